What follows belongs to an exercise in optimizing a design on an open flow for small area, a short achievable clock period and few clock cycles; a production flow would make more cautious choices.
Where RTL was checked, it was by simulation tests only, not by an equivalence proof against the original.
The runs stand in the order in which they began. Some may have run side by side, so a run need not build on the results above it, and the first need not be the original design.
Not every run is shown, and edits may drop behaviour that the tests do not exercise.
The RTL of runs 4, 6 to 10, 13, 14 and 16 was laid out without a check of its function.
No activity file was given, so power comes from the tool's default toggle rates.

File: design/flow/config.mk
export PLATFORM = sky130hd
export DESIGN_NAME = sliding_window_event_assigner_core
export DESIGN_NICKNAME = sliding_window_event_assigner_core
export VERILOG_FILES = /design/flow/design.v
export SDC_FILE = /design/flow/constraint.sdc
export NUM_CORES = 4
export LEC_CHECK = 0
export CAP_MARGIN = 20
export CORE_MARGIN = 2
export CORE_UTILIZATION = 40
export SLEW_MARGIN = 20
File: design/flow/constraint.sdc
create_clock -name core_clock -period 10.0 [get_ports {clk}]
set_input_delay 2.0000 -clock core_clock [delete_from_list [all_inputs] [get_ports {clk}]]
set_output_delay 2.0000 -clock core_clock [all_outputs]
set_load 0.01 [all_outputs]
File: design/flow/design.v
`timescale 1ns / 1ps
package swea_pkg;
	localparam int TIME_W = 31;
	localparam int REF_W = 32;
	localparam int TAG_W = 31;
	localparam int RANK_CNT_W = 9;
	localparam int RANK_W = 8;
	localparam int MAX_WINDOWS_PER_EVENT = 32;
	localparam int ADDR_W = 4;
	localparam int DATA_W = 32;
	localparam logic [1:0] REG_SLIDE = 2'd0;
	localparam logic [1:0] REG_RANGE = 2'd1;
	localparam logic [1:0] REG_RANKS = 2'd2;
endpackage
`timescale 1ns / 1ps
module swea_div (
	input  logic [30:0] rem,      
	input  logic [1:0]  bits,     
	input  logic [30:0] d,        
	input  logic [32:0] d3,       
	output logic [30:0] rem_nxt,
	output logic [1:0]  digit
);
	logic [32:0] r4;
	logic [33:0] s1;
	logic [33:0] s2;
	logic [33:0] s3;
	always_comb begin
		r4 = {rem, bits};
		s1 = {1'b0, r4} - {3'b0, d};
		s2 = {1'b0, r4} - {2'b0, d, 1'b0};
		s3 = {1'b0, r4} - {1'b0, d3};
		if (!s3[33]) begin
			digit = 2'd3;
			rem_nxt = s3[30:0];
		end else if (!s2[33]) begin
			digit = 2'd2;
			rem_nxt = s2[30:0];
		end else if (!s1[33]) begin
			digit = 2'd1;
			rem_nxt = s1[30:0];
		end else begin
			digit = 2'd0;
			rem_nxt = r4[30:0];
		end
	end
endmodule
`timescale 1ns / 1ps
module sliding_window_event_assigner_core (
	input  logic                              clk,
	input  logic                              arst_n,
	input  logic                              evt_valid,
	output logic                              evt_ready,
	input  logic [swea_pkg::TIME_W-1:0]       evt_stamp,
	input  logic [swea_pkg::REF_W-1:0]        evt_ref,
	input  logic [swea_pkg::TAG_W-1:0]        evt_tag,
	input  logic                              evt_eom,
	output logic                              res_valid,
	input  logic                              res_ready,
	output logic                              res_kind,
	output logic [swea_pkg::TIME_W-1:0]       res_window_id,
	output logic [swea_pkg::RANK_W-1:0]       res_rank,
	output logic [swea_pkg::REF_W-1:0]        res_ref,
	output logic [swea_pkg::TAG_W-1:0]        res_tag,
	output logic [swea_pkg::TIME_W-1:0]       res_span_low,
	output logic [swea_pkg::TIME_W-1:0]       res_span_high,
	output logic                              res_last,
	input  logic                              psel,
	input  logic                              penable,
	input  logic                              pwrite,
	input  logic [swea_pkg::ADDR_W-1:0]       paddr,
	input  logic [swea_pkg::DATA_W-1:0]       pwdata,
	output logic [swea_pkg::DATA_W-1:0]       prdata,
	output logic                              pready
);
	localparam int TW = swea_pkg::TIME_W;
	localparam logic [2:0] S_IDLE  = 3'd0;  
	localparam logic [2:0] S_STEP  = 3'd1;  
	localparam logic [2:0] S_FIN   = 3'd2;  
	localparam logic [2:0] S_DONE  = 3'd3;  
	localparam logic [2:0] S_CBEG  = 3'd4;  
	localparam logic [2:0] S_CLOAD = 3'd5;  
	localparam logic [2:0] S_CCNT  = 3'd6;  
	localparam logic [2:0] S_CMOD  = 3'd7;  
	logic [TW-1:0] slide_q;
	logic [TW-1:0] range_q;
	logic [swea_pkg::RANK_CNT_W-1:0] rank_cnt_q;
	logic [32:0] d3_q;
	logic szero_q;        
	logic d1_q;           
	logic rzero_q;        
	logic r1_q;           
	logic czero_q;        
	logic [4:0] cm1_q;    
	logic [4:0] cm1mod_q; 
	logic [2:0] st_q;
	logic cfg_q;          
	logic [3:0] cnt_q;
	logic [30:0] rem_q;
	logic [30:0] qr_q;    
	logic [7:0] m_q;      
	logic valid_q;
	logic kind_q;
	logic first_q;
	logic pend_q;         
	logic eom_q;
	logic [4:0] left_q;   
	logic [TW-1:0] w_q;
	logic [7:0] rank_q;
	logic [swea_pkg::REF_W-1:0] ref_q;
	logic [swea_pkg::TAG_W-1:0] tag_q;
	logic [TW-1:0] low_q;
	logic [TW-1:0] high_q;
	logic evt_ready_q;
	logic pready_q;
	logic [1:0] rsel_q;
	logic [TW-1:0] d;
	logic [8:0] r;
	logic [TW-1:0] dividend;
	logic [30:0] step_rem;
	logic [1:0] step_digit;
	logic [1:0] tdig;
	logic [10:0] tx;
	logic [10:0] tx1;
	logic [10:0] tx2;
	logic [7:0] m_nxt;
	logic cfg_wr;
	logic accept;
	logic take;
	logic last_win;
	logic done_evt;
	logic [TW:0] old_diff;
	logic clip;
	logic [TW-1:0] oldest;
	logic [4:0] left0;
	logic [9:0] radj;
	logic [7:0] rank0;
	logic [8:0] rank_inc;
	logic [7:0] rank_nxt;
	logic valid_nxt;
	logic pend_nxt;
	logic start;
	logic [2:0] st_nxt;
	logic [33:0] d3_calc;
	assign d = {slide_q[TW-1:1], slide_q[0] | szero_q};
	assign r = rank_cnt_q[8] ? 9'd256 : rank_cnt_q;
	assign dividend = cfg_q ? range_q : evt_stamp;
	swea_div u_div (
		.rem     (rem_q),
		.bits    (qr_q[30:29]),
		.d       (d),
		.d3      (d3_q),
		.rem_nxt (step_rem),
		.digit   (step_digit)
	);
	always_comb begin
		if (st_q == S_CMOD) begin
			case (cnt_q[1:0])
				2'd2: tdig = {1'b0, cm1_q[4]};
				2'd1: tdig = cm1_q[3:2];
				default: tdig = cm1_q[1:0];
			endcase
		end else begin
			tdig = qr_q[1:0];
		end
		tx = {1'b0, m_q, tdig};
		tx1 = (tx >= {1'b0, r, 1'b0}) ? tx - {1'b0, r, 1'b0} : tx;
		tx2 = (tx1 >= {2'b0, r}) ? tx1 - {2'b0, r} : tx1;
		m_nxt = tx2[7:0];
	end
	always_comb begin
		old_diff = {1'b0, qr_q} - {27'b0, cm1_q};
		clip = old_diff[TW];
		oldest = clip ? '0 : old_diff[TW-1:0];
		left0 = clip ? qr_q[4:0] : cm1_q;
		radj = {2'b0, m_q} - {5'b0, cm1mod_q};
		if (radj[9]) radj = radj + {1'b0, r};
		rank0 = (clip || rzero_q) ? 8'd0 : radj[7:0];
	end
	always_comb begin
		cfg_wr = psel && penable && pready_q && pwrite;
		accept = evt_valid && evt_ready_q;
		start = (st_q == S_DONE) && (accept || pend_q);
		take = valid_q && res_ready;
		last_win = left_q == 5'd0;
		done_evt = take && (kind_q || (last_win && !eom_q));
		rank_inc = {1'b0, rank_q} + 9'd1;
		rank_nxt = (rzero_q || (rank_inc == r)) ? 8'd0 : rank_inc[7:0];
		d3_calc = {3'b0, d} + {2'b0, d, 1'b0};
	end
	always_comb begin
		st_nxt = st_q;
		case (st_q)
			S_IDLE: if (evt_valid && !czero_q) st_nxt = S_STEP;
			S_STEP: if (cnt_q == 4'd0) st_nxt = cfg_q ? S_CCNT : S_FIN;
			S_FIN: st_nxt = S_DONE;
			S_DONE: if (start) st_nxt = S_IDLE;
			S_CBEG: st_nxt = S_CLOAD;
			S_CLOAD: st_nxt = S_STEP;
			S_CCNT: st_nxt = S_CMOD;
			S_CMOD: if (cnt_q[1:0] == 2'd0) st_nxt = S_IDLE;
			default: st_nxt = S_IDLE;
		endcase
		if (cfg_wr && (paddr[3:2] != 2'd3)) st_nxt = S_CBEG;
	end
	always_comb begin
		valid_nxt = valid_q;
		pend_nxt = pend_q;
		if (start) begin
			valid_nxt = 1'b1;
			pend_nxt = 1'b0;
		end else if (accept) begin
			valid_nxt = czero_q && evt_eom;
			pend_nxt = !czero_q;
		end else if (done_evt) begin
			valid_nxt = 1'b0;
		end
		if (cfg_wr) pend_nxt = 1'b0;
	end
	always_ff @(posedge clk or negedge arst_n) begin
		if (!arst_n) begin
			st_q <= S_CBEG;
			pend_q <= 1'b0;
			valid_q <= 1'b0;
			evt_ready_q <= 1'b0;
			pready_q <= 1'b0;
			first_q <= 1'b0;
			slide_q <= TW'(1);
			range_q <= TW'(1);
			rank_cnt_q <= 9'd1;
			low_q <= '1;
			high_q <= '0;
		end else begin
			st_q <= st_nxt;
			valid_q <= valid_nxt;
			pend_q <= pend_nxt;
			evt_ready_q <= !valid_nxt && !pend_nxt
				&& ((st_nxt == S_IDLE) || (!czero_q && (st_nxt == S_DONE)));
			pready_q <= psel && penable && !pready_q;
			first_q <= start;
			if (cfg_wr) begin
				case (paddr[3:2])
					swea_pkg::REG_SLIDE: slide_q <= pwdata[TW-1:0];
					swea_pkg::REG_RANGE: range_q <= pwdata[TW-1:0];
					swea_pkg::REG_RANKS: rank_cnt_q <= pwdata[swea_pkg::RANK_CNT_W-1:0];
					default: begin
					end
				endcase
			end
			if (take && kind_q) begin
				low_q <= '1;
				high_q <= '0;
			end else if (first_q) begin
				if (w_q < low_q) low_q <= w_q;
				if (qr_q > high_q) high_q <= qr_q;
			end
		end
	end
	always_ff @(posedge clk) begin
		if (st_q == S_CLOAD) d3_q <= d3_calc[32:0];
		if (st_q == S_CBEG) begin
			szero_q <= slide_q == '0;
			d1_q <= slide_q[TW-1:1] == '0;
			rzero_q <= r == 9'd0;
			r1_q <= r == 9'd1;
		end
		if (st_q == S_CCNT) begin
			czero_q <= qr_q == '0;
			cm1_q <= (qr_q[30:5] != '0) ? 5'd31 : (qr_q[4:0] - 5'd1);
		end
		if (st_q == S_CMOD && cnt_q[1:0] == 2'd0) begin
			cm1mod_q <= m_nxt[4:0];
		end
		if (st_q == S_CBEG) cfg_q <= 1'b1;
		if (st_q == S_CMOD && cnt_q[1:0] == 2'd0) cfg_q <= 1'b0;
		if ((st_q == S_IDLE && st_nxt == S_STEP) || st_q == S_CLOAD) begin
			rem_q <= {30'b0, dividend[TW-1] & !d1_q};
			qr_q <= {dividend[TW-2:0], dividend[TW-1] & d1_q};
			m_q <= {7'b0, dividend[TW-1] & d1_q & !r1_q};
			cnt_q <= 4'd14;
		end else if (st_q == S_STEP) begin
			rem_q <= step_rem;
			qr_q <= {qr_q[28:0], step_digit};
			if (cnt_q != 4'd14) m_q <= m_nxt;
			cnt_q <= cnt_q - 4'd1;
		end else if (st_q == S_FIN) begin
			m_q <= m_nxt;
		end else if (st_q == S_CCNT) begin
			m_q <= 8'd0;
			cnt_q <= 4'd2;
		end else if (st_q == S_CMOD) begin
			m_q <= m_nxt;
			cnt_q <= cnt_q - 4'd1;
		end
		if (accept) begin
			eom_q <= evt_eom;
			ref_q <= evt_ref;
			tag_q <= evt_tag;
		end
		if (accept && czero_q) begin
			kind_q <= 1'b1;
		end else if (start) begin
			kind_q <= 1'b0;
			w_q <= oldest;
			left_q <= left0;
			rank_q <= rank0;
		end else if (take && !kind_q) begin
			if (!last_win) begin
				w_q <= w_q + TW'(1);
				rank_q <= rank_nxt;
				left_q <= left_q - 5'd1;
			end else begin
				kind_q <= 1'b1;
			end
		end
		rsel_q <= paddr[3:2];
	end
	always_comb begin
		case (rsel_q)
			swea_pkg::REG_SLIDE: prdata = {1'b0, slide_q};
			swea_pkg::REG_RANGE: prdata = {1'b0, range_q};
			swea_pkg::REG_RANKS: prdata = {23'b0, rank_cnt_q};
			default: prdata = '0;
		endcase
	end
	assign pready = pready_q;
	assign evt_ready = evt_ready_q;
	assign res_valid = valid_q;
	assign res_kind = kind_q;
	assign res_window_id = kind_q ? '0 : w_q;
	assign res_rank = kind_q ? '0 : rank_q;
	assign res_ref = kind_q ? '0 : ref_q;
	assign res_tag = tag_q;
	assign res_span_low = kind_q ? low_q : '0;
	assign res_span_high = kind_q ? high_q : '0;
	assign res_last = kind_q || (last_win && !eom_q);
endmodule
File: design/flow/run.sh
#!/bin/bash
# synth_recipe.tcl (not shown) runs the flow's synth.tcl, then flattens the netlist and writes it again
# the make line also repeats each setting of config.mk as NAME=value (left out here)
make -C /OpenROAD-flow-scripts/flow DESIGN_CONFIG=/design/flow/config.mk WORK_HOME=/design/flow/orfs CLKGATE_MAP_FILE= SYNTH_SCRIPT=/design/flow/synth_recipe.tcl finish
==> summary.txt, run 1 <==
- Status: complete, no violations
- Die ar.: 70,700 um2
- HP Class: reg2reg
- Initial antenna violation count: 1
- Clock Skew: 0.0275 ns
- Crit-path max FO: 22
- Top-count cell post-synth: ha_1
- Area of the multi-input gates: 16,200 um2
- DR WL/cell: 21.6 um
- Post-synth EDFFs: 189
- Placeable Area: roughly 70,000 um2
- DR vias: approximately 24k
- FP Rows: 96
- DRC viols: 0
- Synthesized cell area: approximately 27,000 um2
- Yosys reg bits: 375
- Largest net degree at the start of global routing: 87
- Vias in the first global route: approximately 24k
- CTS resizes: 0
- Final core occ: between 40% and 50%
- Sink count of the clock tree: 375
- Synth top cells by count: 259 x ha_1, 235 x nand2_1, 224 x o21ai_0, 196 x inv_1, 189 x edfxtp_1
- Kind of cell adding the most delay to the critical path: compound AO/OA/AOI/OAI gates
- Period utilization: 68.3%
- Critical path capture point type: register
- P_leak: around 14 nW
- Worst Path Arrival: ~7.3 ns
- Setup tns final: 0 ns
- Critical Path RT: 10.48 ns
- CTS tree: done
- DR vias/cell: 5.71
- Critical path's slowest cell: dfstp_2
- Die extent in y: roughly 270 um
- Max Clk Rate: 0.146 GHz
- Final Max Slew Viols: 0
- Nets@finish: roughly 3.7k
- Relative slew slack: approximately a fifth
- Tmin final: 6.83 ns
- Worst skew pair latency: approximately 0.6 ns
- Syn_area_per_cell: approximately 9.2 um2
- Initial Util: 40.2%
- RSZ-0062 raised after global routing: false
- Final hold viol count: 0
- Max VDD drop: roughly 140 uV
- Crit-path cells: and3_1 -> o211a_1 -> a21o_1 -> nand2_1 -> fa_1 -> a21o_1 -> a21oi_1 -> o21ai_1 -> o211a_1 -> nor4_1 -> o21a_1 -> mux2_2 -> ha_1 -> a21o_1 -> a21oi_1 -> o21bai_1 -> a31oi_1 -> a21oi_1 -> nor3_1 -> buf_4 -> mux2_2 -> a22o_1
- Fillers: 6,277
- Top-level port count: between 300 and 400
- Ratio of cells with drive above 1 in the final layout: 6.99%
- Yosys Warn Count: 2
- Global placer's final weighted congestion: approximately 0.96
- Area Overhead vs Synth: 21.5%
- Port Buffers: 334
- Clock Root Buffer: clkbuf_16
- Clock buffer count from CTS: 47
- First-pass GRT wire length: 138,000 um
- CP Class: reg2reg
- Crit start category: register
- Post CTS Setup Buffer Count: 0
- Actual slew at the worst max-slew pin: approximately 1.2 ns
- Hpwl dp: between 60,000 and 70,000 um
- Synth top area cells: edfxtp_1 21%, ha_1 12%, dfrtp_1 9.7%
- DIE WIDTH: 266 um
- Aggregate global-route resource usage: approximately a quarter
- Distinct cell type count after synthesis: 83
- CTS Buffer Depth: 3
- Worst path max stage delay: approximately 0.76 ns
- Total grt overflow: 0
- WL final: 90,500 um
- CTS Hold Bufs: 0
- Power density over the cells: around 320 nW/um2
- Max cap viols: 0
- Top_reg_cell synth: edfxtp_1
- Register area: 10,200 um2
- Clk slew on worst S/H paths: 0.06 ns
- Finished Layout Cells: between 4k and 5k
- Share of the synthesized area in the top cell type: between 20% and 30%
- Routed Antenna Nets: 0
- Diodes inserted: 0
- Final setup violating endpoints: 0
- Starting DRT DRC Count: 2,066
- Ys async rst share: a little under two fifths
- CTS H-tree depth: 2
- Synth Instances: 2,976
- Placed Cells: ~4.1k
- CP bufs+invs: 1
- Synthesized net count: 3,382
- DR pass1 iterations: 5
- Seq/Total Area, Yosys: roughly 37%
- Post-synth top area cell: edfxtp_1
per-stage QoR:
step / worst slack (ns) / total power (W) / hold WS (ns) / instance area [um2]
6_report: 3.17 / 0.0106 / 0.479 / 33300
5_1_grt: 2.85 / 0.0114 / 0.512 / 33300
4_1_cts: 3.21 / 0.0106 / 0.482 / 33300
3_5_place_dp: 3.24 / 0.00872 / 0.473 / 31700
3_3_place_gp: 3.40 / 0.00857 / 0.433 / 31700
2_1_floorplan: 3.44 / 0.00675 / 0.481 / 27400
registers in the layout, summed over array words and instances (netlist names), 2 cells and up:
register / flops
low_q: 31
left_q: 5
cm1_q: 5
ref_q: 32
m_q: 8
tag_q: 31
rem_q: 31
high_q: 31
d3_q: 33
range_q: 31
cnt_q: 4
w_q: 31
rank_cnt_q: 9
qr_q: 31
slide_q: 31
st_q: 3
rank_q: 8
cm1mod_q: 5
rsel_q: 2
report_power, final:
| part | leakage (nW) | switching, W | internal (W) |
|---|---|---|---|
| clock | 0.820 | 0.000719 | 0.00109 |
| sequential | 3.81 | 0.000615 | 0.00224 |
| combinational | 9.73 | 0.00337 | 0.00256 |
layout make-up:
type	instances	area share [%]
clock buffer	66	4.20
inverter	199	2.24
multi-input combinational	2286	48.5
sequential	375	30.5
tap	882	3.31
clock inverter	22	0.773
timing repair buffer	358	10.6
cells by family after synthesis:
kind of cell | Yosys count | synth area share (%)
AND/OR/NAND/NOR | 934 | 17.1
AO/OA/AOI/OAI | 738 | 17.1
flip-flops | 375 | 37.0
buffers and inverters | 315 | 4.41
adder cells (fa/ha/maj) | 268 | 12.5
XOR/XNOR | 191 | 6.10
multiplexers | 154 | 5.83
other | 1 | 0.0137
cell usage in the layout (no fill, tap or decap), types with 16 or more instances in the layout:
cell type / instances
a21o_1: 72
clkdlybuf4s50_1: 333
mux2_2: 46
buf_4: 24
clkbuf_16: 50
o21ai_0: 223
and3_1: 27
a21oi_1: 159
nand4_1: 33
o31ai_1: 16
nand2b_1: 26
nor2_1: 183
o211ai_1: 27
dfrtp_1: 106
and2_1: 77
nor2b_1: 106
nor3_1: 41
nor4_1: 18
dfstp_2: 35
edfxtp_1: 189
nand2_1: 235
o21a_1: 41
inv_1: 196
o221ai_1: 21
or2_2: 16
o21bai_1: 16
dfxtp_1: 42
xnor2_1: 106
xor2_1: 85
mux2i_1: 108
a211oi_1: 35
o22ai_1: 28
or3_1: 17
nand3_1: 122
ha_1: 259
layer usage:
| layer | global-route usage, % | up-vias | wire, um |
|---|---|---|---|
| met5 | 0 | - | 13 |
| met4 | 9.06 | 2 | 3110 |
| met3 | 2.45 | 167 | 4670 |
| met2 | 42.2 | 814 | 43400 |
| met1 | 32.8 | 11700 | 39300 |
| li1 | - | 11300 | - |
worst paths after layout:
path / startpoint / end / slack, ns / cells past startpoint
min in group asynchronous: arst_n / first_q / 1.47 / 1
max in group asynchronous: arst_n / slide_q[24] / 7.02 / 2
max: st_q[2] / m_q[4] / 3.17 / 22
min: pready_q / pready_q / 0.48 / 1
max reg2reg: st_q[2] / m_q[4] / 3.17 / 22
min reg2reg: pready_q / pready_q / 0.48 / 1
Testbench counts, summed over its fixed seeds: cycles 44,147.
==> run 2: changes to the inputs <==
--- a/design/flow/config.mk
+++ b/design/flow/config.mk
@@ -5,7 +5,9 @@
 export SDC_FILE = /design/flow/constraint.sdc
 export NUM_CORES = 4
 export LEC_CHECK = 0
+export ABC_CLOCK_PERIOD_IN_PS = 4000
 export CAP_MARGIN = 20
 export CORE_MARGIN = 2
 export CORE_UTILIZATION = 40
+export SETUP_SLACK_MARGIN = 5
 export SLEW_MARGIN = 20
==> run 2 against run 1 <==
Still clean on timing, DRC and antenna. Area after synthesis is the same. Die area is the same. Final cell count grew 0.81%. Worst setup slack gained 1.7 ns. Design area grew 1.3%. Total power grew 2.9%. Sequential share of layout area shrank 0.35 points. Fmax grew 34%. Critical endpoint is now m_q[2].
==> summary.txt, run 2 <==
- First-pass GRT wire length: 139,000 um (+0.76%)
- Most common cell after layout, fill and taps aside: clkdlybuf4s50_1
- Critical Path RT: 10.49 ns (about the same)
- Final setup violating endpoints: 0 (unchanged)
- Top_reg_cell synth: edfxtp_1
- Final core occ: 49.5% (+0.63 points)
- Worst Path Arrival: 5.57 ns (-1.74 ns)
- Starting DRT DRC Count: 1,897 (-8.2%)
- Synthesized net count: 3,382 (unchanged)
- Final Max Slew Viols: 0 (unchanged)
- Synth top area cells: edfxtp_1 21%, ha_1 12%, dfrtp_1 9.7%
- HP Class: reg2reg
- CTS Hold Bufs: 0 (unchanged)
- CTS Buffer Depth: 3 (unchanged)
- DR pass1 iterations: 8 (+3)
- Post-synth top area cell: edfxtp_1
- Crit start category: register
- CTS H-tree depth: 2 (unchanged)
- Global placer's final weighted congestion: 0.939 (-2.0%)
- Die extent in y: 266 um (unchanged)
- Syn_area_per_cell: 9.22 um2 (unchanged)
- Max VDD drop: 136 uV (about the same)
- DR WL/cell: 21.7 um (+0.24%)
- Power density over the cells: 323 nW/um2 (+1.6%)
- Ratio of cells with drive above 1 in the final layout: 8.51% (+1.5 points)
- Placeable Area: 68,200 um2 (unchanged)
- CTS tree: done
- Synthesized cell area: 27,400 um2 (unchanged)
- Clock buffer count from CTS: 48 (+2.1%)
- Hpwl dp: 69,900 um (+0.60%)
- Synth top cells by count: 259 x ha_1, 235 x nand2_1, 224 x o21ai_0, 196 x inv_1, 189 x edfxtp_1
- Yosys Warn Count: 2 (unchanged)
- Largest net degree at the start of global routing: 98 (+13%)
- Relative slew slack: 21.9% (+2.3 points)
- DIE WIDTH: 266 um (unchanged)
- Distinct cell type count after synthesis: 83 (unchanged)
- Initial Util: 40.2% (unchanged)
- Share of the synthesized area in the top cell type: 20.7% (unchanged)
- Aggregate global-route resource usage: 25.1% (+0.23 points)
- DRC viols: 0 (unchanged)
- Status: complete, no violations
- Routed Antenna Nets: 0 (unchanged)
- Max cap viols: 0 (unchanged)
- Max reg flops: 33 (unchanged)
- Worst skew pair latency: 0.61 ns (about the same)
- Total grt overflow: 0 (unchanged)
- Regs by FF count: d3_q x33, ref_q x32
- Final hold viol count: 0 (unchanged)
- Reg2Reg Depth: 24 (+9.1%)
- Setup tns final: 0 ns (unchanged)
- Clock Skew: 0.0202 ns (-0.00730 ns)
- Crit-path max FO: 6 (-73%)
- Critical path capture point type: register
- Port Buffers: 334 (unchanged)
- PnR worst setup slack: 4.92 ns (+1.74 ns)
- Vias in the first global route: 23.6k (-0.35%)
- Period utilization: 50.8% (-17 points)
- Top reg by flops: d3_q
- Fillers: 6,389 (+1.8%)
- Sink count of the clock tree: 375 (unchanged)
- Synth Instances: 2,976 (unchanged)
- Nets@finish: 3,705 (+0.87%)
- Top-level port count: 339 (unchanged)
- DR vias/cell: 5.66 (-1.0%)
- Post-Place Setup Slack: 3.43 ns (+0.194 ns)
- Clock Root Buffer: clkbuf_16
- Most frequent cells in the layout: 333 x clkdlybuf4s50_1, 257 x ha_1, 232 x nand2_1, 223 x o21ai_0, 192 x inv_1
- RSZ-0062 raised after global routing: true
- DR vias: 23.9k (-0.22%)
- WL final: 91,500 um (+1.1%)
- Tmin final: 5.08 ns (-1.74 ns)
- Actual slew at the worst max-slew pin: 1.17 ns (-0.0330 ns)
- P_leak: 14.5 nW (+1.2%)
- Area Overhead vs Synth: 23.1%
- Die ar.: 70,700 um2 (unchanged)
- CP Class: reg2reg
- Ys async rst share: 37.6% (unchanged)
- Clk slew on worst S/H paths: 0.06 ns (about the same)
- Post-synth EDFFs: 189 (unchanged)
- Top-count cell post-synth: ha_1
- FP Rows: 96 (unchanged)
- Hold Path Cell Cnt: 1 (unchanged)
- Seq/Total Area, Yosys: 37.0% (unchanged)
- Initial antenna violation count: 2 (+1)
- Max Clk Rate: 0.197 GHz (+34%)
- Yosys reg bits: 375 (unchanged)
-- run 2: critical path: stages (launching register included) --
cell,delay (ns)
dfstp_4,0.62
and3_4,0.17
o211a_1,0.18
a21o_4,0.14
nand2_4,0.05
fa_2,0.34
a21o_1,0.17
a21oi_2,0.16
o21ai_1,0.08
o211a_1,0.16
o21a_1,0.19
o21a_1,0.19
o31a_1,0.32
o32ai_4,0.13
ha_1,0.29
a21o_1,0.17
a21o_1,0.20
a21oi_2,0.16
o21bai_2,0.09
a31oi_2,0.19
a21oi_2,0.10
nor3_4,0.22
buf_12,0.15
mux2_4,0.30
a22o_1,0.19
-- run 2: metal layers --
metal	wire, um	vias up	track usage [%]
met3	4400	142	2.25
met4	3120	2	8.75
met5	16	-	0
li1	-	11400	-
met2	44200	709	42.9
met1	39700	11600	33.2
-- run 2: path summary, 6_finish.rpt --
| path | startpoint | end | slack, ns |
|---|---|---|---|
| min in group asynchronous | arst_n | high_q[10] | 1.51 |
| max | st_q[2] | m_q[2] | 4.92 |
| max in group asynchronous | arst_n | slide_q[30] | 7.18 |
| min | pready_q | pready_q | 0.45 |
| max reg2reg | st_q[2] | m_q[2] | 4.92 |
| min reg2reg | pready_q | pready_q | 0.45 |
-- run 2: kinds of logic after synthesis --
kind of cell / Yosys count / share of synthesized area [%]
other: 1 / 0.0137
XOR/XNOR: 191 / 6.10
flip-flops: 375 / 37.0
AND/OR/NAND/NOR: 934 / 17.1
adder cells (fa/ha/maj): 268 / 12.5
AO/OA/AOI/OAI: 738 / 17.1
multiplexers: 154 / 5.83
buffers and inverters: 315 / 4.41
-- run 2: where the power goes --
| part | total [W] | switching, W | internal, W |
|---|---|---|---|
| clock network | 0.00181 | 0.000731 | 0.00108 |
| registers | 0.00284 | 0.000595 | 0.00224 |
| logic | 0.00626 | 0.00348 | 0.00279 |
| total | 0.0109 | 0.00480 | 0.00610 |
-- run 2: area by class of cell --
cell class                 instances  area, um2  share of cell area, %
multi-input combinational       2286      16300                   48.3
timing repair inverter             1       5.00                 0.0148
inverter                         199        754                   2.23
clock buffer                      71       1400                   4.14
clock inverter                    19        233                  0.689
sequential                       375      10200                   30.1
timing repair buffer             388       3800                   11.3
tap                              882       1100                   3.27
antenna                            1       2.50                0.00741
-- run 2: stage by stage --
step / cells / total power [W] / area, um2 / hold WS, ns
global placement: 4099 / 0.00859 / 31700 / 0.433
CTS: 4213 / 0.0108 / 33700 / 0.455
floorplan: 2976 / 0.00676 / 27500 / 0.481
detailed placement: 4099 / 0.00872 / 31700 / 0.437
global route: 4221 / 0.0117 / 33800 / 0.495
finish: 4222 / 0.0109 / 33800 / 0.448
-- run 2: what timing repair did --
item                                    4_1_cts  5_1_grt
setup buffers                                24        7
pin swaps                                    22       18
hold endpoints to repair                      0        0
cloned                                        0        1
gates resized for setup                      34       10
endpoints found under the setup margin       78       70
==> run 3: changes to the inputs <==
--- a/design/flow/design.v
+++ b/design/flow/design.v
@@ -93,6 +93,9 @@
 	logic czero_q;        
 	logic [4:0] cm1_q;    
 	logic [4:0] cm1mod_q; 
+	logic [9:0] r3_q;     
+	logic cmod_q;         
+	logic [1:0] cmdig_q;
 	logic [2:0] st_q;
 	logic cfg_q;          
 	logic [3:0] cnt_q;
@@ -120,9 +123,10 @@
 	logic [30:0] step_rem;
 	logic [1:0] step_digit;
 	logic [1:0] tdig;
-	logic [10:0] tx;
-	logic [10:0] tx1;
-	logic [10:0] tx2;
+	logic [9:0] tx;
+	logic [10:0] t1;
+	logic [10:0] t2;
+	logic [10:0] t3;
 	logic [7:0] m_nxt;
 	logic cfg_wr;
 	logic accept;
@@ -142,6 +146,7 @@
 	logic start;
 	logic [2:0] st_nxt;
 	logic [33:0] d3_calc;
+	logic [4:0] cm1_nxt;
 	assign d = {slide_q[TW-1:1], slide_q[0] | szero_q};
 	assign r = rank_cnt_q[8] ? 9'd256 : rank_cnt_q;
 	assign dividend = cfg_q ? range_q : evt_stamp;
@@ -154,19 +159,15 @@
 		.digit   (step_digit)
 	);
 	always_comb begin
-		if (st_q == S_CMOD) begin
-			case (cnt_q[1:0])
-				2'd2: tdig = {1'b0, cm1_q[4]};
-				2'd1: tdig = cm1_q[3:2];
-				default: tdig = cm1_q[1:0];
-			endcase
-		end else begin
-			tdig = qr_q[1:0];
-		end
-		tx = {1'b0, m_q, tdig};
-		tx1 = (tx >= {1'b0, r, 1'b0}) ? tx - {1'b0, r, 1'b0} : tx;
-		tx2 = (tx1 >= {2'b0, r}) ? tx1 - {2'b0, r} : tx1;
-		m_nxt = tx2[7:0];
+		tdig = cmod_q ? cmdig_q : qr_q[1:0];
+		tx = {m_q, tdig};
+		t1 = {1'b0, tx} - {2'b0, r};
+		t2 = {1'b0, tx} - {1'b0, r, 1'b0};
+		t3 = {1'b0, tx} - {1'b0, r3_q};
+		if (!t3[10]) m_nxt = t3[7:0];
+		else if (!t2[10]) m_nxt = t2[7:0];
+		else if (!t1[10]) m_nxt = t1[7:0];
+		else m_nxt = tx[7:0];
 	end
 	always_comb begin
 		old_diff = {1'b0, qr_q} - {27'b0, cm1_q};
@@ -187,6 +188,7 @@
 		rank_inc = {1'b0, rank_q} + 9'd1;
 		rank_nxt = (rzero_q || (rank_inc == r)) ? 8'd0 : rank_inc[7:0];
 		d3_calc = {3'b0, d} + {2'b0, d, 1'b0};
+		cm1_nxt = (qr_q[30:5] != '0) ? 5'd31 : (qr_q[4:0] - 5'd1);
 	end
 	always_comb begin
 		st_nxt = st_q;
@@ -263,10 +265,17 @@
 			d1_q <= slide_q[TW-1:1] == '0;
 			rzero_q <= r == 9'd0;
 			r1_q <= r == 9'd1;
+			r3_q <= {1'b0, r} + {r, 1'b0};
 		end
+		cmod_q <= st_nxt == S_CMOD;
+		case ((st_q == S_CCNT) ? 2'd3 : cnt_q[1:0])
+			2'd3: cmdig_q <= {1'b0, cm1_nxt[4]};
+			2'd2: cmdig_q <= cm1_q[3:2];
+			default: cmdig_q <= cm1_q[1:0];
+		endcase
 		if (st_q == S_CCNT) begin
 			czero_q <= qr_q == '0;
-			cm1_q <= (qr_q[30:5] != '0) ? 5'd31 : (qr_q[4:0] - 5'd1);
+			cm1_q <= cm1_nxt;
 		end
 		if (st_q == S_CMOD && cnt_q[1:0] == 2'd0) begin
 			cm1mod_q <= m_nxt[4:0];
--- a/design/flow/config.mk
+++ b/design/flow/config.mk
@@ -5,7 +5,6 @@
 export SDC_FILE = /design/flow/constraint.sdc
 export NUM_CORES = 4
 export LEC_CHECK = 0
-export ABC_CLOCK_PERIOD_IN_PS = 4000
 export CAP_MARGIN = 20
 export CORE_MARGIN = 2
 export CORE_UTILIZATION = 40
==> run 3 against run 2 <==
Still clean. Area after synthesis up 6.2%. Combinational power decreased by 4.2%. Clock-buffer cell count down 6. Critical path type is now reg2out. Largest power group unchanged.
==> summary.txt, run 3 <==
- Total grt overflow: 0 (unchanged)
- Clock Skew: 0.0182 ns (-0.00204 ns)
- Critical path capture point type: primary output
- Initial Util: 40.6% (+0.35 points)
- Top reg by flops: d3_q
- Syn_area_per_cell: 8.98 um2 (-2.6%)
- Area of the multi-input gates: 17,300 um2 (+6.2%)
- Crit-path max FO: 32 (+26)
- Cell area after layout: 35,100 um2 (+4.0%)
- DR vias/cell: 5.56 (-1.8%)
- FP Rows: 98 (+2.1%)
- DR pass1 iterations: 6 (-2)
- Crit start category: register
- Register area: 10,500 um2 (+3.4%)
- Worst setup path end: prdata[1]
- Clock power share: 17.3% (+0.7 points)
- Nets@finish: 3,954 (+6.7%)
- Routed Antenna Nets: 0 (unchanged)
- Max reg flops: 33 (unchanged)
- Global placer's final weighted congestion: 0.920 (-2.1%)
- Vias in the first global route: 24.1k (+2.0%)
- Sw frac: 44.2% (+0.17 points)
- Pint: 0.00598 W (-2.0%)
- Combinational share of power: 55.9% (-1.5 points)
- Placeable Area: 71,900 um2 (+5.3%)
- Die ar.: 75,000 um2 (+6.1%)
- Max VDD drop: 175 uV (+29%)
- Reg2reg end: rem_q[13]
- P_leak: 14.7 nW (+1.3%)
- Final core occ: 48.9% (-0.62 points)
- Top-count cell post-synth: o21ai_0
- Synth top cells by count: 285 x o21ai_0, 282 x ha_1, 244 x nand2_1, 229 x inv_1, 199 x edfxtp_1
- Reg2Reg Depth: 12 (-50%)
- First-pass GRT wire length: 142,000 um (+2.3%)
- Period utilization: 48.2% (-2.6 points)
- DIE WIDTH: 274 um (+3.0%)
- Synthesized cell area: 29,100 um2 (+6.2%)
- Distinct cell type count after synthesis: 85 (+2.4%)
- Status: complete, no violations
- Area Overhead vs Synth: 20.5%
- Yosys Warn Count: 2 (unchanged)
- R2R setup slack: 5.29 ns (+0.37 ns)
- Yosys reg bits: 388 (+3.5%)
- CTS H-tree depth: 2 (unchanged)
- HP Class: reg2reg
- Synth Instances: 3,246 (+9.1%)
- CP Class: reg2out
- Clock buffer count from CTS: 48 (unchanged)
- Final hold viol count: 0 (unchanged)
- Max Clk Rate: 0.208 GHz (+5.5%)
- Synthesized net count: 3,677 (+8.7%)
- Post-synth EDFFs: 199 (+5.3%)
- Die extent in y: 274 um (+3.0%)
- Top-level port count: 339 (unchanged)
- CTS Buffer Depth: 3 (unchanged)
- Relative slew slack: 25.5% (+3.6 points)
- CTS tree: done
- Largest net degree at the start of global routing: 98 (unchanged)
- Worst Path Arrival: 2.82 ns (-2.75 ns)
- Post-synth top area cell: edfxtp_1
- Clock Root Buffer: clkbuf_16
- Setup tns final: 0 ns (unchanged)
- Power density over the cells: 305 nW/um2 (-5.4%)
- Initial antenna violation count: 1 (-1)
- Port Buffers: 334 (unchanged)
- Starting DRT DRC Count: 1,663 (-12%)
- Ratio of cells with drive above 1 in the final layout: 6.65% (-1.9 points)
- Placed Cells: 4,422 (+7.9%)
- Worst flop-to-flop path startpoint: qr_q[30]
- DRC viols: 0 (unchanged)
- Final Max Slew Viols: 0 (unchanged)
- Actual slew at the worst max-slew pin: 1.11 ns (-0.0523 ns)
- RSZ-0062 raised after global routing: false
- Critical Path RT: 8.00 ns (-2.49 ns)
- DR vias: 25.1k (+5.0%)
- Tmin final: 4.82 ns (-0.264 ns)
- Post CTS Setup Buffer Count: 0 (-100%)
- Sink count of the clock tree: 388 (+3.5%)
- Regs by FF count: d3_q x33, ref_q x32
- Aggregate global-route resource usage: 24.3% (-0.74 points)
- Synth top area cells: edfxtp_1 21%, ha_1 12%, dfrtp_1 9.1%
- Area post-placement: 33,400 um2 (+5.5%)
- Top_reg_cell synth: edfxtp_1
- DR WL/cell: 20.7 um (-4.4%)
- Critical path launch point: rsel_q[1]
- WL final: 93,600 um (+2.3%)
- Final setup violating endpoints: 0 (unchanged)
- Most frequent cells in the layout: 333 x clkdlybuf4s50_1, 284 x o21ai_0, 282 x ha_1, 244 x nand2_1, 229 x inv_1
- WHS: 0.455 ns (+0.00660 ns)
- Fillers: 6,898 (+8.0%)
- Max cap viols: 0 (unchanged)
- Sw Pwr: 0.00474 W (-1.3%)
- Clk slew on worst S/H paths: 0.06 ns (about the same)
- Ys async rst share: 36.3% (-1.3 points)
- Most common cell after layout, fill and taps aside: clkdlybuf4s50_1
- Seq/Total Area, Yosys: 36.1% (-0.93 points)
- Hpwl dp: 71,500 um (+2.3%)
- Worst skew pair latency: 0.62 ns (about the same)
- Sequential share of power: 26.8% (+0.8 points)
- Share of the synthesized area in the top cell type: 20.5% (-0.18 points)
- Finished Layout Cells: 4,514 (+6.9%)
run 3: cell count changes after synthesis, sizes merged, moves of 29 or more:
cell | before | now
a21boi | 3 | 43
inv | 197 | 229
nand3 | 124 | 154
o21ai | 229 | 287
clkbuf | 93 | 122
a21oi | 159 | 197
run 3: per-layer routing:
| layer | track usage [%] | up-vias | share of wire [%] |
|---|---|---|---|
| met5 | 0 | - | 0 |
| met4 | 8.91 | 0 | 3.7 |
| met3 | 4.04 | 134 | 5.7 |
| met2 | 40.8 | 711 | 47 |
| met1 | 31.5 | 12000 | 44 |
| li1 | - | 12200 | - |
run 3: layout make-up:
class,instances,share of cell area (%)
flip-flops and latches,388,29.9
well taps,950,3.38
clock buffers,65,3.86
repair buffers,364,10.2
diodes,2,0.0142
clock inverters,24,0.876
inverters,229,2.45
multi-input cells,2492,49.3
run 3: critical path, cell delays in order, from the launching register on:
cell	delay (ns)
dfxtp_1	0.31
buf_4	0.42
nor2b_1	0.60
nand2_1	0.10
o21ai_0	0.14
clkdlybuf4s50_1	0.60
run 3: worst min-delay path by stage:
stage                     startpoint        to  slack (ns)  depth (start not counted)
after global routing        pready_q  pready_q        0.50                          1
after floorplan             rem_q[3]  rem_q[3]        0.48                          2
after global placement      pready_q  pready_q        0.44                          1
after CTS                   pready_q  pready_q        0.46                          1
final                       pready_q  pready_q        0.45                          1
after detailed placement    pready_q  pready_q        0.45                          1
run 3: kinds of logic (layout without fill, tap and decap cells):
logic type / Yosys count / in the layout / synth area share, %
XOR/XNOR: 187 / 187 / 5.62
AO/OA/AOI/OAI: 885 / 885 / 19.0
buffers and inverters: 367 / 682 / 4.81
flip-flops: 388 / 388 / 36.1
adder cells (fa/ha/maj): 293 / 293 / 12.9
AND/OR/NAND/NOR: 995 / 996 / 17.0
other: 1 / 3 / 0.0129
multiplexers: 130 / 130 / 4.66
run 3: metrics by stage:
step                      setup WS [ns]  power [W]
after CTS                          5.07     0.0107
after floorplan                    5.29    0.00687
final                              5.18     0.0107
after global routing               5.00     0.0115
after detailed placement           4.42    0.00883
after global placement             4.42    0.00877
run 3: repair_timing:
action                     4_1_cts  5_1_grt
hold buffers                     0        0
setup endpoints to repair        0        4
hold endpoints to repair         0        0
gates resized for setup          0        1
run 3: power groups by stage:
stage | combinational [W] | sequential [W] | clock (W)
2_1_floorplan | 0.00429 | 0.00258 | 0
3_3_place_gp | 0.00588 | 0.00289 | 0
3_5_place_dp | 0.00593 | 0.00290 | 0
4_1_cts | 0.00596 | 0.00287 | 0.00189
5_1_grt | 0.00666 | 0.00293 | 0.00195
6_report | 0.00600 | 0.00287 | 0.00185
Testbench counts for the RTL of run 3, summed over its fixed seeds: cycles 44,147.
==> run 4: changes to the inputs <==
--- a/design/flow/design.v
+++ b/design/flow/design.v
@@ -17,7 +17,6 @@
 	input  logic [30:0] rem,      
 	input  logic [1:0]  bits,     
 	input  logic [30:0] d,        
-	input  logic [32:0] d3,       
 	output logic [30:0] rem_nxt,
 	output logic [1:0]  digit
 );
@@ -29,7 +28,7 @@
 		r4 = {rem, bits};
 		s1 = {1'b0, r4} - {3'b0, d};
 		s2 = {1'b0, r4} - {2'b0, d, 1'b0};
-		s3 = {1'b0, r4} - {1'b0, d3};
+		s3 = {1'b0, r4} - {3'b0, d} - {2'b0, d, 1'b0};
 		if (!s3[33]) begin
 			digit = 2'd3;
 			rem_nxt = s3[30:0];
@@ -85,7 +84,6 @@
 	logic [TW-1:0] slide_q;
 	logic [TW-1:0] range_q;
 	logic [swea_pkg::RANK_CNT_W-1:0] rank_cnt_q;
-	logic [32:0] d3_q;
 	logic szero_q;        
 	logic d1_q;           
 	logic rzero_q;        
@@ -93,7 +91,6 @@
 	logic czero_q;        
 	logic [4:0] cm1_q;    
 	logic [4:0] cm1mod_q; 
-	logic [9:0] r3_q;     
 	logic cmod_q;         
 	logic [1:0] cmdig_q;
 	logic [2:0] st_q;
@@ -145,7 +142,6 @@
 	logic pend_nxt;
 	logic start;
 	logic [2:0] st_nxt;
-	logic [33:0] d3_calc;
 	logic [4:0] cm1_nxt;
 	assign d = {slide_q[TW-1:1], slide_q[0] | szero_q};
 	assign r = rank_cnt_q[8] ? 9'd256 : rank_cnt_q;
@@ -154,7 +150,6 @@
 		.rem     (rem_q),
 		.bits    (qr_q[30:29]),
 		.d       (d),
-		.d3      (d3_q),
 		.rem_nxt (step_rem),
 		.digit   (step_digit)
 	);
@@ -163,7 +158,7 @@
 		tx = {m_q, tdig};
 		t1 = {1'b0, tx} - {2'b0, r};
 		t2 = {1'b0, tx} - {1'b0, r, 1'b0};
-		t3 = {1'b0, tx} - {1'b0, r3_q};
+		t3 = {1'b0, tx} - {2'b0, r} - {1'b0, r, 1'b0};
 		if (!t3[10]) m_nxt = t3[7:0];
 		else if (!t2[10]) m_nxt = t2[7:0];
 		else if (!t1[10]) m_nxt = t1[7:0];
@@ -187,7 +182,6 @@
 		done_evt = take && (kind_q || (last_win && !eom_q));
 		rank_inc = {1'b0, rank_q} + 9'd1;
 		rank_nxt = (rzero_q || (rank_inc == r)) ? 8'd0 : rank_inc[7:0];
-		d3_calc = {3'b0, d} + {2'b0, d, 1'b0};
 		cm1_nxt = (qr_q[30:5] != '0) ? 5'd31 : (qr_q[4:0] - 5'd1);
 	end
 	always_comb begin
@@ -259,13 +253,11 @@
 		end
 	end
 	always_ff @(posedge clk) begin
-		if (st_q == S_CLOAD) d3_q <= d3_calc[32:0];
 		if (st_q == S_CBEG) begin
 			szero_q <= slide_q == '0;
 			d1_q <= slide_q[TW-1:1] == '0;
 			rzero_q <= r == 9'd0;
 			r1_q <= r == 9'd1;
-			r3_q <= {1'b0, r} + {r, 1'b0};
 		end
 		cmod_q <= st_nxt == S_CMOD;
 		case ((st_q == S_CCNT) ? 2'd3 : cnt_q[1:0])
==> run 4 against run 3 <==
Global-route usage increased by 1.5 points. First-iteration DRC count decreased by 0.84%. Sequential share of layout area shrank 1.4 points. Clock-buffer cell count fell by 12. Non-clock buffer count grew 61. Final cell count is 10% lower. Utilization up 2.4 points. Critical endpoint is now rem_q[13]. Highest routed layer is now met5.
==> summary.txt, run 4 <==
- DR pass1 iterations: 6 (unchanged)
- CP Class: reg2reg
- Largest family of logic cells by synthesized area: compound AO/OA/AOI/OAI gates
- Global placer's final weighted congestion: 0.933 (+1.4%)
- Multiplexer area fraction after synthesis: 5.97% (+1.3 points)
- Top cell by count, worst path: buf_4
- CP bufs+invs: 5 (+3)
- HP Class: reg2reg
- Worst flop-to-flop path startpoint: qr_q[30]
- Largest net degree at the start of global routing: 80 (-18%)
- Routed Antenna Nets: 0 (unchanged)
- DRC viols: 0 (unchanged)
- Synthesized cell area: 25,500 um2 (-12%)
- Kind of cell adding the most delay to the critical path: compound AO/OA/AOI/OAI gates
- Vias in the first global route: 22.9k (-5.0%)
- Seq/Total Area, Yosys: 36.1% (+0.056 points)
- Placeable Area: 63,100 um2 (-12%)
- DR vias: 23.1k (-7.8%)
- Compound-Gate Fraction of Synth Area: 19.8% (+0.85 points)
- Distinct cell type count after synthesis: 89 (+4.7%)
- Most frequent cells in the layout: 333 x clkdlybuf4s50_1, 219 x nand2_1, 209 x o21ai_0, 200 x ha_1, 162 x inv_1
- Port Buffers: 334 (unchanged)
- Synth top area cells: edfxtp_1 18%, dfrtp_1 10%, ha_1 10%
- DIE WIDTH: 257 um (-6.3%)
- Top_reg_cell synth: edfxtp_1
- Critical Path RT: 10.45 ns (+2.45 ns)
- Reg2Reg Depth: 23 (+11)
- Top reg by flops: ref_q
- Initial Util: 40.5% (-0.099 points)
- Crit-path cells: ha_1 -> nor2b_4 -> o31a_1 -> a31oi_4 -> buf_4 -> nand3b_1 -> a21oi_2 -> xnor2_2 -> ha_4 -> a21o_1 -> a221o_1 -> a32o_2 -> o21ai_1 -> o211ai_1 -> buf_4 -> a221oi_4 -> buf_4 -> a31oi_4 -> and2_4 -> buf_12 -> buf_6 -> a31oi_1 -> a21oi_1
- Period utilization: 54.1% (+5.9 points)
- Clock buffer count from CTS: 43 (-10%)
- Hold Path Cell Cnt: 1 (unchanged)
- Reg2reg end: rem_q[13]
- DR vias/cell: 5.70 (+2.6%)
- Clock Root Buffer: clkbuf_16
- Hold endpoint: pready_q
- Fillers: 5,950 (-14%)
- Status: complete, no violations
- Met2 usage: 44.3% (+3.6 points)
- RSZ-0062 raised after global routing: true
- DR WL/cell: 21.7 um (+4.7%)
- Tmin final: 5.41 ns (+0.589 ns)
- Met1 Resource Use GR: 33.0% (+1.5 points)
- Die ar.: 65,800 um2 (-12%)
- Synthesized net count: 3,189 (-13%)
- Final hold viol count: 0 (unchanged)
- Yosys reg bits: 345 (-11%)
- Placed Cells: 3,914 (-11%)
- XOR/XNOR Fraction of Synth Area: 5.66% (+0.042 points)
- Worst Path Arrival: 5.86 ns (+3.04 ns)
- Final setup violating endpoints: 0 (unchanged)
- Actual slew at the worst max-slew pin: 1.10 ns (-0.0161 ns)
- Crit-path max FO: 7 (-78%)
- GRT met3 Usage: 3.21% (-0.82 points)
- Nets@finish: 3,528 (-11%)
- Relative slew slack: 26.5% (+1.0 points)
- Clock Skew: 0.0227 ns (+0.00456 ns)
- PnR worst setup slack: 4.59 ns (-0.589 ns)
- Adder-cell share of the synthesized area: 10.8% (-2.1 points)
- Final Max Slew Viols: 0 (unchanged)
- Ratio of cells with drive above 1 in the final layout: 11.7% (+5.1 points)
- R2R setup slack: 4.59 ns (-0.70 ns)
- Syn_area_per_cell: 9.00 um2 (+0.20%)
- P_leak: 13.5 nW (-8.3%)
- Aggregate global-route resource usage: 25.8% (+1.5 points)
- Startpoint of the worst hold path: pready_q
- Setup tns final: 0 ns (unchanged)
- Max VDD drop: 227 uV (+29%)
- CTS H-tree depth: 2 (unchanged)
- Gr busiest metal: met2
- Most common cell after layout, fill and taps aside: clkdlybuf4s50_1
- Max cap viols: 0 (unchanged)
- Worst skew pair latency: 0.60 ns (-0.02 ns)
- Total grt overflow: 0 (unchanged)
- First-pass GRT wire length: 134,000 um (-5.6%)
- WHS: 0.465 ns (+0.0101 ns)
- Yosys Warn Count: 2 (unchanged)
- Hpwl dp: 66,400 um (-7.1%)
- Finished Layout Cells: 4,058 (-10%)
- CTS tree: done
- CTS Buffer Depth: 3 (unchanged)
- Area Overhead vs Synth: 26.8%
- Max Clk Rate: 0.185 GHz (-11%)
- Power density over the cells: 382 nW/um2 (+25%)
- PnR Total Power: 0.0124 W (+15%)
- Post-synth top area cell: edfxtp_1
- Top-count cell post-synth: nand2_1
- Starting DRT DRC Count: 1,649 (-0.84%)
- Post-Place Setup Slack: 3.33 ns (-1.09 ns)
- Initial antenna violation count: 5 (+4)
- Share of the synthesized area in the top cell type: 18.4% (-2.2 points)
- Simple-gate area share of the yosys netlist: 17.1% (+0.15 points)
- Crit start category: register
- Die extent in y: 257 um (-6.3%)
- Synth Instances: 2,837 (-13%)
- FP Rows: 92 (-6.1%)
- WL final: 88,100 um (-5.8%)
- Synth top cells by count: 226 x nand2_1, 223 x o21ai_0, 205 x ha_1, 170 x a21oi_1, 167 x inv_1
- Critical path capture point type: register
- Clk slew on worst S/H paths: 0.06 ns (about the same)
- Worst path max stage delay: 0.54 ns (-0.06 ns)
- Top-level port count: 339 (unchanged)
- Critical path's slowest cell: edfxtp_1
- Ys async rst share: 40.9% (+4.5 points)
- Max reg flops: 32 (-3.0%)
- Post-synth EDFFs: 156 (-22%)
- Sink count of the clock tree: 345 (-11%)
-- run 4: worst max path at each step --
stage | startpoint | end | cells past startpoint
floorplan | slide_q[0] | rem_q[0] | 22
global placement | slide_q[0] | qr_q[1] | 22
detailed placement | slide_q[0] | qr_q[1] | 22
CTS | slide_q[0] | rem_q[0] | 21
global route | qr_q[30] | rem_q[13] | 22
finish | qr_q[30] | rem_q[13] | 23
-- run 4: cells by family after synthesis --
| logic type | Yosys count |
|---|---|
| AO/OA/AOI/OAI | 796 |
| XOR/XNOR | 165 |
| adder cells (fa/ha/maj) | 214 |
| buffers and inverters | 300 |
| flip-flops | 345 |
| multiplexers | 146 |
| other | 1 |
| AND/OR/NAND/NOR | 870 |
-- run 4: cell type report --
class / instances / area, um2 / share of cell area [%]
Multi-Input combinational cell: 2192 / 15800 / 48.9
Sequential cell: 345 / 9230 / 28.5
Timing Repair Buffer: 425 / 4170 / 12.9
Clock buffer: 53 / 1140 / 3.53
Tap cell: 846 / 1060 / 3.27
Inverter: 169 / 643 / 1.99
Clock inverter: 27 / 298 / 0.920
Antenna cell: 1 / 2.50 / 0.00773
-- run 4: power breakdown --
group / total, W / internal (W) / switching, W
clock: 0.00161 / 0.000929 / 0.000678
combinational: 0.00816 / 0.00369 / 0.00447
sequential: 0.00259 / 0.00205 / 0.000539
-- run 4: timing repair --
action | 4_1_cts | 5_1_grt
hold endpoints to repair | 0 | 0
pin swaps | 38 | 59
gates resized for setup | 77 | 66
endpoints found under the setup margin | 107 | 56
setup buffers | 36 | 25
gates cloned | 1 | 1
hold buffers | 0 | 0
-- run 4: per-stage QoR --
| stage | util (%) | cell area, um2 |
|---|---|---|
| 4_1_cts | 50.4 | 31800 |
| 3_3_place_gp | 47.1 | 29700 |
| 3_5_place_dp | 47.1 | 29700 |
| 2_1_floorplan | - | 25600 |
| 5_1_grt | 51.3 | 32400 |
| 6_report | 51.3 | 32400 |
-- run 4: per-layer routing --
layer / vias to the layer above / routed length [um]
met4: 2 / 3300
li1: 11000 / -
met1: 11300 / 37400
met3: 146 / 4600
met5: - / 13
met2: 706 / 42700
==> run 5: changes to the inputs <==
--- a/design/flow/design.v
+++ b/design/flow/design.v
@@ -17,6 +17,7 @@
 	input  logic [30:0] rem,      
 	input  logic [1:0]  bits,     
 	input  logic [30:0] d,        
+	input  logic [32:0] d3,       
 	output logic [30:0] rem_nxt,
 	output logic [1:0]  digit
 );
@@ -28,7 +29,7 @@
 		r4 = {rem, bits};
 		s1 = {1'b0, r4} - {3'b0, d};
 		s2 = {1'b0, r4} - {2'b0, d, 1'b0};
-		s3 = {1'b0, r4} - {3'b0, d} - {2'b0, d, 1'b0};
+		s3 = {1'b0, r4} - {1'b0, d3};
 		if (!s3[33]) begin
 			digit = 2'd3;
 			rem_nxt = s3[30:0];
@@ -84,6 +85,7 @@
 	logic [TW-1:0] slide_q;
 	logic [TW-1:0] range_q;
 	logic [swea_pkg::RANK_CNT_W-1:0] rank_cnt_q;
+	logic [32:0] d3_q;
 	logic szero_q;        
 	logic d1_q;           
 	logic rzero_q;        
@@ -91,6 +93,7 @@
 	logic czero_q;        
 	logic [4:0] cm1_q;    
 	logic [4:0] cm1mod_q; 
+	logic [9:0] r3_q;     
 	logic cmod_q;         
 	logic [1:0] cmdig_q;
 	logic [2:0] st_q;
@@ -142,6 +145,7 @@
 	logic pend_nxt;
 	logic start;
 	logic [2:0] st_nxt;
+	logic [33:0] d3_calc;
 	logic [4:0] cm1_nxt;
 	assign d = {slide_q[TW-1:1], slide_q[0] | szero_q};
 	assign r = rank_cnt_q[8] ? 9'd256 : rank_cnt_q;
@@ -150,6 +154,7 @@
 		.rem     (rem_q),
 		.bits    (qr_q[30:29]),
 		.d       (d),
+		.d3      (d3_q),
 		.rem_nxt (step_rem),
 		.digit   (step_digit)
 	);
@@ -158,7 +163,7 @@
 		tx = {m_q, tdig};
 		t1 = {1'b0, tx} - {2'b0, r};
 		t2 = {1'b0, tx} - {1'b0, r, 1'b0};
-		t3 = {1'b0, tx} - {2'b0, r} - {1'b0, r, 1'b0};
+		t3 = {1'b0, tx} - {1'b0, r3_q};
 		if (!t3[10]) m_nxt = t3[7:0];
 		else if (!t2[10]) m_nxt = t2[7:0];
 		else if (!t1[10]) m_nxt = t1[7:0];
@@ -182,6 +187,7 @@
 		done_evt = take && (kind_q || (last_win && !eom_q));
 		rank_inc = {1'b0, rank_q} + 9'd1;
 		rank_nxt = (rzero_q || (rank_inc == r)) ? 8'd0 : rank_inc[7:0];
+		d3_calc = {3'b0, d} + {2'b0, d, 1'b0};
 		cm1_nxt = (qr_q[30:5] != '0) ? 5'd31 : (qr_q[4:0] - 5'd1);
 	end
 	always_comb begin
@@ -253,11 +259,13 @@
 		end
 	end
 	always_ff @(posedge clk) begin
+		if (st_q == S_CLOAD) d3_q <= d3_calc[32:0];
 		if (st_q == S_CBEG) begin
 			szero_q <= slide_q == '0;
 			d1_q <= slide_q[TW-1:1] == '0;
 			rzero_q <= r == 9'd0;
 			r1_q <= r == 9'd1;
+			r3_q <= {1'b0, r} + {r, 1'b0};
 		end
 		cmod_q <= st_nxt == S_CMOD;
 		case ((st_q == S_CCNT) ? 2'd3 : cnt_q[1:0])
==> design/flow/flow/run.sh (new file) <==
#!/bin/bash
set -euo pipefail
cd "$(dirname "$0")/.."
bash standard.sh SETUP_SLACK_MARGIN=6.5 finish > flow_standard.log 2>&1
==> design/flow/standard.sh (new file) <==
#!/bin/bash
# synth_recipe.tcl (not shown) runs the flow's synth.tcl, then flattens the netlist and writes it again
# the make line also repeats each setting of config.mk as NAME=value (left out here)
make -C /OpenROAD-flow-scripts/flow DESIGN_CONFIG=/design/flow/config.mk WORK_HOME=/design/flow/orfs CLKGATE_MAP_FILE= SYNTH_SCRIPT=/design/flow/synth_recipe.tcl "${@:-finish}"
--- a/design/flow/config.mk
+++ b/design/flow/config.mk
@@ -8,5 +8,4 @@
 export CAP_MARGIN = 20
 export CORE_MARGIN = 2
 export CORE_UTILIZATION = 40
-export SETUP_SLACK_MARGIN = 5
 export SLEW_MARGIN = 20
removed: design/flow/run.sh
==> run 5 against run 4 <==
Largest power group unchanged. Critical path depth down 18. Clock skew up 0.0044 ns. Worst setup slack better by 1.5 ns. Fmax up 39%. Sequential power up about 10%. Highest routed layer unchanged. Still clean on timing, DRC and antenna. Worst hold slack worse by 0.015 ns. Global-route usage up 0.83 points. Final cell count up 16%. Routed wire length up 20%. Critical endpoint is now prdata[8].
==> summary.txt, run 5 <==
- Status: complete, no violations
- Final hold viol count: 0 (unchanged)
- CP Class: reg2out
- Crit-path max FO: 8 (+1)
- Die extent in y: 274 um (+6.7%)
- Placeable Area: 71,900 um2 (+14%)
- Syn_area_per_cell: 8.98 um2 (-0.20%)
- Tmin final: 3.90 ns (-1.51 ns)
- Nets@finish: 4,158 (+18%)
- Starting DRT DRC Count: 2,264 (+37%)
- RSZ-0062 raised after global routing: true
- Final Max Slew Viols: 0 (unchanged)
- Max Clk Rate: 0.257 GHz (+39%)
- Most common cell after layout, fill and taps aside: ha_1
- Clock buffer count from CTS: 46 (+7.0%)
- P_leak: 16.9 nW (+25%)
- Max reg flops: 33 (+3.1%)
- Total grt overflow: 0 (unchanged)
- Synthesized net count: 3,677 (+15%)
- Worst Path Arrival: 1.90 ns (-3.96 ns)
- Top_reg_cell synth: edfxtp_1
- Final setup violating endpoints: 0 (unchanged)
- WL final: 105,000 um (+20%)
- DR vias/cell: 5.64 (-0.99%)
- Final core occ: 54.3% (+3.0 points)
- Relative slew slack: 25.2% (-1.3 points)
- DR vias: 26.6k (+15%)
- Diodes inserted: 0 (-1)
- Ratio of cells with drive above 1 in the final layout: 22.9% (+11 points)
- Worst skew pair latency: 0.61 ns (about the same)
- Synth Instances: 3,246 (+14%)
- Crit start category: register
- Ys async rst share: 36.3% (-4.5 points)
- CTS H-tree depth: 2 (unchanged)
- Top-level port count: 339 (unchanged)
- Aggregate global-route resource usage: 26.7% (+0.83 points)
- Distinct cell type count after synthesis: 85 (-4.5%)
- Top-count cell post-synth: o21ai_0
- Seq/Total Area, Yosys: 36.1% (-0.056 points)
- PnR Total Power: 0.0125 W (+0.90%)
- Clock Skew: 0.0271 ns (+0.00441 ns)
- Critical Path RT: 8.00 ns (-2.45 ns)
- Power density over the cells: 320 nW/um2 (-16%)
- Global placer's final weighted congestion: 0.917 (-1.7%)
- Yosys Warn Count: 2 (unchanged)
- PnR worst setup slack: 6.10 ns (+1.51 ns)
- CTS Hold Bufs: 0 (unchanged)
- Sink count of the clock tree: 388 (+12%)
- Post-synth top area cell: edfxtp_1
- Share of the synthesized area in the top cell type: 20.5% (+2.2 points)
- Post-synth EDFFs: 199 (+28%)
- Synthesized cell area: 29,100 um2 (+14%)
- Vias in the first global route: 25.3k (+11%)
- FP Rows: 98 (+6.5%)
- DR pass1 iterations: 5 (-1)
- Top reg by flops: d3_q
- Critical path capture point type: primary output
- Max cap viols: 0 (unchanged)
- Hpwl dp: 71,700 um (+8.0%)
- CTS tree: done
- Post-Place Setup Slack: 4.54 ns (+1.20 ns)
- Initial Util: 40.6% (+0.099 points)
- Regs by FF count: d3_q x33, ref_q x32
- Clock Root Buffer: clkbuf_16
- Max VDD drop: 198 uV (-13%)
- Yosys reg bits: 388 (+12%)
- DIE WIDTH: 274 um (+6.7%)
- Synth top cells by count: 285 x o21ai_0, 282 x ha_1, 244 x nand2_1, 229 x inv_1, 199 x edfxtp_1
- Setup tns final: 0 ns (unchanged)
- Placed Cells: 4,421 (+13%)
- Period utilization: 39.0% (-15 points)
- Clk slew on worst S/H paths: 0.06 ns (about the same)
- Synth top area cells: edfxtp_1 21%, ha_1 12%, dfrtp_1 9.1%
- Finished Layout Cells: 4,715 (+16%)
- Initial antenna violation count: 2 (-3)
- Area Overhead vs Synth: 33.8%
- Die ar.: 75,000 um2 (+14%)
- HP Class: reg2reg
- DRC viols: 0 (unchanged)
- Actual slew at the worst max-slew pin: 1.12 ns (+0.0246 ns)
- Most frequent cells in the layout: 276 x ha_1, 221 x nand2_1, 214 x o21ai_0, 212 x inv_1, 199 x edfxtp_1
- Port Buffers: 334 (unchanged)
- First-pass GRT wire length: 154,000 um (+15%)
- Routed Antenna Nets: 0 (unchanged)
- Largest net degree at the start of global routing: 86 (+7.5%)
- CTS Buffer Depth: 3 (unchanged)
- DR WL/cell: 22.3 um (+2.9%)
[run 5: changes by cell type after synthesis, sizes merged, moves of 10 or more]
| cell | before | now |
|---|---|---|
| a21oi | 170 | 197 |
| nand3 | 96 | 154 |
| nand4 | 29 | 39 |
| xnor2 | 96 | 111 |
| nor2 | 160 | 200 |
| o21a | 22 | 35 |
| inv | 168 | 229 |
| nand2 | 226 | 245 |
| o211ai | 77 | 38 |
| o21ai | 230 | 287 |
| and3 | 27 | 17 |
| ha | 205 | 282 |
| edfxtp | 156 | 199 |
| mux2i | 96 | 85 |
[run 5: final timing paths]
check / slack, ns / to / from / cells after the start
worst max-delay path: 6.10 / prdata[8] / rsel_q[0] / 5
worst min-delay path: 0.45 / pready_q / pready_q / 1
worst max register to register: 6.49 / left_q[4] / qr_q[12] / 9
worst min register to register: 0.45 / pready_q / pready_q / 1
max in group asynchronous: 7.14 / evt_ready_q / arst_n / 2
min in group asynchronous: 1.51 / high_q[20] / arst_n / 1
[run 5: layer usage]
layer	track usage, %	vias up	share of wire [%]
li1	-	12700	-
met1	36.5	13000	44
met2	44.7	804	48
met3	2.53	147	5.3
met4	7.65	4	3.0
met5	0	-	0.028
[run 5: timing repair]
item / in CTS / in global routing
setup buffers: 118 / 51
resized for setup: 1016 / 252
endpoints found under the setup margin: 421 / 305
cloned: 32 / 7
pin swaps: 47 / 56
[run 5: layout make-up]
type | count | area (um2)
Timing Repair Buffer | 564 | 6120
Tap cell | 950 | 1190
Fill cell | 6573 | 32800
Inverter | 229 | 888
Clock inverter | 18 | 213
Multi-Input combinational cell | 2498 | 18700
Sequential cell | 388 | 10500
Clock buffer | 68 | 1370
[run 5: cells by family after synthesis]
family	after synthesis	synth area share, %
fa+ha+maj	293	12.9
flops	388	36.1
other cells	1	0.0129
buf+inv	367	4.81
mux	130	4.66
simple gates	995	17.0
compound gates	885	19.0
xor+xnor	187	5.62
[run 5: report_power, final]
part | internal (W) | leakage [nW] | switching [W]
registers | 0.00225 | 3.94 | 0.000606
logic | 0.00372 | 12.2 | 0.00409
clock network | 0.00106 | 0.775 | 0.000739
total | 0.00703 | 16.9 | 0.00543
[run 5: per-stage QoR]
step	instance area [um2]	hold WS [ns]
floorplan	29500	0.481
global placement	33500	0.450
detailed placement	33500	0.443
CTS	37400	0.449
global route	39000	0.471
finish	39000	0.450
[run 5: critical path, stage by stage, from the launching register on]
cell     delay [ns]
dfxtp_4        0.44
buf_12         0.16
buf_12         0.17
mux2i_4        0.26
o21ai_2        0.10
buf_2          0.15
Testbench counts for the RTL of run 5, summed over its fixed seeds: cycles 44,147.
==> run 6: changes to the inputs <==
--- a/design/flow/design.v
+++ b/design/flow/design.v
@@ -85,7 +85,7 @@
 	logic [TW-1:0] slide_q;
 	logic [TW-1:0] range_q;
 	logic [swea_pkg::RANK_CNT_W-1:0] rank_cnt_q;
-	logic [32:0] d3_q;
+	logic [32:0] d3_q;    
 	logic szero_q;        
 	logic d1_q;           
 	logic rzero_q;        
@@ -93,10 +93,10 @@
 	logic czero_q;        
 	logic [4:0] cm1_q;    
 	logic [4:0] cm1mod_q; 
-	logic [9:0] r3_q;     
 	logic cmod_q;         
 	logic [1:0] cmdig_q;
 	logic [2:0] st_q;
+	logic idle_q;         
 	logic cfg_q;          
 	logic [3:0] cnt_q;
 	logic [30:0] rem_q;
@@ -104,6 +104,7 @@
 	logic [7:0] m_q;      
 	logic valid_q;
 	logic kind_q;
+	logic last_q;
 	logic first_q;
 	logic pend_q;         
 	logic eom_q;
@@ -114,9 +115,11 @@
 	logic [swea_pkg::TAG_W-1:0] tag_q;
 	logic [TW-1:0] low_q;
 	logic [TW-1:0] high_q;
+	logic [TW-1:0] slo_q;     
+	logic [TW-1:0] shi_q;
 	logic evt_ready_q;
 	logic pready_q;
-	logic [1:0] rsel_q;
+	logic [swea_pkg::DATA_W-1:0] prdata_q;
 	logic [TW-1:0] d;
 	logic [8:0] r;
 	logic [TW-1:0] dividend;
@@ -130,9 +133,10 @@
 	logic [7:0] m_nxt;
 	logic cfg_wr;
 	logic accept;
+	logic start;
 	logic take;
 	logic last_win;
-	logic done_evt;
+	logic load;
 	logic [TW:0] old_diff;
 	logic clip;
 	logic [TW-1:0] oldest;
@@ -143,10 +147,13 @@
 	logic [7:0] rank_nxt;
 	logic valid_nxt;
 	logic pend_nxt;
-	logic start;
 	logic [2:0] st_nxt;
-	logic [33:0] d3_calc;
 	logic [4:0] cm1_nxt;
+	logic to_sum;
+	logic [TW-1:0] low_nxt;
+	logic [TW-1:0] high_nxt;
+	logic emit_en;
+	logic [33:0] d3_calc;
 	assign d = {slide_q[TW-1:1], slide_q[0] | szero_q};
 	assign r = rank_cnt_q[8] ? 9'd256 : rank_cnt_q;
 	assign dividend = cfg_q ? range_q : evt_stamp;
@@ -163,7 +170,7 @@
 		tx = {m_q, tdig};
 		t1 = {1'b0, tx} - {2'b0, r};
 		t2 = {1'b0, tx} - {1'b0, r, 1'b0};
-		t3 = {1'b0, tx} - {1'b0, r3_q};
+		t3 = {1'b0, tx} - {2'b0, r} - {1'b0, r, 1'b0};
 		if (!t3[10]) m_nxt = t3[7:0];
 		else if (!t2[10]) m_nxt = t2[7:0];
 		else if (!t1[10]) m_nxt = t1[7:0];
@@ -183,17 +190,28 @@
 		accept = evt_valid && evt_ready_q;
 		start = (st_q == S_DONE) && (accept || pend_q);
 		take = valid_q && res_ready;
+		load = idle_q && evt_valid;
 		last_win = left_q == 5'd0;
-		done_evt = take && (kind_q || (last_win && !eom_q));
 		rank_inc = {1'b0, rank_q} + 9'd1;
 		rank_nxt = (rzero_q || (rank_inc == r)) ? 8'd0 : rank_inc[7:0];
 		d3_calc = {3'b0, d} + {2'b0, d, 1'b0};
 		cm1_nxt = (qr_q[30:5] != '0) ? 5'd31 : (qr_q[4:0] - 5'd1);
+		to_sum = valid_q ? (res_ready && !kind_q && last_win && eom_q)
+			: (accept && czero_q && evt_eom);
+		emit_en = take || accept || start;
+	end
+	always_comb begin
+		low_nxt = low_q;
+		high_nxt = high_q;
+		if (first_q) begin
+			if (w_q < low_q) low_nxt = w_q;
+			if (qr_q > high_q) high_nxt = qr_q;
+		end
 	end
 	always_comb begin
 		st_nxt = st_q;
 		case (st_q)
-			S_IDLE: if (evt_valid && !czero_q) st_nxt = S_STEP;
+			S_IDLE: if (load) st_nxt = S_STEP;
 			S_STEP: if (cnt_q == 4'd0) st_nxt = cfg_q ? S_CCNT : S_FIN;
 			S_FIN: st_nxt = S_DONE;
 			S_DONE: if (start) st_nxt = S_IDLE;
@@ -206,22 +224,23 @@
 		if (cfg_wr && (paddr[3:2] != 2'd3)) st_nxt = S_CBEG;
 	end
 	always_comb begin
-		valid_nxt = valid_q;
+		if (valid_q) begin
+			valid_nxt = !(res_ready && (kind_q || (last_win && !eom_q)));
+		end else begin
+			valid_nxt = start || (accept && czero_q && evt_eom);
+		end
 		pend_nxt = pend_q;
 		if (start) begin
-			valid_nxt = 1'b1;
 			pend_nxt = 1'b0;
-		end else if (accept) begin
-			valid_nxt = czero_q && evt_eom;
-			pend_nxt = !czero_q;
-		end else if (done_evt) begin
-			valid_nxt = 1'b0;
+		end else if (accept && !czero_q) begin
+			pend_nxt = 1'b1;
 		end
 		if (cfg_wr) pend_nxt = 1'b0;
 	end
 	always_ff @(posedge clk or negedge arst_n) begin
 		if (!arst_n) begin
 			st_q <= S_CBEG;
+			idle_q <= 1'b0;
 			pend_q <= 1'b0;
 			valid_q <= 1'b0;
 			evt_ready_q <= 1'b0;
@@ -232,8 +251,15 @@
 			rank_cnt_q <= 9'd1;
 			low_q <= '1;
 			high_q <= '0;
+			slo_q <= '0;
+			shi_q <= '0;
 		end else begin
+			if (to_sum || (take && kind_q)) begin
+				slo_q <= to_sum ? low_nxt : '0;
+				shi_q <= to_sum ? high_nxt : '0;
+			end
 			st_q <= st_nxt;
+			idle_q <= (st_nxt == S_IDLE) && !czero_q;
 			valid_q <= valid_nxt;
 			pend_q <= pend_nxt;
 			evt_ready_q <= !valid_nxt && !pend_nxt
@@ -252,21 +278,20 @@
 			if (take && kind_q) begin
 				low_q <= '1;
 				high_q <= '0;
-			end else if (first_q) begin
-				if (w_q < low_q) low_q <= w_q;
-				if (qr_q > high_q) high_q <= qr_q;
+			end else begin
+				low_q <= low_nxt;
+				high_q <= high_nxt;
 			end
 		end
 	end
 	always_ff @(posedge clk) begin
-		if (st_q == S_CLOAD) d3_q <= d3_calc[32:0];
 		if (st_q == S_CBEG) begin
 			szero_q <= slide_q == '0;
 			d1_q <= slide_q[TW-1:1] == '0;
 			rzero_q <= r == 9'd0;
 			r1_q <= r == 9'd1;
-			r3_q <= {1'b0, r} + {r, 1'b0};
 		end
+		if (st_q == S_CLOAD) d3_q <= d3_calc[32:0];
 		cmod_q <= st_nxt == S_CMOD;
 		case ((st_q == S_CCNT) ? 2'd3 : cnt_q[1:0])
 			2'd3: cmdig_q <= {1'b0, cm1_nxt[4]};
@@ -282,7 +307,7 @@
 		end
 		if (st_q == S_CBEG) cfg_q <= 1'b1;
 		if (st_q == S_CMOD && cnt_q[1:0] == 2'd0) cfg_q <= 1'b0;
-		if ((st_q == S_IDLE && st_nxt == S_STEP) || st_q == S_CLOAD) begin
+		if (load || st_q == S_CLOAD) begin
 			rem_q <= {30'b0, dividend[TW-1] & !d1_q};
 			qr_q <= {dividend[TW-2:0], dividend[TW-1] & d1_q};
 			m_q <= {7'b0, dividend[TW-1] & d1_q & !r1_q};
@@ -303,44 +328,43 @@
 		end
 		if (accept) begin
 			eom_q <= evt_eom;
-			ref_q <= evt_ref;
 			tag_q <= evt_tag;
 		end
-		if (accept && czero_q) begin
-			kind_q <= 1'b1;
-		end else if (start) begin
-			kind_q <= 1'b0;
-			w_q <= oldest;
-			left_q <= left0;
-			rank_q <= rank0;
-		end else if (take && !kind_q) begin
-			if (!last_win) begin
-				w_q <= w_q + TW'(1);
-				rank_q <= rank_nxt;
+		if (accept || (take && last_win)) begin
+			ref_q <= (valid_q || czero_q) ? '0 : evt_ref;
+		end
+		if (emit_en) begin
+			if (valid_q) begin
+				kind_q <= kind_q || (last_win && eom_q);
+				last_q <= last_win || ((left_q == 5'd1) && !eom_q);
+				w_q <= last_win ? '0 : w_q + TW'(1);
+				rank_q <= last_win ? 8'd0 : rank_nxt;
 				left_q <= left_q - 5'd1;
 			end else begin
-				kind_q <= 1'b1;
+				kind_q <= czero_q;
+				last_q <= czero_q || ((left0 == 5'd0) && !(pend_q ? eom_q : evt_eom));
+				w_q <= czero_q ? '0 : oldest;
+				rank_q <= czero_q ? 8'd0 : rank0;
+				left_q <= left0;
 			end
 		end
-		rsel_q <= paddr[3:2];
-	end
-	always_comb begin
-		case (rsel_q)
-			swea_pkg::REG_SLIDE: prdata = {1'b0, slide_q};
-			swea_pkg::REG_RANGE: prdata = {1'b0, range_q};
-			swea_pkg::REG_RANKS: prdata = {23'b0, rank_cnt_q};
-			default: prdata = '0;
+		case (paddr[3:2])
+			swea_pkg::REG_SLIDE: prdata_q <= {1'b0, slide_q};
+			swea_pkg::REG_RANGE: prdata_q <= {1'b0, range_q};
+			swea_pkg::REG_RANKS: prdata_q <= {23'b0, rank_cnt_q};
+			default: prdata_q <= '0;
 		endcase
 	end
+	assign prdata = prdata_q;
 	assign pready = pready_q;
 	assign evt_ready = evt_ready_q;
 	assign res_valid = valid_q;
 	assign res_kind = kind_q;
-	assign res_window_id = kind_q ? '0 : w_q;
-	assign res_rank = kind_q ? '0 : rank_q;
-	assign res_ref = kind_q ? '0 : ref_q;
+	assign res_window_id = w_q;
+	assign res_rank = rank_q;
+	assign res_ref = ref_q;
 	assign res_tag = tag_q;
-	assign res_span_low = kind_q ? low_q : '0;
-	assign res_span_high = kind_q ? high_q : '0;
-	assign res_last = kind_q || (last_win && !eom_q);
+	assign res_span_low = slo_q;
+	assign res_span_high = shi_q;
+	assign res_last = last_q;
 endmodule
==> design/flow/flow/run.sh (replaced) <==
#!/bin/bash
set -euo pipefail
cd "$(dirname "$0")/.."
bash standard.sh SETUP_SLACK_MARGIN=6.5 "BUFFER_PORTS_ARGS=-buffer_cell sky130_fd_sc_hd__buf_1" finish > flow_standard.log 2>&1
==> run 6 against run 5 <==
Sequential power up 22%. Global-route usage down 3.7 points. Die area up 2.9%. Largest cell class unchanged. Area after synthesis up 2.9%. Total power down 1.7%. Highest routed layer unchanged. Worst hold slack better by 0.0054 ns. Fmax down 3.5%. Still clean on timing, DRC and antenna. Combinational power down 15%. Clock skew down 0.0051 ns. Register-to-register slack worse by 0.53 ns.
==> summary.txt, run 6 <==
- FP Rows: 100 (+2.0%)
- Nets@finish: 3,916 (-5.8%)
- Compound-Gate Fraction of Synth Area: 17.4% (-1.6 points)
- Clock power share: 17.3% (+2.9 points)
- Vias in the first global route: 23.5k (-7.1%)
- Power density over the cells: 342 nW/um2 (+7.0%)
- Starting DRT DRC Count: 1,880 (-17%)
- Max cap viols: 0 (unchanged)
- Hpwl dp: 67,800 um (-5.4%)
- Synth Instances: 3,102 (-4.4%)
- Area Overhead vs Synth: 19.5%
- Clock Root Buffer: clkbuf_16
- Distinct cell type count after synthesis: 101 (+19%)
- Tmin final: 4.04 ns (+0.140 ns)
- Adder-cell share of the synthesized area: 12.0% (-0.89 points)
- Combinational share of power: 54.4% (-8.3 points)
- XOR/XNOR Fraction of Synth Area: 5.93% (+0.31 points)
- Share of the synthesized area in the top cell type: 19.1% (-1.4 points)
- Period utilization: 40.4% (+1.4 points)
- DR vias: 24.8k (-6.8%)
- Post-synth top area cell: edfxtp_1
- Critical Path RT: 10.49 ns (+2.49 ns)
- Largest net degree at the start of global routing: 97 (+13%)
- Max VDD drop: 163 uV (-17%)
- WL final: 92,400 um (-12%)
- Finished Layout Cells: 4,515 (-4.2%)
- Most frequent cells in the layout: 330 x buf_1, 305 x a21oi_1, 252 x ha_1, 251 x nand2_1, 191 x edfxtp_1
- Clock buffer count from CTS: 56 (+22%)
- Crit-path max FO: 3 (-5)
- Regs by FF count: d3_q x33, ref_q x32
- Reg2Reg Depth: 18 (+9)
- Sink count of the clock tree: 471 (+21%)
- Post-Place Setup Slack: 4.66 ns (+0.118 ns)
- Critical path capture point type: register
- Multiplexer area fraction after synthesis: 6.75% (+2.1 points)
- Seq/Total Area, Yosys: 41.4% (+5.3 points)
- Actual slew at the worst max-slew pin: 1.05 ns (-0.0729 ns)
- Hold endpoint: pready_q
- Max reg flops: 33 (unchanged)
- Final hold viol count: 0 (unchanged)
- Routed Antenna Nets: 0 (unchanged)
- Worst Path Arrival: 4.53 ns (+2.63 ns)
- Startpoint of the worst hold path: pready_q
- Top-count cell post-synth: a21oi_1
- Syn_area_per_cell: 9.67 um2 (+7.7%)
- Top reg by flops: d3_q
- Synth top cells by count: 322 x a21oi_1, 271 x ha_1, 258 x nand2_1, 203 x inv_1, 191 x edfxtp_1
- Worst skew pair latency: 0.63 ns (+0.02 ns)
- CTS Hold Bufs: 0 (unchanged)
- CTS Buffer Depth: 3 (unchanged)
- Initial Util: 40.4% (-0.20 points)
- Setup tns final: 0 ns (unchanged)
- Top-level port count: 339 (unchanged)
- Global placer's final weighted congestion: 0.936 (+2.0%)
- CTS H-tree depth: 2 (unchanged)
- Crit start category: register
- DR vias/cell: 5.49 (-2.6%)
- First-pass GRT wire length: 138,000 um (-11%)
- Worst flop-to-flop path startpoint: cmod_q
- Die ar.: 77,200 um2 (+2.9%)
- PnR worst setup slack: 5.96 ns (-0.140 ns)
- Total grt overflow: 0 (unchanged)
- DR WL/cell: 20.5 um (-8.4%)
- Pint: 0.00686 W (-2.5%)
- Post-synth EDFFs: 191 (-4.0%)
- Reg2reg end: m_q[0]
- Simple-gate area share of the yosys netlist: 12.3% (-4.7 points)
- P_leak: 15.1 nW (-11%)
- Sw frac: 44.0% (+0.43 points)
- Top_reg_cell synth: edfxtp_1
- DIE WIDTH: 278 um (+1.4%)
- Area post-placement: 32,400 um2 (-3.5%)
- Yosys Warn Count: 2 (unchanged)
- Yosys reg bits: 471 (+21%)
- Aggregate global-route resource usage: 22.9% (-3.7 points)
- CP Class: reg2reg
- Die extent in y: 278 um (+1.4%)
- Clk slew on worst S/H paths: 0.06 ns (about the same)
- Relative slew slack: 30.0% (+4.9 points)
- Ratio of cells with drive above 1 in the final layout: 13.1% (-9.8 points)
- Placeable Area: 74,300 um2 (+3.4%)
- Port Buffers: 334 (unchanged)
- Max Clk Rate: 0.248 GHz (-3.5%)
- DR pass1 iterations: 5 (unchanged)
- Placed Cells: 4,315 (-2.4%)
- Ys async rst share: 43.3% (+7.0 points)
- Clock Skew: 0.0221 ns (-0.00507 ns)
- Synthesized cell area: 30,000 um2 (+2.9%)
- Sequential share of power: 28.4% (+5.5 points)
- Synthesized net count: 3,521 (-4.2%)
- Synth top area cells: edfxtp_1 19%, dfrtp_1 14%, ha_1 11%
- WHS: 0.455 ns (+0.00542 ns)
- Largest family of logic cells by synthesized area: compound AO/OA/AOI/OAI gates
- Cell area after layout: 35,800 um2 (-8.1%)
- CTS tree: done
- Hold Path Cell Cnt: 1 (unchanged)
- Final Max Slew Viols: 0 (unchanged)
- Status: complete, no violations
- R2R setup slack: 5.96 ns (-0.53 ns)
- RSZ-0062 raised after global routing: true
- HP Class: reg2reg
- Most common cell after layout, fill and taps aside: buf_1
- Final setup violating endpoints: 0 (unchanged)
- Initial antenna violation count: 5 (+3)
- DRC viols: 0 (unchanged)
- Sw Pwr: 0.00539 W (-0.78%)
run 6: worst max-delay path, stage by stage, from the launching register on:
cell and delay, ns:
dfxtp_4 0.36, mux2i_4 0.22, ha_4 0.19, fa_2 0.40, nand3b_1 0.21, a21boi_2 0.17, o21ai_1 0.08, nand2b_1 0.11
a21o_1 0.18, a21oi_2 0.07, xnor2_1 0.13, ha_1 0.31, nand2_2 0.07, o41ai_4 0.35, a21o_1 0.27, nor2b_1 0.09
mux2i_2 0.25, mux2i_2 0.30, o2bb2ai_1 0.14
run 6: cells by family (layout without fill, tap and decap cells):
logic type	after synthesis	count (layout)
AND/OR/NAND/NOR	781	784
buffers and inverters	319	758
AO/OA/AOI/OAI	850	851
flip-flops	471	471
adder cells (fa/ha/maj)	281	281
XOR/XNOR	203	203
other	1	2
multiplexers	196	196
run 6: how the worst max path moves through the flow:
stage | slack [ns] | to | startpoint
2_1_floorplan | 6.32 | evt_ready_q | evt_valid
3_3_place_gp | 4.79 | slo_q[21] | evt_valid
3_5_place_dp | 4.66 | shi_q[24] | evt_valid
4_1_cts | 6.10 | m_q[0] | cmod_q
5_1_grt | 5.82 | m_q[2] | cmod_q
6_report | 5.96 | m_q[0] | cmod_q
run 6: repair_timing:
action	4_1_cts	5_1_grt
pin swaps	18	41
setup buffers	40	45
endpoints found under the hold margin	0	0
endpoints found under the setup margin	269	176
resized for setup	59	127
cloned	6	2
run 6: area by class of cell:
cell class / count / area (um2)
antenna: 1 / 2.50
sequential: 471 / 12400
timing repair buffer: 446 / 2210
clock inverter: 19 / 211
clock buffer: 87 / 1720
multi-input combinational: 2316 / 17200
fill: 7126 / 38500
tap: 969 / 1210
timing repair inverter: 2 / 15.0
inverter: 204 / 792
run 6: metrics by stage:
step	total power [W]	util (%)
2_1_floorplan	0.00771	-
3_3_place_gp	0.00924	43.6
3_5_place_dp	0.00930	43.6
4_1_cts	0.0117	47.0
5_1_grt	0.0131	48.2
6_report	0.0122	48.2
run 6: per-layer routing:
layer / GRT usage, % / wire length (um)
met1: 32.5 / 42600
met2: 35.0 / 41200
met3: 4.77 / 6200
met4: 6.83 / 2320
met5: 0 / 57
run 6: power groups by stage:
stage	clock, W	combinational (W)	sequential, W
2_1_floorplan	0	0.00439	0.00332
3_3_place_gp	0	0.00576	0.00348
3_5_place_dp	0	0.00581	0.00349
4_1_cts	0.00216	0.00612	0.00345
5_1_grt	0.00223	0.00734	0.00356
6_report	0.00211	0.00666	0.00348
==> run 7: changes to the inputs <==
--- a/design/flow/design.v
+++ b/design/flow/design.v
@@ -88,17 +88,20 @@
 	logic [32:0] d3_q;    
 	logic szero_q;        
 	logic d1_q;           
+	logic [2:0] skip_q;   
 	logic rzero_q;        
 	logic r1_q;           
 	logic czero_q;        
 	logic [4:0] cm1_q;    
 	logic [4:0] cm1mod_q; 
+	logic [8:0] rmc_q;    
 	logic cmod_q;         
 	logic [1:0] cmdig_q;
 	logic [2:0] st_q;
 	logic idle_q;         
 	logic cfg_q;          
 	logic [3:0] cnt_q;
+	logic fs_q;           
 	logic [30:0] rem_q;
 	logic [30:0] qr_q;    
 	logic [7:0] m_q;      
@@ -141,7 +144,9 @@
 	logic clip;
 	logic [TW-1:0] oldest;
 	logic [4:0] left0;
-	logic [9:0] radj;
+	logic [7:0] mq;
+	logic [8:0] rsub;
+	logic [8:0] radd;
 	logic [7:0] rank0;
 	logic [8:0] rank_inc;
 	logic [7:0] rank_nxt;
@@ -154,9 +159,11 @@
 	logic [TW-1:0] high_nxt;
 	logic emit_en;
 	logic [33:0] d3_calc;
+	logic [61:0] ld;
 	assign d = {slide_q[TW-1:1], slide_q[0] | szero_q};
 	assign r = rank_cnt_q[8] ? 9'd256 : rank_cnt_q;
 	assign dividend = cfg_q ? range_q : evt_stamp;
+	assign ld = {31'b0, dividend} << {skip_q, 1'b1};
 	swea_div u_div (
 		.rem     (rem_q),
 		.bits    (qr_q[30:29]),
@@ -181,14 +188,15 @@
 		clip = old_diff[TW];
 		oldest = clip ? '0 : old_diff[TW-1:0];
 		left0 = clip ? qr_q[4:0] : cm1_q;
-		radj = {2'b0, m_q} - {5'b0, cm1mod_q};
-		if (radj[9]) radj = radj + {1'b0, r};
-		rank0 = (clip || rzero_q) ? 8'd0 : radj[7:0];
+		mq = (st_q == S_FIN) ? m_nxt : m_q;
+		rsub = {1'b0, mq} - {4'b0, cm1mod_q};
+		radd = {1'b0, mq} + rmc_q;
+		rank0 = (clip || rzero_q) ? 8'd0 : (rsub[8] ? radd[7:0] : rsub[7:0]);
 	end
 	always_comb begin
 		cfg_wr = psel && penable && pready_q && pwrite;
 		accept = evt_valid && evt_ready_q;
-		start = (st_q == S_DONE) && (accept || pend_q);
+		start = ((st_q == S_FIN) || (st_q == S_DONE)) && (accept || pend_q);
 		take = valid_q && res_ready;
 		load = idle_q && evt_valid;
 		last_win = left_q == 5'd0;
@@ -213,7 +221,7 @@
 		case (st_q)
 			S_IDLE: if (load) st_nxt = S_STEP;
 			S_STEP: if (cnt_q == 4'd0) st_nxt = cfg_q ? S_CCNT : S_FIN;
-			S_FIN: st_nxt = S_DONE;
+			S_FIN: st_nxt = start ? S_IDLE : S_DONE;
 			S_DONE: if (start) st_nxt = S_IDLE;
 			S_CBEG: st_nxt = S_CLOAD;
 			S_CLOAD: st_nxt = S_STEP;
@@ -263,7 +271,7 @@
 			valid_q <= valid_nxt;
 			pend_q <= pend_nxt;
 			evt_ready_q <= !valid_nxt && !pend_nxt
-				&& ((st_nxt == S_IDLE) || (!czero_q && (st_nxt == S_DONE)));
+				&& ((st_nxt == S_IDLE) || (!czero_q && ((st_nxt == S_DONE) || (st_nxt == S_FIN))));
 			pready_q <= psel && penable && !pready_q;
 			first_q <= start;
 			if (cfg_wr) begin
@@ -288,6 +296,12 @@
 		if (st_q == S_CBEG) begin
 			szero_q <= slide_q == '0;
 			d1_q <= slide_q[TW-1:1] == '0;
+			if (slide_q[TW-1:11] != '0) skip_q <= 3'd5;
+			else if (slide_q[10:9] != '0) skip_q <= 3'd4;
+			else if (slide_q[8:7] != '0) skip_q <= 3'd3;
+			else if (slide_q[6:5] != '0) skip_q <= 3'd2;
+			else if (slide_q[4:3] != '0) skip_q <= 3'd1;
+			else skip_q <= 3'd0;
 			rzero_q <= r == 9'd0;
 			r1_q <= r == 9'd1;
 		end
@@ -304,19 +318,22 @@
 		end
 		if (st_q == S_CMOD && cnt_q[1:0] == 2'd0) begin
 			cm1mod_q <= m_nxt[4:0];
+			rmc_q <= r - {4'b0, m_nxt[4:0]};
 		end
 		if (st_q == S_CBEG) cfg_q <= 1'b1;
 		if (st_q == S_CMOD && cnt_q[1:0] == 2'd0) cfg_q <= 1'b0;
 		if (load || st_q == S_CLOAD) begin
-			rem_q <= {30'b0, dividend[TW-1] & !d1_q};
-			qr_q <= {dividend[TW-2:0], dividend[TW-1] & d1_q};
+			rem_q <= d1_q ? 31'b0 : ld[61:31];
+			qr_q <= {ld[30:1], dividend[TW-1] & d1_q};
 			m_q <= {7'b0, dividend[TW-1] & d1_q & !r1_q};
-			cnt_q <= 4'd14;
+			cnt_q <= 4'd14 - {1'b0, skip_q};
+			fs_q <= 1'b1;
 		end else if (st_q == S_STEP) begin
 			rem_q <= step_rem;
 			qr_q <= {qr_q[28:0], step_digit};
-			if (cnt_q != 4'd14) m_q <= m_nxt;
+			if (!fs_q) m_q <= m_nxt;
 			cnt_q <= cnt_q - 4'd1;
+			fs_q <= 1'b0;
 		end else if (st_q == S_FIN) begin
 			m_q <= m_nxt;
 		end else if (st_q == S_CCNT) begin
==> run 7 against run 6 <==
Global-route usage rose by 1.6 points. Worst setup slack worse by 1.6 ns. Total power up 22%. Clock power up 8%. Worst hold slack got worse by 0.0090 ns. Sequential share of layout area fell by 2.0 points. First-iteration DRC count increased by 2.5%. Sequential power is 6.9% higher. Flip-flop and latch count up 12. Synthesized cell count is 8.2% higher.
==> summary.txt, run 7 <==
- CTS H-tree depth: 2 (unchanged)
- Share of the synthesized area in the top cell type: 21.6% (+2.5 points)
- Synthesized cell area: 32,800 um2 (+9.3%)
- Syn_area_per_cell: 9.77 um2 (+1.0%)
- Period utilization: 56.6% (+16 points)
- PnR worst setup slack: 4.34 ns (-1.62 ns)
- DR vias/cell: 5.70 (+3.7%)
- Register area: 13,100 um2 (+5.5%)
- HP Class: reg2reg
- Power density over the cells: 373 nW/um2 (+9.0%)
- Starting DRT DRC Count: 1,927 (+2.5%)
- Placeable Area: 80,800 um2 (+8.7%)
- Port Buffers: 334 (unchanged)
- Yosys Warn Count: 2 (unchanged)
- Top-level port count: 339 (unchanged)
- Critical Path RT: 10.39 ns (-0.10 ns)
- WL final: 107,000 um (+16%)
- DR WL/cell: 21.8 um (+6.8%)
- DRC viols: 0 (unchanged)
- CP Class: reg2reg
- CTS Buffer Depth: 3 (unchanged)
- DIE WIDTH: 290 um (+4.5%)
- Worst flop-to-flop path startpoint: rank_cnt_q[8]
- Die extent in y: 290 um (+4.5%)
- Yosys reg bits: 483 (+2.5%)
- Final setup violating endpoints: 0 (unchanged)
- Critical path capture point type: register
- Placed Cells: 4,636 (+7.4%)
- Crit-path max FO: 6 (+3)
- Post-synth top area cell: edfxtp_1
- Initial antenna violation count: 8 (+3)
- Regs by FF count: d3_q x33, ref_q x32
- Most frequent cells in the layout: 329 x buf_1, 256 x ha_1, 249 x nor2_1, 238 x nand2_1, 236 x edfxtp_1
- Final Max Slew Viols: 0 (unchanged)
- Actual slew at the worst max-slew pin: 0.936 ns (-0.113 ns)
- CTS tree: done
- Top cell by count, worst path: nand2b_1
- Worst Path Arrival: 6.05 ns (+1.52 ns)
- Synth top area cells: edfxtp_1 22%, dfrtp_1 13%, ha_1 11%
- Hpwl dp: 76,300 um (+13%)
- Initial Util: 40.6% (+0.21 points)
- First-pass GRT wire length: 163,000 um (+18%)
- Max VDD drop: 238 uV (+45%)
- Synth Instances: 3,356 (+8.2%)
- Worst skew pair latency: 0.65 ns (+0.02 ns)
- Clock buffer count from CTS: 59 (+5.4%)
- Synth top cells by count: 277 x ha_1, 262 x nand2_1, 254 x nor2_1, 236 x edfxtp_1, 213 x inv_1
- Routed Antenna Nets: 0 (unchanged)
- Aggregate global-route resource usage: 24.5% (+1.6 points)
- RSZ-0062 raised after global routing: true
- Startpoint of the worst hold path: pready_q
- DR pass1 iterations: 5 (unchanged)
- Worst path max stage delay: 0.43 ns (+0.03 ns)
- DR vias: 27.9k (+12%)
- Critical path's slowest cell: dfrtp_2
- Top reg by flops: d3_q
- Total grt overflow: 0 (unchanged)
- Clk slew on worst S/H paths: 0.06 ns (about the same)
- R2R setup slack: 4.34 ns (-1.62 ns)
- Post-synth EDFFs: 236 (+24%)
- Top-count cell post-synth: ha_1
- Area of the multi-input gates: 19,800 um2 (+15%)
- Top_reg_cell synth: edfxtp_1
- Most common cell after layout, fill and taps aside: buf_1
- PnR Total Power: 0.0149 W (+22%)
- Tmin final: 5.66 ns (+1.62 ns)
- Hold endpoint: pready_q
- Area Overhead vs Synth: 22.2%
- Clock Skew: 0.0360 ns (+0.0140 ns)
- Max cap viols: 0 (unchanged)
- Largest net degree at the start of global routing: 105 (+8.2%)
- Max reg flops: 33 (unchanged)
- Vias in the first global route: 27.1k (+15%)
- Hold Path Cell Cnt: 1 (unchanged)
- Reg2Reg Depth: 32 (+14)
- Die ar.: 84,300 um2 (+9.1%)
- Crit start category: register
- Distinct cell type count after synthesis: 96 (-5.0%)
- Ratio of cells with drive above 1 in the final layout: 17.4% (+4.3 points)
- Synthesized net count: 3,782 (+7.4%)
- Global placer's final weighted congestion: 0.920 (-1.7%)
- Setup tns final: 0 ns (unchanged)
- Max Clk Rate: 0.177 GHz (-29%)
- Clock Root Buffer: clkbuf_16
- Seq/Total Area, Yosys: 40.0% (-1.4 points)
- Final hold viol count: 0 (unchanged)
- CTS Hold Bufs: 0 (unchanged)
- P_leak: 16.8 nW (+11%)
- Sink count of the clock tree: 483 (+2.5%)
- Reg2reg end: rank_q[6]
- Finished Layout Cells: 4,892 (+8.3%)
- Nets@finish: 4,205 (+7.4%)
- Fillers: 7,438 (+4.4%)
- Status: complete, no violations
- FP Rows: 104 (+4.0%)
- Ys async rst share: 42.2% (-1.1 points)
- Relative slew slack: 35.8% (+5.8 points)
- Post-Place Setup Slack: 3.46 ns (-1.20 ns)
run 7: cell count changes in the layout (fill, tap and decap cells not counted), sizes merged, moves of 33 or more:
cell / delta
edfxtp: +45
dfxtp: -33
buf: +59
a21oi: -123
nor2: +67
mux2i: -43
run 7: through the flow:
stage	hold slack [ns]	util, %	area, um2
3_5_place_dp	0.443	43.7	35300
2_1_floorplan	0.449	-	33100
5_1_grt	0.475	49.6	40100
6_report	0.446	49.6	40100
4_1_cts	0.449	48.6	39200
3_3_place_gp	0.441	43.7	35300
run 7: layout make-up:
type	instances	share of cell area, %
Sequential cell	483	32.7
Clock inverter	21	0.581
Inverter	214	2.07
Tap cell	1060	3.31
Multi-Input combinational cell	2515	49.3
Timing Repair Buffer	505	7.31
Clock buffer	91	4.65
Antenna cell	2	0.0125
Timing Repair inverter	1	0.0125
run 7: power by group:
| part | switching, W | internal (W) | total (W) |
|---|---|---|---|
| clock | 0.000913 | 0.00136 | 0.00228 |
| combinational | 0.00486 | 0.00407 | 0.00894 |
| sequential | 0.000734 | 0.00298 | 0.00372 |
run 7: worst max path at each step:
| stage | slack [ns] | depth (start not counted) | endpoint | startpoint |
|---|---|---|---|---|
| finish | 4.34 | 32 | rank_q[6] | rank_cnt_q[8] |
| global placement | 3.54 | 33 | rank_q[6] | rank_cnt_q[8] |
| detailed placement | 3.46 | 33 | rank_q[6] | rank_cnt_q[8] |
| floorplan | 4.67 | 28 | rank_q[6] | qr_q[1] |
| CTS | 4.40 | 31 | rank_q[6] | qr_q[0] |
| global route | 4.05 | 31 | rank_q[6] | qr_q[0] |
run 7: critical path, delay by kind of cell (launching register included):
family	cells	cell delay, ns
buf+inv	4	0.42
compound gates	7	1.08
xor+xnor	2	0.21
mux	1	0.28
flops	1	0.43
fa+ha+maj	4	0.97
simple gates	14	2.01
run 7: logic make-up after synthesis:
logic type,Yosys count,synth area share (%)
AND/OR/NAND/NOR,944,14.1
adder cells (fa/ha/maj),288,11.2
AO/OA/AOI/OAI,886,17.9
multiplexers,198,7.36
flip-flops,483,40.0
XOR/XNOR,197,5.26
buffers and inverters,359,4.23
other,1,0.0114
run 7: metal layers:
layer  vias up  GRT usage (%)  part of all wire, %
met4         2           8.65                  3.7
met2       893           41.2                   47
met3       188           3.54                  5.9
met5         -              0                0.012
li1      13200              -                    -
met1     13600           32.1                   43
run 7: timing repair:
| item | 4_1_cts | 5_1_grt |
|---|---|---|
| setup endpoints to repair | 248 | 236 |
| gates cloned | 7 | 2 |
| resized for setup | 233 | 124 |
| pin swaps | 98 | 73 |
| setup buffers | 97 | 36 |
==> run 8: changes to the inputs <==
--- a/design/flow/design.v
+++ b/design/flow/design.v
@@ -94,9 +94,7 @@
 	logic czero_q;        
 	logic [4:0] cm1_q;    
 	logic [4:0] cm1mod_q; 
-	logic [8:0] rmc_q;    
-	logic cmod_q;         
-	logic [1:0] cmdig_q;
+	logic [9:0] r3_q;     
 	logic [2:0] st_q;
 	logic idle_q;         
 	logic cfg_q;          
@@ -144,9 +142,7 @@
 	logic clip;
 	logic [TW-1:0] oldest;
 	logic [4:0] left0;
-	logic [7:0] mq;
-	logic [8:0] rsub;
-	logic [8:0] radd;
+	logic [9:0] radj;
 	logic [7:0] rank0;
 	logic [8:0] rank_inc;
 	logic [7:0] rank_nxt;
@@ -173,11 +169,11 @@
 		.digit   (step_digit)
 	);
 	always_comb begin
-		tdig = cmod_q ? cmdig_q : qr_q[1:0];
+		tdig = qr_q[1:0];
 		tx = {m_q, tdig};
 		t1 = {1'b0, tx} - {2'b0, r};
 		t2 = {1'b0, tx} - {1'b0, r, 1'b0};
-		t3 = {1'b0, tx} - {2'b0, r} - {1'b0, r, 1'b0};
+		t3 = {1'b0, tx} - {1'b0, r3_q};
 		if (!t3[10]) m_nxt = t3[7:0];
 		else if (!t2[10]) m_nxt = t2[7:0];
 		else if (!t1[10]) m_nxt = t1[7:0];
@@ -188,15 +184,14 @@
 		clip = old_diff[TW];
 		oldest = clip ? '0 : old_diff[TW-1:0];
 		left0 = clip ? qr_q[4:0] : cm1_q;
-		mq = (st_q == S_FIN) ? m_nxt : m_q;
-		rsub = {1'b0, mq} - {4'b0, cm1mod_q};
-		radd = {1'b0, mq} + rmc_q;
-		rank0 = (clip || rzero_q) ? 8'd0 : (rsub[8] ? radd[7:0] : rsub[7:0]);
+		radj = {2'b0, m_q} - {5'b0, cm1mod_q};
+		if (radj[9]) radj = radj + {1'b0, r};
+		rank0 = (clip || rzero_q) ? 8'd0 : radj[7:0];
 	end
 	always_comb begin
 		cfg_wr = psel && penable && pready_q && pwrite;
 		accept = evt_valid && evt_ready_q;
-		start = ((st_q == S_FIN) || (st_q == S_DONE)) && (accept || pend_q);
+		start = (st_q == S_DONE) && (accept || pend_q);
 		take = valid_q && res_ready;
 		load = idle_q && evt_valid;
 		last_win = left_q == 5'd0;
@@ -221,7 +216,7 @@
 		case (st_q)
 			S_IDLE: if (load) st_nxt = S_STEP;
 			S_STEP: if (cnt_q == 4'd0) st_nxt = cfg_q ? S_CCNT : S_FIN;
-			S_FIN: st_nxt = start ? S_IDLE : S_DONE;
+			S_FIN: st_nxt = S_DONE;
 			S_DONE: if (start) st_nxt = S_IDLE;
 			S_CBEG: st_nxt = S_CLOAD;
 			S_CLOAD: st_nxt = S_STEP;
@@ -271,7 +266,7 @@
 			valid_q <= valid_nxt;
 			pend_q <= pend_nxt;
 			evt_ready_q <= !valid_nxt && !pend_nxt
-				&& ((st_nxt == S_IDLE) || (!czero_q && ((st_nxt == S_DONE) || (st_nxt == S_FIN))));
+				&& ((st_nxt == S_IDLE) || (!czero_q && (st_nxt == S_DONE)));
 			pready_q <= psel && penable && !pready_q;
 			first_q <= start;
 			if (cfg_wr) begin
@@ -304,21 +299,15 @@
 			else skip_q <= 3'd0;
 			rzero_q <= r == 9'd0;
 			r1_q <= r == 9'd1;
+			r3_q <= {1'b0, r} + {r, 1'b0};
 		end
 		if (st_q == S_CLOAD) d3_q <= d3_calc[32:0];
-		cmod_q <= st_nxt == S_CMOD;
-		case ((st_q == S_CCNT) ? 2'd3 : cnt_q[1:0])
-			2'd3: cmdig_q <= {1'b0, cm1_nxt[4]};
-			2'd2: cmdig_q <= cm1_q[3:2];
-			default: cmdig_q <= cm1_q[1:0];
-		endcase
 		if (st_q == S_CCNT) begin
 			czero_q <= qr_q == '0;
 			cm1_q <= cm1_nxt;
 		end
 		if (st_q == S_CMOD && cnt_q[1:0] == 2'd0) begin
 			cm1mod_q <= m_nxt[4:0];
-			rmc_q <= r - {4'b0, m_nxt[4:0]};
 		end
 		if (st_q == S_CBEG) cfg_q <= 1'b1;
 		if (st_q == S_CMOD && cnt_q[1:0] == 2'd0) cfg_q <= 1'b0;
@@ -337,9 +326,11 @@
 		end else if (st_q == S_FIN) begin
 			m_q <= m_nxt;
 		end else if (st_q == S_CCNT) begin
+			qr_q[1:0] <= {1'b0, cm1_nxt[4]};
 			m_q <= 8'd0;
 			cnt_q <= 4'd2;
 		end else if (st_q == S_CMOD) begin
+			qr_q[1:0] <= (cnt_q[1:0] == 2'd2) ? cm1_q[3:2] : cm1_q[1:0];
 			m_q <= m_nxt;
 			cnt_q <= cnt_q - 4'd1;
 		end
==> run 8 against run 7 <==
Total power fell by 17%. Fmax rose by 60%. First-iteration DRC count is 8.0% higher. Via count decreased by 2.6%. Sequential share of layout area grew 1.6 points. Synthesized cell count shrank 0.92%. Flip-flop and latch count down 1. Clock power barely moved. Routed wire length fell by 5.6%. Die area decreased by 1.3%. Non-clock buffer count down 73. Register-to-register slack improved by 2.1 ns. Critical endpoint is now rank_q[7]. Largest cell class unchanged.
==> summary.txt, run 8 <==
- First-pass GRT wire length: 152,000 um (-6.7%)
- Fillers: 7,671 (+3.1%)
- Nets@finish: 4,108 (-2.3%)
- PnR Total Power: 0.0125 W (-17%)
- RSZ-0062 raised after global routing: true
- DRC viols: 0 (unchanged)
- Final setup violating endpoints: 0 (unchanged)
- CP Class: reg2reg
- Yosys reg bits: 482 (-0.21%)
- Period utilization: 35.3% (-21 points)
- Initial Util: 40.3% (-0.27 points)
- Starting DRT DRC Count: 2,081 (+8.0%)
- Clock Skew: 0.0303 ns (-0.00574 ns)
- DR WL/cell: 21.1 um (-3.6%)
- DR pass1 iterations: 5 (unchanged)
- CTS tree: done
- Worst path max stage delay: 0.43 ns (about the same)
- Reg2Reg Depth: 15 (-53%)
- Synthesized cell area: 32,400 um2 (-1.3%)
- Crit-path max FO: 3 (-3)
- Critical path's slowest cell: edfxtp_1
- CTS H-tree depth: 2 (unchanged)
- Clock buffer count from CTS: 58 (-1.7%)
- Largest net degree at the start of global routing: 98 (-6.7%)
- Final Max Slew Viols: 0 (unchanged)
- Synth top cells by count: 294 x a21oi_1, 284 x ha_1, 242 x nor2_1, 238 x edfxtp_1, 221 x inv_1
- Top reg by flops: d3_q
- Yosys Warn Count: 2 (unchanged)
- Synth top area cells: edfxtp_1 22%, dfrtp_1 13%, ha_1 11%
- Most common cell after layout, fill and taps aside: buf_1
- Hold Path Cell Cnt: 1 (unchanged)
- Aggregate global-route resource usage: 23.5% (-1.0 points)
- Synthesized net count: 3,758 (-0.63%)
- Compound-Gate Fraction of Synth Area: 17.2% (-0.65 points)
- WL final: 101,000 um (-5.6%)
- Distinct cell type count after synthesis: 90 (-6.3%)
- HP Class: reg2reg
- Die ar.: 83,200 um2 (-1.3%)
- Max VDD drop: 160 uV (-33%)
- Worst skew pair latency: 0.65 ns (about the same)
- Ratio of cells with drive above 1 in the final layout: 13.4% (-4.0 points)
- Critical path depth: 15 (-53%)
- Worst flop-to-flop path startpoint: m_q[0]
- Share of the synthesized area in the top cell type: 22.1% (+0.47 points)
- CP bufs+invs: 3 (-1)
- Actual slew at the worst max-slew pin: 1.00 ns (+0.0658 ns)
- Relative slew slack: 33.2% (-2.6 points)
- Worst Path Arrival: 3.88 ns (-2.17 ns)
- Cell area after layout: 38,100 um2 (-4.8%)
- Placeable Area: 80,300 um2 (-0.64%)
- R2R setup slack: 6.47 ns (+2.13 ns)
- DR vias/cell: 5.67 (-0.49%)
- Final core occ: 47.5% (-2.1 points)
- Die extent in y: 288 um (-0.65%)
- Initial antenna violation count: 0 (-8)
- Syn_area_per_cell: 9.73 um2 (-0.39%)
- DR vias: 27.1k (-2.6%)
- Status: complete, no violations
- Critical path capture point type: register
- Max reg flops: 33 (unchanged)
- Post-synth top area cell: edfxtp_1
- Regs by FF count: d3_q x33, ref_q x32
- Kind of cell adding the most delay to the critical path: compound AO/OA/AOI/OAI gates
- DIE WIDTH: 288 um (-0.65%)
- Critical Path RT: 10.36 ns (-0.03 ns)
- Adder-cell share of the synthesized area: 11.7% (+0.42 points)
- Area Overhead vs Synth: 17.9%
- XOR/XNOR Fraction of Synth Area: 5.60% (+0.34 points)
- Largest family of logic cells by synthesized area: compound AO/OA/AOI/OAI gates
- Post-synth EDFFs: 238 (+0.85%)
- Final hold viol count: 0 (unchanged)
- Hpwl dp: 74,400 um (-2.6%)
- Routed Antenna Nets: 0 (unchanged)
- Port Buffers: 334 (unchanged)
- Hold endpoint: pready_q
- Max Clk Rate: 0.283 GHz (+60%)
- Ys async rst share: 42.3% (+0.088 points)
- Most frequent cells in the layout: 332 x buf_1, 279 x a21oi_1, 269 x ha_1, 239 x nor2_1, 238 x edfxtp_1
- Synth Instances: 3,325 (-0.92%)
- Total grt overflow: 0 (unchanged)
- Power density over the cells: 327 nW/um2 (-12%)
- Seq/Total Area, Yosys: 40.5% (+0.53 points)
- Clk slew on worst S/H paths: 0.06 ns (about the same)
- P_leak: 16.1 nW (-4.4%)
- Multiplexer area fraction after synthesis: 7.52% (+0.16 points)
- Vias in the first global route: 25.8k (-4.8%)
- Tmin final: 3.53 ns (-2.13 ns)
- Crit-path cells: inv_2 -> ha_4 -> inv_2 -> fa_2 -> a21o_1 -> a21oi_2 -> buf_4 -> xnor2_2 -> ha_1 -> a2111oi_4 -> nor3_2 -> nor3_2 -> mux2i_1 -> o21a_1 -> o22ai_1
- Startpoint of the worst hold path: pready_q
- FP Rows: 104 (unchanged)
- Top-level port count: 339 (unchanged)
- Top_reg_cell synth: edfxtp_1
- Setup tns final: 0 ns (unchanged)
- Clock Root Buffer: clkbuf_16
- Reg2reg end: rank_q[7]
- Top-count cell post-synth: a21oi_1
- Crit start category: register
- CTS Hold Bufs: 0 (unchanged)
- Area post-placement: 34,700 um2 (-1.7%)
- Max cap viols: 0 (unchanged)
- Simple-gate area share of the yosys netlist: 13.1% (-0.96 points)
- CTS Buffer Depth: 3 (unchanged)
- Global placer's final weighted congestion: 0.931 (+1.3%)
- Sink count of the clock tree: 482 (-0.21%)
## run 8: cell types whose count changed after synthesis, sizes merged, moves of 24 or more
cell    previous run  this run
a32oi             32         3
o21ai            229       205
a31oi             17        48
a21oi            200       294
nand2            262       209
nand3             62       115
o311ai            33         5
nand4             66        31
a311o             33         1
## run 8: cell type report
| type | count | area (um2) | share of cell area [%] |
|---|---|---|---|
| Multi-Input combinational cell | 2478 | 18600 | 48.8 |
| Sequential cell | 482 | 13100 | 34.4 |
| Timing Repair Buffer | 432 | 2130 | 5.60 |
| Clock buffer | 85 | 1880 | 4.92 |
| Tap cell | 1060 | 1330 | 3.48 |
| Inverter | 222 | 856 | 2.24 |
| Clock inverter | 25 | 208 | 0.544 |
| Timing Repair inverter | 1 | 7.51 | 0.0197 |
| Antenna cell | 1 | 2.50 | 0.00656 |
## run 8: timing repair
item                                    4_1_cts  5_1_grt
gates cloned                                  4        2
endpoints found under the setup margin      195      156
setup buffers                                35       31
pin swaps                                    18       30
resized for setup                            90       90
## run 8: power by group
part           internal (W)  switching [W]  leakage (nW)
Sequential          0.00295       0.000698          5.13
Combinational       0.00275        0.00379          9.89
Clock               0.00134       0.000935          1.04
## run 8: through the flow
stage / hold slack [ns] / std cells / setup slack (ns)
after global placement: 0.435 / 4603 / 4.85
after CTS: 0.449 / 4752 / 6.46
after global routing: 0.487 / 4785 / 6.36
after detailed placement: 0.441 / 4603 / 4.73
final: 0.453 / 4786 / 6.47
after floorplan: 0.459 / 3325 / 6.26
## run 8: kinds of logic after synthesis
kind of cell,count (synthesis)
muxes,199
buffers and inverters,367
AOI/OAI and AO/OA,898
and+or+nand+nor,876
xor gates and xnor gates,207
other,1
adders and majority gates,295
DFF,482
## run 8: worst max path at each step
stage	end	slack, ns	start
6_report	rank_q[7]	6.47	m_q[0]
4_1_cts	rem_q[23]	6.46	slide_q[0]
3_5_place_dp	slo_q[8]	4.73	evt_valid
2_1_floorplan	evt_ready_q	6.26	evt_valid
3_3_place_gp	slo_q[6]	4.85	evt_valid
5_1_grt	rank_q[7]	6.36	m_q[0]
## run 8: metal layers
layer,track usage [%],vias up,part of all wire [%]
met4,7.91,0,3.6
li1,-,12800,-
met3,3.10,173,6.8
met1,33.9,13200,45
met5,0,-,0
met2,36.2,930,44
==> run 9: changes to the inputs <==
--- a/design/flow/design.v
+++ b/design/flow/design.v
@@ -94,6 +94,7 @@
 	logic czero_q;        
 	logic [4:0] cm1_q;    
 	logic [4:0] cm1mod_q; 
+	logic [8:0] rmc_q;    
 	logic [9:0] r3_q;     
 	logic [2:0] st_q;
 	logic idle_q;         
@@ -142,7 +143,9 @@
 	logic clip;
 	logic [TW-1:0] oldest;
 	logic [4:0] left0;
-	logic [9:0] radj;
+	logic [7:0] mq;
+	logic [8:0] rsub;
+	logic [8:0] radd;
 	logic [7:0] rank0;
 	logic [8:0] rank_inc;
 	logic [7:0] rank_nxt;
@@ -184,14 +187,15 @@
 		clip = old_diff[TW];
 		oldest = clip ? '0 : old_diff[TW-1:0];
 		left0 = clip ? qr_q[4:0] : cm1_q;
-		radj = {2'b0, m_q} - {5'b0, cm1mod_q};
-		if (radj[9]) radj = radj + {1'b0, r};
-		rank0 = (clip || rzero_q) ? 8'd0 : radj[7:0];
+		mq = (st_q == S_FIN) ? m_nxt : m_q;
+		rsub = {1'b0, mq} - {4'b0, cm1mod_q};
+		radd = {1'b0, mq} + rmc_q;
+		rank0 = (clip || rzero_q) ? 8'd0 : (rsub[8] ? radd[7:0] : rsub[7:0]);
 	end
 	always_comb begin
 		cfg_wr = psel && penable && pready_q && pwrite;
 		accept = evt_valid && evt_ready_q;
-		start = (st_q == S_DONE) && (accept || pend_q);
+		start = ((st_q == S_FIN) || (st_q == S_DONE)) && (accept || pend_q);
 		take = valid_q && res_ready;
 		load = idle_q && evt_valid;
 		last_win = left_q == 5'd0;
@@ -216,7 +220,7 @@
 		case (st_q)
 			S_IDLE: if (load) st_nxt = S_STEP;
 			S_STEP: if (cnt_q == 4'd0) st_nxt = cfg_q ? S_CCNT : S_FIN;
-			S_FIN: st_nxt = S_DONE;
+			S_FIN: st_nxt = start ? S_IDLE : S_DONE;
 			S_DONE: if (start) st_nxt = S_IDLE;
 			S_CBEG: st_nxt = S_CLOAD;
 			S_CLOAD: st_nxt = S_STEP;
@@ -266,7 +270,7 @@
 			valid_q <= valid_nxt;
 			pend_q <= pend_nxt;
 			evt_ready_q <= !valid_nxt && !pend_nxt
-				&& ((st_nxt == S_IDLE) || (!czero_q && (st_nxt == S_DONE)));
+				&& ((st_nxt == S_IDLE) || (!czero_q && ((st_nxt == S_DONE) || (st_nxt == S_FIN))));
 			pready_q <= psel && penable && !pready_q;
 			first_q <= start;
 			if (cfg_wr) begin
@@ -288,6 +292,7 @@
 		end
 	end
 	always_ff @(posedge clk) begin
+		rmc_q <= r - {4'b0, cm1mod_q};
 		if (st_q == S_CBEG) begin
 			szero_q <= slide_q == '0;
 			d1_q <= slide_q[TW-1:1] == '0;
==> run 9 against run 8 <==
Still clean on timing, DRC and antenna. Via count up 12%. Clock-buffer cell count is 11 lower. Flip-flop and latch count is 8 higher. Final cell count increased by 8.8%.
==> summary.txt, run 9 <==
- Reg2Reg Depth: 22 (+7)
- Yosys reg bits: 490 (+1.7%)
- WL final: 117,000 um (+16%)
- Reg2reg end: rank_q[7]
- DR vias: 30.3k (+12%)
- Crit start category: register
- Adder-cell share of the synthesized area: 11.3% (-0.36 points)
- Top-count cell post-synth: nor2_1
- Simple-gate area share of the yosys netlist: 15.1% (+2.0 points)
- Max Clk Rate: 0.218 GHz (-23%)
- Die extent in y: 297 um (+3.1%)
- Synth Instances: 3,630 (+9.2%)
- Critical Path RT: 10.40 ns (+0.04 ns)
- Post-synth top area cell: edfxtp_1
- Hpwl dp: 83,700 um (+13%)
- Final hold viol count: 0 (unchanged)
- Largest family of logic cells by synthesized area: compound AO/OA/AOI/OAI gates
- DR WL/cell: 22.5 um (+7.0%)
- Syn_area_per_cell: 9.49 um2 (-2.5%)
- Ratio of cells with drive above 1 in the final layout: 15.9% (+2.6 points)
- Ys async rst share: 41.6% (-0.69 points)
- Fillers: 8,131 (+6.0%)
- Tmin final: 4.59 ns (+1.06 ns)
- Cell area after layout: 41,300 um2 (+8.3%)
- Critical path launch point: rank_cnt_q[0]
- Initial antenna violation count: 3 (+3)
- DR vias/cell: 5.82 (+2.6%)
- Routed Antenna Nets: 0 (unchanged)
- Regs by FF count: d3_q x33, ref_q x32
- Placeable Area: 85,300 um2 (+6.2%)
- Nets@finish: 4,454 (+8.4%)
- Multiplexer area fraction after synthesis: 7.03% (-0.49 points)
- Crit-path max FO: 5 (+2)
- DRC viols: 0 (unchanged)
- CTS Hold Bufs: 0 (unchanged)
- P_leak: 16.8 nW (+4.7%)
- Synthesized net count: 4,072 (+8.4%)
- Share of the synthesized area in the top cell type: 20.8% (-1.3 points)
- Yosys Warn Count: 2 (unchanged)
- XOR/XNOR Fraction of Synth Area: 4.76% (-0.85 points)
- Clock power share: 16.6% (-1.6 points)
- Top-level port count: 339 (unchanged)
- Distinct cell type count after synthesis: 97 (+7.8%)
- Starting DRT DRC Count: 2,567 (+23%)
- Die ar.: 88,500 um2 (+6.4%)
- Top_reg_cell synth: edfxtp_1
- Top reg by flops: d3_q
- First-pass GRT wire length: 177,000 um (+16%)
- FP Rows: 107 (+2.9%)
- Sw frac: 45.4% (+1.9 points)
- Combinational share of power: 55.1% (+2.6 points)
- Max cap viols: 0 (unchanged)
- Area Overhead vs Synth: 20.0%
- Compound-Gate Fraction of Synth Area: 18.8% (+1.6 points)
- CP Class: reg2reg
- Post-synth EDFFs: 238 (unchanged)
- R2R setup slack: 5.41 ns (-1.06 ns)
- Relative slew slack: 29.9% (-3.3 points)
- Clock buffer count from CTS: 58 (unchanged)
- Synth top area cells: edfxtp_1 21%, dfrtp_1 12%, ha_1 11%
- Sink count of the clock tree: 490 (+1.7%)
- Pint: 0.00751 W (+6.7%)
- Setup tns final: 0 ns (unchanged)
- Sw Pwr: 0.00624 W (+15%)
- Global placer's final weighted congestion: 0.924 (-0.83%)
- Seq/Total Area, Yosys: 38.5% (-2.0 points)
- Max reg flops: 33 (unchanged)
- Status: complete, no violations
- Worst Path Arrival: 4.99 ns (+1.11 ns)
- Synthesized cell area: 34,400 um2 (+6.4%)
- Critical path capture point type: register
- HP Class: reg2reg
- Final setup violating endpoints: 0 (unchanged)
- RSZ-0062 raised after global routing: true
- Total grt overflow: 0 (unchanged)
- Period utilization: 45.9% (+11 points)
- Clk slew on worst S/H paths: 0.07 ns (about the same)
- Vias in the first global route: 28.9k (+12%)
- Worst setup path end: rank_q[7]
- Most common cell after layout, fill and taps aside: buf_1
- Final Max Slew Viols: 0 (unchanged)
- CTS Buffer Depth: 3 (unchanged)
- Clock Skew: 0.0382 ns (+0.00786 ns)
- Sequential share of power: 28.2% (-1.1 points)
- Port Buffers: 334 (unchanged)
- DIE WIDTH: 297 um (+3.1%)
- Synth top cells by count: 301 x nor2_1, 292 x ha_1, 257 x nand2_1, 238 x edfxtp_1, 232 x a21oi_1
- CTS tree: done
- Worst flop-to-flop path startpoint: rank_cnt_q[0]
- Max VDD drop: 201 uV (+26%)
- Most frequent cells in the layout: 332 x buf_1, 287 x nor2_1, 267 x ha_1, 244 x nand2_1, 238 x edfxtp_1
- Worst skew pair latency: 0.66 ns (about the same)
- CTS H-tree depth: 2 (unchanged)
- Actual slew at the worst max-slew pin: 1.05 ns (+0.0453 ns)
- Largest net degree at the start of global routing: 82 (-16%)
- Power density over the cells: 333 nW/um2 (+1.8%)
- DR pass1 iterations: 5 (unchanged)
- Clock Root Buffer: clkbuf_16
- Initial Util: 40.4% (+0.086 points)
- Aggregate global-route resource usage: 25.5% (+2.0 points)
- Area post-placement: 37,200 um2 (+7.2%)
[run 9: cells by family (layout without fill, tap and decap cells)]
family | count (synthesis) | in the layout
buffers and inverters | 405 | 831
AOI/OAI and AO/OA | 973 | 975
adders and majority gates | 304 | 304
DFF | 490 | 490
and+or+nand+nor | 1072 | 1076
muxes | 198 | 198
xor gates and xnor gates | 187 | 187
other | 1 | 2
[run 9: stage by stage]
stage | hold WS (ns) | utilization [%] | cells | total power [W] | setup WS (ns)
final | 0.461 | 48.5 | 5207 | 0.0137 | 5.41
after global routing | 0.480 | 48.5 | 5206 | 0.0146 | 5.24
after CTS | 0.461 | 47.8 | 5172 | 0.0134 | 5.48
after detailed placement | 0.451 | 43.6 | 4968 | 0.0104 | 4.58
after global placement | 0.444 | 43.6 | 4968 | 0.0103 | 4.67
after floorplan | 0.433 | - | 3630 | 0.00845 | 5.54
[run 9: repair_timing]
action / CTS / global route
cloned: 10 / 3
pin swaps: 63 / 36
setup buffers: 84 / 31
setup endpoints to repair: 202 / 185
gates resized for setup: 146 / 73
[run 9: power by group through the flow]
stage                     clock (W)  combinational, W  sequential (W)
after floorplan                   0           0.00485         0.00361
after global placement            0           0.00645         0.00390
after detailed placement          0           0.00652         0.00390
after CTS                   0.00232           0.00719         0.00386
after global routing        0.00240           0.00826         0.00395
final                       0.00229           0.00758         0.00388
[run 9: cell type report]
type / count / area (um2) / share of cell area, %
diodes: 1 / 2.50 / 0.00605
inverters: 227 / 882 / 2.13
clock buffers: 74 / 1670 / 4.04
repair buffers: 493 / 2720 / 6.57
clock inverters: 36 / 405 / 0.981
multi-input cells: 2741 / 20900 / 50.7
repair inverters: 1 / 7.51 / 0.0182
flip-flops and latches: 490 / 13300 / 32.1
well taps: 1144 / 1430 / 3.46
[run 9: worst min-delay path by stage]
stage	from	endpoint	slack, ns	depth (start not counted)
6_report	fs_q	fs_q	0.46	2
5_1_grt	pready_q	pready_q	0.48	1
4_1_cts	fs_q	fs_q	0.46	2
3_5_place_dp	fs_q	fs_q	0.45	2
3_3_place_gp	pready_q	pready_q	0.44	1
2_1_floorplan	fs_q	fs_q	0.43	2
[run 9: critical path, cell delays in order, from the launching register on]
cell      delay, ns
dfstp_2        0.56
nor2b_4        0.21
ha_4           0.17
fa_2           0.21
nor2b_2        0.05
o31a_1         0.33
o31ai_4        0.26
nand2_4        0.10
nor2_1         0.11
a21oi_1        0.06
a211oi_2       0.25
a21oi_2        0.08
mux2_4         0.30
ha_1           0.27
a21o_1         0.18
a21oi_2        0.19
o21ai_2        0.08
o41ai_2        0.23
xor2_1         0.17
nor2_1         0.06
a21oi_1        0.11
o21bai_1       0.07
a32o_1         0.26
[run 9: per-layer routing]
metal	GRT usage, %	vias to the layer above	share of wire [%]
li1	-	14200	-
met4	6.60	2	2.8
met1	36.2	14700	45
met2	39.9	1244	45
met5	0	-	0.0077
met3	4.47	184	7.9
==> run 10: changes to the inputs <==
--- a/design/flow/design.v
+++ b/design/flow/design.v
@@ -91,13 +91,14 @@
 	logic [2:0] skip_q;   
 	logic rzero_q;        
 	logic r1_q;           
+	logic [8:0] r_q;      
 	logic czero_q;        
 	logic [4:0] cm1_q;    
 	logic [4:0] cm1mod_q; 
-	logic [8:0] rmc_q;    
 	logic [9:0] r3_q;     
 	logic [2:0] st_q;
 	logic idle_q;         
+	logic wr_q;           
 	logic cfg_q;          
 	logic [3:0] cnt_q;
 	logic fs_q;           
@@ -124,6 +125,7 @@
 	logic [swea_pkg::DATA_W-1:0] prdata_q;
 	logic [TW-1:0] d;
 	logic [8:0] r;
+	logic [8:0] r_c;
 	logic [TW-1:0] dividend;
 	logic [30:0] step_rem;
 	logic [1:0] step_digit;
@@ -143,9 +145,7 @@
 	logic clip;
 	logic [TW-1:0] oldest;
 	logic [4:0] left0;
-	logic [7:0] mq;
-	logic [8:0] rsub;
-	logic [8:0] radd;
+	logic [9:0] radj;
 	logic [7:0] rank0;
 	logic [8:0] rank_inc;
 	logic [7:0] rank_nxt;
@@ -160,7 +160,8 @@
 	logic [33:0] d3_calc;
 	logic [61:0] ld;
 	assign d = {slide_q[TW-1:1], slide_q[0] | szero_q};
-	assign r = rank_cnt_q[8] ? 9'd256 : rank_cnt_q;
+	assign r_c = rank_cnt_q[8] ? 9'd256 : rank_cnt_q;
+	assign r = r_q;
 	assign dividend = cfg_q ? range_q : evt_stamp;
 	assign ld = {31'b0, dividend} << {skip_q, 1'b1};
 	swea_div u_div (
@@ -187,15 +188,14 @@
 		clip = old_diff[TW];
 		oldest = clip ? '0 : old_diff[TW-1:0];
 		left0 = clip ? qr_q[4:0] : cm1_q;
-		mq = (st_q == S_FIN) ? m_nxt : m_q;
-		rsub = {1'b0, mq} - {4'b0, cm1mod_q};
-		radd = {1'b0, mq} + rmc_q;
-		rank0 = (clip || rzero_q) ? 8'd0 : (rsub[8] ? radd[7:0] : rsub[7:0]);
+		radj = {2'b0, m_q} - {5'b0, cm1mod_q};
+		if (radj[9]) radj = radj + {1'b0, r};
+		rank0 = (clip || rzero_q) ? 8'd0 : radj[7:0];
 	end
 	always_comb begin
 		cfg_wr = psel && penable && pready_q && pwrite;
 		accept = evt_valid && evt_ready_q;
-		start = ((st_q == S_FIN) || (st_q == S_DONE)) && (accept || pend_q);
+		start = (st_q == S_DONE) && (accept || pend_q);
 		take = valid_q && res_ready;
 		load = idle_q && evt_valid;
 		last_win = left_q == 5'd0;
@@ -220,7 +220,7 @@
 		case (st_q)
 			S_IDLE: if (load) st_nxt = S_STEP;
 			S_STEP: if (cnt_q == 4'd0) st_nxt = cfg_q ? S_CCNT : S_FIN;
-			S_FIN: st_nxt = start ? S_IDLE : S_DONE;
+			S_FIN: st_nxt = S_DONE;
 			S_DONE: if (start) st_nxt = S_IDLE;
 			S_CBEG: st_nxt = S_CLOAD;
 			S_CLOAD: st_nxt = S_STEP;
@@ -228,7 +228,7 @@
 			S_CMOD: if (cnt_q[1:0] == 2'd0) st_nxt = S_IDLE;
 			default: st_nxt = S_IDLE;
 		endcase
-		if (cfg_wr && (paddr[3:2] != 2'd3)) st_nxt = S_CBEG;
+		if (wr_q) st_nxt = S_CBEG;
 	end
 	always_comb begin
 		if (valid_q) begin
@@ -242,12 +242,13 @@
 		end else if (accept && !czero_q) begin
 			pend_nxt = 1'b1;
 		end
-		if (cfg_wr) pend_nxt = 1'b0;
+		if (wr_q) pend_nxt = 1'b0;
 	end
 	always_ff @(posedge clk or negedge arst_n) begin
 		if (!arst_n) begin
 			st_q <= S_CBEG;
 			idle_q <= 1'b0;
+			wr_q <= 1'b0;
 			pend_q <= 1'b0;
 			valid_q <= 1'b0;
 			evt_ready_q <= 1'b0;
@@ -267,10 +268,11 @@
 			end
 			st_q <= st_nxt;
 			idle_q <= (st_nxt == S_IDLE) && !czero_q;
+			wr_q <= cfg_wr && (paddr[3:2] != 2'd3);
 			valid_q <= valid_nxt;
 			pend_q <= pend_nxt;
-			evt_ready_q <= !valid_nxt && !pend_nxt
-				&& ((st_nxt == S_IDLE) || (!czero_q && ((st_nxt == S_DONE) || (st_nxt == S_FIN))));
+			evt_ready_q <= !(psel && pwrite) && !wr_q && !valid_nxt && !pend_nxt
+				&& ((st_nxt == S_IDLE) || (!czero_q && (st_nxt == S_DONE)));
 			pready_q <= psel && penable && !pready_q;
 			first_q <= start;
 			if (cfg_wr) begin
@@ -292,7 +294,6 @@
 		end
 	end
 	always_ff @(posedge clk) begin
-		rmc_q <= r - {4'b0, cm1mod_q};
 		if (st_q == S_CBEG) begin
 			szero_q <= slide_q == '0;
 			d1_q <= slide_q[TW-1:1] == '0;
@@ -302,9 +303,10 @@
 			else if (slide_q[6:5] != '0) skip_q <= 3'd2;
 			else if (slide_q[4:3] != '0) skip_q <= 3'd1;
 			else skip_q <= 3'd0;
-			rzero_q <= r == 9'd0;
-			r1_q <= r == 9'd1;
-			r3_q <= {1'b0, r} + {r, 1'b0};
+			r_q <= r_c;
+			rzero_q <= r_c == 9'd0;
+			r1_q <= r_c == 9'd1;
+			r3_q <= {1'b0, r_c} + {r_c, 1'b0};
 		end
 		if (st_q == S_CLOAD) d3_q <= d3_calc[32:0];
 		if (st_q == S_CCNT) begin
@@ -316,7 +318,7 @@
 		end
 		if (st_q == S_CBEG) cfg_q <= 1'b1;
 		if (st_q == S_CMOD && cnt_q[1:0] == 2'd0) cfg_q <= 1'b0;
-		if (load || st_q == S_CLOAD) begin
+		if (idle_q || st_q == S_CLOAD) begin
 			rem_q <= d1_q ? 31'b0 : ld[61:31];
 			qr_q <= {ld[30:1], dividend[TW-1] & d1_q};
 			m_q <= {7'b0, dividend[TW-1] & d1_q & !r1_q};
==> run 10 against run 9 <==
Combinational power decreased by 18%. Critical endpoint is now qr_q[0]. Largest cell class unchanged. Still clean on timing, DRC and antenna. Via count decreased by 15%. Total power decreased by 13%. Die area decreased by 6.3%.
==> summary.txt, run 10 <==
- Period utilization: 34.9% (-11 points)
- Clk slew on worst S/H paths: 0.07 ns (about the same)
- CTS tree: done
- Vias in the first global route: 24.4k (-16%)
- PnR Total Power: 0.0120 W (-13%)
- Ratio of cells with drive above 1 in the final layout: 13.6% (-2.3 points)
- Ys async rst share: 41.8% (+0.12 points)
- Synth top cells by count: 319 x a21oi_1, 283 x ha_1, 246 x edfxtp_1, 234 x nand2_1, 232 x inv_1
- Max cap viols: 0 (unchanged)
- Placeable Area: 80,200 um2 (-6.0%)
- Regs by FF count: d3_q x33, ref_q x32
- Top-count cell post-synth: a21oi_1
- Clock buffer count from CTS: 57 (-1.7%)
- DR WL/cell: 20.1 um (-11%)
- Synth top area cells: edfxtp_1 23%, dfrtp_1 13%, ha_1 11%
- CTS H-tree depth: 2 (unchanged)
- Tmin final: 3.49 ns (-1.10 ns)
- Critical path's slowest cell: or3_4
- Most common cell after layout, fill and taps aside: buf_1
- Relative slew slack: 29.7% (-0.13 points)
- CP Class: reg2reg
- Most frequent cells in the layout: 331 x buf_1, 310 x a21oi_1, 267 x ha_1, 246 x edfxtp_1, 229 x nand2_1
- Crit-path cells: or2_4 -> ha_2 -> fa_2 -> nand2b_4 -> a21oi_4 -> o21ai_2 -> a21oi_4 -> buf_4 -> a211oi_1 -> or3_4 -> buf_12 -> nand2_2 -> or3b_1 -> nand3_2 -> o21ai_2
- Power density over the cells: 316 nW/um2 (-4.9%)
- Max reg flops: 33 (unchanged)
- Final setup violating endpoints: 0 (unchanged)
- P_leak: 16.3 nW (-3.0%)
- CP bufs+invs: 2 (+2)
- Synthesized net count: 3,672 (-9.8%)
- Area Overhead vs Synth: 17.8%
- Top_reg_cell synth: edfxtp_1
- Distinct cell type count after synthesis: 96 (-1.0%)
- Critical path capture point type: register
- Largest net degree at the start of global routing: 115 (+40%)
- Yosys reg bits: 491 (+0.20%)
- Share of the synthesized area in the top cell type: 22.9% (+2.2 points)
- Nets@finish: 4,034 (-9.4%)
- Die extent in y: 288 um (-3.2%)
- Max Clk Rate: 0.286 GHz (+31%)
- Worst path max stage delay: 0.37 ns (-0.19 ns)
- HP Class: reg2reg
- Critical path depth: 15 (-32%)
- Crit-path max FO: 28 (+23)
- Starting DRT DRC Count: 1,831 (-29%)
- Max VDD drop: 191 uV (-5.2%)
- Global placer's final weighted congestion: 0.944 (+2.2%)
- Syn_area_per_cell: 9.95 um2 (+4.9%)
- DRC viols: 0 (unchanged)
- Worst Path Arrival: 3.85 ns (-1.14 ns)
- Die ar.: 82,900 um2 (-6.3%)
- DR pass1 iterations: 5 (unchanged)
- Diodes inserted: 0 (-1)
- Total grt overflow: 0 (unchanged)
- Worst skew pair latency: 0.64 ns (-0.02 ns)
- Yosys Warn Count: 2 (unchanged)
- Post-synth top area cell: edfxtp_1
- Top reg by flops: d3_q
- Hold Path Cell Cnt: 2 (unchanged)
- Synth Instances: 3,240 (-11%)
- Critical Path RT: 10.36 ns (-0.04 ns)
- DIE WIDTH: 288 um (-3.2%)
- DR vias: 25.7k (-15%)
- Aggregate global-route resource usage: 22.1% (-3.4 points)
- CTS Hold Bufs: 0 (unchanged)
- DR vias/cell: 5.46 (-6.2%)
- Final Max Slew Viols: 0 (unchanged)
- Setup tns final: 0 ns (unchanged)
- Crit start category: register
- Status: complete, no violations
- RSZ-0062 raised after global routing: true
- First-pass GRT wire length: 143,000 um (-19%)
- Actual slew at the worst max-slew pin: 1.05 ns (+0.000212 ns)
- Final hold viol count: 0 (unchanged)
- Clock Skew: 0.0372 ns (-0.000993 ns)
- Synthesized cell area: 32,300 um2 (-6.3%)
- Clock Root Buffer: clkbuf_16
- Sink count of the clock tree: 491 (+0.20%)
- Seq/Total Area, Yosys: 41.4% (+2.9 points)
- WL final: 94,900 um (-19%)
- Top-level port count: 339 (unchanged)
- Initial antenna violation count: 2 (-1)
- Reg2Reg Depth: 15 (-32%)
- FP Rows: 104 (-2.8%)
- Routed Antenna Nets: 0 (unchanged)
- Post-synth EDFFs: 246 (+3.4%)
- Hpwl dp: 70,700 um (-16%)
- Initial Util: 40.2% (-0.15 points)
- Kind of cell adding the most delay to the critical path: simple AND/OR/NAND/NOR gates
- CTS Buffer Depth: 3 (unchanged)
- Port Buffers: 334 (unchanged)
-- run 10: cell types whose count changed after synthesis, sizes merged, moves of 33 or more --
cell	previous run	this run
mux2i	103	150
o21ai	224	181
nor2	303	231
a21oi	233	321
nand4	64	31
o2111ai	37	2
nand3	124	50
clkbuf	149	95
-- run 10: what timing repair did --
action                                  in CTS  in global routing
cloned                                       3                  2
setup buffers                               25                 41
endpoints found under the setup margin     317                160
pin swaps                                   14                 19
resized for setup                           68                106
-- run 10: worst paths after layout --
| check | startpoint | to | slack, ns |
|---|---|---|---|
| setup reg to reg | szero_q | qr_q[0] | 6.51 |
| setup / recovery | szero_q | qr_q[0] | 6.51 |
| hold reg to reg | fs_q | fs_q | 0.48 |
| hold / removal | fs_q | fs_q | 0.48 |
| max in group asynchronous | arst_n | slide_q[26] | 6.89 |
| min in group asynchronous | arst_n | slo_q[24] | 1.46 |
-- run 10: logic make-up (layout without fill, tap and decap cells) --
kind of cell	after synthesis	in the layout	synth area share, %
XOR/XNOR	215	215	5.84
adder cells (fa/ha/maj)	294	294	11.7
flip-flops	491	491	41.4
AND/OR/NAND/NOR	799	799	12.0
multiplexers	242	242	8.85
other	1	1	0.0116
buffers and inverters	362	772	4.37
AO/OA/AOI/OAI	836	837	15.8
-- run 10: per-stage QoR --
step	cell area (um2)	std cells	util (%)	hold slack, ns	setup WS, ns
floorplan	32300	3240	-	0.436	6.03
global placement	34600	4532	43.2	0.435	5.14
detailed placement	34600	4532	43.2	0.448	5.05
CTS	37200	4668	46.4	0.484	6.50
global route	38000	4711	47.4	0.511	6.44
finish	38000	4711	47.4	0.485	6.51
-- run 10: layer usage --
layer | part of all wire, % | GRT usage (%) | up-vias
met4 | 1.9 | 4.87 | 2
met2 | 45 | 34.7 | 737
met1 | 47 | 31.7 | 12500
met3 | 6.4 | 3.64 | 94
li1 | - | - | 12400
met5 | 0.0021 | 0 | -
-- run 10: area by class of cell --
cell class | instances | area, um2
Clock buffer | 78 | 1780
Sequential cell | 491 | 13400
Timing Repair inverter | 1 | 5.00
Multi-Input combinational cell | 2388 | 18200
Inverter | 232 | 890
Timing Repair Buffer | 431 | 2150
Tap cell | 1060 | 1330
Fill cell | 7707 | 42200
Clock inverter | 30 | 298
-- run 10: worst register-to-register path, delay by kind of cell, from the launching register on --
kind	cells	cell delay [ns]
adders and majority gates	2	0.56
buffers and inverters	2	0.32
and+or+nand+nor	6	1.39
AOI/OAI and AO/OA	5	0.57
DFF	1	0.36
-- run 10: power by group --
part / switching, W / internal, W
Clock: 0.000924 / 0.00134
Combinational: 0.00354 / 0.00266
Sequential: 0.000610 / 0.00295
==> run 11: changes to the inputs <==
--- a/design/flow/design.v
+++ b/design/flow/design.v
@@ -19,15 +19,16 @@
 	input  logic [30:0] d,        
 	input  logic [32:0] d3,       
 	output logic [30:0] rem_nxt,
-	output logic [1:0]  digit
+	output logic [1:0]  digit,
+	output logic [32:0] s1        
 );
 	logic [32:0] r4;
-	logic [33:0] s1;
+	logic [33:0] s1w;
 	logic [33:0] s2;
 	logic [33:0] s3;
 	always_comb begin
 		r4 = {rem, bits};
-		s1 = {1'b0, r4} - {3'b0, d};
+		s1w = {1'b0, r4} - {3'b0, d};
 		s2 = {1'b0, r4} - {2'b0, d, 1'b0};
 		s3 = {1'b0, r4} - {1'b0, d3};
 		if (!s3[33]) begin
@@ -36,14 +37,15 @@
 		end else if (!s2[33]) begin
 			digit = 2'd2;
 			rem_nxt = s2[30:0];
-		end else if (!s1[33]) begin
+		end else if (!s1w[33]) begin
 			digit = 2'd1;
-			rem_nxt = s1[30:0];
+			rem_nxt = s1w[30:0];
 		end else begin
 			digit = 2'd0;
 			rem_nxt = r4[30:0];
 		end
 	end
+	assign s1 = s1w[32:0];
 endmodule
 `timescale 1ns / 1ps
 module sliding_window_event_assigner_core (
@@ -153,13 +155,15 @@
 	logic pend_nxt;
 	logic [2:0] st_nxt;
 	logic [4:0] cm1_nxt;
-	logic to_sum;
+	logic sum_nxt;
+	logic [TW-1:0] d_c;
+	logic [32:0] s1;
 	logic [TW-1:0] low_nxt;
 	logic [TW-1:0] high_nxt;
 	logic emit_en;
-	logic [33:0] d3_calc;
 	logic [61:0] ld;
 	assign d = {slide_q[TW-1:1], slide_q[0] | szero_q};
+	assign d_c = {slide_q[TW-1:1], slide_q[0] | (slide_q == '0)};
 	assign r_c = rank_cnt_q[8] ? 9'd256 : rank_cnt_q;
 	assign r = r_q;
 	assign dividend = cfg_q ? range_q : evt_stamp;
@@ -169,6 +173,7 @@
 		.bits    (qr_q[30:29]),
 		.d       (d),
 		.d3      (d3_q),
+		.s1      (s1),
 		.rem_nxt (step_rem),
 		.digit   (step_digit)
 	);
@@ -201,9 +206,8 @@
 		last_win = left_q == 5'd0;
 		rank_inc = {1'b0, rank_q} + 9'd1;
 		rank_nxt = (rzero_q || (rank_inc == r)) ? 8'd0 : rank_inc[7:0];
-		d3_calc = {3'b0, d} + {2'b0, d, 1'b0};
 		cm1_nxt = (qr_q[30:5] != '0) ? 5'd31 : (qr_q[4:0] - 5'd1);
-		to_sum = valid_q ? (res_ready && !kind_q && last_win && eom_q)
+		sum_nxt = valid_q ? (kind_q ? !res_ready : (res_ready && last_win && eom_q))
 			: (accept && czero_q && evt_eom);
 		emit_en = take || accept || start;
 	end
@@ -259,13 +263,7 @@
 			rank_cnt_q <= 9'd1;
 			low_q <= '1;
 			high_q <= '0;
-			slo_q <= '0;
-			shi_q <= '0;
 		end else begin
-			if (to_sum || (take && kind_q)) begin
-				slo_q <= to_sum ? low_nxt : '0;
-				shi_q <= to_sum ? high_nxt : '0;
-			end
 			st_q <= st_nxt;
 			idle_q <= (st_nxt == S_IDLE) && !czero_q;
 			wr_q <= cfg_wr && (paddr[3:2] != 2'd3);
@@ -308,7 +306,7 @@
 			r1_q <= r_c == 9'd1;
 			r3_q <= {1'b0, r_c} + {r_c, 1'b0};
 		end
-		if (st_q == S_CLOAD) d3_q <= d3_calc[32:0];
+		if (st_q == S_CLOAD) d3_q <= s1;
 		if (st_q == S_CCNT) begin
 			czero_q <= qr_q == '0;
 			cm1_q <= cm1_nxt;
@@ -318,20 +316,23 @@
 		end
 		if (st_q == S_CBEG) cfg_q <= 1'b1;
 		if (st_q == S_CMOD && cnt_q[1:0] == 2'd0) cfg_q <= 1'b0;
+		if (idle_q || st_q == S_CLOAD) rem_q <= d1_q ? 31'b0 : ld[61:31];
+		else if (st_q == S_CBEG) rem_q <= d_c;
+		else rem_q <= step_rem;
 		if (idle_q || st_q == S_CLOAD) begin
-			rem_q <= d1_q ? 31'b0 : ld[61:31];
 			qr_q <= {ld[30:1], dividend[TW-1] & d1_q};
 			m_q <= {7'b0, dividend[TW-1] & d1_q & !r1_q};
 			cnt_q <= 4'd14 - {1'b0, skip_q};
 			fs_q <= 1'b1;
 		end else if (st_q == S_STEP) begin
-			rem_q <= step_rem;
 			qr_q <= {qr_q[28:0], step_digit};
 			if (!fs_q) m_q <= m_nxt;
 			cnt_q <= cnt_q - 4'd1;
 			fs_q <= 1'b0;
 		end else if (st_q == S_FIN) begin
 			m_q <= m_nxt;
+		end else if (st_q == S_CBEG) begin
+			qr_q[30:29] <= 2'b0;
 		end else if (st_q == S_CCNT) begin
 			qr_q[1:0] <= {1'b0, cm1_nxt[4]};
 			m_q <= 8'd0;
@@ -363,6 +364,8 @@
 				left_q <= left0;
 			end
 		end
+		slo_q <= sum_nxt ? low_nxt : '0;
+		shi_q <= sum_nxt ? high_nxt : '0;
 		case (paddr[3:2])
 			swea_pkg::REG_SLIDE: prdata_q <= {1'b0, slide_q};
 			swea_pkg::REG_RANGE: prdata_q <= {1'b0, range_q};
--- a/design/flow/config.mk
+++ b/design/flow/config.mk
@@ -5,7 +5,7 @@
 export SDC_FILE = /design/flow/constraint.sdc
 export NUM_CORES = 4
 export LEC_CHECK = 0
-export CAP_MARGIN = 20
+export CAP_MARGIN = 10
 export CORE_MARGIN = 2
-export CORE_UTILIZATION = 40
-export SLEW_MARGIN = 20
+export CORE_UTILIZATION = 55
+export SLEW_MARGIN = 10
==> run 11 against run 10 <==
Still clean. Die area fell by 32%. Sequential power down 2%. Fmax fell by 3.0%. Non-clock buffer count down 3. Worst setup slack got worse by 0.11 ns. Routed wire length decreased by 0.83%. Critical path depth fell by 1. First-iteration DRC count increased by 7.4%. Sequential share of layout area increased by 1.2 points. Largest power group unchanged. Highest routed layer unchanged.
==> summary.txt, run 11 <==
- Status: complete, no violations
- CTS H-tree depth: 2 (unchanged)
- Actual slew at the worst max-slew pin: 1.14 ns (+0.0896 ns)
- Met2 routed WL: 43,600 um (+1.9%)
- Seq/Total Area, Yosys: 42.8% (+1.3 points)
- Final setup violating endpoints: 0 (unchanged)
- RSZ-0062 raised after global routing: true
- Synthesized cell area: 29,800 um2 (-7.6%)
- Met3 routed WL: 6680 um (+9.9%)
- Clock buffer count from CTS: 54 (-5.3%)
- Synthesized net count: 3,378 (-8.0%)
- Area Overhead vs Synth: 17.7% (about the same)
- DR WL/cell: 22.8 um (+13%)
- Crit start category: register
- Hold endpoint: pready_q
- Starting DRT DRC Count: 1,966 (+7.4%)
- CP Class: reg2reg
- P_leak: 15.1 nW (-7.5%)
- Top sig layer: met5
- M1 WL: 38,000 um (-14%)
- Yosys Warn Count: 2 (unchanged)
- Most frequent cells in the layout: 330 x buf_1, 282 x nor2_1, 237 x nand2_1, 215 x edfxtp_1, 206 x ha_1
- Regs by FF count: d3_q x33, ref_q x32
- Worst skew pair latency: 0.63 ns (about the same)
- Tmin final: 3.60 ns (+0.109 ns)
- Simple-gate area share of the yosys netlist: 13.1% (+1.1 points)
- Clk slew on worst S/H paths: 0.06 ns (about the same)
- HP Class: reg2reg
- DIE WIDTH: 237 um (-18%)
- First-pass GRT wire length: 141,000 um (-1.3%)
- R2R setup slack: 6.40 ns (-0.11 ns)
- Post-synth top area cell: edfxtp_1
- Post-synth EDFFs: 215 (-13%)
- Area post-placement: 31,700 um2 (-8.3%)
- Crit-path max FO: 3 (-89%)
- CTS tree: done
- Top-count cell post-synth: nor2_1
- Setup tns final: 0 ns (unchanged)
- Critical path capture point type: register
- Reg2reg end: rem_q[30]
- Die extent in y: 237 um (-18%)
- DR pass1 iterations: 9 (+4)
- Ys async rst share: 29.1% (-13 points)
- Max Clk Rate: 0.278 GHz (-3.0%)
- Aggregate global-route resource usage: 32.6% (+11 points)
- Top_reg_cell synth: edfxtp_1
- Final Max Slew Viols: 0 (unchanged)
- Hold Path Cell Cnt: 1 (-1)
- CTS Hold Bufs: 0 (unchanged)
- Max cap viols: 0 (unchanged)
- Placeable Area: 53,700 um2 (-33%)
- Syn_area_per_cell: 9.91 um2 (-0.48%)
- Distinct cell type count after synthesis: 94 (-2.1%)
- DR vias/cell: 6.06 (+11%)
- DR vias: 25.0k (-2.9%)
- Nets@finish: 3,745 (-7.2%)
- Power density over the cells: 334 nW/um2 (+5.7%)
- Share of the synthesized area in the top cell type: 21.7% (-1.2 points)
- FP Rows: 85 (-18%)
- Initial Util: 55.5% (+15 points)
- Largest net degree at the start of global routing: 63 (-45%)
- Worst Path Arrival: 4.10 ns (+0.25 ns)
- Port Buffers: 334 (unchanged)
- Synth top area cells: edfxtp_1 22%, ha_1 9.3%, dfrtp_1 9.1%
- Compound-Gate Fraction of Synth Area: 14.6% (-1.2 points)
- Largest family of logic cells by synthesized area: compound AO/OA/AOI/OAI gates
- Final hold viol count: 0 (unchanged)
- Global placer's final weighted congestion: 1.00 (+6.1%)
- Startpoint of the worst hold path: pready_q
- Worst flop-to-flop path startpoint: slide_q[0]
- Period utilization: 36.0% (+1.1 points)
- Total grt overflow: 0 (unchanged)
- XOR/XNOR Fraction of Synth Area: 5.44% (-0.40 points)
- Reg2Reg Depth: 14 (-1)
- Clock Skew: 0.0313 ns (-0.00591 ns)
- Max reg flops: 33 (unchanged)
- Ratio of cells with drive above 1 in the final layout: 14.1% (+0.50 points)
- Synth Instances: 3,008 (-7.2%)
- Initial antenna violation count: 5 (+3)
- Vias in the first global route: 24.5k (+0.39%)
- Cell area after layout: 35,100 um2 (-7.6%)
- Relative slew slack: 23.9% (-5.8 points)
- Top reg by flops: d3_q
- WL final: 94,100 um (-0.83%)
- Post-Place Setup Slack: 5.29 ns (+0.238 ns)
- Clock Root Buffer: clkbuf_16
- Multiplexer area fraction after synthesis: 9.49% (+0.65 points)
- DRC viols: 0 (unchanged)
- Die ar.: 56,100 um2 (-32%)
- Adder-cell share of the synthesized area: 9.99% (-1.7 points)
- Hpwl dp: 67,400 um (-4.7%)
- Max VDD drop: 283 uV (+48%)
- Yosys reg bits: 491 (unchanged)
- CTS Buffer Depth: 3 (unchanged)
- Synth top cells by count: 292 x nor2_1, 240 x nand2_1, 222 x ha_1, 222 x inv_1, 215 x edfxtp_1
- Sink count of the clock tree: 491 (unchanged)
- Most common cell after layout, fill and taps aside: buf_1
- PnR worst setup slack: 6.40 ns (-0.109 ns)
- Critical Path RT: 10.49 ns (+0.13 ns)
- Routed Antenna Nets: 0 (unchanged)
- Top-level port count: 339 (unchanged)
==> run 11: where the power goes <==
part / internal, W / total, W / switching, W
clock: 0.00126 / 0.00215 / 0.000890
sequential: 0.00286 / 0.00349 / 0.000631
combinational: 0.00257 / 0.00609 / 0.00352
total: 0.00669 / 0.0117 / 0.00504
==> run 11: final cells by class <==
class                           count  area, um2
Antenna cell                        3       7.51
Clock buffer                       76       1640
Clock inverter                     26        298
Fill cell                        4464      18600
Inverter                          223        866
Multi-Input combinational cell   2176      16500
Sequential cell                   491      12800
Tap cell                          696        871
Timing Repair Buffer              428       2140
Timing Repair inverter              1       5.00
==> run 11: timing repair <==
| item | 4_1_cts | 5_1_grt |
|---|---|---|
| cloned | 7 | 3 |
| setup buffers | 36 | 27 |
| pin swaps | 24 | 32 |
| endpoints found under the setup margin | 229 | 172 |
| resized for setup | 111 | 76 |
==> run 11: how the worst max path moves through the flow <==
| stage | to | slack (ns) | depth (start not counted) | start |
|---|---|---|---|---|
| 3_3_place_gp | qr_q[0] | 5.33 | 13 | qr_q[30] |
| 2_1_floorplan | evt_ready_q | 6.24 | 9 | evt_valid |
| 3_5_place_dp | qr_q[0] | 5.29 | 13 | qr_q[30] |
| 4_1_cts | rem_q[30] | 6.41 | 12 | slide_q[4] |
| 5_1_grt | d3_q[32] | 6.38 | 14 | slide_q[0] |
| 6_report | rem_q[30] | 6.40 | 14 | slide_q[0] |
==> run 11: kinds of logic after synthesis <==
family	after synthesis
AND/OR/NAND/NOR	846
AO/OA/AOI/OAI	669
flip-flops	491
buffers and inverters	346
multiplexers	238
adder cells (fa/ha/maj)	232
XOR/XNOR	185
other	1
==> run 11: stage by stage <==
stage	cells	utilization (%)	hold WS, ns	power (W)
final	4120	65.3	0.460	0.0117
after CTS	4087	64.3	0.463	0.0114
after global routing	4118	65.3	0.486	0.0124
after floorplan	3008	-	0.454	0.00721
after detailed placement	3942	59.1	0.456	0.00872
after global placement	3942	59.1	0.433	0.00858
==> run 11: worst max-delay path: stages, from the launching register on <==
cell and delay [ns]:
dfstp_2 0.58, or2_4 0.16, ha_4 0.15, inv_2 0.04, fa_2 0.35, a211o_1 0.34
a41o_1 0.31, a21oi_4 0.21, o21ai_4 0.11, a21oi_4 0.23, o21ai_2 0.09, a311o_1 0.42
mux2_4 0.27, nand3_1 0.08, o2111ai_1 0.11
==> run 11: routing by layer <==
layer	vias to the layer above	global-route usage (%)
met5	-	0
met4	4	18.0
met3	262	5.99
met2	1011	52.8
met1	12100	41.4
li1	11600	-
Testbench counts for the RTL of run 11, summed over its fixed seeds: cycles 41,102.
==> run 12: changes to the inputs <==
--- a/design/flow/config.mk
+++ b/design/flow/config.mk
@@ -5,7 +5,7 @@
 export SDC_FILE = /design/flow/constraint.sdc
 export NUM_CORES = 4
 export LEC_CHECK = 0
-export CAP_MARGIN = 10
+export CAP_MARGIN = 20
 export CORE_MARGIN = 2
-export CORE_UTILIZATION = 55
-export SLEW_MARGIN = 10
+export CORE_UTILIZATION = 40
+export SLEW_MARGIN = 20
==> run 12 against run 11 <==
Still clean on timing, DRC and antenna. Worst setup slack improved by 0.027 ns. Sequential power decreased by 1%. First-iteration DRC count fell by 17%. Synthesized cell count stayed put. Total power decreased by 1.8%.
==> summary.txt, run 12 <==
- Ratio of cells with drive above 1 in the final layout: 13.8% (-0.27 points)
- Total grt overflow: 0 (unchanged)
- DR vias: 24.0k (-3.8%)
- DR WL/cell: 20.4 um (-11%)
- Crit-path max FO: 3 (unchanged)
- Setup tns final: 0 ns (unchanged)
- Kind of cell adding the most delay to the critical path: compound AO/OA/AOI/OAI gates
- Seq/Total Area, Yosys: 42.8% (unchanged)
- Yosys Warn Count: 2 (unchanged)
- DR pass1 iterations: 6 (-3)
- Most common cell after layout, fill and taps aside: buf_1
- Syn_area_per_cell: 9.91 um2 (unchanged)
- Die extent in y: 277 um (+17%)
- Clock buffer count from CTS: 58 (+7.4%)
- Top_reg_cell synth: edfxtp_1
- Fillers: 7,039 (+58%)
- Worst skew pair latency: 0.64 ns (about the same)
- Top-count cell post-synth: nor2_1
- Synthesized cell area: 29,800 um2 (unchanged)
- CP bufs+invs: 2 (+1)
- Period utilization: 35.7% (-0.27 points)
- Top reg by flops: d3_q
- Critical path's slowest cell: dfstp_2
- Post-synth top area cell: edfxtp_1
- Synthesized net count: 3,378 (unchanged)
- Finished Layout Cells: 4,400 (+6.8%)
- Crit start category: register
- HP Class: reg2reg
- Cell area after layout: 35,400 um2 (+1.0%)
- Synth Instances: 3,008 (unchanged)
- Final Max Slew Viols: 0 (unchanged)
- Synth top area cells: edfxtp_1 22%, ha_1 9.3%, dfrtp_1 9.1%
- Ys async rst share: 29.1% (unchanged)
- Nets@finish: 3,750 (+0.13%)
- Synth top cells by count: 292 x nor2_1, 240 x nand2_1, 222 x ha_1, 222 x inv_1, 215 x edfxtp_1
- Tmin final: 3.57 ns (-0.0274 ns)
- Largest net degree at the start of global routing: 63 (unchanged)
- Final hold viol count: 0 (unchanged)
- DR vias/cell: 5.46 (-9.9%)
- Max cap viols: 0 (unchanged)
- Global placer's final weighted congestion: 0.949 (-5.2%)
- Placed Cells: 4,214 (+6.9%)
- Routed Antenna Nets: 0 (unchanged)
- Crit-path cells: or2_4 -> ha_4 -> inv_2 -> fa_2 -> a211o_1 -> a41o_1 -> a21oi_4 -> o21ai_4 -> a21oi_4 -> buf_6 -> o21ai_4 -> a311o_1 -> mux2_4 -> nand3_1 -> o2111ai_1
- Critical Path RT: 10.51 ns (+0.02 ns)
- Max reg flops: 33 (unchanged)
- Final setup violating endpoints: 0 (unchanged)
- Clock Root Buffer: clkbuf_16
- Aggregate global-route resource usage: 22.8% (-9.8 points)
- Power density over the cells: 325 nW/um2 (-2.8%)
- Port Buffers: 334 (unchanged)
- P_leak: 15.2 nW (+0.43%)
- Top-level port count: 339 (unchanged)
- CTS Buffer Depth: 3 (unchanged)
- Clk slew on worst S/H paths: 0.06 ns (about the same)
- Status: complete, no violations
- Vias in the first global route: 23.3k (-5.1%)
- CTS H-tree depth: 2 (unchanged)
- Initial Util: 40.2% (-15 points)
- Area Overhead vs Synth: 18.9%
- WL final: 89,900 um (-4.5%)
- Worst Path Arrival: 4.08 ns (-0.02 ns)
- Distinct cell type count after synthesis: 94 (unchanged)
- Actual slew at the worst max-slew pin: 1.05 ns (-0.0898 ns)
- DIE WIDTH: 277 um (+17%)
- First-pass GRT wire length: 137,000 um (-3.0%)
- RSZ-0062 raised after global routing: true
- Starting DRT DRC Count: 1,624 (-17%)
- FP Rows: 100 (+18%)
- Max Clk Rate: 0.280 GHz (+0.77%)
- Critical path capture point type: register
- Initial antenna violation count: 3 (-2)
- Clock Skew: 0.0237 ns (-0.00758 ns)
- Worst path max stage delay: 0.56 ns (-0.02 ns)
- Final core occ: 47.8% (-17 points)
- Regs by FF count: d3_q x33, ref_q x32
- Relative slew slack: 29.8% (+5.8 points)
- Sink count of the clock tree: 491 (unchanged)
- CTS Hold Bufs: 0 (unchanged)
- CP Class: reg2reg
- Share of the synthesized area in the top cell type: 21.7% (unchanged)
- DRC viols: 0 (unchanged)
- WHS: 0.448 ns (-0.0120 ns)
- Die ar.: 76,700 um2 (+37%)
- Hpwl dp: 65,700 um (-2.5%)
- Max VDD drop: 141 uV (-50%)
- Most frequent cells in the layout: 331 x buf_1, 285 x nor2_1, 231 x nand2_1, 215 x edfxtp_1, 211 x inv_1
- Placeable Area: 74,100 um2 (+38%)
- CTS tree: done
- Area post-placement: 32,100 um2 (+1.1%)
- Yosys reg bits: 491 (unchanged)
- Post-synth EDFFs: 215 (unchanged)
## run 12: cell types whose count changed in the layout (fill, tap and decap cells not counted), moves of 5 or more
cell,previous run,this run
clkbuf_8,6,11
nand2_1,237,231
clkbuf_1,9,16
buf_4,78,71
buf_6,5,12
inv_1,203,211
inv_4,12,3
clkinv_2,3,9
## run 12: kinds of logic (layout without fill, tap and decap cells)
family | after synthesis | count (layout) | share of synthesized area (%)
AO/OA/AOI/OAI | 669 | 669 | 14.6
buffers and inverters | 346 | 767 | 4.55
AND/OR/NAND/NOR | 846 | 847 | 13.1
flip-flops | 491 | 491 | 42.8
multiplexers | 238 | 238 | 9.49
XOR/XNOR | 185 | 185 | 5.44
adder cells (fa/ha/maj) | 232 | 232 | 9.99
other | 1 | 2 | 0.0126
## run 12: metrics by stage
| stage | setup WS (ns) | power (W) |
|---|---|---|
| 5_1_grt | 6.38 | 0.0123 |
| 6_report | 6.43 | 0.0115 |
| 4_1_cts | 6.40 | 0.0113 |
| 3_3_place_gp | 5.14 | 0.00860 |
| 2_1_floorplan | 6.24 | 0.00721 |
| 3_5_place_dp | 5.12 | 0.00866 |
## run 12: layout make-up
cell class                      instances  area [um2]  area share, %
Timing Repair Buffer                  433        2290           6.45
Clock inverter                         20         174          0.491
Inverter                              223         851           2.40
Timing Repair inverter                  1        5.00         0.0141
Antenna cell                            1        2.50        0.00706
Tap cell                              969        1210           3.42
Sequential cell                       491       12800           36.0
Clock buffer                           90        1750           4.95
Multi-Input combinational cell       2172       16400           46.3
## run 12: worst paths after layout
path	cells after the start	to	slack (ns)	startpoint
min in group asynchronous	1	low_q[27]	1.67	arst_n
hold reg to reg	1	pready_q	0.45	pready_q
max in group asynchronous	3	slide_q[8]	6.89	arst_n
setup reg to reg	15	rem_q[30]	6.43	slide_q[0]
hold / removal	1	pready_q	0.45	pready_q
setup / recovery	15	rem_q[30]	6.43	slide_q[0]
## run 12: power by group
part / internal, W / total [W] / switching [W]
Sequential: 0.00286 / 0.00345 / 0.000584
Combinational: 0.00259 / 0.00595 / 0.00336
Clock: 0.00124 / 0.00212 / 0.000886
## run 12: routing by layer
metal / vias to the layer above / track usage (%) / part of all wire (%)
li1: 11500 / - / -
met1: 11600 / 30.6 / 44
met2: 751 / 37.3 / 47
met3: 155 / 3.52 / 6.1
met4: 4 / 7.98 / 3.5
met5: - / 0 / 0.022
## run 12: what timing repair did
action,CTS,global route
pin swaps,46,42
resized for setup,102,74
setup buffers,41,27
endpoints found under the setup margin,259,211
gates cloned,6,0
## run 12: worst reg2reg max path, cell delays in order, from the launching register on
cell       delay (ns)
dfstp_2          0.56
or2_4            0.14
ha_4             0.14
inv_2            0.04
fa_2             0.34
a211o_1          0.36
a41o_1           0.32
a21oi_4          0.21
o21ai_4          0.10
a21oi_4          0.22
buf_6            0.14
o21ai_4          0.06
a311o_1          0.39
mux2_4           0.27
nand3_1          0.08
o2111ai_1        0.09
==> run 13: changes to the inputs <==
--- a/design/flow/design.v
+++ b/design/flow/design.v
@@ -316,9 +316,9 @@
 		end
 		if (st_q == S_CBEG) cfg_q <= 1'b1;
 		if (st_q == S_CMOD && cnt_q[1:0] == 2'd0) cfg_q <= 1'b0;
-		if (idle_q || st_q == S_CLOAD) rem_q <= d1_q ? 31'b0 : ld[61:31];
-		else if (st_q == S_CBEG) rem_q <= d_c;
-		else rem_q <= step_rem;
+		if (st_q == S_STEP) rem_q <= step_rem;
+		else if (idle_q || st_q == S_CLOAD) rem_q <= d1_q ? 31'b0 : ld[61:31];
+		else rem_q <= d_c;
 		if (idle_q || st_q == S_CLOAD) begin
 			qr_q <= {ld[30:1], dividend[TW-1] & d1_q};
 			m_q <= {7'b0, dividend[TW-1] & d1_q & !r1_q};
==> run 13 against run 12 <==
Still clean on timing, DRC and antenna. Critical path depth did not move. First-iteration DRC count rose by 19%. Design area fell by 1.5%. Non-clock buffer count fell by 20.
==> summary.txt, run 13 <==
- Status: complete, no violations
- Final core occ: 47.7% (-0.18 points)
- Yosys reg bits: 491 (unchanged)
- Crit start category: register
- Relative slew slack: 31.5% (+1.8 points)
- Clock Skew: 0.0144 ns (-0.00924 ns)
- Hpwl dp: 66,200 um (+0.69%)
- Global placer's final weighted congestion: 0.926 (-2.5%)
- Post-synth top area cell: edfxtp_1
- Placeable Area: 73,200 um2 (-1.2%)
- DR vias: 24.0k (-0.071%)
- Starting DRT DRC Count: 1,925 (+19%)
- Initial antenna violation count: 2 (-1)
- Critical path's slowest cell: edfxtp_1
- Critical Path RT: 10.50 ns (about the same)
- Crit-path max FO: 5 (+2)
- Worst skew pair latency: 0.63 ns (about the same)
- Synthesized net count: 3,381 (+0.089%)
- Top_reg_cell synth: edfxtp_1
- Clock Root Buffer: clkbuf_16
- Max Clk Rate: 0.285 GHz (+2.0%)
- Critical path depth: 15 (unchanged)
- Regs by FF count: d3_q x33, ref_q x32
- Setup tns final: 0 ns (unchanged)
- Distinct cell type count after synthesis: 81 (-14%)
- CTS tree: done
- Seq/Total Area, Yosys: 42.9% (+0.18 points)
- Nets@finish: 3,740 (-0.27%)
- Worst Path Arrival: 4.01 ns (-0.07 ns)
- Period utilization: 35.1% (-0.69 points)
- Synthesized cell area: 29,700 um2 (-0.42%)
- Clk slew on worst S/H paths: 0.07 ns (about the same)
- WL final: 90,000 um (+0.18%)
- Critical path capture point type: register
- P_leak: 14.9 nW (-1.5%)
- Post-synth EDFFs: 215 (unchanged)
- Clock buffer count from CTS: 57 (-1.7%)
- Fillers: 6,943 (-1.4%)
- Max cap viols: 0 (unchanged)
- Top reg by flops: d3_q
- Final Max Slew Viols: 0 (unchanged)
- Top-count cell post-synth: nor2_1
- Synth top area cells: edfxtp_1 22%, ha_1 9.4%, dfrtp_1 9.1%
- Sink count of the clock tree: 491 (unchanged)
- Max reg flops: 33 (unchanged)
- Reg2Reg Depth: 15 (unchanged)
- Vias in the first global route: 23.2k (-0.13%)
- Crit-path cells: or2_2 -> ha_1 -> inv_1 -> fa_2 -> a211oi_4 -> o211ai_1 -> nand3_2 -> a31oi_4 -> a311oi_2 -> buf_4 -> o21ai_2 -> xor2_1 -> mux2_2 -> mux2i_1 -> o221ai_1
- Final setup violating endpoints: 0 (unchanged)
- Most common cell after layout, fill and taps aside: buf_1
- Top-level port count: 339 (unchanged)
- Tmin final: 3.51 ns (-0.0687 ns)
- First-pass GRT wire length: 137,000 um (-0.11%)
- Kind of cell adding the most delay to the critical path: compound AO/OA/AOI/OAI gates
- Die ar.: 76,400 um2 (-0.41%)
- DIE WIDTH: 276 um (-0.21%)
- Actual slew at the worst max-slew pin: 1.02 ns (-0.0265 ns)
- Ratio of cells with drive above 1 in the final layout: 12.2% (-1.6 points)
- Final hold viol count: 0 (unchanged)
- Gr busiest metal: met2
- Startpoint of the worst hold path: pready_q
- RSZ-0062 raised after global routing: true
- GRT met3 Usage: 3.74% (+0.22 points)
- CTS Buffer Depth: 3 (unchanged)
- HP Class: reg2reg
- Port Buffers: 334 (unchanged)
- DR pass1 iterations: 5 (-1)
- Critical path launch point: szero_q
- DR WL/cell: 20.6 um (+0.61%)
- Worst path max stage delay: 0.37 ns (-0.19 ns)
- DRC viols: 0 (unchanged)
- Max VDD drop: 165 uV (+17%)
- Most frequent cells in the layout: 331 x buf_1, 284 x nor2_1, 236 x nand2_1, 215 x ha_1, 215 x edfxtp_1
- Routed Antenna Nets: 0 (unchanged)
- Initial Util: 40.5% (+0.30 points)
- FP Rows: 99 (-1.0%)
- Share of the synthesized area in the top cell type: 21.8% (+0.091 points)
- Synth Instances: 3,011 (+0.10%)
- Met2 usage: 37.3% (about the same)
- Largest net degree at the start of global routing: 71 (+13%)
- Power density over the cells: 324 nW/um2 (-0.26%)
- CTS H-tree depth: 2 (unchanged)
- CP Class: reg2reg
- Die extent in y: 276 um (-0.21%)
- Met1 Resource Use GR: 30.4% (-0.26 points)
- Synth top cells by count: 290 x nor2_1, 241 x nand2_1, 222 x ha_1, 217 x inv_1, 215 x edfxtp_1
- CTS Hold Bufs: 0 (unchanged)
- CP bufs+invs: 2 (unchanged)
- Worst flop-to-flop path startpoint: szero_q
- Ys async rst share: 29.1% (unchanged)
- Yosys Warn Count: 2 (unchanged)
- Area Overhead vs Synth: 17.6%
- Hold Path Cell Cnt: 1 (unchanged)
- Syn_area_per_cell: 9.86 um2 (-0.52%)
- DR vias/cell: 5.48 (+0.36%)
- Total grt overflow: 0 (unchanged)
- Aggregate global-route resource usage: 22.7% (-0.028 points)
run 13: cell types whose count changed after synthesis, moves of 8 or more:
cell      change
o21ai_0      +45
nor3_1       +10
a221o_1       -8
buf_2        -10
and3_1        -8
o21ai_1      -23
nand3_1      +13
clkbuf_1      +9
a21oi_1      -12
run 13: worst paths after layout:
kind | endpoint | slack (ns)
worst max register to register | rem_q[28] | 6.49
worst min register to register | pready_q | 0.46
worst min-delay path | pready_q | 0.46
worst max-delay path | rem_q[28] | 6.49
min in group asynchronous | low_q[10] | 1.67
max in group asynchronous | slide_q[20] | 6.87
run 13: worst reg2reg max path, delay by kind of cell (launching register included):
family / cells / cell delay (ns)
AOI/OAI and AO/OA: 6 / 1.17
and+or+nand+nor: 2 / 0.53
adders and majority gates: 2 / 0.49
muxes: 2 / 0.43
DFF: 1 / 0.37
buffers and inverters: 2 / 0.26
xor gates and xnor gates: 1 / 0.13
run 13: cell type report:
| cell class | instances | area [um2] | share of cell area (%) |
|---|---|---|---|
| well taps | 959 | 1200 | 3.44 |
| repair inverters | 1 | 5.00 | 0.0143 |
| multi-input cells | 2189 | 16200 | 46.3 |
| repair buffers | 413 | 2000 | 5.73 |
| clock buffers | 82 | 1720 | 4.93 |
| diodes | 3 | 7.51 | 0.0215 |
| clock inverters | 26 | 221 | 0.635 |
| flip-flops and latches | 491 | 12800 | 36.6 |
| inverters | 217 | 825 | 2.36 |
run 13: stage by stage:
| stage | std cells | cell area [um2] | total power (W) | worst slack [ns] | hold WS, ns |
|---|---|---|---|---|---|
| final | 4381 | 34900 | 0.0113 | 6.49 | 0.458 |
| after global routing | 4380 | 34900 | 0.0121 | 6.26 | 0.482 |
| after CTS | 4355 | 34400 | 0.0110 | 6.41 | 0.461 |
| after detailed placement | 4219 | 32000 | 0.00863 | 5.39 | 0.442 |
| after global placement | 4219 | 32000 | 0.00857 | 5.42 | 0.437 |
| after floorplan | 3011 | 29700 | 0.00712 | 6.25 | 0.464 |
run 13: cells by family after synthesis:
family	synth area share (%)
compound gates	14.0
flops	42.9
other cells	0.0126
xor+xnor	5.31
buf+inv	4.30
simple gates	13.6
mux	9.76
fa+ha+maj	10.0
run 13: power breakdown:
part / switching [W] / leakage [nW] / internal (W)
Combinational: 0.00332 / 9.13 / 0.00244
Sequential: 0.000585 / 4.85 / 0.00282
Clock: 0.000895 / 0.958 / 0.00125
run 13: repair_timing:
action | 4_1_cts | 5_1_grt
pin swaps | 14 | 16
setup endpoints to repair | 222 | 162
setup buffers | 24 | 20
hold endpoints to repair | 0 | 0
cloned | 4 | 3
gates resized for setup | 50 | 79
run 13: per-layer routing:
metal / wire (um) / vias to the layer above
met5: 0 / -
met4: 3150 / 0
met2: 41700 / 790
li1: - / 11600
met3: 6030 / 167
met1: 39200 / 11500
==> run 14: changes to the inputs <==
==> design/flow/flow/run.sh (replaced) <==
#!/bin/bash
set -euo pipefail
cd "$(dirname "$0")/.."
bash standard.sh SETUP_SLACK_MARGIN=6.8 "BUFFER_PORTS_ARGS=-buffer_cell sky130_fd_sc_hd__buf_1" finish > flow_standard.log 2>&1
==> run 14 against run 13 <==
Still clean on timing, DRC and antenna. Global-route usage is 1.7 points higher. Clock skew is 0.010 ns higher. Critical path depth is 14 lower. Synthesized cell count stayed put. First-iteration DRC count is 8.2% higher. Via count is 4.4% higher. Fmax is 7.4% higher. Design area is 6.9% higher. Area after synthesis stayed put. Final cell count is 3.7% higher. Sequential power hardly changed. Largest cell class unchanged.
==> summary.txt, run 14 <==
- Yosys Warn Count: 2 (unchanged)
- Area Overhead vs Synth: 25.7%
- Initial antenna violation count: 0 (-2)
- Tmin final: 3.26 ns (-0.241 ns)
- Sequential share of power: 27.4% (-2.7 points)
- Share of the synthesized area in the top cell type: 21.8% (unchanged)
- Synth top area cells: edfxtp_1 22%, ha_1 9.4%, dfrtp_1 9.1%
- Gr busiest metal: met2
- Placeable Area: 73,200 um2 (unchanged)
- Most frequent cells in the layout: 280 x nor2_1, 279 x buf_1, 231 x nand2_1, 217 x buf_4, 215 x edfxtp_1
- Sw Pwr: 0.00527 W (+9.7%)
- Worst Path Arrival: 1.26 ns (-2.75 ns)
- Most common cell after layout, fill and taps aside: nor2_1
- DR WL/cell: 21.4 um (+4.1%)
- Final setup violating endpoints: 0 (unchanged)
- Met1 Resource Use GR: 33.5% (+3.1 points)
- Crit start category: register
- Clock Root Buffer: clkbuf_16
- Yosys reg bits: 491 (unchanged)
- Met2 usage: 38.5% (+1.1 points)
- PnR worst setup slack: 6.74 ns (+0.241 ns)
- Synthesized cell area: 29,700 um2 (unchanged)
- Syn_area_per_cell: 9.86 um2 (unchanged)
- R2R setup slack: 6.74 ns (+0.24 ns)
- Top-level port count: 339 (unchanged)
- Status: complete, no violations
- Hold Path Cell Cnt: 2 (+1)
- CTS Buffer Depth: 3 (unchanged)
- Worst flop-to-flop path startpoint: qr_q[30]
- DR pass1 iterations: 5 (unchanged)
- CP Class: reg2out
- Ratio of cells with drive above 1 in the final layout: 21.5% (+9.2 points)
- Nets@finish: 3,905 (+4.4%)
- Fillers: 6,736 (-3.0%)
- Sink count of the clock tree: 491 (unchanged)
- Routed Antenna Nets: 0 (unchanged)
- Critical Path RT: 8.00 ns (-2.50 ns)
- Sw frac: 42.3% (-0.13 points)
- Period utilization: 32.6% (-2.4 points)
- Die extent in y: 276 um (unchanged)
- Post-Place Setup Slack: 5.40 ns (+0.00802 ns)
- Reg2reg end: rem_q[4]
- Setup tns final: 0 ns (unchanged)
- Combinational share of power: 54.9% (+4.0 points)
- Regs by FF count: d3_q x33, ref_q x32
- First-pass GRT wire length: 145,000 um (+6.0%)
- Relative slew slack: 22.3% (-9.2 points)
- Final hold viol count: 0 (unchanged)
- Max cap viols: 0 (unchanged)
- Crit-path max FO: 1 (-4)
- CTS H-tree depth: 2 (unchanged)
- GRT met3 Usage: 4.21% (+0.47 points)
- CP bufs+invs: 1 (-1)
- Seq/Total Area, Yosys: 42.9% (unchanged)
- Power density over the cells: 334 nW/um2 (+2.9%)
- DIE WIDTH: 276 um (unchanged)
- Largest net degree at the start of global routing: 139 (+96%)
- Synth Instances: 3,011 (unchanged)
- Worst path max stage delay: 0.46 ns (+0.09 ns)
- Max VDD drop: 156 uV (-5.7%)
- Top reg by flops: d3_q
- Clock Skew: 0.0249 ns (+0.0105 ns)
- WL final: 97,200 um (+8.0%)
- Starting DRT DRC Count: 2,083 (+8.2%)
- Reg2Reg Depth: 14 (-1)
- Post-synth top area cell: edfxtp_1
- CTS Hold Bufs: 0 (unchanged)
- Initial Util: 40.5% (unchanged)
- Port Buffers: 334 (unchanged)
- Post-synth EDFFs: 215 (unchanged)
- FP Rows: 99 (unchanged)
- Crit-path cells: buf_1
- P_leak: 16.1 nW (+7.7%)
- Vias in the first global route: 24.1k (+3.7%)
- Synthesized net count: 3,381 (unchanged)
- Synth top cells by count: 290 x nor2_1, 241 x nand2_1, 222 x ha_1, 217 x inv_1, 215 x edfxtp_1
- Max reg flops: 33 (unchanged)
- Clock buffer count from CTS: 57 (unchanged)
- Startpoint of the worst hold path: fs_q
- Critical path capture point type: primary output
- Global placer's final weighted congestion: 0.989 (+6.8%)
- Hold endpoint: fs_q
- Actual slew at the worst max-slew pin: 1.17 ns (+0.145 ns)
- Diodes inserted: 0 (-3)
- Aggregate global-route resource usage: 24.5% (+1.7 points)
- Total grt overflow: 0 (unchanged)
- Die ar.: 76,400 um2 (unchanged)
- Top-count cell post-synth: nor2_1
- Kind of cell adding the most delay to the critical path: flip-flops
- Max Clk Rate: 0.306 GHz (+7.4%)
- Pint: 0.00718 W (+10%)
- Critical path's slowest cell: edfxtp_1
- Ys async rst share: 29.1% (unchanged)
- Distinct cell type count after synthesis: 81 (unchanged)
- CTS tree: done
- Worst skew pair latency: 0.63 ns (about the same)
- Final Max Slew Viols: 0 (unchanged)
- WHS: 0.510 ns (+0.0526 ns)
- DR vias/cell: 5.52 (+0.67%)
- RSZ-0062 raised after global routing: true
- Clock power share: 17.7% (-1.3 points)
- DR vias: 25.1k (+4.4%)
- Top_reg_cell synth: edfxtp_1
- Hpwl dp: 68,100 um (+3.0%)
- DRC viols: 0 (unchanged)
- Clk slew on worst S/H paths: 0.06 ns (about the same)
- HP Class: reg2reg
-- run 14: worst max path at each step --
stage / startpoint / to / slack (ns) / cells after the start
2_1_floorplan: evt_valid / evt_ready_q / 6.27 / 9
3_3_place_gp: evt_valid / rank_q[6] / 5.44 / 5
3_5_place_dp: evt_valid / rank_q[7] / 5.40 / 5
4_1_cts: slide_q[0] / rem_q[28] / 6.64 / 14
5_1_grt: slide_q[0] / rem_q[28] / 6.64 / 14
6_report: tag_q[5] / res_tag[5] / 6.74 / 1
-- run 14: power groups by stage --
stage	registers [W]	clock network [W]	logic [W]
finish	0.00341	0.00220	0.00684
global route	0.00346	0.00231	0.00744
CTS	0.00337	0.00224	0.00618
detailed placement	0.00350	0	0.00521
global placement	0.00348	0	0.00517
floorplan	0.00327	0	0.00389
-- run 14: cells by family (layout without fill, tap and decap cells) --
| kind of cell | count (synthesis) | after routing | synth area share, % |
|---|---|---|---|
| AND/OR/NAND/NOR | 870 | 873 | 13.6 |
| AO/OA/AOI/OAI | 658 | 658 | 14.0 |
| flip-flops | 491 | 491 | 42.9 |
| buffers and inverters | 333 | 903 | 4.30 |
| multiplexers | 246 | 246 | 9.76 |
| adder cells (fa/ha/maj) | 232 | 232 | 10.0 |
| XOR/XNOR | 180 | 180 | 5.31 |
| other | 1 | 1 | 0.0126 |
-- run 14: metal layers --
metal,up-vias,share of wire [%]
met3,175,6.9
met4,2,3.7
met2,937,46
li1,11900,-
met5,-,0.050
met1,12100,44
-- run 14: layout make-up --
type	count	area, um2	share of cell area (%)
inverters	217	838	2.25
multi-input cells	2190	17000	45.7
clock inverters	24	310	0.832
repair buffers	577	3470	9.30
repair inverters	1	5.00	0.0134
flip-flops and latches	491	12800	34.3
clock buffers	84	1660	4.46
well taps	959	1200	3.22
-- run 14: timing repair --
action                     in CTS  in global routing
gates resized for setup       210                198
gates cloned                    9                  2
setup buffers                 136                 71
pin swaps                      71                 68
setup endpoints to repair     363                246
-- run 14: per-stage QoR --
stage / cells / util (%) / cell area (um2) / total power, W
after CTS: 4470 / 49.2 / 36000 / 0.0118
after detailed placement: 4217 / 43.8 / 32100 / 0.00871
after global placement: 4217 / 43.8 / 32100 / 0.00866
after global routing: 4543 / 50.9 / 37300 / 0.0132
after floorplan: 3011 / - / 29900 / 0.00716
final: 4543 / 50.9 / 37300 / 0.0124
==> run 15: changes to the inputs <==
--- a/design/flow/design.v
+++ b/design/flow/design.v
@@ -88,7 +88,7 @@
 	logic [TW-1:0] range_q;
 	logic [swea_pkg::RANK_CNT_W-1:0] rank_cnt_q;
 	logic [32:0] d3_q;    
-	logic szero_q;        
+	logic d0_q;           
 	logic d1_q;           
 	logic [2:0] skip_q;   
 	logic rzero_q;        
@@ -162,7 +162,7 @@
 	logic [TW-1:0] high_nxt;
 	logic emit_en;
 	logic [61:0] ld;
-	assign d = {slide_q[TW-1:1], slide_q[0] | szero_q};
+	assign d = {slide_q[TW-1:1], d0_q};
 	assign d_c = {slide_q[TW-1:1], slide_q[0] | (slide_q == '0)};
 	assign r_c = rank_cnt_q[8] ? 9'd256 : rank_cnt_q;
 	assign r = r_q;
@@ -293,7 +293,7 @@
 	end
 	always_ff @(posedge clk) begin
 		if (st_q == S_CBEG) begin
-			szero_q <= slide_q == '0;
+			d0_q <= d_c[0];
 			d1_q <= slide_q[TW-1:1] == '0;
 			if (slide_q[TW-1:11] != '0) skip_q <= 3'd5;
 			else if (slide_q[10:9] != '0) skip_q <= 3'd4;
==> design/flow/flow/run.sh (replaced) <==
#!/bin/bash
set -euo pipefail
cd "$(dirname "$0")/.."
bash standard.sh SETUP_SLACK_MARGIN=7.1 "BUFFER_PORTS_ARGS=-buffer_cell sky130_fd_sc_hd__buf_1" finish > flow_standard.log 2>&1
==> run 15 against run 14 <==
Still clean on timing, DRC and antenna. Routed wire length increased by 13%. Worst setup slack got worse by 0.013 ns. Synthesized cell count increased by 3.9%. Critical path depth unchanged. Design area increased by 11%. Clock-buffer cell count decreased by 1. Register-to-register slack about the same. Via count increased by 8.6%. Largest cell class unchanged.
==> summary.txt, run 15 <==
- Status: complete, no violations
- Worst path max stage delay: 0.45 ns (about the same)
- Top-level port count: 339 (unchanged)
- DR vias/cell: 5.75 (+4.3%)
- RSZ-0062 raised after global routing: true
- WL final: 109,000 um (+13%)
- DRC viols: 0 (unchanged)
- DR vias: 27.2k (+8.6%)
- Die extent in y: 279 um (+1.1%)
- Reg2Reg Depth: 14 (unchanged)
- Period utilization: 32.8% (+0.13 points)
- Yosys Warn Count: 2 (unchanged)
- Tmin final: 3.28 ns (+0.0131 ns)
- Starting DRT DRC Count: 2,171 (+4.2%)
- Clk slew on worst S/H paths: 0.06 ns (about the same)
- Worst flop-to-flop path startpoint: m_q[0]
- Critical path capture point type: primary output
- First-pass GRT wire length: 157,000 um (+8.3%)
- Port Buffers: 334 (unchanged)
- Synth top area cells: edfxtp_1 21%, ha_1 9.2%, dfrtp_1 8.9%
- Max reg flops: 33 (unchanged)
- Top_reg_cell synth: edfxtp_1
- Nets@finish: 4,079 (+4.5%)
- Critical path's slowest cell: edfxtp_1
- FP Rows: 100 (+1.0%)
- Max VDD drop: 231 uV (+48%)
- Placed Cells: 4,323 (+2.5%)
- Regs by FF count: d3_q x33, ref_q x32
- Top reg by flops: d3_q
- PnR Total Power: 0.0140 W (+13%)
- Synthesized cell area: 30,300 um2 (+2.2%)
- Actual slew at the worst max-slew pin: 1.06 ns (-0.103 ns)
- Worst skew pair latency: 0.66 ns (+0.03 ns)
- Final Max Slew Viols: 0 (unchanged)
- Relative slew slack: 29.2% (+6.9 points)
- Vias in the first global route: 25.9k (+7.5%)
- CTS Buffer Depth: 3 (unchanged)
- Clock buffer count from CTS: 57 (unchanged)
- Global placer's final weighted congestion: 0.925 (-6.4%)
- Post-Place Setup Slack: 5.40 ns (+0.00681 ns)
- Ratio of cells with drive above 1 in the final layout: 33.0% (+12 points)
- Clock Skew: 0.0493 ns (+0.0244 ns)
- Aggregate global-route resource usage: 26.1% (+1.6 points)
- Distinct cell type count after synthesis: 86 (+6.2%)
- Critical Path RT: 8.00 ns (about the same)
- R2R setup slack: 6.73 ns (about the same)
- Final hold viol count: 0 (unchanged)
- Crit-path cells: clkbuf_2
- DR pass1 iterations: 5 (unchanged)
- Hpwl dp: 71,700 um (+5.3%)
- Hold Path Cell Cnt: 2 (unchanged)
- Initial antenna violation count: 3 (+3)
- P_leak: 17.2 nW (+7.0%)
- CTS tree: done
- Placeable Area: 74,700 um2 (+2.0%)
- Syn_area_per_cell: 9.69 um2 (-1.7%)
- Setup tns final: 0 ns (unchanged)
- Total grt overflow: 0 (unchanged)
- CTS H-tree depth: 2 (unchanged)
- Synthesized net count: 3,499 (+3.5%)
- Ys async rst share: 29.1% (unchanged)
- CP Class: reg2out
- Seq/Total Area, Yosys: 42.0% (-0.92 points)
- Sink count of the clock tree: 491 (unchanged)
- Clock Root Buffer: clkbuf_16
- Post-synth EDFFs: 215 (unchanged)
- Area Overhead vs Synth: 36.3%
- Routed Antenna Nets: 0 (unchanged)
- Post-synth top area cell: edfxtp_1
- Most common cell after layout, fill and taps aside: buf_4
- DR WL/cell: 23.1 um (+8.2%)
- Crit start category: register
- Most frequent cells in the layout: 219 x buf_4, 215 x edfxtp_1, 189 x nor2_1, 188 x inv_1, 185 x ha_1
- Fillers: 6,373 (-5.4%)
- Synth Instances: 3,129 (+3.9%)
- Initial Util: 40.6% (+0.064 points)
- CP bufs+invs: 1 (unchanged)
- Startpoint of the worst hold path: fs_q
- Top-count cell post-synth: ha_1
- Kind of cell adding the most delay to the critical path: flip-flops
- PnR worst setup slack: 6.72 ns (-0.0131 ns)
- Max cap viols: 0 (unchanged)
- Share of the synthesized area in the top cell type: 21.3% (-0.47 points)
- Synth top cells by count: 222 x ha_1, 215 x edfxtp_1, 214 x nor2_1, 212 x a21oi_1, 211 x inv_1
- Power density over the cells: 339 nW/um2 (+1.7%)
- Yosys reg bits: 491 (unchanged)
- Finished Layout Cells: 4,729 (+4.1%)
- Final setup violating endpoints: 0 (unchanged)
- Hold endpoint: fs_q
- DIE WIDTH: 279 um (+1.1%)
- HP Class: reg2reg
- Max Clk Rate: 0.305 GHz (-0.40%)
- Reg2reg end: rank_q[7]
- Crit-path max FO: 2 (+1)
- WHS: 0.478 ns (-0.0323 ns)
- Worst Path Arrival: 1.28 ns (+0.02 ns)
- Largest net degree at the start of global routing: 63 (-55%)
- Die ar.: 78,000 um2 (+2.2%)
==> run 15: cell count changes in the layout (fill, tap and decap cells not counted), sizes merged, moves of 32 or more <==
cell,change
clkbuf,+42
a21oi,+61
mux2i,-67
nand3,+88
buf,+32
nand2,-44
o21ai,+63
a21boi,+58
nor2,-75
==> run 15: final cells by class <==
class | count | area (um2) | share of cell area, %
Clock buffer | 83 | 1680 | 4.06
Timing Repair inverter | 1 | 5.00 | 0.0121
Tap cell | 969 | 1210 | 2.93
Antenna cell | 2 | 5.00 | 0.0121
Multi-Input combinational cell | 2295 | 19200 | 46.4
Clock inverter | 25 | 285 | 0.690
Inverter | 213 | 838 | 2.03
Sequential cell | 491 | 12900 | 31.1
Timing Repair Buffer | 650 | 5250 | 12.7
==> run 15: power breakdown <==
group          internal, W  leakage (nW)  total, W  switching [W]
clock network      0.00127         0.972   0.00219       0.000913
logic              0.00380          11.4   0.00841        0.00461
registers          0.00285          4.87   0.00344       0.000598
==> run 15: per-stage QoR <==
step           utilization (%)  cell area [um2]
2_1_floorplan                -            30800
3_3_place_gp              44.1            32900
3_5_place_dp              44.1            32900
4_1_cts                   51.5            38500
5_1_grt                   55.4            41300
6_report                  55.4            41300
==> run 15: per-layer routing <==
layer | routed length, um | global-route usage, %
met1 | 44600 | 33.9
met2 | 52100 | 43.3
met3 | 7550 | 4.31
met4 | 5180 | 10.6
met5 | 13 | 0
==> run 15: kinds of logic after synthesis <==
family	Yosys count	synth area share, %
other cells	1	0.0124
simple gates	839	13.4
xor+xnor	188	5.43
flops	491	42.0
mux	175	7.19
buf+inv	353	4.51
compound gates	850	17.7
fa+ha+maj	232	9.82
==> run 15: repair_timing <==
action                                  4_1_cts  5_1_grt
endpoints found under the setup margin      588      476
gates cloned                                 14       18
setup buffers                               182       82
hold buffers                                  0        0
pin swaps                                   108      169
gates resized for setup                     540      546
==> run 15: how the worst max path moves through the flow <==
stage                           start  depth (start not counted)           endpoint
after floorplan             evt_valid                          9        evt_ready_q
after global placement      evt_valid                          6            w_q[29]
after detailed placement    evt_valid                          6            w_q[28]
after CTS                     w_q[23]                          1  res_window_id[23]
after global routing      cm1mod_q[1]                         15          rank_q[7]
final                         w_q[18]                          1  res_window_id[18]
Testbench counts for the RTL of run 15, summed over its fixed seeds: cycles 41,102.
==> run 16: changes to the inputs <==
--- a/design/flow/design.v
+++ b/design/flow/design.v
@@ -292,7 +292,7 @@
 		end
 	end
 	always_ff @(posedge clk) begin
-		if (st_q == S_CBEG) begin
+		begin
 			d0_q <= d_c[0];
 			d1_q <= slide_q[TW-1:1] == '0;
 			if (slide_q[TW-1:11] != '0) skip_q <= 3'd5;
==> design/flow/flow/run.sh (replaced) <==
#!/bin/bash
set -euo pipefail
cd "$(dirname "$0")/.."
bash standard.sh SETUP_SLACK_MARGIN=6.8 "BUFFER_PORTS_ARGS=-buffer_cell sky130_fd_sc_hd__buf_1" finish > flow_standard.log 2>&1
==> run 16 against run 15 <==
Still clean on timing, DRC and antenna. Fmax is 11% lower. Die area down 2.8%. Final cell count down 4.7%. Clock skew fell by 0.024 ns. Sequential share of layout area rose by 3.3 points. Total power decreased by 12%. Critical endpoint is now rem_q[21].
==> summary.txt, run 16 <==
- Status: complete, no violations
- Placed Cells: 4,230 (-2.2%)
- Post-synth top area cell: edfxtp_1
- Critical path capture point type: register
- Placeable Area: 73,000 um2 (-2.3%)
- Clk slew on worst S/H paths: 0.06 ns (about the same)
- Ys async rst share: 29.1% (unchanged)
- Share of the synthesized area in the top cell type: 19.4% (-1.9 points)
- Top-count cell post-synth: nor2_1
- DR WL/cell: 20.9 um (-9.7%)
- Worst path max stage delay: 0.52 ns (+0.07 ns)
- HP Class: reg2reg
- CTS Buffer Depth: 3 (unchanged)
- Distinct cell type count after synthesis: 80 (-7.0%)
- Synth top area cells: edfxtp_1 19%, dfxtp_1 11%, ha_1 9.4%
- Finished Layout Cells: 4,507 (-4.7%)
- CP bufs+invs: 4 (+3)
- Largest net degree at the start of global routing: 63 (unchanged)
- Post-Place Setup Slack: 5.08 ns (-0.320 ns)
- DR vias: 24.8k (-8.9%)
- Sink count of the clock tree: 491 (unchanged)
- Final hold viol count: 0 (unchanged)
- First-pass GRT wire length: 139,000 um (-12%)
- Crit-path max FO: 5 (+3)
- WHS: 0.451 ns (-0.0269 ns)
- Starting DRT DRC Count: 1,825 (-16%)
- Top_reg_cell synth: edfxtp_1
- DIE WIDTH: 275 um (-1.4%)
- Vias in the first global route: 23.7k (-8.6%)
- Top sig layer: met5
- CP Class: reg2reg
- Yosys Warn Count: 2 (unchanged)
- Most frequent cells in the layout: 292 x nor2_1, 291 x buf_1, 228 x nand2_1, 216 x inv_1, 207 x ha_1
- Clock Root Buffer: clkbuf_16
- Worst Path Arrival: 4.17 ns (+2.89 ns)
- Final setup violating endpoints: 0 (unchanged)
- Final Max Slew Viols: 0 (unchanged)
- Crit start category: register
- CTS tree: done
- M1 WL: 39,400 um (-12%)
- Kind of cell adding the most delay to the critical path: compound AO/OA/AOI/OAI gates
- Setup tns final: 0 ns (unchanged)
- Crit-path cells: buf_6 -> ha_4 -> nand2b_4 -> a2111oi_4 -> a211oi_4 -> o31a_1 -> o41ai_4 -> buf_4 -> a41oi_4 -> buf_6 -> buf_12 -> mux2_4 -> o211ai_1 -> o221ai_1
- Actual slew at the worst max-slew pin: 1.06 ns (-0.000193 ns)
- Tmin final: 3.68 ns (+0.403 ns)
- Yosys reg bits: 491 (unchanged)
- Synth top cells by count: 304 x nor2_1, 234 x nand2_1, 226 x inv_1, 222 x ha_1, 190 x edfxtp_1
- PnR worst setup slack: 6.32 ns (-0.403 ns)
- Routed Antenna Nets: 0 (unchanged)
- Synthesized cell area: 29,500 um2 (-2.8%)
- Clock Skew: 0.0249 ns (-0.0244 ns)
- Hpwl dp: 66,400 um (-7.5%)
- Final core occ: 49.8% (-5.6 points)
- Ratio of cells with drive above 1 in the final layout: 17.8% (-15 points)
- Top reg by flops: d3_q
- Top-level port count: 339 (unchanged)
- DR pass1 iterations: 7 (+2)
- Regs by FF count: d3_q x33, ref_q x32
- Clock buffer count from CTS: 55 (-3.5%)
- DRC viols: 0 (unchanged)
- Max Clk Rate: 0.272 GHz (-11%)
- Nets@finish: 3,865 (-5.2%)
- Post-synth EDFFs: 190 (-12%)
- Syn_area_per_cell: 9.73 um2 (+0.38%)
- Relative slew slack: 28.6% (-0.64 points)
- Die extent in y: 275 um (-1.4%)
- Max reg flops: 33 (unchanged)
- Power density over the cells: 339 nW/um2 (-0.16%)
- Global placer's final weighted congestion: 0.948 (+2.5%)
- Die ar.: 75,900 um2 (-2.8%)
- Seq/Total Area, Yosys: 42.4% (+0.36 points)
- Worst skew pair latency: 0.63 ns (-0.03 ns)
- Met3 routed WL: 7510 um (-0.42%)
- Initial antenna violation count: 13 (+10)
- Fillers: 6,787 (+6.5%)
- Synthesized net count: 3,400 (-2.8%)
- P_leak: 15.5 nW (-10%)
- RSZ-0062 raised after global routing: true
- Most common cell after layout, fill and taps aside: nor2_1
- Max cap viols: 0 (unchanged)
- FP Rows: 99 (-1.0%)
- CTS H-tree depth: 2 (unchanged)
- Total grt overflow: 0 (unchanged)
- Critical path's slowest cell: edfxtp_1
- Port Buffers: 334 (unchanged)
- Aggregate global-route resource usage: 23.7% (-2.4 points)
- Top cell by count, worst path: buf_6
- Period utilization: 36.8% (+4.0 points)
- Critical Path RT: 10.49 ns (+2.49 ns)
- Initial Util: 40.4% (-0.20 points)
- Met2 routed WL: 43,900 um (-16%)
- Area Overhead vs Synth: 23.1%
- DR vias/cell: 5.50 (-4.4%)
- Max VDD drop: 204 uV (-11%)
- Synth Instances: 3,030 (-3.2%)
- WL final: 94,200 um (-14%)
## run 16: cell types whose count changed in the layout (fill, tap and decap cells not counted), sizes merged, moves of 64 or more
cell	change
buf	-79
clkbuf	-64
mux2i	+66
nand3	-96
nor2	+90
o21ai	-69
## run 16: worst reg2reg max path, delay by kind of cell, from the launching register on
family                     cells  cell delay, ns
adders and majority gates      1            0.26
and+or+nand+nor                1            0.07
buffers and inverters          4            0.74
DFF                            1            0.52
AOI/OAI and AO/OA              7            1.65
muxes                          1            0.29
## run 16: stage by stage
| stage | instance area, um2 | power (W) |
|---|---|---|
| after floorplan | 29700 | 0.00743 |
| after global placement | 31800 | 0.00883 |
| after detailed placement | 31800 | 0.00889 |
| after CTS | 35100 | 0.0117 |
| after global routing | 36300 | 0.0131 |
| final | 36300 | 0.0123 |
## run 16: cell families after synthesis
group | synth area share (%)
AO/OA/AOI/OAI | 14.6
XOR/XNOR | 5.44
adder cells (fa/ha/maj) | 10.1
buffers and inverters | 4.45
flip-flops | 42.4
multiplexers | 9.63
other | 0.0127
AND/OR/NAND/NOR | 13.4
## run 16: repair_timing
item	in CTS	in global routing
pin swaps	34	48
hold endpoints to repair	0	0
hold buffers	0	0
setup buffers	85	72
endpoints found under the setup margin	395	345
gates resized for setup	130	135
cloned	6	3
## run 16: final timing paths
kind	from	cells past startpoint	to	slack, ns
max	qr_q[30]	14	rem_q[21]	6.32
min	pready_q	1	pready_q	0.45
max reg2reg	qr_q[30]	14	rem_q[21]	6.32
min reg2reg	pready_q	1	pready_q	0.45
max in group asynchronous	arst_n	3	range_q[11]	7.07
min in group asynchronous	arst_n	1	low_q[13]	1.68
## run 16: layer usage
layer,vias up,global-route usage [%]
li1,11800,-
met1,12000,31.1
met2,847,38.5
met5,-,0
met4,8,8.69
met3,184,5.11
## run 16: area by class of cell
type | instances | area, um2 | share of cell area, %
multi-input cells | 2197 | 16800 | 46.2
flip-flops and latches | 491 | 12500 | 34.5
repair buffers | 522 | 3030 | 8.34
clock buffers | 68 | 1560 | 4.29
well taps | 959 | 1200 | 3.31
inverters | 227 | 862 | 2.37
clock inverters | 36 | 365 | 1.01
diodes | 6 | 15.0 | 0.0414
repair inverters | 1 | 5.00 | 0.0138
## run 16: power by group
part / switching, W / internal, W / total (W)
registers: 0.000562 / 0.00284 / 0.00340
logic: 0.00380 / 0.00295 / 0.00675
clock network: 0.000920 / 0.00123 / 0.00215
==> run 17: changes to the inputs <==
--- a/design/flow/design.v
+++ b/design/flow/design.v
@@ -292,7 +292,7 @@
 		end
 	end
 	always_ff @(posedge clk) begin
-		begin
+		if (st_q == S_CBEG) begin
 			d0_q <= d_c[0];
 			d1_q <= slide_q[TW-1:1] == '0;
 			if (slide_q[TW-1:11] != '0) skip_q <= 3'd5;
==> run 17 against run 16 <==
Largest power group unchanged. Clock power hardly changed. Critical path type is now reg2out. Worst hold slack got worse by 0.0014 ns. Register-to-register slack better by 0.45 ns. Via count increased by 4.8%. Flip-flop and latch count unchanged. Worst setup slack gained 0.42 ns. Still clean. Synthesized cell count up 3.3%. Highest routed layer is now met4. Non-clock buffer count rose by 10. Fmax rose by 13%. Largest cell class unchanged.
==> summary.txt, run 17 <==
- CP bufs+invs: 1 (-3)
- Max Clk Rate: 0.307 GHz (+13%)
- Hpwl dp: 71,000 um (+7.0%)
- Post-synth top area cell: edfxtp_1
- Startpoint of the worst hold path: pready_q
- Yosys reg bits: 491 (unchanged)
- Placeable Area: 74,700 um2 (+2.4%)
- Max cap viols: 0 (unchanged)
- Crit-path max FO: 2 (-3)
- CTS Hold Bufs: 0 (unchanged)
- Die ar.: 78,000 um2 (+2.8%)
- Area post-placement: 32,700 um2 (+2.6%)
- Clk slew on worst S/H paths: 0.07 ns (about the same)
- Initial antenna violation count: 1 (-12)
- Most frequent cells in the layout: 257 x buf_1, 215 x edfxtp_1, 203 x ha_1, 202 x nor2_1, 199 x a21oi_1
- Share of the synthesized area in the top cell type: 21.3% (+1.9 points)
- Starting DRT DRC Count: 1,887 (+3.4%)
- Area Overhead vs Synth: 22.2%
- Final setup violating endpoints: 0 (unchanged)
- Synthesized net count: 3,499 (+2.9%)
- Ys async rst share: 29.1% (unchanged)
- Total grt overflow: 0 (unchanged)
- Top-count cell post-synth: ha_1
- Critical path launch point: w_q[8]
- Top-level port count: 339 (unchanged)
- Sink count of the clock tree: 491 (unchanged)
- Critical Path RT: 8.00 ns (-2.49 ns)
- Most common cell after layout, fill and taps aside: buf_1
- Critical path's slowest cell: edfxtp_1
- Initial Util: 40.6% (+0.20 points)
- Max reg flops: 33 (unchanged)
- Status: complete, no violations
- Post-synth EDFFs: 215 (+13%)
- DR vias/cell: 5.65 (+2.6%)
- Clock Root Buffer: clkbuf_16
- Crit-path cells: buf_1
- Actual slew at the worst max-slew pin: 0.891 ns (-0.170 ns)
- FP Rows: 100 (+1.0%)
- DRC viols: 0 (unchanged)
- Synth Instances: 3,129 (+3.3%)
- Nets@finish: 3,955 (+2.3%)
- Period utilization: 32.6% (-4.2 points)
- Top reg by flops: d3_q
- Clock buffer count from CTS: 56 (+1.8%)
- RSZ-0062 raised after global routing: true
- Syn_area_per_cell: 9.69 um2 (-0.38%)
- Finished Layout Cells: 4,603 (+2.1%)
- CP Class: reg2out
- Cell area after layout: 37,000 um2 (+2.1%)
- Port Buffers: 334 (unchanged)
- Seq/Total Area, Yosys: 42.0% (-0.36 points)
- WHS: 0.450 ns (-0.00136 ns)
- DR vias: 26.0k (+4.8%)
- Clock Skew: 0.0337 ns (+0.00877 ns)
- WL final: 100,000 um (+6.6%)
- Worst path max stage delay: 0.45 ns (-0.07 ns)
- Tmin final: 3.26 ns (-0.422 ns)
- Routed Antenna Nets: 0 (unchanged)
- Distinct cell type count after synthesis: 86 (+7.5%)
- Kind of cell adding the most delay to the critical path: flip-flops
- Largest family of logic cells by synthesized area: compound AO/OA/AOI/OAI gates
- First-pass GRT wire length: 149,000 um (+7.2%)
- Top_reg_cell synth: edfxtp_1
- HP Class: reg2reg
- CTS tree: done
- Compound-Gate Fraction of Synth Area: 17.7% (+3.1 points)
- Worst skew pair latency: 0.65 ns (+0.02 ns)
- Worst flop-to-flop path startpoint: qr_q[30]
- CTS H-tree depth: 2 (unchanged)
- Synth top area cells: edfxtp_1 21%, ha_1 9.2%, dfrtp_1 8.9%
- Global placer's final weighted congestion: 0.949 (about the same)
- Largest net degree at the start of global routing: 63 (unchanged)
- Critical path capture point type: primary output
- DR pass1 iterations: 5 (-2)
- Synthesized cell area: 30,300 um2 (+2.9%)
- Yosys Warn Count: 2 (unchanged)
- DR WL/cell: 21.8 um (+4.4%)
- Die extent in y: 279 um (+1.4%)
- Regs by FF count: d3_q x33, ref_q x32
- Vias in the first global route: 24.6k (+4.1%)
- XOR/XNOR Fraction of Synth Area: 5.43% (-0.0077 points)
- CTS Buffer Depth: 3 (unchanged)
- Simple-gate area share of the yosys netlist: 13.4% (-0.037 points)
- Worst Path Arrival: 1.26 ns (-2.91 ns)
- Relative slew slack: 40.4% (+12 points)
- Multiplexer area fraction after synthesis: 7.19% (-2.4 points)
- Max VDD drop: 149 uV (-27%)
- Adder-cell share of the synthesized area: 9.82% (-0.28 points)
- Synth top cells by count: 222 x ha_1, 215 x edfxtp_1, 214 x nor2_1, 212 x a21oi_1, 211 x inv_1
- Ratio of cells with drive above 1 in the final layout: 19.2% (+1.5 points)
- Power density over the cells: 335 nW/um2 (-1.0%)
- P_leak: 15.5 nW (about the same)
- Crit start category: register
- Aggregate global-route resource usage: 24.7% (+0.94 points)
- Placed Cells: 4,327 (+2.3%)
- Final hold viol count: 0 (unchanged)
- Setup tns final: 0 ns (unchanged)
- Final Max Slew Viols: 0 (unchanged)
- DIE WIDTH: 279 um (+1.4%)
[run 17: final timing paths]
| check | end | slack (ns) | depth (start not counted) |
|---|---|---|---|
| max in group asynchronous | slide_q[11] | 7.04 | 3 |
| max reg2reg | rem_q[15] | 6.77 | 13 |
| min in group asynchronous | low_q[11] | 1.65 | 1 |
| min reg2reg | pready_q | 0.45 | 1 |
| max | res_window_id[8] | 6.74 | 1 |
| min | pready_q | 0.45 | 1 |
[run 17: through the flow]
step | setup WS (ns) | utilization [%] | power, W
floorplan | 6.27 | - | 0.00740
global placement | 5.29 | 43.7 | 0.00903
global route | 6.66 | 49.6 | 0.0132
finish | 6.74 | 49.6 | 0.0124
CTS | 6.68 | 48.2 | 0.0119
detailed placement | 5.27 | 43.7 | 0.00907
[run 17: power breakdown]
part / switching [W] / leakage, nW / total [W] / internal, W
clock: 0.000908 / 0.925 / 0.00214 / 0.00123
sequential: 0.000528 / 4.86 / 0.00336 / 0.00283
combinational: 0.00398 / 9.68 / 0.00692 / 0.00294
[run 17: cell families after synthesis]
| logic type | after synthesis |
|---|---|
| compound gates | 850 |
| xor+xnor | 188 |
| fa+ha+maj | 232 |
| buf+inv | 353 |
| flops | 491 |
| mux | 175 |
| other cells | 1 |
| simple gates | 839 |
[run 17: layer usage]
layer / vias to the layer above / GRT usage, % / routed length (um)
met5: - / 0 / 0
met4: 0 / 8.45 / 3360
met3: 177 / 3.12 / 6330
met2: 964 / 41.7 / 48100
met1: 12500 / 32.6 / 42700
li1: 12300 / - / -
[run 17: layout make-up]
cell class	instances	area [um2]
timing repair buffer	532	3030
clock buffer	75	1560
clock inverter	31	354
tap	969	1210
timing repair inverter	1	5.00
inverter	213	830
multi-input combinational	2290	17300
antenna	1	2.50
fill	6987	37700
sequential	491	12800
[run 17: timing repair]
action,in CTS,in global routing
endpoints found under the setup margin,413,246
hold endpoints to repair,0,0
gates cloned,5,3
setup buffers,91,70
resized for setup,185,157
pin swaps,49,39
Testbench counts for the RTL of run 17, summed over its fixed seeds: cycles 41,102.
==> run 18: changes to the inputs <==
==> design/flow/flow/run.sh (replaced) <==
#!/bin/bash
set -euo pipefail
cd "$(dirname "$0")/.."
bash standard.sh SETUP_SLACK_MARGIN=6.65 "BUFFER_PORTS_ARGS=-buffer_cell sky130_fd_sc_hd__buf_1" finish > flow_standard.log 2>&1
==> run 18 against run 17 <==
Still clean. Combinational power is 6.8% lower. Synthesized cell count did not move. Design area fell by 2.6%. Clock-buffer cell count up 10. Clock power barely moved. Via count is 1.1% lower. Critical path type is now reg2reg. Largest power group unchanged. Highest routed layer is now met5.
==> summary.txt, run 18 <==
- Status: complete, no violations
- Met2 routed WL: 45,700 um (-4.9%)
- Die ar.: 78,000 um2 (unchanged)
- Synthesized cell area: 30,300 um2 (unchanged)
- Max VDD drop: 161 uV (+8.3%)
- WL final: 97,300 um (-3.2%)
- Sw frac: 43.6% (about the same)
- Die extent in y: 279 um (unchanged)
- First-pass GRT wire length: 145,000 um (-2.5%)
- CTS H-tree depth: 2 (unchanged)
- PnR worst setup slack: 6.63 ns (-0.114 ns)
- Crit start category: register
- Period utilization: 33.7% (+1.1 points)
- Nets@finish: 3,889 (-1.7%)
- Top_reg_cell synth: edfxtp_1
- Share of the synthesized area in the top cell type: 21.3% (unchanged)
- Placeable Area: 74,700 um2 (unchanged)
- Vias in the first global route: 24.4k (-0.93%)
- Clock Root Buffer: clkbuf_16
- Startpoint of the worst hold path: pready_q
- DRC viols: 0 (unchanged)
- Sequential share of power: 28.2% (+1.1 points)
- DR pass1 iterations: 6 (+1)
- PnR Total Power: 0.0120 W (-3.5%)
- Worst skew pair latency: 0.65 ns (about the same)
- DR WL/cell: 21.4 um (-1.8%)
- RSZ-0062 raised after global routing: true
- Largest net degree at the start of global routing: 63 (unchanged)
- Combinational share of power: 53.8% (-1.9 points)
- Routed Antenna Nets: 0 (unchanged)
- Post-synth EDFFs: 215 (unchanged)
- Max Clk Rate: 0.297 GHz (-3.4%)
- Post-Place Setup Slack: 5.39 ns (+0.124 ns)
- Seq/Total Area, Yosys: 42.0% (unchanged)
- Distinct cell type count after synthesis: 86 (unchanged)
- Critical Path RT: 10.39 ns (+2.39 ns)
- Synth top cells by count: 222 x ha_1, 215 x edfxtp_1, 214 x nor2_1, 212 x a21oi_1, 211 x inv_1
- Met3 routed WL: 6380 um (+0.71%)
- Initial Util: 40.6% (unchanged)
- M1 WL: 41,800 um (-2.1%)
- Syn_area_per_cell: 9.69 um2 (unchanged)
- Top reg by flops: d3_q
- Top-level port count: 339 (unchanged)
- Synthesized net count: 3,499 (unchanged)
- Cell area after layout: 36,100 um2 (-2.6%)
- Ys async rst share: 29.1% (unchanged)
- CP Class: reg2reg
- Power density over the cells: 332 nW/um2 (-0.97%)
- Top sig layer: met5
- Area post-placement: 32,600 um2 (about the same)
- Hpwl dp: 70,800 um (-0.37%)
- CTS Buffer Depth: 3 (unchanged)
- Clk slew on worst S/H paths: 0.06 ns (about the same)
- Port Buffers: 334 (unchanged)
- Final Max Slew Viols: 0 (unchanged)
- Final setup violating endpoints: 0 (unchanged)
- Most frequent cells in the layout: 330 x buf_1, 215 x edfxtp_1, 210 x ha_1, 206 x nor2_1, 202 x a21oi_1
- Clock power share: 17.9% (+0.7 points)
- Top-count cell post-synth: ha_1
- Tmin final: 3.37 ns (+0.114 ns)
- Setup tns final: 0 ns (unchanged)
- FP Rows: 100 (unchanged)
- HP Class: reg2reg
- Clock buffer count from CTS: 57 (+1.8%)
- DR vias: 25.7k (-1.1%)
- Aggregate global-route resource usage: 23.9% (-0.71 points)
- Critical path launch point: m_q[0]
- Ratio of cells with drive above 1 in the final layout: 13.8% (-5.5 points)
- Critical path's slowest cell: fa_2
- Regs by FF count: d3_q x33, ref_q x32
- Worst flop-to-flop path startpoint: m_q[0]
- Max reg flops: 33 (unchanged)
- CP bufs+invs: 2 (+1)
- Crit-path max FO: 2 (unchanged)
- Yosys reg bits: 491 (unchanged)
- Worst path max stage delay: 0.56 ns (+0.11 ns)
- Actual slew at the worst max-slew pin: 0.978 ns (+0.0867 ns)
- Relative slew slack: 34.8% (-5.6 points)
- Total grt overflow: 0 (unchanged)
- DR vias/cell: 5.66 (+0.27%)
- WHS: 0.449 ns (-0.00113 ns)
- Clock Skew: 0.0291 ns (-0.00454 ns)
- Area Overhead vs Synth: 19.0%
- P_leak: 14.8 nW (-4.2%)
- Synth top area cells: edfxtp_1 21%, ha_1 9.2%, dfrtp_1 8.9%
- Initial antenna violation count: 3 (+2)
- Sink count of the clock tree: 491 (unchanged)
- Starting DRT DRC Count: 1,938 (+2.7%)
- Crit-path cells: inv_2 -> ha_4 -> inv_1 -> fa_2 -> ha_4 -> a21o_1 -> a21oi_2 -> o21bai_2 -> a2111o_1 -> and3_4 -> nor3_4 -> mux2i_1 -> o21a_1 -> o22ai_1
- Kind of cell adding the most delay to the critical path: compound AO/OA/AOI/OAI gates
- Final hold viol count: 0 (unchanged)
- CTS tree: done
- Critical path capture point type: register
- Yosys Warn Count: 2 (unchanged)
- Most common cell after layout, fill and taps aside: buf_1
- Post-synth top area cell: edfxtp_1
- Max cap viols: 0 (unchanged)
- Synth Instances: 3,129 (unchanged)
- Sw Pwr: 0.00523 W (-3.6%)
- Global placer's final weighted congestion: 0.959 (+1.1%)
- Pint: 0.00676 W (-3.5%)
- Top cell by count, worst path: ha_4
- DIE WIDTH: 279 um (unchanged)
- Worst Path Arrival: 3.76 ns (+2.50 ns)
[run 18: final timing paths]
| check | endpoint | slack [ns] | cells after the start |
|---|---|---|---|
| worst max-delay path | rank_q[7] | 6.63 | 14 |
| worst min-delay path | pready_q | 0.45 | 1 |
| worst max register to register | rank_q[7] | 6.63 | 14 |
| worst min register to register | pready_q | 0.45 | 1 |
| max in group asynchronous | slide_q[7] | 7.30 | 2 |
| min in group asynchronous | low_q[11] | 1.66 | 1 |
[run 18: area by class of cell]
type | count | area (um2)
clock inverters | 22 | 233
fillers | 7110 | 38600
multi-input cells | 2287 | 16900
repair inverters | 1 | 5.00
repair buffers | 468 | 2420
flip-flops and latches | 491 | 12800
inverters | 213 | 817
diodes | 3 | 7.51
well taps | 969 | 1210
clock buffers | 85 | 1710
[run 18: power groups by stage]
stage	combinational, W	clock, W	sequential [W]
after floorplan	0.00412	0	0.00327
after global placement	0.00552	0	0.00348
after detailed placement	0.00558	0	0.00348
after CTS	0.00601	0.00218	0.00339
after global routing	0.00703	0.00226	0.00343
final	0.00645	0.00215	0.00338
[run 18: kinds of logic (layout without fill, tap and decap cells)]
family	Yosys count	in the layout	synth area share, %
buf+inv	353	789	4.51
fa+ha+maj	232	232	9.82
compound gates	850	851	17.7
flops	491	491	42.0
xor+xnor	188	188	5.43
simple gates	839	840	13.4
mux	175	175	7.19
other cells	1	4	0.0124
[run 18: repair_timing]
item | 4_1_cts | 5_1_grt
resized for setup | 77 | 88
hold buffers | 0 | 0
pin swaps | 16 | 31
endpoints found under the setup margin | 260 | 171
cloned | 3 | 1
setup buffers | 49 | 46
[run 18: metrics by stage]
stage	util, %	cells
after floorplan	-	3129
after global placement	43.7	4327
after detailed placement	43.7	4329
after CTS	47.3	4488
after global routing	48.3	4538
final	48.3	4539
[run 18: per-layer routing]
| layer | vias up | global-route usage (%) |
|---|---|---|
| met3 | 170 | 2.94 |
| met1 | 12500 | 31.9 |
| li1 | 12200 | - |
| met5 | - | 0 |
| met2 | 895 | 40.3 |
| met4 | 2 | 7.87 |
==> run 19: changes to the inputs <==
==> design/flow/flow/run.sh (replaced) <==
#!/bin/bash
set -euo pipefail
cd "$(dirname "$0")/.."
bash standard.sh SETUP_SLACK_MARGIN=6.95 "BUFFER_PORTS_ARGS=-buffer_cell sky130_fd_sc_hd__buf_1" finish > flow_standard.log 2>&1
==> run 19 against run 18 <==
Still clean on timing, DRC and antenna. Worst setup slack gained 0.10 ns. Fmax grew 3.2%. Via count rose by 2.0%. Critical path depth is 13 lower. Critical path type is now reg2out. Largest cell class unchanged. Highest routed layer is now met4.
==> summary.txt, run 19 <==
- Max reg flops: 33 (unchanged)
- DRC viols: 0 (unchanged)
- DR vias/cell: 5.63 (-0.54%)
- Yosys reg bits: 491 (unchanged)
- HP Class: reg2reg
- Top-level port count: 339 (unchanged)
- Distinct cell type count after synthesis: 86 (unchanged)
- DR WL/cell: 22.1 um (+3.2%)
- Critical path's slowest cell: edfxtp_1
- Share of the synthesized area in the top cell type: 21.3% (unchanged)
- Max Clk Rate: 0.306 GHz (+3.2%)
- Crit start category: register
- Final Max Slew Viols: 0 (unchanged)
- Yosys Warn Count: 2 (unchanged)
- Kind of cell adding the most delay to the critical path: flip-flops
- Initial antenna violation count: 2 (-1)
- Starting DRT DRC Count: 1,919 (-0.98%)
- Max cap viols: 0 (unchanged)
- Routed Antenna Nets: 0 (unchanged)
- Area Overhead vs Synth: 27.8%
- Die ar.: 78,000 um2 (unchanged)
- Clock buffer count from CTS: 58 (+1.8%)
- FP Rows: 100 (unchanged)
- Synthesized net count: 3,499 (unchanged)
- Syn_area_per_cell: 9.69 um2 (unchanged)
- Post-synth EDFFs: 215 (unchanged)
- RSZ-0062 raised after global routing: true
- Clock Skew: 0.0272 ns (-0.00194 ns)
- Most frequent cells in the layout: 215 x edfxtp_1, 199 x nor2_1, 196 x buf_4, 193 x ha_1, 192 x nand2_1
- Crit-path max FO: 2 (unchanged)
- R2R setup slack: 6.76 ns (+0.13 ns)
- Worst Path Arrival: 1.27 ns (-2.49 ns)
- Relative slew slack: 45.3% (+10 points)
- Worst skew pair latency: 0.63 ns (-0.02 ns)
- Setup tns final: 0 ns (unchanged)
- CP Class: reg2out
- CTS Hold Bufs: 0 (unchanged)
- Synth Instances: 3,129 (unchanged)
- Clk slew on worst S/H paths: 0.06 ns (about the same)
- Synth top cells by count: 222 x ha_1, 215 x edfxtp_1, 214 x nor2_1, 212 x a21oi_1, 211 x inv_1
- Actual slew at the worst max-slew pin: 0.816 ns (-0.162 ns)
- CTS tree: done
- P_leak: 16.4 nW (+11%)
- Top_reg_cell synth: edfxtp_1
- Initial Util: 40.6% (unchanged)
- DIE WIDTH: 279 um (unchanged)
- Final core occ: 51.9% (+3.6 points)
- Top-count cell post-synth: ha_1
- CTS Buffer Depth: 3 (unchanged)
- WL final: 103,000 um (+5.8%)
- Ratio of cells with drive above 1 in the final layout: 26.1% (+12 points)
- Vias in the first global route: 24.9k (+1.9%)
- Max VDD drop: 191 uV (+18%)
- Global placer's final weighted congestion: 0.973 (+1.4%)
- Aggregate global-route resource usage: 25.0% (+1.1 points)
- Placeable Area: 74,700 um2 (unchanged)
- DR pass1 iterations: 6 (unchanged)
- Total grt overflow: 0 (unchanged)
- Largest net degree at the start of global routing: 63 (unchanged)
- Synthesized cell area: 30,300 um2 (unchanged)
- Worst path max stage delay: 0.46 ns (-0.10 ns)
- CP bufs+invs: 1 (-1)
- Hpwl dp: 71,100 um (+0.44%)
- Synth top area cells: edfxtp_1 21%, ha_1 9.2%, dfrtp_1 8.9%
- Top reg by flops: d3_q
- Port Buffers: 334 (unchanged)
- Nets@finish: 4,005 (+3.0%)
- Tmin final: 3.27 ns (-0.103 ns)
- CTS H-tree depth: 2 (unchanged)
- Final setup violating endpoints: 0 (unchanged)
- Sink count of the clock tree: 491 (unchanged)
- Clock Root Buffer: clkbuf_16
- Most common cell after layout, fill and taps aside: edfxtp_1
- DR vias: 26.2k (+2.0%)
- Status: complete, no violations
- Critical path capture point type: primary output
- Final hold viol count: 0 (unchanged)
- Ys async rst share: 29.1% (unchanged)
- WHS: 0.483 ns (+0.0346 ns)
- Crit-path cells: buf_1
- Regs by FF count: d3_q x33, ref_q x32
- Die extent in y: 279 um (unchanged)
- Post-synth top area cell: edfxtp_1
- Critical Path RT: 8.00 ns (-2.39 ns)
- Period utilization: 32.7% (-1.0 points)
- Power density over the cells: 332 nW/um2 (about the same)
- First-pass GRT wire length: 150,000 um (+3.7%)
- Seq/Total Area, Yosys: 42.0% (unchanged)
run 19: cell counts after synthesis:
Identical to the previous run, type by type.
run 19: metal layers:
layer / global-route usage [%] / up-vias / routed length [um]
met5: 0 / - / 0
met4: 9.99 / 0 / 4200
met3: 3.39 / 196 / 6990
met2: 41.6 / 991 / 48800
met1: 32.9 / 12600 / 43000
li1: - / 12400 / -
run 19: metrics by stage:
stage	std cells	total power [W]	setup slack (ns)	instance area (um2)
after floorplan	3129	0.00743	6.27	30700
after global placement	4322	0.00902	5.34	32900
after detailed placement	4324	0.00907	5.32	32900
after CTS	4558	0.0122	6.70	37100
after global routing	4656	0.0136	6.68	38800
final	4656	0.0129	6.73	38800
run 19: what timing repair did:
item,CTS,global route
pin swaps,56,81
setup endpoints to repair,545,473
gates cloned,7,10
gates resized for setup,409,255
hold endpoints to repair,0,0
setup buffers,117,86
run 19: kinds of logic (layout without fill, tap and decap cells):
logic type / Yosys count / after routing / share of synthesized area [%]
multiplexers: 175 / 175 / 7.19
XOR/XNOR: 188 / 188 / 5.43
adder cells (fa/ha/maj): 232 / 232 / 9.82
buffers and inverters: 353 / 901 / 4.51
AND/OR/NAND/NOR: 839 / 843 / 13.4
AO/OA/AOI/OAI: 850 / 854 / 17.7
other: 1 / 3 / 0.0124
flip-flops: 491 / 491 / 42.0
run 19: final timing paths:
path | start | to | cells after the start
setup / recovery | w_q[2] | res_window_id[2] | 1
hold / removal | fs_q | fs_q | 2
setup reg to reg | qr_q[29] | rem_q[22] | 14
hold reg to reg | fs_q | fs_q | 2
max in group asynchronous | arst_n | slide_q[10] | 2
min in group asynchronous | arst_n | high_q[16] | 1
run 19: worst register-to-register path: stages, from the launching register on:
cell      delay (ns)
edfxtp_1        0.43
inv_2           0.10
ha_4            0.15
inv_2           0.05
fa_2            0.42
a211oi_4        0.35
o21ai_4         0.15
a22o_4          0.27
buf_6           0.12
o21ai_4         0.20
a31oi_4         0.15
xor2_2          0.18
mux2i_1         0.18
mux2i_1         0.09
a221o_1         0.31
run 19: where the power goes:
| group | total (W) | switching (W) | internal, W |
|---|---|---|---|
| Clock | 0.00212 | 0.000908 | 0.00121 |
| Combinational | 0.00738 | 0.00411 | 0.00328 |
| Sequential | 0.00338 | 0.000536 | 0.00284 |
| Total | 0.0129 | 0.00555 | 0.00733 |
run 19: cell type report:
class / instances / area [um2]
Fill cell: 6697 / 35900
Timing Repair inverter: 1 / 5.00
Multi-Input combinational cell: 2293 / 17800
Clock buffer: 85 / 1740
Sequential cell: 491 / 12900
Timing Repair Buffer: 577 / 4150
Antenna cell: 2 / 5.00
Clock inverter: 25 / 161
Tap cell: 969 / 1210
Inverter: 213 / 833
==> run 20: changes to the inputs <==
==> design/flow/flow/run.sh (replaced) <==
#!/bin/bash
set -euo pipefail
cd "$(dirname "$0")/.."
bash standard.sh SETUP_SLACK_MARGIN=6.8 "BUFFER_PORTS_ARGS=-buffer_cell sky130_fd_sc_hd__buf_1" finish > flow_standard.log 2>&1
--- a/design/flow/config.mk
+++ b/design/flow/config.mk
@@ -9,3 +9,4 @@
 export CORE_MARGIN = 2
 export CORE_UTILIZATION = 40
 export SLEW_MARGIN = 20
+export TNS_END_PERCENT = 10
==> run 20 against run 19 <==
Total power decreased by 6.2%. Routed wire length decreased by 5.1%. Worst setup slack got worse by 0.17 ns. Sequential share of layout area rose by 2.1 points. Fmax down 4.9%. Still clean. Via count fell by 3.1%. Clock skew rose by 0.032 ns. Combinational power decreased by 11%. Largest cell class unchanged. Die area did not move. Utilization fell by 3.5 points.
==> summary.txt, run 20 <==
- Status: complete, no violations
- Final Max Slew Viols: 0 (unchanged)
- Crit-path cells: inv_2 -> buf_6 -> ha_4 -> inv_2 -> fa_2 -> a211oi_4 -> o21ai_4 -> buf_6 -> a22o_4 -> or3_4 -> a31oi_4 -> o21ai_2 -> xnor2_2 -> a21oi_1 -> o31ai_1
- DR vias: 25.4k (-3.1%)
- Most common cell after layout, fill and taps aside: buf_1
- Global placer's final weighted congestion: 0.950 (-2.3%)
- Startpoint of the worst hold path: pready_q
- Initial Util: 40.6% (unchanged)
- WHS: 0.442 ns (-0.0414 ns)
- Relative slew slack: 33.2% (-12 points)
- Max VDD drop: 216 uV (+13%)
- Clock Root Buffer: clkbuf_16
- Hold Path Cell Cnt: 1 (-1)
- Hpwl dp: 71,300 um (+0.32%)
- FP Rows: 100 (unchanged)
- Yosys Warn Count: 2 (unchanged)
- Kind of cell adding the most delay to the critical path: compound AO/OA/AOI/OAI gates
- P_leak: 14.8 nW (-9.9%)
- Max reg flops: 33 (unchanged)
- Tmin final: 3.44 ns (+0.168 ns)
- Period utilization: 34.4% (+1.7 points)
- DR vias/cell: 5.61 (-0.40%)
- Max cap viols: 0 (unchanged)
- Top_reg_cell synth: edfxtp_1
- WL final: 97,700 um (-5.1%)
- Synth top area cells: edfxtp_1 21%, ha_1 9.2%, dfrtp_1 8.9%
- Port Buffers: 334 (unchanged)
- Fillers: 7,118 (+6.3%)
- Share of the synthesized area in the top cell type: 21.3% (unchanged)
- Regs by FF count: d3_q x33, ref_q x32
- Placeable Area: 74,700 um2 (unchanged)
- Ratio of cells with drive above 1 in the final layout: 14.2% (-12 points)
- Crit-path max FO: 2 (unchanged)
- Yosys reg bits: 491 (unchanged)
- DIE WIDTH: 279 um (unchanged)
- Ys async rst share: 29.1% (unchanged)
- Die extent in y: 279 um (unchanged)
- Seq/Total Area, Yosys: 42.0% (unchanged)
- Worst flop-to-flop path startpoint: qr_q[29]
- Post-synth EDFFs: 215 (unchanged)
- Distinct cell type count after synthesis: 86 (unchanged)
- Critical Path RT: 10.54 ns (+2.54 ns)
- Most frequent cells in the layout: 331 x buf_1, 215 x edfxtp_1, 208 x ha_1, 204 x nor2_1, 198 x a21oi_1
- CTS tree: done
- PnR Total Power: 0.0121 W (-6.2%)
- Final hold viol count: 0 (unchanged)
- Top-level port count: 339 (unchanged)
- Clock buffer count from CTS: 57 (-1.7%)
- Total grt overflow: 0 (unchanged)
- Starting DRT DRC Count: 1,890 (-1.5%)
- Nets@finish: 3,874 (-3.3%)
- DR pass1 iterations: 8 (+2)
- Area Overhead vs Synth: 19.3%
- Post-synth top area cell: edfxtp_1
- Worst path max stage delay: 0.45 ns (about the same)
- CTS Hold Bufs: 0 (unchanged)
- Reg2reg end: rem_q[20]
- DRC viols: 0 (unchanged)
- HP Class: reg2reg
- CTS H-tree depth: 2 (unchanged)
- Clock Skew: 0.0593 ns (+0.0321 ns)
- DR WL/cell: 21.6 um (-2.4%)
- R2R setup slack: 6.56 ns (-0.20 ns)
- Worst skew pair latency: 0.66 ns (+0.03 ns)
- Initial antenna violation count: 7 (+5)
- Die ar.: 78,000 um2 (unchanged)
- Syn_area_per_cell: 9.69 um2 (unchanged)
- Clk slew on worst S/H paths: 0.06 ns (about the same)
- Critical path capture point type: register
- First-pass GRT wire length: 146,000 um (-2.5%)
- Power density over the cells: 334 nW/um2 (+0.61%)
- Routed Antenna Nets: 0 (unchanged)
- Actual slew at the worst max-slew pin: 1.00 ns (+0.187 ns)
- RSZ-0062 raised after global routing: true
- Max Clk Rate: 0.291 GHz (-4.9%)
- Setup tns final: 0 ns (unchanged)
- Finished Layout Cells: 4,529 (-2.7%)
- Top-count cell post-synth: ha_1
- Vias in the first global route: 24.7k (-0.84%)
- Synthesized cell area: 30,300 um2 (unchanged)
- Aggregate global-route resource usage: 24.3% (-0.74 points)
- CP Class: reg2reg
- Synthesized net count: 3,499 (unchanged)
- Sink count of the clock tree: 491 (unchanged)
- Placed Cells: 4,326 (+0.046%)
- Synth top cells by count: 222 x ha_1, 215 x edfxtp_1, 214 x nor2_1, 212 x a21oi_1, 211 x inv_1
- Crit start category: register
- Critical path's slowest cell: edfxtp_1
- Worst Path Arrival: 3.98 ns (+2.71 ns)
- CP bufs+invs: 4 (+3)
- CTS Buffer Depth: 3 (unchanged)
- Final setup violating endpoints: 0 (unchanged)
- Synth Instances: 3,129 (unchanged)
- Largest net degree at the start of global routing: 63 (unchanged)
- Hold endpoint: pready_q
- Top reg by flops: d3_q
- Reg2Reg Depth: 15 (+1)
run 20: changes by cell type in the layout (fill, tap and decap cells not counted), moves of 47 or more:
| cell | change |
|---|---|
| dfxtp_2 | -56 |
| buf_2 | -47 |
| clkbuf_2 | -74 |
| buf_4 | -96 |
| buf_6 | -73 |
| mux2_2 | +50 |
| dfxtp_1 | +60 |
| mux2_4 | -52 |
| buf_1 | +188 |
run 20: per-layer routing:
layer  GRT usage (%)  up-vias  wire length, um
met5               0        -               20
met4            10.8        2             4350
met3            4.01      188             5780
met2            40.1      801            45500
met1            31.3    12300            42000
li1                -    12100                -
run 20: report_power, final:
group          leakage (nW)  switching [W]  total [W]  internal, W
sequential             4.85       0.000595    0.00343      0.00283
combinational          9.01        0.00379    0.00655      0.00276
clock                 0.947       0.000895    0.00211      0.00122
total                  14.8        0.00528     0.0121      0.00681
run 20: area by class of cell:
type                    count  area [um2]  area share (%)
multi-input cells        2286       17100            47.3
flip-flops and latches    491       12800            35.3
repair buffers            454        2340            6.47
clock buffers              87        1720            4.75
well taps                 969        1210            3.35
inverters                 213         833            2.30
clock inverters            21         176           0.488
diodes                      7        17.5          0.0484
repair inverters            1        5.00          0.0138
run 20: worst max-delay path by stage:
stage	from	depth (start not counted)	slack [ns]	to
2_1_floorplan	evt_valid	9	6.27	evt_ready_q
4_1_cts	qr_q[24]	11	6.53	shi_q[22]
3_5_place_dp	evt_valid	6	5.36	w_q[30]
3_3_place_gp	qr_q[30]	12	5.35	qr_q[1]
6_report	qr_q[29]	15	6.56	rem_q[20]
5_1_grt	qr_q[29]	15	6.55	rem_q[20]
run 20: kinds of logic after synthesis:
group | synth area share [%]
compound gates | 17.7
simple gates | 13.4
flops | 42.0
buf+inv | 4.51
fa+ha+maj | 9.82
xor+xnor | 5.43
mux | 7.19
other cells | 0.0124
run 20: what timing repair did:
item                       CTS  global route
gates cloned                 3             1
setup endpoints to repair  428           455
resized for setup          130            90
setup buffers               44            39
pin swaps                   39            38
hold endpoints to repair     0             0
run 20: stage by stage:
stage	instance area (um2)	setup WS (ns)	utilization, %
6_report	36200	6.56	48.4
5_1_grt	36200	6.55	48.4
4_1_cts	35400	6.53	47.4
3_5_place_dp	32600	5.36	43.6
3_3_place_gp	32600	5.35	43.6
2_1_floorplan	30400	6.27	-
run 20: worst reg2reg max path: stages, from the launching register on:
cell and delay (ns):
edfxtp_1 0.45, inv_2 0.10, buf_6 0.09, ha_4 0.15, inv_2 0.04, fa_2 0.37, a211oi_4 0.34, o21ai_4 0.11
buf_6 0.14, a22o_4 0.24, or3_4 0.42, a31oi_4 0.22, o21ai_2 0.09, xnor2_2 0.21, a21oi_1 0.09, o31ai_1 0.27
==> run 21: changes to the inputs <==
--- a/design/flow/config.mk
+++ b/design/flow/config.mk
@@ -9,4 +9,4 @@
 export CORE_MARGIN = 2
 export CORE_UTILIZATION = 40
 export SLEW_MARGIN = 20
-export TNS_END_PERCENT = 10
+export TNS_END_PERCENT = 30
==> run 21 against run 20 <==
Sequential share of layout area decreased by 0.62 points. Via count is 1.3% higher. First-iteration DRC count is 3.5% lower. Flip-flop and latch count unchanged. Worst setup slack gained 0.066 ns. Critical path depth down 14. Critical path type is now reg2out.
==> summary.txt, run 21 <==
- Max reg flops: 33 (unchanged)
- Critical path's slowest cell: edfxtp_1
- Max cap viols: 0 (unchanged)
- Clk slew on worst S/H paths: 0.06 ns (about the same)
- Actual slew at the worst max-slew pin: 0.963 ns (-0.0397 ns)
- Crit start category: register
- Synthesized net count: 3,499 (unchanged)
- Max VDD drop: 217 uV (+0.50%)
- Post-synth EDFFs: 215 (unchanged)
- Max Clk Rate: 0.297 GHz (+2.0%)
- Synth top area cells: edfxtp_1 21%, ha_1 9.2%, dfrtp_1 8.9%
- Placeable Area: 74,700 um2 (unchanged)
- Die ar.: 78,000 um2 (unchanged)
- HP Class: reg2reg
- CTS Buffer Depth: 3 (unchanged)
- Period utilization: 33.7% (-0.66 points)
- Setup tns final: 0 ns (unchanged)
- DR pass1 iterations: 7 (-1)
- Worst path max stage delay: 0.53 ns (+0.08 ns)
- Crit-path max FO: 7 (+5)
- DRC viols: 0 (unchanged)
- CP Class: reg2out
- Die extent in y: 279 um (unchanged)
- Relative slew slack: 35.8% (+2.6 points)
- Starting DRT DRC Count: 1,823 (-3.5%)
- Crit-path cells: clkbuf_2
- Final setup violating endpoints: 0 (unchanged)
- Distinct cell type count after synthesis: 86 (unchanged)
- Initial antenna violation count: 7 (unchanged)
- First-pass GRT wire length: 147,000 um (about the same)
- Routed Antenna Nets: 0 (unchanged)
- Share of the synthesized area in the top cell type: 21.3% (unchanged)
- Placed Cells: 4,326 (unchanged)
- Status: complete, no violations
- Critical path capture point type: primary output
- Tmin final: 3.37 ns (-0.0663 ns)
- DR WL/cell: 21.4 um (-0.61%)
- DR vias: 25.7k (+1.3%)
- Power density over the cells: 333 nW/um2 (-0.43%)
- DR vias/cell: 5.60 (-0.13%)
- Initial Util: 40.6% (unchanged)
- WHS: 0.443 ns (+0.000946 ns)
- Regs by FF count: d3_q x33, ref_q x32
- FP Rows: 100 (unchanged)
- Top-count cell post-synth: ha_1
- Most common cell after layout, fill and taps aside: buf_1
- Seq/Total Area, Yosys: 42.0% (unchanged)
- Yosys Warn Count: 2 (unchanged)
- Critical Path RT: 8.00 ns (-2.54 ns)
- Ys async rst share: 29.1% (unchanged)
- Nets@finish: 3,940 (+1.7%)
- P_leak: 15.2 nW (+2.4%)
- Port Buffers: 334 (unchanged)
- Yosys reg bits: 491 (unchanged)
- Ratio of cells with drive above 1 in the final layout: 16.6% (+2.3 points)
- Synthesized cell area: 30,300 um2 (unchanged)
- Global placer's final weighted congestion: 0.950 (unchanged)
- Area Overhead vs Synth: 21.4%
- Post-Place Setup Slack: 5.36 ns (unchanged)
- CTS tree: done
- Post-synth top area cell: edfxtp_1
- Largest net degree at the start of global routing: 63 (unchanged)
- Final Max Slew Viols: 0 (unchanged)
- Finished Layout Cells: 4,595 (+1.5%)
- DIE WIDTH: 279 um (unchanged)
- Worst skew pair latency: 0.66 ns (about the same)
- Kind of cell adding the most delay to the critical path: flip-flops
- CTS H-tree depth: 2 (unchanged)
- Synth top cells by count: 222 x ha_1, 215 x edfxtp_1, 214 x nor2_1, 212 x a21oi_1, 211 x inv_1
- Worst Path Arrival: 1.37 ns (-2.61 ns)
- Clock Skew: 0.0630 ns (+0.00372 ns)
- Top reg by flops: d3_q
- Clock Root Buffer: clkbuf_16
- Synth Instances: 3,129 (unchanged)
- Hpwl dp: 71,300 um (unchanged)
- PnR Total Power: 0.0122 W (+1.3%)
- Total grt overflow: 0 (unchanged)
- CTS Hold Bufs: 0 (unchanged)
- WL final: 98,500 um (+0.84%)
- Syn_area_per_cell: 9.69 um2 (unchanged)
- Top-level port count: 339 (unchanged)
- Vias in the first global route: 24.7k (+0.19%)
- RSZ-0062 raised after global routing: true
- CP bufs+invs: 1 (-3)
- Sink count of the clock tree: 491 (unchanged)
- Clock buffer count from CTS: 57 (unchanged)
- Aggregate global-route resource usage: 24.3% (about the same)
- Most frequent cells in the layout: 315 x buf_1, 215 x edfxtp_1, 206 x ha_1, 204 x nor2_1, 200 x a21oi_1
- PnR worst setup slack: 6.63 ns (+0.0663 ns)
- Top_reg_cell synth: edfxtp_1
- Final hold viol count: 0 (unchanged)
==> run 21: cell counts after synthesis <==
No cell type changed its count.
==> run 21: per-layer routing <==
layer	routed length [um]	vias to the layer above	part of all wire, %	GRT usage, %
met5	20	-	0.020	0
met4	4520	2	4.6	10.8
met3	6230	191	6.3	3.94
met2	45900	839	47	40.1
met1	41800	12400	42	31.3
li1	-	12300	-	-
==> run 21: path summary, 6_finish.rpt <==
path,startpoint,to,slack [ns],cells past startpoint
max,w_q[15],res_window_id[15],6.63,1
min,pready_q,pready_q,0.44,1
max reg2reg,qr_q[29],rem_q[20],6.65,15
min reg2reg,pready_q,pready_q,0.44,1
max in group asynchronous,arst_n,slide_q[11],7.09,3
min in group asynchronous,arst_n,high_q[19],1.40,1
==> run 21: cell type report <==
| class | instances | area, um2 |
|---|---|---|
| Tap cell | 969 | 1210 |
| Clock inverter | 21 | 176 |
| Sequential cell | 491 | 12800 |
| Timing Repair inverter | 1 | 5.00 |
| Inverter | 213 | 833 |
| Multi-Input combinational cell | 2287 | 17200 |
| Timing Repair Buffer | 519 | 2890 |
| Clock buffer | 87 | 1720 |
| Fill cell | 7065 | 37900 |
| Antenna cell | 7 | 17.5 |
==> run 21: through the flow <==
step	util (%)	instance area, um2
after floorplan	-	30400
after global placement	43.6	32600
after detailed placement	43.6	32600
after CTS	47.6	35500
after global routing	49.3	36800
final	49.3	36800
==> run 21: where the power goes <==
part           total (W)  internal [W]  switching, W
sequential       0.00341       0.00283      0.000572
combinational    0.00673       0.00289       0.00385
clock            0.00211       0.00122      0.000893
==> run 21: cell families after synthesis <==
| group | after synthesis | share of synthesized area (%) |
|---|---|---|
| compound gates | 850 | 17.7 |
| simple gates | 839 | 13.4 |
| flops | 491 | 42.0 |
| buf+inv | 353 | 4.51 |
| fa+ha+maj | 232 | 9.82 |
| xor+xnor | 188 | 5.43 |
| mux | 175 | 7.19 |
| other cells | 1 | 0.0124 |
==> run 21: repair_timing <==
| item | in CTS | in global routing |
|---|---|---|
| endpoints found under the setup margin | 428 | 447 |
| resized for setup | 140 | 130 |
| pin swaps | 42 | 52 |
| gates cloned | 3 | 1 |
| setup buffers | 51 | 98 |
| hold endpoints to repair | 0 | 0 |

## what the ideal ports hide
In the flow no input, the clock included, has a driving cell. The finished layouts below were timed again as built, in two steps.
Step 1 sets driving cells, clkbuf_16 on the clock port and buf_2 on the other inputs (assumed; they add their load-dependent delay and slew).
Step 2 moves the port delays by t, midway between the first and last clock arrival at a register: inputs arrive t later, outputs are due t later. That takes back most of the time a late clock gives input paths.
Three values: ideal, step 1, step 2; two values: the first two.
run | t, ns | setup WS [ns] | worst data-port slew with drivers (ns)
run 1 | 0.637 | 3.174 / 3.174 / 3.174 | 0.12
run 2 | 0.645 | 4.919 / 4.919 / 4.609 | 0.13
run 3 | 0.677 | 5.183 / 5.116 / 4.596 | 0.07
run 4 | 0.647 | 4.594 / 4.594 / 4.459 | 0.09
run 5 | 0.652 | 6.102 / 6.048 / 5.819 | 0.13
run 6 | 0.693 | 5.962 / 5.962 / 5.703 | 0.18
run 7 | 0.702 | 4.339 / 4.339 / 4.339 | 0.13
run 8 | 0.700 | 6.472 / 6.472 / 5.974 | 0.09
run 9 | 0.714 | 5.412 / 5.412 / 5.412 | 0.25
run 10 | 0.691 | 6.508 / 6.508 / 5.902 | 0.08
run 11 | 0.684 | 6.399 / 6.399 / 5.976 | 0.10
run 12 | 0.694 | 6.426 / 6.426 / 6.040 | 0.14
run 13 | 0.688 | 6.495 / 6.495 / 6.046 | 0.09
run 14 | 0.688 | 6.736 / 6.670 / 6.266 | 0.07
run 15 | 0.701 | 6.723 / 6.657 / 6.277 | 0.08
run 16 | 0.686 | 6.320 / 6.320 / 6.178 | 0.15
run 17 | 0.703 | 6.742 / 6.673 / 6.159 | 0.09
run 18 | 0.702 | 6.628 / 6.618 / 6.116 | 0.10
run 19 | 0.685 | 6.731 / 6.665 / 6.257 | 0.09
run 20 | 0.699 | 6.563 / 6.546 / 6.092 | 0.09
run 21 | 0.701 | 6.629 / 6.560 / 6.092 | 0.09
After both steps every run listed still meets setup and hold. The setup slack of run 10, which loses most, moves by 0.000 ns with the drivers and by -0.606 ns with both steps.
